Source: an optimization exercise on an open RTL-to-GDS flow (aim: small area). Production flows keep margins and buffers that such runs may drop. Where RTL was checked, it was by simulation tests only, not by an equivalence proof against the original. The runs stand in the order in which they began. Some may have run side by side, so a run need not build on the results above it, and the first need not be the original design. Some runs may be left out. An edit can pass the tests and still lose a function that they never use. Function not checked in runs 1, 3, 5, 8 to 12 and 15: the RTL went through the layout flow alone. No activity file was given, so power comes from the tool's default toggle rates. No driver is modelled on the clock port, so clocking that relies on it looks cheaper here than on a real chip.

===== config.mk =====
export PLATFORM = sky130hd
export DESIGN_NAME = pellet_tracker
export DESIGN_NICKNAME = pellet_tracker
export VERILOG_FILES = /design/flow/design.v
export SDC_FILE = /design/flow/constraint.sdc
export NUM_CORES = 4
export LEC_CHECK = 0
export CAP_MARGIN = 20
export CORE_MARGIN = 2
export CORE_UTILIZATION = 30
export PLACE_DENSITY = 0.45
export SLEW_MARGIN = 20

===== constraint.sdc =====
create_clock -name core_clock -period 10.0 [get_ports {clk}]
set_input_delay 2.0000 -clock core_clock [delete_from_list [all_inputs] [get_ports {clk}]]
set_output_delay 2.0000 -clock core_clock [all_outputs]
set_load 0.01 [all_outputs]

===== design.v =====
package pacman_pkg;
  localparam int GRID_W       = 28;
  localparam int GRID_H       = 31;
  localparam int N_CELLS      = GRID_W * GRID_H;
  localparam int TILE_SHIFT   = 3;
  localparam int MAZE_X0      = 204;
  localparam int MAZE_Y0      = 30;
  localparam int PELLET_PTS   = 10;
  localparam int POWER_PTS    = 50;
  localparam int POWER_FRAMES = 360;
  localparam logic [TILE_SHIFT-1:0] TILE_CTR = TILE_SHIFT'(1 << (TILE_SHIFT - 1));
  typedef enum logic [1:0] {CELL_NONE = 2'b00, CELL_PELLET = 2'b01, CELL_POWER = 2'b10} cell_t;
  typedef enum logic [1:0] {INIT, IDLE, RD, EAT} state_t;
  function automatic logic [9:0] cell_index(input logic [4:0] tx, input logic [4:0] ty);
    cell_index = 10'(ty) * 10'(GRID_W) + 10'(tx);
  endfunction
endpackage
module pellet_ram #(
  parameter int DEPTH = 868,
  parameter int AW    = 10
) (
  input  logic          clk,
  input  logic          we,
  input  logic [AW-1:0] addr,
  input  logic [1:0]    wd,
  output logic [1:0]    rd
);
  logic [1:0] mem [DEPTH];
  always_ff @(posedge clk) begin
    if (we) mem[addr] <= wd;
    rd <= we ? wd : mem[addr];
  end
endmodule
module pellet_tracker (
  input  logic        clk,
  input  logic        rst_n,
  input  logic        frame_tick,
  input  logic        level_start,
  input  logic [9:0]  pm_xpos,
  input  logic [9:0]  pm_ypos,
  output logic [9:0]  rom_addr,
  input  logic [1:0]  rom_pellet,
  output logic        busy,
  output logic        eat_pulse,
  output logic [15:0] score,
  output logic [9:0]  pellets_left,
  output logic        level_clear,
  output logic        power_active
);
  pacman_pkg::state_t state, state_nx;
  logic pv, last_cell, accept, hit, is_power, ram_we;
  logic [9:0] pa, ca, ram_addr, idx;
  logic [1:0] rom_cell, ram_wd, ram_rd;
  logic [10:0] dx, dy;
  logic [15:0] pts;
  logic [16:0] sum;
  assign dx = {1'b0, pm_xpos} - 11'(pacman_pkg::MAZE_X0);
  assign dy = {1'b0, pm_ypos} - 11'(pacman_pkg::MAZE_Y0);
  assign accept = dx < 11'(pacman_pkg::GRID_W << pacman_pkg::TILE_SHIFT) && dy < 11'(pacman_pkg::GRID_H << pacman_pkg::TILE_SHIFT)
               && dx[pacman_pkg::TILE_SHIFT-1:0] == pacman_pkg::TILE_CTR && dy[pacman_pkg::TILE_SHIFT-1:0] == pacman_pkg::TILE_CTR;
  assign idx = pacman_pkg::cell_index(5'(dx >> pacman_pkg::TILE_SHIFT), 5'(dy >> pacman_pkg::TILE_SHIFT));
  assign last_cell = pv && pa == 10'(pacman_pkg::N_CELLS - 1);
  assign rom_cell = rom_pellet == 2'b11 ? pacman_pkg::CELL_NONE : rom_pellet;
  assign hit = ram_rd == pacman_pkg::CELL_PELLET || ram_rd == pacman_pkg::CELL_POWER;
  assign is_power = ram_rd == pacman_pkg::CELL_POWER;
  assign pts = is_power ? 16'(pacman_pkg::POWER_PTS) : 16'(pacman_pkg::PELLET_PTS);
  assign sum = {1'b0, score} + {1'b0, pts};
  pellet_ram #(.DEPTH(pacman_pkg::N_CELLS), .AW(10)) u_ram (
    .clk  (clk),
    .we   (ram_we),
    .addr (ram_addr),
    .wd   (ram_wd),
    .rd   (ram_rd)
  );
  always_ff @(posedge clk or negedge rst_n)
    if (!rst_n) state <= pacman_pkg::INIT;
    else state <= state_nx;
  always_comb begin
    state_nx = level_start ? pacman_pkg::INIT
             : state == pacman_pkg::INIT ? (last_cell ? pacman_pkg::IDLE : pacman_pkg::INIT)
             : state == pacman_pkg::IDLE ? (frame_tick && accept ? pacman_pkg::RD : pacman_pkg::IDLE)
             : state == pacman_pkg::RD ? pacman_pkg::EAT : pacman_pkg::IDLE;
    busy = state == pacman_pkg::INIT;
    ram_addr = busy ? pa : ca;
    ram_we = !level_start && (busy ? pv : state == pacman_pkg::EAT && hit);
    ram_wd = busy ? rom_cell : pacman_pkg::CELL_NONE;
  end
  always_ff @(posedge clk or negedge rst_n)
    if (!rst_n) begin
      rom_addr <= '0;
      pv <= 1'b0;
      pa <= '0;
      ca <= '0;
      score <= '0;
      pellets_left <= '0;
      eat_pulse <= 1'b0;
      level_clear <= 1'b0;
    end else begin
      eat_pulse <= 1'b0;
      if (level_start) begin
        rom_addr <= '0;
        pv <= 1'b0;
        pellets_left <= '0;
        level_clear <= 1'b0;
      end else if (state == pacman_pkg::INIT) begin
        pv <= !last_cell;
        pa <= rom_addr;
        rom_addr <= rom_addr == 10'(pacman_pkg::N_CELLS - 1) ? rom_addr : rom_addr + 10'd1;
        if (pv && rom_cell != pacman_pkg::CELL_NONE) pellets_left <= pellets_left + 10'd1;
      end else if (state == pacman_pkg::IDLE) begin
        if (frame_tick && accept) ca <= idx;
      end else if (state == pacman_pkg::EAT && hit) begin
        eat_pulse <= 1'b1;
        score <= sum[16] ? 16'hFFFF : sum[15:0];
        if (pellets_left != '0) pellets_left <= pellets_left - 10'd1;
        if (pellets_left == 10'd1) level_clear <= 1'b1;
      end
    end
  logic [8:0] timer;
  always_ff @(posedge clk or negedge rst_n)
    if (!rst_n) timer <= '0;
    else if (level_start) timer <= '0;
    else if (state == pacman_pkg::EAT && hit && is_power) timer <= 9'(pacman_pkg::POWER_FRAMES);
    else if (frame_tick && timer != '0) timer <= timer - 9'd1;
  assign power_active = timer != '0;
endmodule

===== run.sh =====
#!/bin/bash
# synth_recipe.tcl (not shown) runs the flow's synth.tcl, then flattens the netlist and writes it again
# the make line also repeats each setting of config.mk as NAME=value (left out here)
make -C /OpenROAD-flow-scripts/flow DESIGN_CONFIG=/design/flow/config.mk WORK_HOME=/design/flow/orfs CLKGATE_MAP_FILE= SYNTH_SCRIPT=/design/flow/synth_recipe.tcl finish

==> run notes, run 1 <==
* Detailed-router iteration count before antenna repair: 5
- The detailed router finished its first iteration with 4480 violations.
* Critical path startpoint category: flip-flop
- Starting density of the core: 30.2%
- The clock passes through at most 3 buffers.
* Average instance area after synthesis: 17.0 µm²
* Kind of cell adding the most delay to the critical path: simple AND/OR/NAND/NOR gates
* Final worst clock skew: 0.0605 ns
* Total Die Area: 257000 µm²
- Measured in cells, the most critical reg-to-reg path has a length of 16.
* Leading post-synthesis cells by instance count: 1736 x sky130_fd_sc_hd__edfxtp_1, 961 x sky130_fd_sc_hd__nor2_1, 380 x sky130_fd_sc_hd__mux4_2
- After clock tree synthesis, the flow added hold-fix buffers numbering 0.
- Total clock buffers created by CTS: 199
* Share of the clock period used by the worst path: 83.7%
- Max-cap violations in this run came to 0.
- Yosys mapped the design onto 81 distinct sky130hd cell types.
* Ranking of synthesized cells by area: sky130_fd_sc_hd__edfxtp_1 69%, sky130_fd_sc_hd__mux4_2 11%, sky130_fd_sc_hd__nor2_1 4.8%, sky130_fd_sc_hd__dfrtp_1 2.3%, sky130_fd_sc_hd__mux2i_1 1.8%
- Worst path max stage delay: 1.02 ns
- Across all layers, the routed design uses 41826 vias.
- Number of synthesized register bits: 1816
- Total congestion overflow: 0
- For the worst setup path, the data arrival time is 8.85 ns.
- Proportion of register bits with asynchronous set or reset after synthesis: 3.85%
- Traced cell by cell, the critical path runs through buf_12 -> buf_12 -> mux4_2 -> mux2i_1 -> nor3_1 -> nor4_1 -> or3_1 -> o32a_1 -> o221ai_2 -> ha_1 -> or2_2 -> nor2_1 -> a21o_2 -> nand3_2 -> buf_4 -> nor2_1.
* Post-detailed-route wirelength per cell: 29.5 µm
- TritonCTS built the clock tree.
* Post-synthesis to final-layout area growth: 14.3%
* Total of warnings raised by yosys: 2
* Min-delay src: score[0]$_DFFE_PN0P_
* Post-synth top area share: 68.7%
- The final layout contains 4599 nets.
- Buffers added to address setup during post-CTS repair amount to 0.
- Global-route wire length before repair: 334 mm
- Post-synth EDFFs: 1736
- Routed wl met2: 115 mm
* Slowest cell on the critical path: sky130_fd_sc_hd__nand3_2
* RSZ-0062 raised after global routing: false
- Final-report max-slew violation count: 0
- The finished layout holds 8057 standard cells, fillers aside.
- Wires add up to 238 mm.
* Max_slew headroom: 10.3%
- Slack of the worst reg-to-reg path: 1.63 ns
- After detailed routing, the number of vias per cell comes to 5.19.
- The count of final hold-check violations is 0.
* Routed length on met3: 14.3 mm
* Power density cells: 222 nW/µm²
- Number of buffers and inverters on the critical path: 3
- Of all nets on the critical path, the largest fanout is 64.
* Kind of critical path: reg2reg
* Clock-pin slew on the worst setup and hold paths: 0.06 ns
- The share of the Yosys chip area taken by registers is 71.2%.
- The number of global-route vias before repair is 43317.
- Crit path capture type: flip-flop
- Residual antenna-violating net count after detailed routing: 0
- Detailed placement ended at an HPWL of 143 mm.
* Post-synthesis cell type with the largest combined area: sky130_fd_sc_hd__edfxtp_1
* Peak ir drop on the vdd network: 0.198 mV
- Maximum frequency from static timing analysis: 0.119 GHz
* Run status: complete, no violations
- The tree is rooted in a sky130_fd_sc_hd__clkbuf_16.
- In this run the horizontal extent of the chip is 507 µm.
- Reg2reg end: u_ram.mem[23][1]$_DFFE_PP_
* Floorplan core area: 251000 µm²
* Fraction of layout instances using a drive strength above 1: 19.4%
* Initial antenna violation count: 19
* Instance count along the most critical hold path: 1
- In the final routing, the length of wire on met1 measures 103 mm.
- For this run, design rule violations remaining after detail routing come to 0.
* Measured slew at the worst slew-check pin: 1.35 ns
* Largest net degree at the start of global routing: 233
- Setup violations remaining at the end of the flow were counted as 0.
- CTS saw 1816 sinks.
* Endpoint of the worst hold path: score[0]$_DFFE_PN0P_
- Predominant post-synthesis flop cell: sky130_fd_sc_hd__edfxtp_1
* Netlist Area Pre-Place: 75900 µm²
- Most frequently used cell type in the post-synthesis netlist: sky130_fd_sc_hd__edfxtp_1
- The number of placed instances, taps included, is 7687.
- Site row count: 184
* Data required time of the critical path: 10.48 ns
- For this design the top-level I/O count stands at 66.
- Hold crit path type: reg2reg
* Min cycle time layout: 8.37 ns
- Y dimension of the die: 507 µm
- Clock insertion delay at the later pin of the skew report: 0.85 ns
- Top metal layer carrying routed signals: met5
- The H-tree was split into 4 levels.
* Setup TNS Final: 0 ns
- Global routing used 18.2% of the available tracks.
* Gate Count Post-Synth: 4457
- Port buffering added 65 buffers.
- At the end of routability-driven placement, the weighted congestion stood at 0.809.
* Cell leakage power: 0.0264 µW
- Gates resized, CTS repair: 0
==> power breakdown <==
part           total (µW)  internal, µW  switching, µW
clock                7200          4070           3130
combinational        3480          1450           2020
sequential           8570          8450            121
total               19200         14000           5270
==> placed cells by master, fill, tap and decap left out, types with 28 or more instances in the layout <==
cell type / n
sky130_fd_sc_hd__o22ai_1: 31
sky130_fd_sc_hd__mux4_1: 35
sky130_fd_sc_hd__o21ai_0: 33
sky130_fd_sc_hd__mux4_2: 380
sky130_fd_sc_hd__nand3_1: 39
sky130_fd_sc_hd__nand2_1: 125
sky130_fd_sc_hd__buf_4: 115
sky130_fd_sc_hd__nor2_1: 955
sky130_fd_sc_hd__mux2_2: 30
sky130_fd_sc_hd__nor3_1: 33
sky130_fd_sc_hd__clkbuf_16: 199
sky130_fd_sc_hd__clkbuf_1: 48
sky130_fd_sc_hd__dfrtp_1: 70
sky130_fd_sc_hd__a22oi_1: 28
sky130_fd_sc_hd__mux2i_1: 137
sky130_fd_sc_hd__edfxtp_1: 1736
sky130_fd_sc_hd__inv_1: 32
sky130_fd_sc_hd__a21oi_1: 60
sky130_fd_sc_hd__o221ai_1: 32
sky130_fd_sc_hd__clkdlybuf4s50_1: 64
sky130_fd_sc_hd__clkinv_1: 46
==> cell families after synthesis <==
kind of cell    count (synthesis)  share of synthesized area, %
compound gates                315                          3.05
xor+xnor                       46                         0.531
fa+ha+maj                      32                         0.587
buf+inv                       359                          2.77
flops                        1816                          71.2
mux                           584                          14.8
simple gates                 1305                          7.04
==> metrics by stage <==
step                instance area, µm²  worst slack [ns]  power, µW  util [%]  hold slack, ns
CTS                              86700              1.53      19500      34.5           0.477
floorplan                        75900             0.763      11200         -           0.460
finish                           86800              1.63      19200      34.5           0.469
detailed placement               80400              1.59      12300      32.0           0.462
global route                     86800              1.43      19900      34.5           0.512
global placement                 80300              1.27      12300      32.0           0.450
==> worst max-delay path by stage <==
stage | cells past startpoint | end | slack, ns
floorplan | 3 | u_ram.mem[0][1]$_DFFE_PP_ | 0.76
global placement | 17 | u_ram.mem[727][1]$_DFFE_PP_ | 1.27
detailed placement | 16 | u_ram.mem[759][1]$_DFFE_PP_ | 1.59
CTS | 16 | u_ram.mem[23][1]$_DFFE_PP_ | 1.53
global route | 17 | u_ram.mem[23][1]$_DFFE_PP_ | 1.43
finish | 16 | u_ram.mem[23][1]$_DFFE_PP_ | 1.63
==> sequential cells by signal (all words and copies together) (netlist names), named ones only <==
signal	count
timer	9
pv	1
eat_pulse	1
pa	10
u_ram.mem	1736
state	2
level_clear	1
pellets_left	10
rom_addr	10
ca	10
score	16
==> area by class of cell <==
type	instances	area, µm²
Fill cell	24034	165000
Timing Repair Buffer	205	2010
Multi-Input combinational cell	2282	20000
Clock inverter	114	1130
Inverter	37	145
Antenna cell	4	10.0
Sequential cell	1816	54100
Clock buffer	251	5220
Tap cell	3348	4190
==> routing by layer <==
layer / vias up / track usage [%]
met1: 22496 / 25.1
met2: 1437 / 29.8
met5: - / 0
met3: 287 / 2.83
li1: 17604 / -
met4: 2 / 5.00
==> run 2, diff against run 1 <==
==> design.v (replaced) <==
package pacman_pkg;
  localparam int GRID_W       = 28;
  localparam int GRID_H       = 31;
  localparam int N_CELLS      = GRID_W * GRID_H;
  localparam int TILE_SHIFT   = 3;
  localparam int MAZE_X0      = 204;
  localparam int MAZE_Y0      = 30;
  localparam int PELLET_PTS   = 10;
  localparam int POWER_PTS    = 50;
  localparam int POWER_FRAMES = 360;
  localparam int N_GROUPS     = 6;
  localparam int N_TRIPS      = 11;    
  typedef enum logic [1:0] {CELL_NONE = 2'b00, CELL_PELLET = 2'b01, CELL_POWER = 2'b10} cell_t;
  typedef enum logic [1:0] {INIT, IDLE, RD, EAT} state_t;
endpackage
module pellet_ram (
  input  logic       clk,
  input  logic       we,
  input  logic [3:0] trip,
  input  logic [2:0] grp,
  input  logic [7:0] wd,
  output logic [7:0] rd
);
  logic [127:0][7:0] tap;
  logic [127:0] hot;
  for (genvar t = 0; t < pacman_pkg::N_TRIPS; t++) begin : g_trip
    for (genvar g = 0; g < pacman_pkg::N_GROUPS; g++) begin : g_grp
      localparam int W = g == 0 ? 5 : 8;
      logic sel;
      logic [W-1:0] a;
      assign hot[t*8+g] = trip == 4'(t) && grp == 3'(g);
      assign sel = we && hot[t*8+g];
      if (t < pacman_pkg::N_TRIPS - 1) begin : g_ring
        logic [W-1:0] b, c;
        always_ff @(posedge clk) begin
          a <= sel ? wd[W-1:0] : c;
          b <= a;
          c <= b;
        end
        assign tap[t*8+g] = 8'(c);
      end else begin : g_flat
        always_ff @(posedge clk)
          if (sel) a <= wd[W-1:0];
        assign tap[t*8+g] = 8'(a);
      end
    end
  end
  for (genvar i = 0; i < 128; i++) begin : g_unused
    if (i / 8 >= pacman_pkg::N_TRIPS || i % 8 >= pacman_pkg::N_GROUPS) begin : g_z
      assign tap[i] = '0;
      assign hot[i] = 1'b0;
    end
  end
  always_comb begin
    rd = '0;
    for (int i = 0; i < 128; i++) rd = rd | (tap[i] & {8{hot[i]}});
  end
endmodule
module pellet_tracker (
  input  logic        clk,
  input  logic        rst_n,
  input  logic        frame_tick,
  input  logic        level_start,
  input  logic [9:0]  pm_xpos,
  input  logic [9:0]  pm_ypos,
  output logic [9:0]  rom_addr,
  input  logic [1:0]  rom_pellet,
  output logic        busy,
  output logic        eat_pulse,
  output logic [15:0] score,
  output logic [9:0]  pellets_left,
  output logic        level_clear,
  output logic        power_active
);
  pacman_pkg::state_t state;
  logic [3:0] trip;       
  logic [2:0] grp;        
  logic [2:0] pos;        
  logic [1:0] when;       
  logic [1:0] ph;         
  logic [6:0] acc;        
  function automatic logic [9:0] unpack3(input logic [7:0] v);
    case (v)
      8'd0: unpack3 = 10'b0000000000;
      8'd1: unpack3 = 10'b0000000001;
      8'd2: unpack3 = 10'b0000000010;
      8'd3: unpack3 = 10'b0000000100;
      8'd4: unpack3 = 10'b0000000101;
      8'd5: unpack3 = 10'b0000000110;
      8'd6: unpack3 = 10'b0000001000;
      8'd7: unpack3 = 10'b0000001001;
      8'd8: unpack3 = 10'b0000001010;
      8'd9: unpack3 = 10'b0000010000;
      8'd10: unpack3 = 10'b0000010001;
      8'd11: unpack3 = 10'b0000010010;
      8'd12: unpack3 = 10'b0000010100;
      8'd13: unpack3 = 10'b0000010101;
      8'd14: unpack3 = 10'b0000010110;
      8'd15: unpack3 = 10'b0000011000;
      8'd16: unpack3 = 10'b0000011001;
      8'd17: unpack3 = 10'b0000011010;
      8'd18: unpack3 = 10'b0000100000;
      8'd19: unpack3 = 10'b0000100001;
      8'd20: unpack3 = 10'b0000100010;
      8'd21: unpack3 = 10'b0000100100;
      8'd22: unpack3 = 10'b0000100101;
      8'd23: unpack3 = 10'b0000100110;
      8'd24: unpack3 = 10'b0000101000;
      8'd25: unpack3 = 10'b0000101001;
      8'd26: unpack3 = 10'b0000101010;
      8'd27: unpack3 = 10'b0001000000;
      8'd28: unpack3 = 10'b0001000001;
      8'd29: unpack3 = 10'b0001000010;
      8'd30: unpack3 = 10'b0001000100;
      8'd31: unpack3 = 10'b0001000101;
      8'd32: unpack3 = 10'b0001000110;
      8'd33: unpack3 = 10'b0001001000;
      8'd34: unpack3 = 10'b0001001001;
      8'd35: unpack3 = 10'b0001001010;
      8'd36: unpack3 = 10'b0001010000;
      8'd37: unpack3 = 10'b0001010001;
      8'd38: unpack3 = 10'b0001010010;
      8'd39: unpack3 = 10'b0001010100;
      8'd40: unpack3 = 10'b0001010101;
      8'd41: unpack3 = 10'b0001010110;
      8'd42: unpack3 = 10'b0001011000;
      8'd43: unpack3 = 10'b0001011001;
      8'd44: unpack3 = 10'b0001011010;
      8'd45: unpack3 = 10'b0001100000;
      8'd46: unpack3 = 10'b0001100001;
      8'd47: unpack3 = 10'b0001100010;
      8'd48: unpack3 = 10'b0001100100;
      8'd49: unpack3 = 10'b0001100101;
      8'd50: unpack3 = 10'b0001100110;
      8'd51: unpack3 = 10'b0001101000;
      8'd52: unpack3 = 10'b0001101001;
      8'd53: unpack3 = 10'b0001101010;
      8'd54: unpack3 = 10'b0010000000;
      8'd55: unpack3 = 10'b0010000001;
      8'd56: unpack3 = 10'b0010000010;
      8'd57: unpack3 = 10'b0010000100;
      8'd58: unpack3 = 10'b0010000101;
      8'd59: unpack3 = 10'b0010000110;
      8'd60: unpack3 = 10'b0010001000;
      8'd61: unpack3 = 10'b0010001001;
      8'd62: unpack3 = 10'b0010001010;
      8'd63: unpack3 = 10'b0010010000;
      8'd64: unpack3 = 10'b0010010001;
      8'd65: unpack3 = 10'b0010010010;
      8'd66: unpack3 = 10'b0010010100;
      8'd67: unpack3 = 10'b0010010101;
      8'd68: unpack3 = 10'b0010010110;
      8'd69: unpack3 = 10'b0010011000;
      8'd70: unpack3 = 10'b0010011001;
      8'd71: unpack3 = 10'b0010011010;
      8'd72: unpack3 = 10'b0010100000;
      8'd73: unpack3 = 10'b0010100001;
      8'd74: unpack3 = 10'b0010100010;
      8'd75: unpack3 = 10'b0010100100;
      8'd76: unpack3 = 10'b0010100101;
      8'd77: unpack3 = 10'b0010100110;
      8'd78: unpack3 = 10'b0010101000;
      8'd79: unpack3 = 10'b0010101001;
      8'd80: unpack3 = 10'b0010101010;
      8'd81: unpack3 = 10'b0100000000;
      8'd82: unpack3 = 10'b0100000001;
      8'd83: unpack3 = 10'b0100000010;
      8'd84: unpack3 = 10'b0100000100;
      8'd85: unpack3 = 10'b0100000101;
      8'd86: unpack3 = 10'b0100000110;
      8'd87: unpack3 = 10'b0100001000;
      8'd88: unpack3 = 10'b0100001001;
      8'd89: unpack3 = 10'b0100001010;
      8'd90: unpack3 = 10'b0100010000;
      8'd91: unpack3 = 10'b0100010001;
      8'd92: unpack3 = 10'b0100010010;
      8'd93: unpack3 = 10'b0100010100;
      8'd94: unpack3 = 10'b0100010101;
      8'd95: unpack3 = 10'b0100010110;
      8'd96: unpack3 = 10'b0100011000;
      8'd97: unpack3 = 10'b0100011001;
      8'd98: unpack3 = 10'b0100011010;
      8'd99: unpack3 = 10'b0100100000;
      8'd100: unpack3 = 10'b0100100001;
      8'd101: unpack3 = 10'b0100100010;
      8'd102: unpack3 = 10'b0100100100;
      8'd103: unpack3 = 10'b0100100101;
      8'd104: unpack3 = 10'b0100100110;
      8'd105: unpack3 = 10'b0100101000;
      8'd106: unpack3 = 10'b0100101001;
      8'd107: unpack3 = 10'b0100101010;
      8'd108: unpack3 = 10'b0101000000;
      8'd109: unpack3 = 10'b0101000001;
      8'd110: unpack3 = 10'b0101000010;
      8'd111: unpack3 = 10'b0101000100;
      8'd112: unpack3 = 10'b0101000101;
      8'd113: unpack3 = 10'b0101000110;
      8'd114: unpack3 = 10'b0101001000;
      8'd115: unpack3 = 10'b0101001001;
      8'd116: unpack3 = 10'b0101001010;
      8'd117: unpack3 = 10'b0101010000;
      8'd118: unpack3 = 10'b0101010001;
      8'd119: unpack3 = 10'b0101010010;
      8'd120: unpack3 = 10'b0101010100;
      8'd121: unpack3 = 10'b0101010101;
      8'd122: unpack3 = 10'b0101010110;
      8'd123: unpack3 = 10'b0101011000;
      8'd124: unpack3 = 10'b0101011001;
      8'd125: unpack3 = 10'b0101011010;
      8'd126: unpack3 = 10'b0101100000;
      8'd127: unpack3 = 10'b0101100001;
      8'd128: unpack3 = 10'b0101100010;
      8'd129: unpack3 = 10'b0101100100;
      8'd130: unpack3 = 10'b0101100101;
      8'd131: unpack3 = 10'b0101100110;
      8'd132: unpack3 = 10'b0101101000;
      8'd133: unpack3 = 10'b0101101001;
      8'd134: unpack3 = 10'b0101101010;
      8'd135: unpack3 = 10'b0110000000;
      8'd136: unpack3 = 10'b0110000001;
      8'd137: unpack3 = 10'b0110000010;
      8'd138: unpack3 = 10'b0110000100;
      8'd139: unpack3 = 10'b0110000101;
      8'd140: unpack3 = 10'b0110000110;
      8'd141: unpack3 = 10'b0110001000;
      8'd142: unpack3 = 10'b0110001001;
      8'd143: unpack3 = 10'b0110001010;
      8'd144: unpack3 = 10'b0110010000;
      8'd145: unpack3 = 10'b0110010001;
      8'd146: unpack3 = 10'b0110010010;
      8'd147: unpack3 = 10'b0110010100;
      8'd148: unpack3 = 10'b0110010101;
      8'd149: unpack3 = 10'b0110010110;
      8'd150: unpack3 = 10'b0110011000;
      8'd151: unpack3 = 10'b0110011001;
      8'd152: unpack3 = 10'b0110011010;
      8'd153: unpack3 = 10'b0110100000;
      8'd154: unpack3 = 10'b0110100001;
      8'd155: unpack3 = 10'b0110100010;
      8'd156: unpack3 = 10'b0110100100;
      8'd157: unpack3 = 10'b0110100101;
      8'd158: unpack3 = 10'b0110100110;
      8'd159: unpack3 = 10'b0110101000;
      8'd160: unpack3 = 10'b0110101001;
      8'd161: unpack3 = 10'b0110101010;
      8'd162: unpack3 = 10'b1000000000;
      8'd163: unpack3 = 10'b1000000001;
      8'd164: unpack3 = 10'b1000000010;
      8'd165: unpack3 = 10'b1000000100;
      8'd166: unpack3 = 10'b1000000101;
      8'd167: unpack3 = 10'b1000000110;
      8'd168: unpack3 = 10'b1000001000;
      8'd169: unpack3 = 10'b1000001001;
      8'd170: unpack3 = 10'b1000001010;
      8'd171: unpack3 = 10'b1000010000;
      8'd172: unpack3 = 10'b1000010001;
      8'd173: unpack3 = 10'b1000010010;
      8'd174: unpack3 = 10'b1000010100;
      8'd175: unpack3 = 10'b1000010101;
      8'd176: unpack3 = 10'b1000010110;
      8'd177: unpack3 = 10'b1000011000;
      8'd178: unpack3 = 10'b1000011001;
      8'd179: unpack3 = 10'b1000011010;
      8'd180: unpack3 = 10'b1000100000;
      8'd181: unpack3 = 10'b1000100001;
      8'd182: unpack3 = 10'b1000100010;
      8'd183: unpack3 = 10'b1000100100;
      8'd184: unpack3 = 10'b1000100101;
      8'd185: unpack3 = 10'b1000100110;
      8'd186: unpack3 = 10'b1000101000;
      8'd187: unpack3 = 10'b1000101001;
      8'd188: unpack3 = 10'b1000101010;
      8'd189: unpack3 = 10'b1001000000;
      8'd190: unpack3 = 10'b1001000001;
      8'd191: unpack3 = 10'b1001000010;
      8'd192: unpack3 = 10'b1001000100;
      8'd193: unpack3 = 10'b1001000101;
      8'd194: unpack3 = 10'b1001000110;
      8'd195: unpack3 = 10'b1001001000;
      8'd196: unpack3 = 10'b1001001001;
      8'd197: unpack3 = 10'b1001001010;
      8'd198: unpack3 = 10'b1001010000;
      8'd199: unpack3 = 10'b1001010001;
      8'd200: unpack3 = 10'b1001010010;
      8'd201: unpack3 = 10'b1001010100;
      8'd202: unpack3 = 10'b1001010101;
      8'd203: unpack3 = 10'b1001010110;
      8'd204: unpack3 = 10'b1001011000;
      8'd205: unpack3 = 10'b1001011001;
      8'd206: unpack3 = 10'b1001011010;
      8'd207: unpack3 = 10'b1001100000;
      8'd208: unpack3 = 10'b1001100001;
      8'd209: unpack3 = 10'b1001100010;
      8'd210: unpack3 = 10'b1001100100;
      8'd211: unpack3 = 10'b1001100101;
      8'd212: unpack3 = 10'b1001100110;
      8'd213: unpack3 = 10'b1001101000;
      8'd214: unpack3 = 10'b1001101001;
      8'd215: unpack3 = 10'b1001101010;
      8'd216: unpack3 = 10'b1010000000;
      8'd217: unpack3 = 10'b1010000001;
      8'd218: unpack3 = 10'b1010000010;
      8'd219: unpack3 = 10'b1010000100;
      8'd220: unpack3 = 10'b1010000101;
      8'd221: unpack3 = 10'b1010000110;
      8'd222: unpack3 = 10'b1010001000;
      8'd223: unpack3 = 10'b1010001001;
      8'd224: unpack3 = 10'b1010001010;
      8'd225: unpack3 = 10'b1010010000;
      8'd226: unpack3 = 10'b1010010001;
      8'd227: unpack3 = 10'b1010010010;
      8'd228: unpack3 = 10'b1010010100;
      8'd229: unpack3 = 10'b1010010101;
      8'd230: unpack3 = 10'b1010010110;
      8'd231: unpack3 = 10'b1010011000;
      8'd232: unpack3 = 10'b1010011001;
      8'd233: unpack3 = 10'b1010011010;
      8'd234: unpack3 = 10'b1010100000;
      8'd235: unpack3 = 10'b1010100001;
      8'd236: unpack3 = 10'b1010100010;
      8'd237: unpack3 = 10'b1010100100;
      8'd238: unpack3 = 10'b1010100101;
      8'd239: unpack3 = 10'b1010100110;
      8'd240: unpack3 = 10'b1010101000;
      8'd241: unpack3 = 10'b1010101001;
      8'd242: unpack3 = 10'b1010101010;
      default: unpack3 = 10'b0;
    endcase
  endfunction
  function automatic logic [5:0] row_split(input logic [5:0] yq);
    case (yq)
      6'd4: row_split = {4'd0, 2'd0};
      6'd5: row_split = {4'd0, 2'd1};
      6'd6: row_split = {4'd0, 2'd2};
      6'd7: row_split = {4'd1, 2'd0};
      6'd8: row_split = {4'd1, 2'd1};
      6'd9: row_split = {4'd1, 2'd2};
      6'd10: row_split = {4'd2, 2'd0};
      6'd11: row_split = {4'd2, 2'd1};
      6'd12: row_split = {4'd2, 2'd2};
      6'd13: row_split = {4'd3, 2'd0};
      6'd14: row_split = {4'd3, 2'd1};
      6'd15: row_split = {4'd3, 2'd2};
      6'd16: row_split = {4'd4, 2'd0};
      6'd17: row_split = {4'd4, 2'd1};
      6'd18: row_split = {4'd4, 2'd2};
      6'd19: row_split = {4'd5, 2'd0};
      6'd20: row_split = {4'd5, 2'd1};
      6'd21: row_split = {4'd5, 2'd2};
      6'd22: row_split = {4'd6, 2'd0};
      6'd23: row_split = {4'd6, 2'd1};
      6'd24: row_split = {4'd6, 2'd2};
      6'd25: row_split = {4'd7, 2'd0};
      6'd26: row_split = {4'd7, 2'd1};
      6'd27: row_split = {4'd7, 2'd2};
      6'd28: row_split = {4'd8, 2'd0};
      6'd29: row_split = {4'd8, 2'd1};
      6'd30: row_split = {4'd8, 2'd2};
      6'd31: row_split = {4'd9, 2'd0};
      6'd32: row_split = {4'd9, 2'd1};
      6'd33: row_split = {4'd9, 2'd2};
      6'd34: row_split = {4'd10, 2'd0};
      default: row_split = 6'b0;
    endcase
  endfunction
  logic [6:0] xq, yq;
  logic accept, look;
  logic [3:0] a_trip;
  logic [2:0] a_grp, a_pos;
  logic [1:0] a_row3, a_ph, a_when;
  assign xq = pm_xpos[9:3];
  assign yq = pm_ypos[9:3];
  assign accept = pm_xpos[2:0] == 3'd0 && pm_ypos[2:0] == 3'd2
               && xq >= 7'd26 && xq <= 7'd53 && yq >= 7'd4 && yq <= 7'd34;
  always_comb begin
    case (xq[4:0])
      5'd26, 5'd27, 5'd28:                {a_grp, a_pos} = {3'd0, 3'd2} + 6'(xq[4:0] - 5'd26);
      5'd29, 5'd30, 5'd31, 5'd0, 5'd1:    {a_grp, a_pos} = {3'd1, 3'd0} + 6'(5'(xq[4:0] - 5'd29));
      5'd2, 5'd3, 5'd4, 5'd5, 5'd6:       {a_grp, a_pos} = {3'd2, 3'd0} + 6'(xq[4:0] - 5'd2);
      5'd7, 5'd8, 5'd9, 5'd10, 5'd11:     {a_grp, a_pos} = {3'd3, 3'd0} + 6'(xq[4:0] - 5'd7);
      5'd12, 5'd13, 5'd14, 5'd15, 5'd16:  {a_grp, a_pos} = {3'd4, 3'd0} + 6'(xq[4:0] - 5'd12);
      default:                            {a_grp, a_pos} = {3'd5, 3'd0} + 6'(xq[4:0] - 5'd17);
    endcase
  end
  always_comb begin
    {a_trip, a_row3} = row_split(yq[5:0]);
  end
  always_comb begin
    case ({a_row3, a_grp})
      {2'd0, 3'd0}, {2'd0, 3'd3}, {2'd1, 3'd1}, {2'd1, 3'd4}, {2'd2, 3'd2}, {2'd2, 3'd5}: a_ph = 2'd0;
      {2'd1, 3'd0}, {2'd1, 3'd3}, {2'd2, 3'd1}, {2'd2, 3'd4}, {2'd0, 3'd2}, {2'd0, 3'd5}: a_ph = 2'd1;
      default: a_ph = 2'd2;
    endcase
  end
  always_comb begin
    case ({a_ph, ph})
      {2'd0, 2'd0}, {2'd1, 2'd1}, {2'd2, 2'd2}: a_when = 2'd0;
      {2'd1, 2'd0}, {2'd2, 2'd1}, {2'd0, 2'd2}: a_when = 2'd1;
      default: a_when = 2'd2;
    endcase
    if (a_trip == 4'd10) a_when = 2'd0;
  end
  assign look = state == pacman_pkg::IDLE && frame_tick && accept;
  logic [3:0] m_trip;
  logic [2:0] m_grp, m_pos;
  logic [7:0] m_rd, m_wd, m_new, pw;
  logic [1:0] digit, eat_digit, rom_cell;
  logic m_we, tap_now, load_done, word_done;
  logic [7:0] word_in;
  assign m_trip = state == pacman_pkg::IDLE ? a_trip : trip;
  assign m_grp  = state == pacman_pkg::IDLE ? a_grp : grp;
  assign m_pos  = state == pacman_pkg::IDLE ? a_pos : pos;
  pellet_ram u_ram (
    .clk  (clk),
    .we   (m_we),
    .trip (m_trip),
    .grp  (m_grp),
    .wd   (m_wd),
    .rd   (m_rd)
  );
  logic [9:0] dg;
  assign dg = unpack3(m_rd);
  always_comb begin
    case (m_pos)
      3'd0: begin digit = dg[9:8]; pw = 8'd81; end
      3'd1: begin digit = dg[7:6]; pw = 8'd27; end
      3'd2: begin digit = dg[5:4]; pw = 8'd9; end
      3'd3: begin digit = dg[3:2]; pw = 8'd3; end
      default: begin digit = dg[1:0]; pw = 8'd1; end
    endcase
  end
  assign m_new = m_rd - (digit[1] ? {pw[6:0], 1'b0} : digit[0] ? pw : 8'd0);
  assign tap_now = look ? a_when == 2'd0
                 : state == pacman_pkg::RD ? when == 2'd1
                 : state == pacman_pkg::EAT && when == 2'd2;
  assign rom_cell = rom_pellet == 2'b11 ? pacman_pkg::CELL_NONE : rom_pellet;
  assign word_in = 8'(acc) * 8'd3 + 8'(rom_cell);
  assign word_done = pos == 3'd4;
  assign load_done = word_done && trip == 4'd10 && grp == 3'd5;
  assign busy = state == pacman_pkg::INIT;
  assign m_we = busy ? word_done : tap_now;
  assign m_wd = busy ? word_in : m_new;
  assign eat_digit = state == pacman_pkg::EAT && when == 2'd2 ? digit : acc[1:0];
  logic hit, is_power;
  logic [15:0] pts;
  logic [16:0] sum;
  assign hit = eat_digit == pacman_pkg::CELL_PELLET || eat_digit == pacman_pkg::CELL_POWER;
  assign is_power = eat_digit == pacman_pkg::CELL_POWER;
  assign pts = is_power ? 16'(pacman_pkg::POWER_PTS) : 16'(pacman_pkg::PELLET_PTS);
  assign sum = {1'b0, score} + {1'b0, pts};
  always_ff @(posedge clk or negedge rst_n)
    if (!rst_n) state <= pacman_pkg::INIT;
    else if (level_start) state <= pacman_pkg::INIT;
    else case (state)
      pacman_pkg::INIT: if (load_done) state <= pacman_pkg::IDLE;
      pacman_pkg::IDLE: if (frame_tick && accept) state <= pacman_pkg::RD;
      pacman_pkg::RD:   state <= pacman_pkg::EAT;
      default:          state <= pacman_pkg::IDLE;
    endcase
  always_ff @(posedge clk)
    if (busy && pos == 3'd5) ph <= 2'd1;
    else ph <= ph == 2'd2 ? 2'd0 : ph + 2'd1;
  always_ff @(posedge clk or negedge rst_n)
    if (!rst_n) pos <= 3'd5;
    else if (level_start) pos <= 3'd5;
    else if (busy) begin
      if (pos == 3'd5 || (word_done && grp == 3'd5)) pos <= 3'd2;
      else if (word_done) pos <= 3'd0;
      else pos <= pos + 3'd1;
    end else if (look) pos <= a_pos;
  always_ff @(posedge clk)
    if (!level_start) begin
      if (busy) begin
        if (pos == 3'd5) begin
          trip <= '0;
          grp <= '0;
          when <= '0;
          acc <= '0;
        end else if (word_done) begin
          acc <= '0;
          grp <= grp == 3'd5 ? 3'd0 : grp + 3'd1;
          if (grp == 3'd5) begin
            when <= when == 2'd2 ? 2'd0 : when + 2'd1;
            if (when == 2'd2) trip <= trip + 4'd1;
          end
        end else acc <= 7'(word_in);
      end else if (look) begin
        trip <= a_trip;
        grp <= a_grp;
        when <= a_when;
        if (a_when == 2'd0) acc[1:0] <= digit;
      end else if (state == pacman_pkg::RD && when == 2'd1) acc[1:0] <= digit;
    end
  always_ff @(posedge clk or negedge rst_n)
    if (!rst_n) begin
      rom_addr <= '0;
      score <= '0;
      pellets_left <= '0;
      eat_pulse <= 1'b0;
      level_clear <= 1'b0;
    end else begin
      eat_pulse <= 1'b0;
      if (level_start) begin
        rom_addr <= '0;
        pellets_left <= '0;
        level_clear <= 1'b0;
      end else if (state == pacman_pkg::INIT) begin
        rom_addr <= rom_addr == 10'(pacman_pkg::N_CELLS - 1) ? rom_addr : rom_addr + 10'd1;
        if (pos != 3'd5 && rom_cell != pacman_pkg::CELL_NONE) pellets_left <= pellets_left + 10'd1;
      end else if (state == pacman_pkg::EAT && hit) begin
        eat_pulse <= 1'b1;
        score <= sum[16] ? 16'hFFFF : sum[15:0];
        if (pellets_left != '0) pellets_left <= pellets_left - 10'd1;
        if (pellets_left == 10'd1) level_clear <= 1'b1;
      end
    end
  logic [8:0] timer;
  always_ff @(posedge clk or negedge rst_n)
    if (!rst_n) timer <= '0;
    else if (level_start) timer <= '0;
    else if (state == pacman_pkg::EAT && hit && is_power) timer <= 9'(pacman_pkg::POWER_FRAMES);
    else if (frame_tick && timer != '0) timer <= timer - 9'd1;
  assign power_active = timer != '0;
endmodule
--- a/config.mk
+++ b/config.mk
@@ -6,7 +6,12 @@
 export NUM_CORES = 4
 export LEC_CHECK = 0
+export ABC_AREA = 1
 export CAP_MARGIN = 20
 export CORE_MARGIN = 2
-export CORE_UTILIZATION = 30
-export PLACE_DENSITY = 0.45
+export CORE_UTILIZATION = 55
+export CTS_BUF_LIST = sky130_fd_sc_hd__clkbuf_16
+export CTS_CLUSTER_DIAMETER = 60
+export CTS_CLUSTER_SIZE = 30
+export PLACE_DENSITY = 0.65
 export SLEW_MARGIN = 20
+export SYNTH_HIERARCHICAL = 1
==> run notes, run 2 <==
- The proportion of synthesized flip-flops having asynchronous set or reset came to 3.55% (-0.31 points).
* DRC Markers: 0 (unchanged)
- The first-pass GRT wire length was 179 mm (-46%).
- Cell-internal power: 11900 µW (-15%)
- The post-synthesis instance area came to 45100 µm² (-41%).
* Post-synthesis sequential area ratio: 67.0% (-4.3 points)
* Worst path setup slack after routing: 0.600 ns (-1.03 ns)
* Average instance area after synthesis: 9.67 µm² (-43%)
- The count of flip-flops with a built-in enable after synthesis is 61 (-96%).
- The sum of internal, switching and leakage power was 19400 µW (+0.74%).
- Total of warnings raised by yosys: 8 (+6)
- Root Buffer Master: sky130_fd_sc_hd__clkbuf_16
- The leakage power of the design was 0.0221 µW (-17%).
- Worst path most repeated cell: sky130_fd_sc_hd__nand2_1
- The worst hold margin came to 0.312 ns (-0.157 ns).
* Final-report max-slew violation count: 0 (unchanged)
* Multi-input combinational cell area: 13600 µm² (-32%)
* Hold crit path type: reg2reg
* Total clock buffers created by CTS: 86 (-57%)
- Worst path max stage delay: 0.48 ns (-0.54 ns)
- Clock tree from TritonCTS: done
- Final worst clock skew: 0.0569 ns (-0.00361 ns)
* Last weighted congestion value of the routability-driven placer: 0.907 (+12%)
- Portion of total power attributed to sequential cells: 42.3% (-2.2 points)
* Critical path startpoint category: input pin
* Post-synth top area share: 60.0% (-8.6 points)
- Share of the clock period used by the worst path: 94.0% (+10 points)
- The data arrival time of the worst path came to 9.93 ns (+1.08 ns).
- Clock Power Share: 21.5% (-16 points)
- Switching pwr: 7470 µW (+42%)
- The count of antenna-violating nets left after detailed routing came to 0 (unchanged).
* Predominant post-synthesis flop cell: sky130_fd_sc_hd__dfxtp_1
* Maximum frequency from static timing analysis: 0.106 GHz (-11%)
* Total Die Area: 84300 µm² (-67%)
- The worst-case vdd ir drop came to 0.398 mV (+100%).
- Max FFs per register: 495 (-71%)
- Total congestion overflow: 0 (unchanged)
- Site row count: 104 (-43%)
* Fraction of layout instances using a drive strength above 1: 13.1% (-6.3 points)
* Clock-pin slew on the worst setup and hold paths: 0.10 ns (+0.04 ns)
* Most common cell after layout, fill and taps aside: sky130_fd_sc_hd__dfxtp_1
- Die Span X: 290 µm (-43%)
- Routed WL: 117 mm (-51%)
- The global-route usage over all layers came to 27.5% (+9.3 points).
- The half-perimeter wire length after placement was 83.8 mm (-41%).
- Slowest cell on the critical path: sky130_fd_sc_hd__clkdlybuf4s50_1
- The path depth of the worst reg2reg path came to 50 (+34).
- The core area came to 80800 µm² (-68%).
- Part of the total power dissipated in combinational logic: 36.2% (+18 points)
- CTS H-tree depth: 3 (-1)
- sky130_fd_sc_hd__dfxtp_1 is the most common cell in the netlist.
- The number of setup violations in the final report was 0 (unchanged).
- The routed wire length per instance is 19.0 µm (-36%).
* Number of global-route vias before repair: 30411 (-30%)
- Power density cells: 365 nW/µm² (+65%)
* NumNets Final: 5136 (+12%)
* Total via count after detailed routing: 31720 (-24%)
* Leading post-synthesis cells by instance count: 1352 x sky130_fd_sc_hd__dfxtp_1, 1265 x sky130_fd_sc_hd__nand2_1, 560 x sky130_fd_sc_hd__o21ai_0
- Fill cells: 6439 (-73%)
- Number of synthesized register bits: 1465 (-19%)
- The shortest period the worst path allows came to 9.40 ns (+1.03 ns).
* Unique masters post-synth: 63 (-22%)
* Sink Count: 1465 (-19%)
* Maximum clock insertion buffer count: 3 (unchanged)
- The run finished with no timing, DRC or antenna violations.
- Detailed-router iteration count before antenna repair: 6 (+1)
- Number of input and output port buffers inserted: 65 (unchanged)
- Gate Count Post-Synth: 4662 (+4.6%)
* Count of boundary I/O pins: 66 (unchanged)
- Ranking of synthesized cells by area: sky130_fd_sc_hd__dfxtp_1 60%, sky130_fd_sc_hd__nand2_1 11%, sky130_fd_sc_hd__o21ai_0 6.2%, sky130_fd_sc_hd__edfxtp_1 4.1%, sky130_fd_sc_hd__nand3_1 2.8%
- The largest fanout of any net on the critical path came to 37 (-42%).
- The number of cells traversed by the worst hold path is 0 (-1).
- The critical path is of the in2reg type.
* Max_slew headroom: 38.0% (+28 points)
* Clock insertion delay at the later pin of the skew report: 0.69 ns (-0.16 ns)
* Data required time of the critical path: 10.53 ns (+0.05 ns)
* Post-place setup slack: -0.464 ns (-2.06 ns)
- Post-CTS Setup Inserts: 0 (unchanged)
* Post-synthesis to final-layout area growth: 17.7%
- Flip-flop and latch area: 30200 µm² (-44%)
* Post-synthesis cell type with the largest combined area: sky130_fd_sc_hd__dfxtp_1
* Register containing the most flip-flops in the final layout: u_ram.g_trip.g_grp.a
- Crit path capture type: flip-flop
* Y dimension of the die: 290 µm (-43%)
- Final hold violation count: 0 (unchanged)
* RSZ-0062 raised after global routing: false
- Initial antenna violation count: 3 (-16)
* Number of vias per cell after detailed routing: 5.15 (-0.79%)
- Starting density of the core: 55.8% (+26 points)
* Sw frac: 38.5% (+11 points)
* Measured slew at the worst slew-check pin: 0.919 ns (-0.426 ns)
* Commonest cells after routing, fill and taps aside: 1352 x sky130_fd_sc_hd__dfxtp_1, 1261 x sky130_fd_sc_hd__nand2_1, 548 x sky130_fd_sc_hd__o21ai_0, 335 x sky130_fd_sc_hd__buf_4, 297 x sky130_fd_sc_hd__nor2_1
- Maxcap violations: 0 (unchanged)
* Number of design-rule violations left by the first detailed-router iteration: 2715 (-39%)
* Largest net degree at the start of global routing: 53 (-77%)
- Leading registers by flop count: u_ram.g_trip.g_grp.a x495, u_ram.g_trip.g_grp.g_ring.b x450, u_ram.g_trip.g_grp.g_ring.c x450
-- run 2: changes by cell type after synthesis, moves of 53 or more --
cell	delta
sky130_fd_sc_hd__buf_1	-63
sky130_fd_sc_hd__buf_2	-56
sky130_fd_sc_hd__dfxtp_1	+1342
sky130_fd_sc_hd__edfxtp_1	-1675
sky130_fd_sc_hd__ha_1	+53
sky130_fd_sc_hd__inv_1	+165
sky130_fd_sc_hd__mux2i_1	-137
sky130_fd_sc_hd__mux4_2	-380
sky130_fd_sc_hd__nand2_1	+1128
sky130_fd_sc_hd__nand3_1	+184
sky130_fd_sc_hd__nor2_1	-647
sky130_fd_sc_hd__o21ai_0	+527
-- run 2: timing repair --
item,4_1_cts,5_1_grt
hold buffers,0,0
setup endpoints to repair,0,394
resized for setup,0,46
-- run 2: worst paths after layout --
kind	start	slack, ns	end
setup / recovery	pm_xpos[3]	0.60	u_ram.g_trip[3].g_grp[3].a[7]$_DFF_P_
hold / removal	u_ram.g_trip[2].g_grp[0].g_ring.b[1]$_DFF_P_	0.31	u_ram.g_trip[2].g_grp[0].g_ring.c[1]$_DFF_P_
setup reg to reg	state[1]$_DFFE_PN0P_	1.63	u_ram.g_trip[3].g_grp[3].a[7]$_DFF_P_
hold reg to reg	u_ram.g_trip[2].g_grp[0].g_ring.b[1]$_DFF_P_	0.31	u_ram.g_trip[2].g_grp[0].g_ring.c[1]$_DFF_P_
max in group asynchronous	rst_n	8.07	timer[2]$_DFFE_PN0P_
min in group asynchronous	rst_n	1.46	score[13]$_DFFE_PN0P_
-- run 2: modules after synthesis (local to each module, per instance) --
module	copies in the design	flip-flops and latches	cells inside
pellet_ram	1	1395	3502
pellet_tracker	1	70	1160
-- run 2: worst max-delay path: cells and delay by family --
family	cells	cell delay (ns)
and+or+nand+nor	29	3.07
adders and majority gates	3	0.75
buffers and inverters	13	2.45
AOI/OAI and AO/OA	10	1.47
xor gates and xnor gates	1	0.16
-- run 2: area by class of cell --
class                   instances  share of cell area (%)
diodes                          4                  0.0189
clock inverters                66                    1.94
multi-input cells            2819                    25.5
clock buffers                  89                    4.20
repair buffers                435                    7.29
inverters                     221                    1.59
well taps                    1060                    2.50
flip-flops and latches       1465                    56.9
-- run 2: per-layer routing --
metal	vias up	wire length, µm	global-route usage (%)
li1	15877	-	-
met1	14704	54300	38.9
met2	917	51300	42.8
met3	220	6700	4.18
met4	2	4740	10.3
met5	-	13	0
-- run 2: cells by family after synthesis --
family          count (synthesis)  synth area share, %
compound gates                705                 8.29
xor+xnor                       19                0.369
fa+ha+maj                      82                 2.33
buf+inv                       378                 3.26
flops                        1465                 67.0
simple gates                 2013                 18.8
-- run 2: power groups by stage --
stage	Combinational [µW]	Sequential, µW	Clock [µW]
5_1_grt	7550	8350	4430
3_3_place_gp	6900	8270	0
2_1_floorplan	3120	8110	0
3_5_place_dp	6900	8320	0
6_report	7020	8210	4160
4_1_cts	6940	8200	4220
-- run 2: metrics by stage --
stage	std cells	util, %	TNS (ns)	instance area (µm²)
5_1_grt	6155	65.6	0	53000
4_1_cts	6156	65.5	0	52900
3_3_place_gp	6001	61.5	-47.61	49700
6_report	6159	65.7	0	53100
3_5_place_dp	6001	61.5	-73.11	49700
2_1_floorplan	4662	-	0	45100
==> run 3, diff against run 2 <==
--- a/design.v
+++ b/design.v
@@ -364,4 +364,49 @@
     endcase
   endfunction
+  function automatic logic [5:0] col_split(input logic [4:0] xq);
+    case (xq)
+      5'd26: col_split = {3'd0, 3'd2};
+      5'd27: col_split = {3'd0, 3'd3};
+      5'd28: col_split = {3'd0, 3'd4};
+      5'd29: col_split = {3'd1, 3'd0};
+      5'd30: col_split = {3'd1, 3'd1};
+      5'd31: col_split = {3'd1, 3'd2};
+      5'd0: col_split = {3'd1, 3'd3};
+      5'd1: col_split = {3'd1, 3'd4};
+      5'd2: col_split = {3'd2, 3'd0};
+      5'd3: col_split = {3'd2, 3'd1};
+      5'd4: col_split = {3'd2, 3'd2};
+      5'd5: col_split = {3'd2, 3'd3};
+      5'd6: col_split = {3'd2, 3'd4};
+      5'd7: col_split = {3'd3, 3'd0};
+      5'd8: col_split = {3'd3, 3'd1};
+      5'd9: col_split = {3'd3, 3'd2};
+      5'd10: col_split = {3'd3, 3'd3};
+      5'd11: col_split = {3'd3, 3'd4};
+      5'd12: col_split = {3'd4, 3'd0};
+      5'd13: col_split = {3'd4, 3'd1};
+      5'd14: col_split = {3'd4, 3'd2};
+      5'd15: col_split = {3'd4, 3'd3};
+      5'd16: col_split = {3'd4, 3'd4};
+      5'd17: col_split = {3'd5, 3'd0};
+      5'd18: col_split = {3'd5, 3'd1};
+      5'd19: col_split = {3'd5, 3'd2};
+      5'd20: col_split = {3'd5, 3'd3};
+      5'd21: col_split = {3'd5, 3'd4};
+      default: col_split = 6'b0;
+    endcase
+  endfunction
+  function automatic logic x_in(input logic [6:0] q);
+    case (q)
+      7'd26, 7'd27, 7'd28, 7'd29, 7'd30, 7'd31, 7'd32, 7'd33, 7'd34, 7'd35, 7'd36, 7'd37, 7'd38, 7'd39, 7'd40, 7'd41, 7'd42, 7'd43, 7'd44, 7'd45, 7'd46, 7'd47, 7'd48, 7'd49, 7'd50, 7'd51, 7'd52, 7'd53: x_in = 1'b1;
+      default: x_in = 1'b0;
+    endcase
+  endfunction
+  function automatic logic y_in(input logic [6:0] q);
+    case (q)
+      7'd4, 7'd5, 7'd6, 7'd7, 7'd8, 7'd9, 7'd10, 7'd11, 7'd12, 7'd13, 7'd14, 7'd15, 7'd16, 7'd17, 7'd18, 7'd19, 7'd20, 7'd21, 7'd22, 7'd23, 7'd24, 7'd25, 7'd26, 7'd27, 7'd28, 7'd29, 7'd30, 7'd31, 7'd32, 7'd33, 7'd34: y_in = 1'b1;
+      default: y_in = 1'b0;
+    endcase
+  endfunction
   logic [6:0] xq, yq;
   logic accept, look;
@@ -371,16 +416,6 @@
   assign xq = pm_xpos[9:3];
   assign yq = pm_ypos[9:3];
-  assign accept = pm_xpos[2:0] == 3'd0 && pm_ypos[2:0] == 3'd2
-               && xq >= 7'd26 && xq <= 7'd53 && yq >= 7'd4 && yq <= 7'd34;
-  always_comb begin
-    case (xq[4:0])
-      5'd26, 5'd27, 5'd28:                {a_grp, a_pos} = {3'd0, 3'd2} + 6'(xq[4:0] - 5'd26);
-      5'd29, 5'd30, 5'd31, 5'd0, 5'd1:    {a_grp, a_pos} = {3'd1, 3'd0} + 6'(5'(xq[4:0] - 5'd29));
-      5'd2, 5'd3, 5'd4, 5'd5, 5'd6:       {a_grp, a_pos} = {3'd2, 3'd0} + 6'(xq[4:0] - 5'd2);
-      5'd7, 5'd8, 5'd9, 5'd10, 5'd11:     {a_grp, a_pos} = {3'd3, 3'd0} + 6'(xq[4:0] - 5'd7);
-      5'd12, 5'd13, 5'd14, 5'd15, 5'd16:  {a_grp, a_pos} = {3'd4, 3'd0} + 6'(xq[4:0] - 5'd12);
-      default:                            {a_grp, a_pos} = {3'd5, 3'd0} + 6'(xq[4:0] - 5'd17);
-    endcase
-  end
+  assign accept = pm_xpos[2:0] == 3'd0 && pm_ypos[2:0] == 3'd2 && x_in(xq) && y_in(yq);
+  assign {a_grp, a_pos} = col_split(xq[4:0]);
   always_comb begin
     {a_trip, a_row3} = row_split(yq[5:0]);
@@ -430,5 +465,8 @@
     endcase
   end
-  assign m_new = m_rd - (digit[1] ? {pw[6:0], 1'b0} : digit[0] ? pw : 8'd0);
+  logic [7:0] sub1, sub2;
+  assign sub1 = m_rd - pw;
+  assign sub2 = m_rd - {pw[6:0], 1'b0};
+  assign m_new = digit[1] ? sub2 : digit[0] ? sub1 : m_rd;
   assign tap_now = look ? a_when == 2'd0
                  : state == pacman_pkg::RD ? when == 2'd1
@@ -443,10 +481,11 @@
   assign eat_digit = state == pacman_pkg::EAT && when == 2'd2 ? digit : acc[1:0];
   logic hit, is_power;
-  logic [15:0] pts;
   logic [16:0] sum;
   assign hit = eat_digit == pacman_pkg::CELL_PELLET || eat_digit == pacman_pkg::CELL_POWER;
   assign is_power = eat_digit == pacman_pkg::CELL_POWER;
-  assign pts = is_power ? 16'(pacman_pkg::POWER_PTS) : 16'(pacman_pkg::PELLET_PTS);
-  assign sum = {1'b0, score} + {1'b0, pts};
+  logic [16:0] sum_p, sum_x;
+  assign sum_p = {1'b0, score} + 17'(pacman_pkg::PELLET_PTS);
+  assign sum_x = {1'b0, score} + 17'(pacman_pkg::POWER_PTS);
+  assign sum = is_power ? sum_x : sum_p;
   always_ff @(posedge clk or negedge rst_n)
     if (!rst_n) state <= pacman_pkg::INIT;
--- a/config.mk
+++ b/config.mk
@@ -9,9 +9,11 @@
 export CAP_MARGIN = 20
 export CORE_MARGIN = 2
-export CORE_UTILIZATION = 55
+export CORE_UTILIZATION = 65
 export CTS_BUF_LIST = sky130_fd_sc_hd__clkbuf_16
 export CTS_CLUSTER_DIAMETER = 60
 export CTS_CLUSTER_SIZE = 30
-export PLACE_DENSITY = 0.65
+export GPL_TIMING_DRIVEN = 0
+export PLACE_DENSITY = 0.75
+export SETUP_SLACK_MARGIN = 0.15
 export SLEW_MARGIN = 20
 export SYNTH_HIERARCHICAL = 1
==> run notes, run 3 <==
- Number of vias per cell after detailed routing: 5.58 (+8.3%)
- After synthesis, the largest family of logic cells by area is simple AND/OR/NAND/NOR gates.
* Total congestion overflow: 0 (unchanged)
* Peak ir drop on the vdd network: 0.263 mV (-34%)
* Flip-flop and latch area: 30200 µm² (unchanged)
- Dpl cells: 5611 (-6.5%)
- The maximum buffer depth of the clock tree was 3 (unchanged).
- The CTS sink count came to 1465 (unchanged).
* Final worst clock skew: 0.0448 ns (-0.0122 ns)
- Starting density of the core: 65.5% (+9.7 points)
* Y dimension of the die: 266 µm (-8.2%)
- sky130_fd_sc_hd__dfxtp_1 is the most common cell in the netlist.
- The largest registers in the layout are u_ram.g_trip.g_grp.a x495, u_ram.g_trip.g_grp.g_ring.b x450, u_ram.g_trip.g_grp.g_ring.c x450.
- The power density over the cells is 349 nW/µm² (-4.4%).
- In this run the worst hold path is classified as reg2reg.
- Clock insertion delay at the later pin of the skew report: 0.66 ns (-0.03 ns)
- The global routing stage identified its most utilized layer as met2.
* Total of warnings raised by yosys: 8 (unchanged)
- Commonest cells after routing, fill and taps aside: 1352 x sky130_fd_sc_hd__dfxtp_1, 1334 x sky130_fd_sc_hd__nand2_1, 516 x sky130_fd_sc_hd__o21ai_0, 309 x sky130_fd_sc_hd__nand3_1, 241 x sky130_fd_sc_hd__nor2_1
- The part of the total power dissipated in combinational logic came to 32.6% (-3.6 points).
- The flip-flop count of the largest register, all copies and words added was 495 (unchanged).
- Most common cell after layout, fill and taps aside: sky130_fd_sc_hd__dfxtp_1
- The filler cell count is 5103 (-21%).
* GR met2 Demand/Resource: 50.4% (+7.7 points)
- Compared with the post-synthesis result, the final layout area differs by 10.1%.
* Worst path most repeated cell: sky130_fd_sc_hd__nand2_1
- Min cycle time layout: 9.22 ns (-0.177 ns)
- Switching pwr: 6900 µW (-7.7%)
* Share of the synthesized area in compound gates (AO/OA/AOI/OAI): 7.84% (-0.45 points)
- Site row count: 96 (-7.7%)
* Number of setup violations in the final report: 0 (unchanged)
* Number of input and output port buffers inserted: 63 (-3.1%)
- Slowest cell on the critical path: sky130_fd_sc_hd__clkdlybuf4s50_1
- Final hold violation count: 0 (unchanged)
* Number of design-rule violations left by the first detailed-router iteration: 3419 (+26%)
- Setup repair after global routing left no endpoint under its margin.
* CTS H-tree depth: 3 (unchanged)
* Final-report max-slew violation count: 0 (unchanged)
* Worst path setup slack after routing: 0.777 ns (+0.177 ns)
- Floorplan core area: 68300 µm² (-15%)
* Cell leakage power: 0.0202 µW (-8.5%)
- Proportion of register bits with asynchronous set or reset after synthesis: 3.55% (unchanged)
- The weighted congestion reported at the end of routability-driven placement was 0.950 (+4.7%).
- Share of the clock period used by the worst path: 92.2% (-1.8 points)
- The worst setup path is of the in2reg kind.
* Clock Power Share: 19.9% (-1.6 points)
- TritonCTS built the clock tree.
- The top-area cell type share of the netlist area came to 60.5% (+0.42 points).
- The multiplexer share of the synthesized area is 0% (unchanged).
- Post-detailed-route wirelength per cell: 20.2 µm (+6.0%)
- Average instance area after synthesis: 9.60 µm² (-0.78%)
- The max-capacitance violation count was 0 (unchanged).
- The clock input transition at the sequential cells of the worst setup and hold paths came to 0.10 ns (about the same).
- Post-synth EDFFs: 61 (unchanged)
- Sw frac: 40.1% (+1.5 points)
- The register with the most flip-flops in the final layout is u_ram.g_trip.g_grp.a.
- Post-place setup slack: -2.22 ns (-1.75 ns)
- The count of antenna diodes in the layout was 0 (-4).
* Run status: complete, no violations
* Crit path DAT: 9.73 ns (-0.20 ns)
* Portion of total power attributed to sequential cells: 47.5% (+5.2 points)
* Crit path capture type: flip-flop
* Number of global-route vias before repair: 30001 (-1.3%)
- The number of antenna violations at the first check in global routing was 2 (-1).
- The fmax is 0.108 GHz (+1.9%).
- The top-level I/O count was 66 (unchanged).
- DRC Markers: 0 (unchanged)
- Routed WL: 116 mm (-1.3%)
- Largest net degree at the start of global routing: 53 (unchanged)
* Total via count after detailed routing: 31996 (+0.87%)
- The cts-stage hold buffer count was 0 (unchanged).
- Met1 routing resource usage after global routing: 45.6% (+6.7 points)
* Total Die Area: 71000 µm² (-16%)
* Post-synthesis cell type with the largest combined area: sky130_fd_sc_hd__dfxtp_1
- Number of standard cells in the final layout excluding fillers: 5736 (-6.9%)
* Global-route wire length before repair: 174 mm (-2.6%)
- The xor/xnor share of the synthesized area is 0.469% (+0.10 points).
* Gate Count Post-Synth: 4666 (+0.086%)
- The share of cells above drive strength 1 was 6.00% (-7.1 points).
* Multi-input combinational cell area: 13400 µm² (-1.2%)
- Sorting the synthesized cells by how often they occur yields 1352 x sky130_fd_sc_hd__dfxtp_1, 1344 x sky130_fd_sc_hd__nand2_1, 525 x sky130_fd_sc_hd__o21ai_0.
* GR Layer Usage met3: 5.17% (+0.99 points)
* Ranking of synthesized cells by area: sky130_fd_sc_hd__dfxtp_1 60%, sky130_fd_sc_hd__nand2_1 11%, sky130_fd_sc_hd__o21ai_0 5.9%, sky130_fd_sc_hd__edfxtp_1 4.1%, sky130_fd_sc_hd__nand3_1 3.5%
- The count of antenna-violating nets left after detailed routing was 0 (unchanged).
- Measured slew at the worst slew-check pin: 0.932 ns (+0.0136 ns)
- The setup TNS was 0 ns (unchanged).
- Max_slew headroom: 37.8% (-0.13 points)
* Critical path peak fanout: 10 (-73%)
- The number of CTS-inserted buffers came to 70 (-19%).
- Root Buffer Master: sky130_fd_sc_hd__clkbuf_16
- The internal power consumption came to 10300 µW (-13%).
- Adder-Cell Fraction of Synth Area: 2.05% (-0.27 points)
* Unique masters post-synth: 55 (-13%)
* Total track usage: 32.3% (+4.9 points)
* NumNets Final: 4908 (-4.4%)
- Simple logic cell fraction of the synthesized area: 18.9% (+0.13 points)
* Netlist Area Pre-Place: 44800 µm² (-0.70%)
- Predominant post-synthesis flop cell: sky130_fd_sc_hd__dfxtp_1
- The sequential-to-total area share from yosys stat came to 67.5% (+0.47 points).
- STA classifies the critical path startpoint as an input pin.
- The delay contributed by the slowest stage of the critical path was 0.59 ns (+0.11 ns).
- The die width is 266 µm (-8.2%).
- Number of synthesized register bits: 1465 (unchanged)
- The half-perimeter wire length after placement is 82.5 mm (-1.6%).
* Data required time of the critical path: 10.51 ns (-0.02 ns)
* Detailed-router iteration count before antenna repair: 7 (+1)
## run 3: cell types whose count changed after synthesis, moves of 7 or more
cell,previous run,this run
sky130_fd_sc_hd__a21oi_1,66,82
sky130_fd_sc_hd__nand3_2,12,3
sky130_fd_sc_hd__buf_2,15,22
sky130_fd_sc_hd__nand3_1,251,310
sky130_fd_sc_hd__o21ai_0,560,525
sky130_fd_sc_hd__o21ai_1,5,13
sky130_fd_sc_hd__nand2_1,1265,1344
sky130_fd_sc_hd__inv_1,200,186
sky130_fd_sc_hd__nor2_1,314,277
sky130_fd_sc_hd__ha_1,79,67
sky130_fd_sc_hd__nor3_1,30,21
sky130_fd_sc_hd__nand2_2,17,6
## run 3: Yosys stat by module, one instance, submodules excluded
| module | flops+latches | cells inside | cell area (µm²) |
|---|---|---|---|
| pellet_tracker | 70 | 1164 | 7490 |
| pellet_ram | 1395 | 3502 | 37300 |
## run 3: logic make-up (layout without fill, tap and decap cells)
logic type | after synthesis | count (layout)
buffers and inverters | 368 | 556
AOI/OAI and AO/OA | 675 | 675
adders and majority gates | 71 | 71
DFF | 1465 | 1465
xor gates and xnor gates | 24 | 24
and+or+nand+nor | 2063 | 2063
## run 3: worst paths after layout
path                                                        from                                            to  slack [ns]  cells past startpoint
max in group asynchronous                                  rst_n                          timer[8]$_DFFE_PN0P_        8.14                      1
min in group asynchronous                                  rst_n                       rom_addr[3]$_DFFE_PN0P_        1.41                      1
hold reg to reg            u_ram.g_trip[7].g_grp[4].a[3]$_DFF_P_  u_ram.g_trip[7].g_grp[4].g_ring.b[3]$_DFF_P_        0.31                      0
setup / recovery                                      pm_xpos[6]                         score[14]$_DFFE_PN0P_        0.78                     46
hold / removal             u_ram.g_trip[7].g_grp[4].a[3]$_DFF_P_  u_ram.g_trip[7].g_grp[4].g_ring.b[3]$_DFF_P_        0.31                      0
setup reg to reg                            state[1]$_DFFE_PN0P_                         score[14]$_DFFE_PN0P_        1.76                     47
## run 3: area by class of cell
| cell class | count | area share (%) |
|---|---|---|
| multi-input combinational | 2833 | 27.2 |
| tap | 882 | 2.24 |
| timing repair buffer | 73 | 1.46 |
| buffer | 167 | 1.55 |
| clock inverter | 42 | 1.08 |
| inverter | 201 | 1.54 |
| clock buffer | 73 | 3.71 |
| sequential | 1465 | 61.3 |
## run 3: critical path: cells and delay by family
kind,cells,cell delay [ns]
buf+inv,11,1.95
fa+ha+maj,2,0.60
compound gates,6,1.20
simple gates,27,3.94
## run 3: through the flow
stage | total power, µW | utilization (%) | area (µm²) | hold WS, ns
2_1_floorplan | 11100 | - | 44800 | 0.310
3_3_place_gp | 13400 | 68.0 | 46500 | 0.309
3_5_place_dp | 13600 | 68.1 | 46500 | 0.312
4_1_cts | 17000 | 71.7 | 49000 | 0.311
5_1_grt | 18000 | 72.1 | 49300 | 0.316
6_report | 17200 | 72.1 | 49300 | 0.310
## run 3: timing repair
action                                  CTS  global route
endpoints found under the setup margin  487            20
resized for setup                        41            97
setup buffers                             0             9
pin swaps                                 1             5
## run 3: metal layers
| metal | vias to the layer above | part of all wire [%] | wire length [µm] |
|---|---|---|---|
| li1 | 15414 | - | - |
| met1 | 15048 | 44 | 50600 |
| met2 | 1289 | 44 | 51200 |
| met3 | 241 | 8.0 | 9250 |
| met4 | 4 | 3.9 | 4460 |
| met5 | - | 0.027 | 31 |
## run 3: power by group through the flow
stage	Clock [µW]	Sequential (µW)	Combinational (µW)
global route	3650	8310	6010
CTS	3450	8160	5370
detailed placement	0	8270	5300
finish	3420	8180	5620
global placement	0	8200	5230
floorplan	0	8080	2980
==> run 4, diff against run 3 <==
==> design.v: back to that of run 2 <==
==> run notes, run 4 <==
* Run status: complete, no violations
- The via count came to 32177 (+0.57%).
- Total Die Area: 71500 µm² (+0.69%)
- The register with the most flip-flops in the final layout is u_ram.g_trip.g_grp.a.
- Share of the clock period used by the worst path: 96.5% (+4.2 points)
* Final-report max-slew violation count: 0 (unchanged)
- Flip-flop and latch area: 30200 µm² (unchanged)
* Number of setup violations in the final report: 0 (unchanged)
- Slowest cell on the critical path: sky130_fd_sc_hd__clkdlybuf4s50_1
* CTS H-tree depth: 3 (unchanged)
- The total DRC errors in the routed layout came to 0 (unchanged).
- Critical path peak fanout: 10 (unchanged)
- The worst setup path is captured at a flip-flop.
- The cts-stage hold buffer count was 0 (unchanged).
- The per-cell via count in the routed design came to 5.56 (-0.32%).
- In the post-synthesis netlist, the biggest area contributors are sky130_fd_sc_hd__dfxtp_1 60%, sky130_fd_sc_hd__nand2_1 11%, sky130_fd_sc_hd__o21ai_0 6.2%, sky130_fd_sc_hd__edfxtp_1 4.1%, sky130_fd_sc_hd__nand3_1 2.8%.
* Post-synthesis sequential area ratio: 67.0% (-0.47 points)
* Clock insertion delay at the later pin of the skew report: 0.66 ns (about the same)
- Detailed Place HPWL: 83.2 mm (+0.82%)
* Hold crit path type: reg2reg
- The initial cell density of the core is 65.7% (+0.23 points).
* Min cycle time layout: 9.65 ns (+0.423 ns)
- The data arrival time of the worst path came to 10.21 ns (+0.48 ns).
- From synthesis to final layout, the design area changed by 11.0%.
- The die height was 267 µm (+0.35%).
- The area of combinational cells with multiple inputs was 14000 µm² (+4.4%).
- The count of unique library cells instantiated by Yosys came to 63 (+15%).
- Initial antenna violation count: 1 (-1)
- Data required time of the critical path: 10.57 ns (+0.06 ns)
- Maxcap violations: 0 (unchanged)
* Count of boundary I/O pins: 66 (unchanged)
* Number of input and output port buffers inserted: 63 (unchanged)
- The worst setup path is of the in2reg kind.
- Maximum clock insertion buffer count: 3 (unchanged)
* Number of synthesized register bits: 1465 (unchanged)
* Worst path max stage delay: 0.47 ns (-0.12 ns)
* Post-detailed-route wirelength per cell: 20.3 µm (+0.80%)
- Site row count: 96 (unchanged)
* Fraction of layout instances using a drive strength above 1: 8.57% (+2.6 points)
- The clock input transition at the sequential cells of the worst setup and hold paths is 0.10 ns (about the same).
* Residual antenna-violating net count after detailed routing: 0 (unchanged)
- The post-synthesis instance area was 45100 µm² (+0.70%).
* Post-synth EDFFs: 61 (unchanged)
* Leading registers by flop count: u_ram.g_trip.g_grp.a x495, u_ram.g_trip.g_grp.g_ring.b x450, u_ram.g_trip.g_grp.g_ring.c x450
- The first-pass GRT wire length was 176 mm (+0.89%).
- The top-area cell type share of the netlist area came to 60.0% (-0.42 points).
- The pin count of the biggest net entering global routing is 53 (unchanged).
* Routed WL: 118 mm (+1.7%)
* Number of global-route vias before repair: 30117 (+0.39%)
- Setup repair after global routing could not meet its margin everywhere.
- The fmax is 0.104 GHz (-4.4%).
* Final hold violation count: 0 (unchanged)
- The number of DRC markers in iteration 0 came to 3498 (+2.3%).
- For this run, the leading register cell type out of synthesis is sky130_fd_sc_hd__dfxtp_1.
- TritonCTS built the clock tree.
* Final worst clock skew: 0.0513 ns (+0.00650 ns)
* Gate Count Post-Synth: 4662 (-0.086%)
- The filler cell count is 5065 (-0.74%).
- Last weighted congestion value of the routability-driven placer: 0.926 (-2.5%)
- Average instance area after synthesis: 9.67 µm² (+0.79%)
* Max_slew headroom: 27.0% (-11 points)
- STA classifies the critical path startpoint as an input pin.
- Leaving out fill and tap cells, the most frequent cell in the layout is sky130_fd_sc_hd__dfxtp_1.
* Detailed-router iteration count before antenna repair: 5 (-2)
- Sink Count: 1465 (unchanged)
- Total of warnings raised by yosys: 8 (unchanged)
* Max FFs per register: 495 (unchanged)
* Measured slew at the worst slew-check pin: 1.08 ns (+0.149 ns)
- Total track usage: 32.5% (+0.19 points)
* Floorplan core area: 68600 µm² (+0.35%)
* Worst path most repeated cell: sky130_fd_sc_hd__nand2_1
- Root Buffer Master: sky130_fd_sc_hd__clkbuf_16
* Post-synthesis cell type with the largest combined area: sky130_fd_sc_hd__dfxtp_1
- Total congestion overflow: 0 (unchanged)
* Final non-filler cell area: 50100 µm² (+1.5%)
- The proportion of synthesized flip-flops having asynchronous set or reset came to 3.55% (unchanged).
* Die Span X: 267 µm (+0.35%)
- The commonest cells after synthesis are 1352 x sky130_fd_sc_hd__dfxtp_1, 1265 x sky130_fd_sc_hd__nand2_1, 560 x sky130_fd_sc_hd__o21ai_0.
- Total clock buffers created by CTS: 68 (-2.9%)
* Most frequently used cell type in the post-synthesis netlist: sky130_fd_sc_hd__dfxtp_1
- Commonest cells after routing, fill and taps aside: 1352 x sky130_fd_sc_hd__dfxtp_1, 1252 x sky130_fd_sc_hd__nand2_1, 517 x sky130_fd_sc_hd__o21ai_0, 265 x sky130_fd_sc_hd__nor2_1, 245 x sky130_fd_sc_hd__nand3_1
* Area post-placement: 46900 µm² (+0.85%)
- The layout net count came to 4926 (+0.37%).
==> run 4: changes by cell type in the layout (fill, tap and decap cells not counted), sizes merged, moves of 8 or more <==
cell / before / now
buf: 46 / 63
nor3: 21 / 35
nand3: 313 / 266
clkbuf: 205 / 188
inv: 215 / 239
nor2: 300 / 345
ha: 67 / 79
o21ai: 541 / 570
clkinv: 22 / 14
nand2: 1351 / 1287
a21oi: 83 / 67
==> run 4: metrics by stage <==
step	hold slack (ns)	instances	setup TNS, ns	util, %	setup slack [ns]
global placement	0.310	5656	-1671.09	68.4	-4.39
global route	0.316	5786	-0.00318	73.0	-0.00163
floorplan	0.310	4662	0	-	1.34
finish	0.314	5787	0	73.0	0.354
CTS	0.308	5771	0	72.2	0.159
detailed placement	0.312	5657	-1539.09	68.4	-3.55
==> run 4: modules after synthesis (local to each module, per instance) <==
module	flip-flops and latches	cell area, µm²	cells
pellet_ram	1395	37300	3502
pellet_tracker	70	7800	1160
==> run 4: layout make-up <==
cell class                      instances  area share [%]
Antenna cell                            1         0.00500
Buffer                                157            1.70
Clock buffer                           70            3.50
Clock inverter                         37           0.857
Inverter                              221            1.73
Multi-Input combinational cell       2820            27.9
Sequential cell                      1465            60.3
Tap cell                              931            2.33
Timing Repair Buffer                   85            1.61
==> run 4: worst paths after layout <==
check | from | end | slack [ns] | depth (start not counted)
max in group asynchronous | rst_n | pellets_left[4]$_DFFE_PN0P_ | 8.13 | 1
worst max register to register | state[1]$_DFFE_PN0P_ | u_ram.g_trip[5].g_grp[3].a[6]$_DFF_P_ | 1.61 | 42
min in group asynchronous | rst_n | score[11]$_DFFE_PN0P_ | 1.39 | 1
worst min register to register | u_ram.g_trip[7].g_grp[4].g_ring.b[1]$_DFF_P_ | u_ram.g_trip[7].g_grp[4].g_ring.c[1]$_DFF_P_ | 0.31 | 0
worst min-delay path | u_ram.g_trip[7].g_grp[4].g_ring.b[1]$_DFF_P_ | u_ram.g_trip[7].g_grp[4].g_ring.c[1]$_DFF_P_ | 0.31 | 0
worst max-delay path | pm_xpos[7] | u_ram.g_trip[2].g_grp[0].a[3]$_DFF_P_ | 0.35 | 52
==> run 4: critical path: cells and delay by family <==
kind	cells	cell delay, ns
buffers and inverters	9	2.06
AND/OR/NAND/NOR	30	3.51
adder cells (fa/ha/maj)	3	0.61
AO/OA/AOI/OAI	10	2.00
==> run 4: per-layer routing <==
metal	vias to the layer above	wire (µm)	global-route usage, %
met2	1285	52200	50.8
met1	15168	50300	45.2
met4	0	5720	15.1
met3	286	9390	4.39
met5	-	0	0
li1	15438	-	-
==> run 4: cell families (layout without fill, tap and decap cells) <==
kind of cell             after synthesis  count (layout)  share of synthesized area, %
buffers and inverters                378             570                          3.26
adder cells (fa/ha/maj)               82              82                          2.33
AND/OR/NAND/NOR                     2013            2014                          18.8
AO/OA/AOI/OAI                        705             705                          8.29
flip-flops                          1465            1465                          67.0
XOR/XNOR                              19              19                         0.369
other                                  0               1                             0
==> run 4: what timing repair did <==
| item | in CTS | in global routing |
|---|---|---|
| setup buffers | 7 | 14 |
| endpoints found under the setup margin | 532 | 488 |
| pin swaps | 4 | 11 |
| resized for setup | 152 | 198 |
| endpoints found under the hold margin | 0 | 0 |
| cloned | 0 | 1 |
Power of run 4 is not shown: the default activity estimate is doubtful for this run.
==> run 5, diff against run 4 <==
==> design.v: back to that of run 3 <==
==> flow/run.sh (new file) <==
#!/bin/bash
set -euo pipefail
CTS="-sink_clustering_enable -repair_clock_nets -dont_use_dummy_load -sink_clustering_size 30 -sink_clustering_max_diameter 60 -buf_list sky130_fd_sc_hd__clkbuf_16"
bash standard.sh "CTS_ARGS=$CTS" finish > flow_make.log 2>&1
==> standard.sh (new file) <==
#!/bin/bash
# synth_recipe.tcl (not shown) runs the flow's synth.tcl, then flattens the netlist and writes it again
# the make line also repeats each setting of config.mk as NAME=value (left out here)
make -C /OpenROAD-flow-scripts/flow DESIGN_CONFIG=/design/flow/config.mk WORK_HOME=/design/flow/orfs CLKGATE_MAP_FILE= SYNTH_SCRIPT=/design/flow/synth_recipe.tcl "${@:-finish}"
removed: run.sh
==> run notes, run 5 <==
- Run status: complete, no violations
* Floorplan core area: 68300 µm² (-0.35%)
- Maximum clock insertion buffer count: 3 (unchanged)
- The number of antenna violations at the first check in global routing was 1 (unchanged).
- The half-perimeter wire length after placement was 82.5 mm (-0.81%).
- Utilization of the core after routing: 71.2% (-1.8 points)
* Number of design-rule violations left by the first detailed-router iteration: 3458 (-1.1%)
* Max FFs per register: 495 (unchanged)
* Hold crit path type: reg2reg
* Unique masters post-synth: 55 (-13%)
- Leading post-synthesis cells by instance count: 1352 x sky130_fd_sc_hd__dfxtp_1, 1344 x sky130_fd_sc_hd__nand2_1, 525 x sky130_fd_sc_hd__o21ai_0
- Routed WL: 115 mm (-2.1%)
- The floorplan die area came to 71000 µm² (-0.69%).
- Max_slew headroom: 35.3% (+8.3 points)
- In this run the power density over the cells is 344 nW/µm².
- Worst path most repeated cell: sky130_fd_sc_hd__nand2_1
- The fraction of the cycle the final worst path needs is 92.8% (-3.7 points).
- Combinational logic is responsible for 33.4% of the overall power.
- Most common cell after layout, fill and taps aside: sky130_fd_sc_hd__dfxtp_1
- Proportion of register bits with asynchronous set or reset after synthesis: 3.55% (unchanged)
* Number of vias per cell after detailed routing: 5.60 (+0.75%)
- Fill cells: 5200 (+2.7%)
* Min-delay src: u_ram.g_trip[2].g_grp[4].a[1]$_DFF_P_
* Number of global-route vias before repair: 29785 (-1.1%)
- The shortest period the worst path allows is 9.28 ns (-0.367 ns).
- Clock insertion delay at the later pin of the skew report: 0.66 ns (about the same)
* Startpoint of the worst-slack reg-to-reg timing path: state[1]$_DFFE_PN0P_
- Final worst clock skew: 0.110 ns (+0.0589 ns)
- The data arrival time of the worst path is 9.75 ns (-0.46 ns).
- The pin count of the biggest net entering global routing came to 53 (unchanged).
- The iteration count of the initial detailed-routing pass was 6 (+1).
* Clock tree from TritonCTS: done
- The post-route standard cell area excluding fillers came to 48700 µm² (-2.7%).
- The post-synthesis register bit count is 1465 (unchanged).
- The total placed instance area was 46500 µm² (-0.85%).
- The die width came to 266 µm (-0.34%).
- Net switching is 39.8% of the power.
- The count of input and output buffers was 63 (unchanged).
- The share of cells above drive strength 1 came to 5.24% (-3.3 points).
* Final hold violation count: 0 (unchanged)
- The top-area cell type share of the netlist area came to 60.5% (+0.42 points).
- Portion of total power attributed to sequential cells: 48.8%
- Post-synthesis cell type with the largest combined area: sky130_fd_sc_hd__dfxtp_1
* Instance count along the most critical hold path: 0 (unchanged)
* Reg2reg end: score[14]$_DFFE_PN0P_
- The synthesized instance count was 4666 (+0.086%).
- The layout net count came to 4908 (-0.37%).
- For hold timing, the worst endpoint is u_ram.g_trip[2].g_grp[4].g_ring.b[1]$_DFF_P_.
* Leading registers by flop count: u_ram.g_trip.g_grp.a x495, u_ram.g_trip.g_grp.g_ring.b x450, u_ram.g_trip.g_grp.g_ring.c x450
- After layout, the design draws a total of 16700 µW.
- The count of flip-flops with a built-in enable after synthesis was 61 (unchanged).
- Broken down by cell family, the worst path's largest delay share belongs to simple AND/OR/NAND/NOR gates.
* Worst path max stage delay: 0.58 ns (+0.11 ns)
- The first-pass GRT wire length came to 173 mm (-1.4%).
- The CTS sink count came to 1465 (unchanged).
- The setup TNS came to 0 ns (unchanged).
- The largest fanout of any net on the critical path came to 10 (unchanged).
* Slowest cell on the critical path: sky130_fd_sc_hd__clkdlybuf4s50_1
* Peak ir drop on the vdd network: 0.261 mV
* Crit path capture type: flip-flop
- The count of antenna-violating nets left after detailed routing is 0 (unchanged).
* Netlist Area Pre-Place: 44800 µm² (-0.70%)
- The share of total power dissipated in the clock network is 17.7%.
* Site row count: 96 (unchanged)
- The total DRC errors in the routed layout is 0 (unchanged).
- Last weighted congestion value of the routability-driven placer: 0.950 (+2.6%)
* Register containing the most flip-flops in the final layout: u_ram.g_trip.g_grp.a
- The top-level I/O count is 66 (unchanged).
- The via count came to 31882 (-0.92%).
- Setup repair after global routing left no endpoint under its margin.
- Number of buffers and inverters on the critical path: 11 (+2)
- Number of setup violations in the final report: 0 (unchanged)
- Root Buffer Master: sky130_fd_sc_hd__clkbuf_16
- Total clock buffers created by CTS: 70 (+2.9%)
- Ranking of synthesized cells by area: sky130_fd_sc_hd__dfxtp_1 60%, sky130_fd_sc_hd__nand2_1 11%, sky130_fd_sc_hd__o21ai_0 5.9%, sky130_fd_sc_hd__edfxtp_1 4.1%, sky130_fd_sc_hd__nand3_1 3.5%
- The die height came to 266 µm (-0.34%).
- The routed wire length per instance is 20.2 µm (-0.46%).
- Predominant post-synthesis flop cell: sky130_fd_sc_hd__dfxtp_1
* Final-report max-slew violation count: 0 (unchanged)
- In this run the power spent charging and discharging nets is 6670 µW.
- The sequential-to-total area share from yosys stat was 67.5% (+0.47 points).
- Clock-pin slew on the worst setup and hold paths: 0.10 ns (about the same)
- The overall overflow remaining after global route is 0 (unchanged).
- The count of antenna diodes in the layout is 0 (-1).
- From synthesis to final layout, the design area changed by 8.73%.
- The Yosys warning count was 8 (unchanged).
- The analysis attributes to cell leakage a power of 0.0199 µW.
* Slack of the worst reg-to-reg path: 1.73 ns (+0.12 ns)
* Starting density of the core: 65.5% (-0.23 points)
- Average instance area after synthesis: 9.60 µm² (-0.78%)
- Commonest cells after routing, fill and taps aside: 1352 x sky130_fd_sc_hd__dfxtp_1, 1334 x sky130_fd_sc_hd__nand2_1, 516 x sky130_fd_sc_hd__o21ai_0, 308 x sky130_fd_sc_hd__nand3_1, 240 x sky130_fd_sc_hd__nor2_1
* Maxcap violations: 0 (unchanged)
- Kind of critical path: in2reg
- The fmax came to 0.108 GHz (+4.0%).
* Data required time of the critical path: 10.48 ns (-0.09 ns)
* Path depth of the worst reg2reg path: 45 (+7.1%)
* Most frequently used cell type in the post-synthesis netlist: sky130_fd_sc_hd__dfxtp_1
- The worst setup path is launched from an input pin.
* Hold Worst Slack: 0.292 ns (-0.0219 ns)
- The global-route usage over all layers is 32.2% (-0.29 points).
- The cts-stage hold buffer count came to 0 (unchanged).
- The internal portion of the total power is 10100 µW.
* CTS H-tree depth: 3 (unchanged)
* Measured slew at the worst slew-check pin: 0.967 ns (-0.115 ns)
## run 5: cell types whose count changed in the layout (fill, tap and decap cells not counted), sizes merged, moves of 5 or more
cell,previous run,this run
clkinv,14,2
nand3,266,313
o21ai,570,541
a21oi,67,83
nand2,1287,1351
nor2,345,300
buf,63,47
nor3,35,21
clkbuf,188,201
o22ai,15,10
inv,239,199
ha,79,67
## run 5: Yosys stat by module, one instance, submodules excluded
| module | copies in the design | flip-flops and latches |
|---|---|---|
| pellet_ram | 1 | 1395 |
| pellet_tracker | 1 | 70 |
## run 5: cells by family (layout without fill, tap and decap cells)
| family | count (synthesis) | count (layout) | synth area share, % |
|---|---|---|---|
| DFF | 1465 | 1465 | 67.5 |
| adders and majority gates | 71 | 71 | 2.05 |
| AOI/OAI and AO/OA | 675 | 675 | 7.84 |
| xor gates and xnor gates | 24 | 24 | 0.469 |
| and+or+nand+nor | 2063 | 2063 | 18.9 |
| buffers and inverters | 368 | 511 | 3.28 |
## run 5: area by class of cell
class | instances | area, µm² | share of cell area, %
Buffer | 167 | 762 | 1.57
Clock buffer | 70 | 1750 | 3.60
Inverter | 201 | 757 | 1.55
Multi-Input combinational cell | 2833 | 13400 | 27.5
Sequential cell | 1465 | 30200 | 62.0
Tap cell | 882 | 1100 | 2.27
Timing Repair Buffer | 73 | 718 | 1.48
## run 5: worst max path at each step
stage          startpoint                    end  slack (ns)  depth (start not counted)
3_5_place_dp   pm_xpos[4]  score[14]$_DFFE_PN0P_       -2.22                         46
5_1_grt        pm_ypos[5]  score[14]$_DFFE_PN0P_        0.13                         51
4_1_cts        pm_xpos[4]  score[14]$_DFFE_PN0P_        0.15                         50
2_1_floorplan  pm_xpos[4]  score[14]$_DFFE_PN0P_        1.89                         45
6_report       pm_xpos[6]  score[14]$_DFFE_PN0P_        0.72                         45
3_3_place_gp   pm_xpos[4]  score[14]$_DFFE_PN0P_       -2.09                         46
## run 5: layer usage
layer | share of wire [%] | global-route usage (%)
met3 | 8.0 | 5.60
met1 | 44 | 45.5
met5 | 0 | 0
met4 | 3.3 | 10.8
met2 | 45 | 50.5
## run 5: timing repair
item | CTS | global route
setup buffers | 0 | 9
endpoints found under the setup margin | 493 | 17
gates resized for setup | 43 | 93
pin swaps | 1 | 5
## run 5: through the flow
| step | setup WS, ns | instances |
|---|---|---|
| 3_3_place_gp | -2.09 | 5611 |
| 4_1_cts | 0.152 | 5681 |
| 5_1_grt | 0.135 | 5691 |
| 2_1_floorplan | 1.89 | 4666 |
| 6_report | 0.721 | 5691 |
| 3_5_place_dp | -2.22 | 5611 |
## run 5: power by group through the flow
stage	sequential (µW)	combinational [µW]	clock (µW)
after global routing	8310	6010	3190
final	8170	5600	2970
after floorplan	8080	2980	0
after global placement	8200	5230	0
after CTS	8160	5380	2990
after detailed placement	8270	5300	0
==> run 6, diff against run 5 <==
--- a/design.v
+++ b/design.v
@@ -19,40 +19,59 @@
   input  logic [3:0] trip,
   input  logic [2:0] grp,
+  input  logic       pol,
   input  logic [7:0] wd,
   output logic [7:0] rd
 );
-  logic [127:0][7:0] tap;
-  logic [127:0] hot;
-  for (genvar t = 0; t < pacman_pkg::N_TRIPS; t++) begin : g_trip
-    for (genvar g = 0; g < pacman_pkg::N_GROUPS; g++) begin : g_grp
-      localparam int W = g == 0 ? 5 : 8;
-      logic sel;
-      logic [W-1:0] a;
-      assign hot[t*8+g] = trip == 4'(t) && grp == 3'(g);
-      assign sel = we && hot[t*8+g];
-      if (t < pacman_pkg::N_TRIPS - 1) begin : g_ring
-        logic [W-1:0] b, c;
-        always_ff @(posedge clk) begin
-          a <= sel ? wd[W-1:0] : c;
-          b <= a;
-          c <= b;
-        end
-        assign tap[t*8+g] = 8'(c);
-      end else begin : g_flat
-        always_ff @(posedge clk)
-          if (sel) a <= wd[W-1:0];
-        assign tap[t*8+g] = 8'(a);
-      end
+  localparam int NT = pacman_pkg::N_TRIPS - 1;   
+  localparam int NR = NT * pacman_pkg::N_GROUPS + 2;
+  logic [NR-1:0][7:0] tap;
+  logic [NR-1:0] hot;
+  logic [7:0] wdx, rdx;
+  assign wdx = wd ^ {8{pol}};
+  logic [NR-1:0] sel, keep;
+  pellet_dec #(.NT(NT), .NR(NR)) u_dec (.we(we), .trip(trip), .grp(grp), .hot(hot), .sel(sel), .keep(keep));
+  for (genvar r = 0; r < NR; r++) begin : g_ring
+    localparam int T = r < NT * pacman_pkg::N_GROUPS ? r / pacman_pkg::N_GROUPS : NT;
+    localparam int G = r < NT * pacman_pkg::N_GROUPS ? r % pacman_pkg::N_GROUPS : r - NT * pacman_pkg::N_GROUPS;
+    localparam int W = T < NT && G == 0 ? 5 : 8;
+    logic [W-1:0] a, b, c;
+    always_ff @(posedge clk) begin
+      a <= ~((c | {W{sel[r]}}) & (wdx[W-1:0] | {W{keep[r]}}));   
+      b <= a;
+      c <= b;
     end
-  end
-  for (genvar i = 0; i < 128; i++) begin : g_unused
-    if (i / 8 >= pacman_pkg::N_TRIPS || i % 8 >= pacman_pkg::N_GROUPS) begin : g_z
-      assign tap[i] = '0;
-      assign hot[i] = 1'b0;
+    if (W == 8) begin : g_w8
+      assign tap[r] = c;
+    end else begin : g_w5
+      assign tap[r] = {{(8 - W){pol}}, c};   
     end
   end
   always_comb begin
-    rd = '0;
-    for (int i = 0; i < 128; i++) rd = rd | (tap[i] & {8{hot[i]}});
+    rdx = '0;
+    for (int i = 0; i < NR; i++) rdx = rdx | (tap[i] & {8{hot[i]}});
+  end
+  assign rd = rdx ^ {8{pol}};
+endmodule
+module pellet_dec #(
+  parameter int NT = 10,
+  parameter int NR = 62
+) (
+  input  logic          we,
+  input  logic [3:0]    trip,
+  input  logic [2:0]    grp,
+  output logic [NR-1:0] hot,
+  output logic [NR-1:0] sel,
+  output logic [NR-1:0] keep
+);
+  assign sel = {NR{we}} & hot;
+  assign keep = ~sel;
+  for (genvar r = 0; r < NR; r++) begin : g_hot
+    localparam int T = r < NT * pacman_pkg::N_GROUPS ? r / pacman_pkg::N_GROUPS : NT;
+    localparam int G = r < NT * pacman_pkg::N_GROUPS ? r % pacman_pkg::N_GROUPS : r - NT * pacman_pkg::N_GROUPS;
+    if (T < NT) begin : g_col
+      assign hot[r] = trip == 4'(T) && grp == 3'(G);
+    end else begin : g_last
+      assign hot[r] = trip == 4'(T) && (grp >= 3'd3) == (G == 1);
+    end
   end
 endmodule
@@ -79,4 +98,5 @@
   logic [1:0] when;       
   logic [1:0] ph;         
+  logic       pol;        
   logic [6:0] acc;        
   function automatic logic [9:0] unpack3(input logic [7:0] v);
@@ -434,5 +454,4 @@
       default: a_when = 2'd2;
     endcase
-    if (a_trip == 4'd10) a_when = 2'd0;
   end
   assign look = state == pacman_pkg::IDLE && frame_tick && accept;
@@ -449,4 +468,5 @@
     .clk  (clk),
     .we   (m_we),
+    .pol  (pol),
     .trip (m_trip),
     .grp  (m_grp),
@@ -500,4 +520,6 @@
     if (busy && pos == 3'd5) ph <= 2'd1;
     else ph <= ph == 2'd2 ? 2'd0 : ph + 2'd1;
+  always_ff @(posedge clk)
+    if (ph == 2'd2) pol <= ~pol;
   always_ff @(posedge clk or negedge rst_n)
     if (!rst_n) pos <= 3'd5;
==> flow/run.sh (replaced) <==
#!/bin/bash
set -euo pipefail
CTS="-sink_clustering_enable -repair_clock_nets -dont_use_dummy_load -sink_clustering_size 30 -sink_clustering_max_diameter 60 -buf_list sky130_fd_sc_hd__clkbuf_16"
bash standard.sh "CTS_ARGS=$CTS" "REMOVE_ABC_BUFFERS=1" "BUFFER_PORTS_ARGS=-buffer_cell sky130_fd_sc_hd__buf_2" finish > flow_make.log 2>&1
==> run notes, run 6 <==
- The final wirelength was 107 mm (-7.0%).
- The share of cells above drive strength 1 was 7.06% (+1.8 points).
* Commonest cells after routing, fill and taps aside: 1400 x sky130_fd_sc_hd__dfxtp_1, 1216 x sky130_fd_sc_hd__nand2_1, 473 x sky130_fd_sc_hd__o22ai_1, 310 x sky130_fd_sc_hd__nor2_1, 170 x sky130_fd_sc_hd__inv_1
- CTS H-tree depth: 3 (unchanged)
- The setup slack on the worst flop-to-flop path came to 1.04 ns (-0.69 ns).
- Last weighted congestion value of the routability-driven placer: 0.936 (-1.5%)
* Proportion of register bits with asynchronous set or reset after synthesis: 3.54% (-0.0097 points)
- Clock insertion delay at the later pin of the skew report: 0.65 ns (about the same)
* Final hold violation count: 0 (unchanged)
- In this run the worst setup path begins at pm_xpos[3].
- Number of design-rule violations left by the first detailed-router iteration: 2931 (-15%)
- Critical path peak fanout: 20 (+10)
- For this run, the leading register cell type out of synthesis is sky130_fd_sc_hd__dfxtp_1.
- Measured slew at the worst slew-check pin: 1.05 ns (+0.0846 ns)
- Crit path DAT: 9.76 ns (about the same)
* DRC Markers: 0 (unchanged)
- Post-synthesis cell type with the largest combined area: sky130_fd_sc_hd__dfxtp_1
- Number of vias per cell after detailed routing: 5.73 (+2.3%)
* Total congestion overflow: 0 (unchanged)
- Final-report max-slew violation count: 0 (unchanged)
- The delay contributed by the slowest stage of the critical path came to 0.42 ns (-0.16 ns).
- Leading post-synthesis cells by instance count: 1400 x sky130_fd_sc_hd__dfxtp_1, 1225 x sky130_fd_sc_hd__nand2_1, 473 x sky130_fd_sc_hd__o22ai_1
- By area the synthesized netlist is led by sky130_fd_sc_hd__dfxtp_1 63%, sky130_fd_sc_hd__nand2_1 10%, sky130_fd_sc_hd__o22ai_1 6.7%, sky130_fd_sc_hd__nor2_1 3.0%, sky130_fd_sc_hd__dfrtp_1 2.8%.
- The library cell used most frequently in the layout, excluding fill and tap cells, is sky130_fd_sc_hd__dfxtp_1.
- The number of antenna violations at the first check in global routing came to 0 (-1).
- Number of input and output port buffers inserted: 65 (+3.2%)
* Total Die Area: 70400 µm² (-0.81%)
- STA classifies the critical path startpoint as an input pin.
* Gate Count Post-Synth: 4545 (-2.6%)
* Sink Count: 1469 (+0.27%)
* Maximum frequency from static timing analysis: 0.108 GHz (about the same)
- The final cell count without fillers was 5334 (-6.3%).
- Total of hold buffers inserted after clock tree synthesis: 0 (unchanged)
* Root Buffer Master: sky130_fd_sc_hd__clkbuf_16
- The max-capacitance violation count came to 0 (unchanged).
- The number of cells in the design after placement is 5259 (-6.3%).
- Maximum clock insertion buffer count: 3 (unchanged)
- The mean post-synth cell area was 9.77 µm² (+1.8%).
- The sequential-to-total area share from yosys stat is 67.2% (-0.25 points).
* Min cycle time layout: 9.28 ns (+0.00188 ns)
- Total track usage: 29.6% (-2.7 points)
- RSZ-0062 raised after global routing: true
- TritonCTS built the clock tree.
* Number of global-route vias before repair: 28400 (-4.6%)
* Share of the clock period used by the worst path: 92.8% (about the same)
* Total clock buffers created by CTS: 67 (-4.3%)
- Post-detailed-route wirelength per cell: 20.1 µm (-0.74%)
- Netlist Area Pre-Place: 44400 µm² (-0.82%)
* Most frequently used cell type in the post-synthesis netlist: sky130_fd_sc_hd__dfxtp_1
* Die Span X: 265 µm (-0.41%)
- Slowest cell on the critical path: sky130_fd_sc_hd__o21ai_4
* Max_slew headroom: 29.3% (-5.9 points)
- The pin count of the biggest net entering global routing is 62 (+17%).
- Critical path endpoint: score[14]$_DFFE_PN0P_
* Leading registers by flop count: u_ram.g_ring.a x466, u_ram.g_ring.b x466, u_ram.g_ring.c x466
* Total of warnings raised by yosys: 8 (unchanged)
- The core area came to 67400 µm² (-1.4%).
* Reg2reg end: score[14]$_DFFE_PN0P_
* Hold crit path type: reg2reg
* Final worst clock skew: 0.130 ns (+0.0203 ns)
- Post-synth EDFFs: 17 (-72%)
- The post-synthesis register bit count was 1469 (+0.27%).
- By startpoint and endpoint, the worst setup path is classified as in2reg.
* Starting density of the core: 65.9% (+0.38 points)
- Data required time of the critical path: 10.48 ns (about the same)
- Startpoint of the worst-slack reg-to-reg timing path: state[1]$_DFFE_PN0P_
- The count of antenna-violating nets left after detailed routing came to 0 (unchanged).
* Post-synth top area share: 63.1% (+2.7 points)
- Clock-pin slew on the worst setup and hold paths: 0.10 ns (about the same)
- Path depth of the worst reg2reg path: 48 (+6.7%)
- Detailed Place HPWL: 73.2 mm (-11%)
- The worst setup path is captured at a flip-flop.
* NumNets Final: 4560 (-7.1%)
- The most numerous cell type found on the critical path is sky130_fd_sc_hd__nand2_1.
* Detailed-router iteration count before antenna repair: 8 (+2)
- Number of diodes: 0 (unchanged)
* Unique masters post-synth: 50 (-9.1%)
* Total via count after detailed routing: 30572 (-4.1%)
* Global-route wire length before repair: 161 mm (-7.0%)
* Number of setup violations in the final report: 0 (unchanged)
* Post-synthesis to final-layout area growth: 7.66%
- Setup TNS Final: 0 ns (unchanged)
* Y dimension of the die: 265 µm (-0.41%)
- Count of boundary I/O pins: 66 (unchanged)
- Site row count: 95 (-1.0%)
- Run status: complete, no violations
-- run 6: cell count changes in the layout (fill, tap and decap cells not counted), sizes merged, moves of 41 or more --
cell,before,now
o22ai,10,473
o21ai,541,107
nand3,313,166
clkbuf,201,67
nand2,1351,1250
nor2,300,368
buf,47,107
clkdlybuf4s50,60,0
nand4,60,11
dfxtp,1352,1400
edfxtp,61,17
nor3,21,62
-- run 6: per-layer routing --
layer / part of all wire, % / up-vias / global-route usage [%] / routed length (µm)
met4: 3.7 / 0 / 11.8 / 3940
met5: 0 / - / 0 / 0
met3: 8.0 / 234 / 4.34 / 8590
met2: 44 / 1289 / 45.3 / 47100
met1: 44 / 14390 / 42.5 / 47400
li1: - / 14659 / - / -
-- run 6: worst min path at each step --
stage / from / to / slack (ns) / cells after the start
final: u_ram.g_ring[60].b[7]$_DFF_P_ / u_ram.g_ring[60].c[7]$_DFF_P_ / 0.19 / 0
after global routing: u_ram.g_ring[60].b[7]$_DFF_P_ / u_ram.g_ring[60].c[7]$_DFF_P_ / 0.19 / 0
after CTS: u_ram.g_ring[60].b[7]$_DFF_P_ / u_ram.g_ring[60].c[7]$_DFF_P_ / 0.19 / 0
after detailed placement: u_ram.g_ring[44].a[1]$_DFF_P_ / u_ram.g_ring[44].b[1]$_DFF_P_ / 0.31 / 0
after global placement: u_ram.g_ring[53].a[4]$_DFF_P_ / u_ram.g_ring[53].b[4]$_DFF_P_ / 0.31 / 0
after floorplan: u_ram.g_ring[0].a[0]$_DFF_P_ / u_ram.g_ring[0].b[0]$_DFF_P_ / 0.31 / 0
-- run 6: area by class of cell --
cell class | instances | area (µm²)
sequential | 1469 | 29800
multi-input combinational | 2629 | 13100
inverter | 187 | 719
timing repair inverter | 2 | 10.0
tap | 873 | 1090
fill | 4906 | 19600
clock buffer | 67 | 1680
timing repair buffer | 107 | 1360
-- run 6: what timing repair did --
action                                  4_1_cts  5_1_grt
setup buffers                                 0        4
resized for setup                            17       69
pin swaps                                     0        2
endpoints found under the setup margin      396       30
cloned                                        1        3
-- run 6: stage by stage --
stage	cell area, µm²	hold WS (ns)	setup WS [ns]	util [%]
floorplan	43300	0.310	0.829	-
global placement	44700	0.310	-7.39	66.3
detailed placement	45800	0.312	-1.80	68.0
CTS	47500	0.194	0.210	70.6
global route	47800	0.194	0.0620	70.9
finish	47800	0.192	0.719	70.9
-- run 6: per-module statistics from Yosys, one instance, submodules excluded, excerpt --
module / cell area, µm² / cells / flip-flops and latches / times used
pellet_tracker: 7650 / 1205 / 71 / 1
pellet_ram: 35600 / 3054 / 1398 / 1
-- run 6: kinds of logic after synthesis --
logic type	after synthesis	share of synthesized area (%)
AND/OR/NAND/NOR	1866	16.9
adder cells (fa/ha/maj)	71	2.07
buffers and inverters	449	4.14
AO/OA/AOI/OAI	661	8.99
flip-flops	1469	67.2
XOR/XNOR	29	0.690
-- run 6: worst max-delay path: cells and delay by family --
kind            cells  cell delay (ns)
compound gates      7             1.31
simple gates       31             4.28
fa+ha+maj           4             1.11
buf+inv             9             1.02
Power of run 6 is not shown: the default activity estimate is doubtful for this run.
==> run 7, diff against run 6 <==
==> flow/run.sh (replaced) <==
#!/bin/bash
set -euo pipefail
CTS="-sink_clustering_enable -repair_clock_nets -dont_use_dummy_load -sink_clustering_size 30 -sink_clustering_max_diameter 60 -buf_list sky130_fd_sc_hd__clkbuf_16"
bash standard.sh "CTS_ARGS=$CTS" finish > flow_make.log 2>&1
==> run notes, run 7 <==
- Run status: complete, no violations
* Kind of critical path: in2reg
* Detailed-router iteration count before antenna repair: 6 (-2)
- sky130_fd_sc_hd__dfxtp_1 is the most common cell in the netlist.
- The tree is rooted in a sky130_fd_sc_hd__clkbuf_16.
* Average instance area after synthesis: 9.77 µm² (unchanged)
- Worst path most repeated cell: sky130_fd_sc_hd__nand2_1
- The Yosys warning count was 8 (unchanged).
- Global-route wire length before repair: 170 mm (+5.4%)
* Final hold violation count: 0 (unchanged)
- The layout net count was 4790 (+5.0%).
- The via count came to 31468 (+2.9%).
- STA classifies the critical path startpoint as an input pin.
- Routed WL: 113 mm (+5.3%)
* Most common cell after layout, fill and taps aside: sky130_fd_sc_hd__dfxtp_1
- The tightest slew margin relative to the limit came to 19.0% (-10 points).
- Leading registers by flop count: u_ram.g_ring.a x466, u_ram.g_ring.b x466, u_ram.g_ring.c x466
- The total DRC errors in the routed layout was 0 (unchanged).
* Detailed Place HPWL: 76.2 mm (+4.1%)
- Unique masters post-synth: 50 (unchanged)
* Number of vias per cell after detailed routing: 5.66 (-1.3%)
- The initial cell density of the core was 65.9% (unchanged).
- In the synthesized netlist the dominant register cell turns out to be sky130_fd_sc_hd__dfxtp_1.
- Last weighted congestion value of the routability-driven placer: 0.969 (+3.5%)
- The shortest period the worst path allows was 9.31 ns (+0.0262 ns).
- Leaving out fill and tap cells, the most frequent cells in the layout are 1400 x sky130_fd_sc_hd__dfxtp_1, 1217 x sky130_fd_sc_hd__nand2_1, 473 x sky130_fd_sc_hd__o22ai_1, 336 x sky130_fd_sc_hd__nor2_1, 171 x sky130_fd_sc_hd__inv_1.
- Die Span X: 265 µm (unchanged)
- The number of global-route vias before repair is 29588 (+4.2%).
- Clock tree from TritonCTS: done
- By count the netlist is led by 1400 x sky130_fd_sc_hd__dfxtp_1, 1225 x sky130_fd_sc_hd__nand2_1, 473 x sky130_fd_sc_hd__o22ai_1.
- Maximum frequency from static timing analysis: 0.107 GHz (-0.28%)
- Floorplan core area: 67400 µm² (unchanged)
- Post-synthesis sequential area ratio: 67.2% (unchanged)
- The number of CTS-inserted buffers came to 68 (+1.5%).
- The overall overflow remaining after global route was 0 (unchanged).
* Crit path DAT: 9.79 ns (+0.03 ns)
- CTS H-tree depth: 3 (unchanged)
- The number of setup violations in the final report was 0 (unchanged).
- Clock-pin slew on the worst setup and hold paths: 0.11 ns (about the same)
- The max-capacitance violation count was 0 (unchanged).
- Post-detailed-route wirelength per cell: 20.3 µm (+0.99%)
* Critical path peak fanout: 10 (-50%)
- The proportion of synthesized flip-flops having asynchronous set or reset came to 3.54% (unchanged).
* Post-synth top area share: 63.1% (unchanged)
- Ranking of synthesized cells by area: sky130_fd_sc_hd__dfxtp_1 63%, sky130_fd_sc_hd__nand2_1 10%, sky130_fd_sc_hd__o22ai_1 6.7%, sky130_fd_sc_hd__nor2_1 3.0%, sky130_fd_sc_hd__dfrtp_1 2.8%
* Number of diodes: 0 (unchanged)
* Number of synthesized register bits: 1469 (unchanged)
- Maximum clock insertion buffer count: 3 (unchanged)
- Sink Count: 1469 (unchanged)
- RSZ-0062 raised after global routing: false
- Post-synthesis to final-layout area growth: 8.44%
- The global-route usage over all layers came to 31.6% (+2.0 points).
- Total Die Area: 70400 µm² (unchanged)
- Of all cell types, the one taking the most synthesized area is sky130_fd_sc_hd__dfxtp_1.
- Crit path capture type: flip-flop
- The synthesized instance count came to 4545 (unchanged).
- Number of input and output port buffers inserted: 64 (-1.5%)
- The post-synthesis instance area was 44400 µm² (unchanged).
- The share of cells above drive strength 1 is 6.18% (-0.88 points).
- The top-level I/O count was 66 (unchanged).
- Among all stages on the critical path, the largest delay is contributed by sky130_fd_sc_hd__clkdlybuf4s50_1.
- Final-report max-slew violation count: 0 (unchanged)
- The delay contributed by the slowest stage of the critical path was 0.64 ns (+0.22 ns).
- Site row count: 95 (unchanged)
* Residual antenna-violating net count after detailed routing: 0 (unchanged)
- Measured slew at the worst slew-check pin: 1.21 ns (+0.162 ns)
- Final worst clock skew: 0.0911 ns (-0.0394 ns)
- The number of DRC markers in iteration 0 was 2836 (-3.2%).
- The data required time at the worst endpoint was 10.49 ns (about the same).
- The clock insertion delay at the later pin of the skew report is 0.66 ns (about the same).
* Share of the clock period used by the worst path: 93.1% (+0.26 points)
* Largest net degree at the start of global routing: 53 (-15%)
- Hold crit path type: reg2reg
- Y dimension of the die: 265 µm (unchanged)
- The final core utilization came to 71.4% (+0.51 points).
- The number of antenna violations at the first check in global routing was 2 (+2).
- The count of flip-flops with a built-in enable after synthesis is 17 (unchanged).
run 7: changes by cell type in the layout (fill, tap and decap cells not counted), moves of 20 or more:
cell	before	now
sky130_fd_sc_hd__nor2_2	44	24
sky130_fd_sc_hd__clkbuf_1	0	56
sky130_fd_sc_hd__buf_16	34	0
sky130_fd_sc_hd__nor2_1	310	336
sky130_fd_sc_hd__buf_1	0	105
sky130_fd_sc_hd__clkdlybuf4s50_1	0	61
sky130_fd_sc_hd__clkbuf_2	0	20
run 7: per-layer routing:
layer	GRT usage (%)	share of wire, %	wire length (µm)
met5	0	0.017	19
met4	12.9	4.3	4890
met3	4.97	7.5	8490
met2	49.8	45	50300
met1	43.7	43	49000
run 7: layout make-up:
cell class | instances | area, µm²
well taps | 873 | 1090
plain buffers | 262 | 1180
inverters | 187 | 704
flip-flops and latches | 1469 | 29800
multi-input cells | 2628 | 12900
fillers | 5125 | 19200
repair buffers | 77 | 757
clock buffers | 68 | 1700
run 7: worst max-delay path, delay by kind of cell:
kind / cells / cell delay [ns]
AND/OR/NAND/NOR: 33 / 4.37
buffers and inverters: 11 / 2.10
AO/OA/AOI/OAI: 4 / 0.63
adder cells (fa/ha/maj): 2 / 0.61
run 7: cell families (layout without fill, tap and decap cells):
group	Yosys count	after routing	share of synthesized area, %
xor gates and xnor gates	29	29	0.690
adders and majority gates	71	71	2.07
DFF	1469	1469	67.2
buffers and inverters	449	594	4.14
AOI/OAI and AO/OA	661	661	8.99
and+or+nand+nor	1866	1867	16.9
run 7: modules after synthesis, one instance, submodules excluded, a selection:
| module | times used | cell area [µm²] |
|---|---|---|
| pellet_ram | 1 | 35600 |
| pellet_tracker | 1 | 7650 |
run 7: path summary, 6_finish.rpt:
check	slack (ns)	depth (start not counted)	start	to
max in group asynchronous	8.07	1	rst_n	pellets_left[0]$_DFFE_PN0P_
worst min register to register	0.27	0	u_ram.g_ring[17].b[3]$_DFF_P_	u_ram.g_ring[17].c[3]$_DFF_P_
worst max-delay path	0.69	50	pm_xpos[6]	score[15]$_DFFE_PN0P_
worst min-delay path	0.27	0	u_ram.g_ring[17].b[3]$_DFF_P_	u_ram.g_ring[17].c[3]$_DFF_P_
worst max register to register	1.98	49	state[1]$_DFFE_PN0P_	score[15]$_DFFE_PN0P_
min in group asynchronous	1.44	1	rst_n	rom_addr[7]$_DFFE_PN0P_
run 7: through the flow:
stage	setup WS, ns	instance area (µm²)	hold slack (ns)	TNS [ns]	std cells
detailed placement	-1.13	46200	0.312	-236.51	5483
floorplan	2.02	44400	0.310	0	4545
global placement	-0.998	46100	0.309	-230.42	5482
CTS	0.153	47900	0.277	0	5551
global route	0.136	48200	0.279	0	5564
finish	0.693	48200	0.271	0	5564
run 7: what timing repair did:
action | in CTS | in global routing
hold buffers | 0 | 0
endpoints found under the setup margin | 243 | 182
cloned | 0 | 1
pin swaps | 0 | 4
setup buffers | 0 | 12
gates resized for setup | 8 | 81
Power of run 7 is not shown: the default activity estimate is doubtful for this run.
==> run 8, diff against run 7 <==
--- a/design.v
+++ b/design.v
@@ -16,5 +16,4 @@
 module pellet_ram (
   input  logic       clk,
-  input  logic       we,
   input  logic [3:0] trip,
   input  logic [2:0] grp,
@@ -29,6 +28,6 @@
   logic [7:0] wdx, rdx;
   assign wdx = wd ^ {8{pol}};
-  logic [NR-1:0] sel, keep;
-  pellet_dec #(.NT(NT), .NR(NR)) u_dec (.we(we), .trip(trip), .grp(grp), .hot(hot), .sel(sel), .keep(keep));
+  logic [NR-1:0] keep;
+  pellet_dec #(.NT(NT), .NR(NR)) u_dec (.trip(trip), .grp(grp), .hot(hot), .keep(keep));
   for (genvar r = 0; r < NR; r++) begin : g_ring
     localparam int T = r < NT * pacman_pkg::N_GROUPS ? r / pacman_pkg::N_GROUPS : NT;
@@ -37,5 +36,5 @@
     logic [W-1:0] a, b, c;
     always_ff @(posedge clk) begin
-      a <= ~((c | {W{sel[r]}}) & (wdx[W-1:0] | {W{keep[r]}}));   
+      a <= ~((c | {W{hot[r]}}) & (wdx[W-1:0] | {W{keep[r]}}));   
       b <= a;
       c <= b;
@@ -57,13 +56,10 @@
   parameter int NR = 62
 ) (
-  input  logic          we,
   input  logic [3:0]    trip,
   input  logic [2:0]    grp,
   output logic [NR-1:0] hot,
-  output logic [NR-1:0] sel,
   output logic [NR-1:0] keep
 );
-  assign sel = {NR{we}} & hot;
-  assign keep = ~sel;
+  assign keep = ~hot;
   for (genvar r = 0; r < NR; r++) begin : g_hot
     localparam int T = r < NT * pacman_pkg::N_GROUPS ? r / pacman_pkg::N_GROUPS : NT;
@@ -460,5 +456,5 @@
   logic [7:0] m_rd, m_wd, m_new, pw;
   logic [1:0] digit, eat_digit, rom_cell;
-  logic m_we, tap_now, load_done, word_done;
+  logic tap_now, load_done, word_done;
   logic [7:0] word_in;
   assign m_trip = state == pacman_pkg::IDLE ? a_trip : trip;
@@ -467,5 +463,4 @@
   pellet_ram u_ram (
     .clk  (clk),
-    .we   (m_we),
     .pol  (pol),
     .trip (m_trip),
@@ -488,5 +483,5 @@
   assign sub1 = m_rd - pw;
   assign sub2 = m_rd - {pw[6:0], 1'b0};
-  assign m_new = digit[1] ? sub2 : digit[0] ? sub1 : m_rd;
+  assign m_new = tap_now && digit[1] ? sub2 : tap_now && digit[0] ? sub1 : m_rd;
   assign tap_now = look ? a_when == 2'd0
                  : state == pacman_pkg::RD ? when == 2'd1
@@ -497,6 +492,5 @@
   assign load_done = word_done && trip == 4'd10 && grp == 3'd5;
   assign busy = state == pacman_pkg::INIT;
-  assign m_we = busy ? word_done : tap_now;
-  assign m_wd = busy ? word_in : m_new;
+  assign m_wd = busy ? (word_done ? word_in : m_rd) : m_new;
   assign eat_digit = state == pacman_pkg::EAT && when == 2'd2 ? digit : acc[1:0];
   logic hit, is_power;
==> flow/run.sh (replaced) <==
#!/bin/bash
set -euo pipefail
CTS="-sink_clustering_enable -repair_clock_nets -dont_use_dummy_load -sink_clustering_size 30 -sink_clustering_max_diameter 60 -buf_list sky130_fd_sc_hd__clkbuf_16"
bash standard.sh "CTS_ARGS=$CTS" "REMOVE_ABC_BUFFERS=1" "BUFFER_PORTS_ARGS=-buffer_cell sky130_fd_sc_hd__buf_2" finish > flow_make.log 2>&1
==> run notes, run 8 <==
* Run status: complete, no violations
- The data required time at the worst endpoint came to 10.48 ns (about the same).
- Met1 routing resource usage after global routing: 39.3% (-4.4 points)
* Total Die Area: 69700 µm² (-0.99%)
- Number of buffers and inverters on the critical path: 10 (-1)
- NumNets Final: 4563 (-4.7%)
- The setup TNS was 0 ns (unchanged).
* Number of design-rule violations left by the first detailed-router iteration: 2687 (-5.3%)
* Total track usage: 27.4% (-4.2 points)
* Maximum clock insertion buffer count: 3 (unchanged)
* Unique masters post-synth: 53 (+6.0%)
* Clock-pin slew on the worst setup and hold paths: 0.10 ns (about the same)
- Post-place setup slack: -1.69 ns (-0.562 ns)
- The number of setup violations in the final report was 0 (unchanged).
* Measured slew at the worst slew-check pin: 1.03 ns (-0.185 ns)
- Worst path most repeated cell: sky130_fd_sc_hd__nor2_1
- Startpoint of the worst-slack reg-to-reg timing path: state[1]$_DFFE_PN0P_
- Predominant post-synthesis flop cell: sky130_fd_sc_hd__dfxtp_1
- By count the netlist is led by 1400 x sky130_fd_sc_hd__dfxtp_1, 1151 x sky130_fd_sc_hd__nand2_1, 477 x sky130_fd_sc_hd__o22ai_1.
* DRC Markers: 0 (unchanged)
- The worst setup path is captured at a flip-flop.
- The mean post-synth cell area is 10.0 µm² (+2.6%).
- The min-delay analysis places its worst path in the category reg2reg.
- Path depth of the worst reg2reg path: 46 (-6.1%)
- The row count was 95 (unchanged).
- The number of CTS-inserted buffers is 69 (+1.5%).
- The count of antenna-violating nets left after detailed routing came to 0 (unchanged).
- The area growth from synthesis to layout is 11.2%.
- Setup repair after global routing left no endpoint under its margin.
- Initial antenna violation count: 0 (-2)
* Fraction of layout instances using a drive strength above 1: 11.5% (+5.4 points)
- Among all stages on the critical path, the largest delay is contributed by sky130_fd_sc_hd__nor2_1.
* Clock insertion delay at the later pin of the skew report: 0.66 ns (about the same)
- Layer carrying the most global-route usage: met2
- Post-synth EDFFs: 17 (unchanged)
- Leading registers by flop count: u_ram.g_ring.a x466, u_ram.g_ring.b x466, u_ram.g_ring.c x466
- Post-synthesis cell type with the largest combined area: sky130_fd_sc_hd__dfxtp_1
* Count of boundary I/O pins: 66 (unchanged)
* Post-synth top area share: 63.8% (+0.64 points)
- The count of final hold-check violations was 0 (unchanged).
- In the post-synthesis netlist, the cell with the most instances is sky130_fd_sc_hd__dfxtp_1.
* Total of warnings raised by yosys: 8 (unchanged)
* Post-synthesis sequential area ratio: 67.9% (+0.68 points)
- The slack of the critical path is 0.604 ns (-0.0892 ns).
* Detailed-router iteration count before antenna repair: 8 (+2)
* Commonest cells after routing, fill and taps aside: 1400 x sky130_fd_sc_hd__dfxtp_1, 1134 x sky130_fd_sc_hd__nand2_1, 477 x sky130_fd_sc_hd__o22ai_1, 252 x sky130_fd_sc_hd__nor2_1, 156 x sky130_fd_sc_hd__buf_4
- The routed wire length per instance is 19.1 µm (-6.0%).
- Critical path peak fanout: 19 (+9)
- Number of diodes: 0 (unchanged)
* GR met2 Demand/Resource: 42.8% (-7.0 points)
- Root Buffer Master: sky130_fd_sc_hd__clkbuf_16
- Worst path max stage delay: 0.65 ns (about the same)
- Critical path startpoint category: input pin
- The die height was 264 µm (-0.50%).
- The synthesized instance count came to 4385 (-3.5%).
- Utilization of the core after routing: 72.9% (+1.4 points)
- The tightest slew margin relative to the limit was 31.4% (+12 points).
* Total via count after detailed routing: 30096 (-4.4%)
* Slack of the worst reg-to-reg path: 1.13 ns (-0.85 ns)
* Instance count along the most critical hold path: 0 (unchanged)
- The max-capacitance violation count is 0 (unchanged).
- The number of global-route vias before repair is 27245 (-7.9%).
* CTS H-tree depth: 3 (unchanged)
- Among cell families on the critical path, the largest total delay comes from simple AND/OR/NAND/NOR gates.
* Final-report max-slew violation count: 0 (unchanged)
- Detailed Place HPWL: 66.0 mm (-13%)
- Reg2reg end: score[14]$_DFFE_PN0P_
- The worst clock skew is 0.0951 ns (+0.00409 ns).
- Most common cell after layout, fill and taps aside: sky130_fd_sc_hd__dfxtp_1
- Proportion of register bits with asynchronous set or reset after synthesis: 3.54% (unchanged)
* Routed WL: 102 mm (-9.8%)
- The data arrival time of the worst path was 9.87 ns (+0.08 ns).
* Die Span X: 264 µm (-0.50%)
- The critical path in this run is classified as in2reg.
- The per-cell via count in the routed design came to 5.64 (-0.29%).
* Last weighted congestion value of the routability-driven placer: 0.911 (-6.0%)
* Clock tree from TritonCTS: done
- Number of synthesized register bits: 1469 (unchanged)
- Min-delay src: u_ram.g_ring[27].a[4]$_DFF_P_
* Netlist Area Pre-Place: 44000 µm² (-1.0%)
- Share of the clock period used by the worst path: 94.0% (+0.89 points)
- Total of hold buffers inserted after clock tree synthesis: 0 (unchanged)
* Sink Count: 1469 (unchanged)
- The shortest period the worst path allows was 9.40 ns (+0.0892 ns).
- The pin count of the biggest net entering global routing was 53 (unchanged).
- The overall overflow remaining after global route came to 0 (unchanged).
- Endpoint of the worst hold path: u_ram.g_ring[27].b[4]$_DFF_P_
* Ranking of synthesized cells by area: sky130_fd_sc_hd__dfxtp_1 64%, sky130_fd_sc_hd__nand2_1 9.8%, sky130_fd_sc_hd__o22ai_1 6.8%, sky130_fd_sc_hd__dfrtp_1 2.8%, sky130_fd_sc_hd__nor2_1 2.7%
- The core area was 67000 µm² (-0.53%).
* Maximum frequency from static timing analysis: 0.106 GHz (-0.95%)
* Starting density of the core: 65.6% (-0.32 points)
- The first-pass GRT wire length was 150 mm (-11%).
* Number of input and output port buffers inserted: 65 (+1.6%)
- GR Layer Usage met3: 3.80% (-1.2 points)
==> run 8: logic make-up (layout without fill, tap and decap cells) <==
kind of cell    count (synthesis)  after routing  synth area share (%)
simple gates                 1661           1662                  15.1
flops                        1469           1469                  67.9
compound gates                717            717                  9.90
buf+inv                       432            510                  4.20
fa+ha+maj                      71             71                  2.09
xor+xnor                       32             32                 0.783
mux                             3              3                0.0683
==> run 8: what timing repair did <==
| item | in CTS | in global routing |
|---|---|---|
| pin swaps | 0 | 43 |
| setup buffers | 0 | 168 |
| cloned | 0 | 2 |
| endpoints found under the setup margin | 502 | 136 |
| resized for setup | 81 | 113 |
==> run 8: stage by stage <==
step | std cells | hold WS (ns) | instance area [µm²]
3_3_place_gp | 5070 | 0.309 | 44200
4_1_cts | 5167 | 0.256 | 47000
3_5_place_dp | 5098 | 0.312 | 45000
5_1_grt | 5337 | 0.260 | 48900
6_report | 5337 | 0.253 | 48900
2_1_floorplan | 4132 | 0.310 | 42800
==> run 8: worst max path at each step <==
stage,startpoint,end,cells after the start
floorplan,pm_xpos[4],u_ram.g_ring[10].a[7]$_DFF_P_,36
global placement,pm_xpos[4],u_ram.g_ring[21].a[7]$_DFF_P_,38
detailed placement,pm_xpos[4],score[14]$_DFFE_PN0P_,43
CTS,pm_ypos[4],score[14]$_DFFE_PN0P_,52
global route,pm_ypos[4],score[14]$_DFFE_PN0P_,49
finish,pm_xpos[5],score[13]$_DFFE_PN0P_,45
==> run 8: cell type report <==
type,count,area (µm²)
Timing Repair inverter,1,5.00
Tap cell,873,1090
Sequential cell,1469,29800
Multi-Input combinational cell,2485,13100
Clock buffer,69,1730
Inverter,179,694
Fill cell,4550,18200
Timing Repair Buffer,261,2440
==> run 8: Yosys stat by module, one instance, submodules excluded, a selection <==
module | flip-flops and latches | cells | cell area, µm² | copies in the design
pellet_tracker | 71 | 1134 | 7540 | 1
pellet_ram | 1398 | 3064 | 35700 | 1
==> run 8: routing by layer <==
layer  vias to the layer above  part of all wire [%]  wire length [µm]
met5                         -                     0                 0
met4                         0                   3.7              3810
met3                       228                   6.4              6470
met2                      1100                    45             45800
met1                     14266                    45             45600
li1                      14502                     -                 -
Power of run 8 is not shown: the default activity estimate is doubtful for this run.
==> run 9, diff against run 8 <==
==> flow/run.sh (replaced) <==
#!/bin/bash
set -euo pipefail
CTS="-sink_clustering_enable -repair_clock_nets -dont_use_dummy_load -sink_clustering_size 30 -sink_clustering_max_diameter 90 -buf_list sky130_fd_sc_hd__clkbuf_16"
bash standard.sh "CTS_ARGS=$CTS" "REMOVE_ABC_BUFFERS=1" "BUFFER_PORTS_ARGS=-buffer_cell sky130_fd_sc_hd__buf_2" finish > flow_make.log 2>&1
==> run notes, run 9 <==
* Netlist Area Pre-Place: 44000 µm² (unchanged)
- Kind of cell adding the most delay to the critical path: simple AND/OR/NAND/NOR gates
* Worst Setup SP: pm_ypos[8]
- Leading post-synthesis cells by instance count: 1400 x sky130_fd_sc_hd__dfxtp_1, 1151 x sky130_fd_sc_hd__nand2_1, 477 x sky130_fd_sc_hd__o22ai_1
- Clock-pin slew on the worst setup and hold paths: 0.10 ns (about the same)
- Predominant post-synthesis flop cell: sky130_fd_sc_hd__dfxtp_1
- The CTS sink count was 1469 (unchanged).
* Critical path peak fanout: 29 (+10)
* Largest net degree at the start of global routing: 53 (unchanged)
* Crit path DAT: 10.00 ns (+0.13 ns)
- The layout net count is 4498 (-1.4%).
- The actual transition at the worst max-transition pin was 0.997 ns (-0.0325 ns).
- TritonCTS built the clock tree.
- The floorplan die area came to 69700 µm² (unchanged).
- CTS H-tree depth: 2 (-1)
- In the final layout, the registers with the most flip-flops are u_ram.g_ring.a x466, u_ram.g_ring.b x466, u_ram.g_ring.c x466.
- The post-route standard cell area excluding fillers was 48100 µm² (-1.5%).
* Detailed Place HPWL: 66.0 mm (unchanged)
- Detailed-router iteration count before antenna repair: 8 (unchanged)
- The data required time at the worst endpoint came to 10.51 ns (+0.03 ns).
- After detailed routing, no signal wire sits above met4.
- The core area was 67000 µm² (unchanged).
- Routed wl met2: 44.7 mm (-2.3%)
* Instance count along the most critical hold path: 0 (unchanged)
- Worst path max stage delay: 0.43 ns (-0.22 ns)
- Proportion of register bits with asynchronous set or reset after synthesis: 3.54% (unchanged)
- Run status: complete, no violations
* Number of setup violations in the final report: 0 (unchanged)
* Initial antenna violation count: 0 (unchanged)
- Post-detailed-route wirelength per cell: 19.0 µm (-0.24%)
* Site row count: 95 (unchanged)
- The post-synthesis register bit count is 1469 (unchanged).
- For hold timing, the worst endpoint is u_ram.g_ring[24].c[0]$_DFF_P_.
- Ranking of synthesized cells by area: sky130_fd_sc_hd__dfxtp_1 64%, sky130_fd_sc_hd__nand2_1 9.8%, sky130_fd_sc_hd__o22ai_1 6.8%, sky130_fd_sc_hd__dfrtp_1 2.8%, sky130_fd_sc_hd__nor2_1 2.7%
- The logic depth of the worst path, buffers included was 48 (+6.7%).
- The overall overflow remaining after global route came to 0 (unchanged).
* Hold crit path type: reg2reg
* Slack of the worst reg-to-reg path: 0.99 ns (-0.14 ns)
- The die width came to 264 µm (unchanged).
- Crit path capture type: flip-flop
* Maximum frequency from static timing analysis: 0.105 GHz (-0.94%)
- Setup repair after global routing left no endpoint under its margin.
* Post-synthesis to final-layout area growth: 9.51%
- The fraction of the cycle the final worst path needs is 94.9% (+0.90 points).
* Global-route wire length before repair: 150 mm (-0.45%)
* Dpl cells: 5098 (unchanged)
* Final-report max-slew violation count: 0 (unchanged)
* Critical path startpoint category: input pin
- Total clock buffers created by CTS: 56 (-19%)
- The per-cell via count in the routed design was 5.63 (about the same).
* Area post-placement: 45000 µm² (unchanged)
- Most frequently used cell type in the post-synthesis netlist: sky130_fd_sc_hd__dfxtp_1
- sky130_fd_sc_hd__dfxtp_1 takes more of the synthesized area than any other cell.
* Count of boundary I/O pins: 66 (unchanged)
- Number of buffers and inverters on the critical path: 8 (-2)
* Starting density of the core: 65.6% (unchanged)
- Leaving out fill and tap cells, the most frequent cell in the layout is sky130_fd_sc_hd__dfxtp_1.
- Total via count after detailed routing: 29700 (-1.3%)
- The slowest stage of the critical path belongs to the cell sky130_fd_sc_hd__inv_1.
- The startpoint identified for the worst hold timing path is u_ram.g_ring[24].b[0]$_DFF_P_.
* Post-synth top area share: 63.8% (unchanged)
* DRT met1 WL: 45.1 mm (-1.1%)
- Min cycle time layout: 9.49 ns (+0.0895 ns)
- Max_slew headroom: 33.5% (+2.2 points)
- Post-synth EDFFs: 17 (unchanged)
* Number of design-rule violations left by the first detailed-router iteration: 2541 (-5.4%)
- The maximum buffer depth of the clock tree is 3 (unchanged).
- Total track usage: 27.1% (-0.26 points)
* Number of standard cells in the final layout excluding fillers: 5272 (-1.2%)
- The share of cells above drive strength 1 is 10.2% (-1.4 points).
* Residual antenna-violating net count after detailed routing: 0 (unchanged)
* Final hold violation count: 0 (unchanged)
- Kind of critical path: in2reg
- The Yosys warning count came to 8 (unchanged).
* Number of input and output port buffers inserted: 65 (unchanged)
- The mean post-synth cell area came to 10.0 µm² (unchanged).
- Among the stages of the critical path, the cell type that occurs most often is sky130_fd_sc_hd__nor2_1.
- In this run the critical register-to-register path is launched from state[1]$_DFFE_PN0P_.
- The worst register-to-register path ends at score[14]$_DFFE_PN0P_.
- The count of unique library cells instantiated by Yosys was 53 (unchanged).
- Number of global-route vias before repair: 27047 (-0.73%)
* Last weighted congestion value of the routability-driven placer: 0.911 (unchanged)
- Final worst clock skew: 0.0964 ns (+0.00122 ns)
- Gate Count Post-Synth: 4385 (unchanged)
- The path depth of the worst reg2reg path came to 45 (-2.2%).
* Maxcap violations: 0 (unchanged)
- The setup TNS came to 0 ns (unchanged).
* Commonest cells after routing, fill and taps aside: 1400 x sky130_fd_sc_hd__dfxtp_1, 1134 x sky130_fd_sc_hd__nand2_1, 477 x sky130_fd_sc_hd__o22ai_1, 253 x sky130_fd_sc_hd__nor2_1, 155 x sky130_fd_sc_hd__inv_1
* Clock insertion delay at the later pin of the skew report: 0.68 ns (+0.02 ns)
* Post-synthesis sequential area ratio: 67.9% (unchanged)
- The total DRC errors in the routed layout was 0 (unchanged).
- Routed WL: 100 mm (-1.5%)
* Number of diodes: 0 (unchanged)
* Total of hold buffers inserted after clock tree synthesis: 0 (unchanged)
- The die height is 264 µm (unchanged).
- Root Buffer Master: sky130_fd_sc_hd__clkbuf_16
* Routed length on met3: 6.36 mm (-1.7%)
## run 9: cell counts after synthesis
No cell type changed its count.
## run 9: layer usage
metal,track usage [%],vias to the layer above
met2,42.7,1020
met3,3.31,243
met1,39.2,14080
li1,-,14357
met5,0,-
met4,9.18,0
## run 9: worst register-to-register path: cells and delay by family, from the launching register on
| family | cells | cell delay [ns] |
|---|---|---|
| simple gates | 26 | 3.98 |
| compound gates | 8 | 1.82 |
| buf+inv | 8 | 1.50 |
| flops | 1 | 0.41 |
| fa+ha+maj | 3 | 1.26 |
## run 9: logic make-up after synthesis
family	count (synthesis)	synth area share, %
fa+ha+maj	71	2.09
flops	1469	67.9
buf+inv	432	4.20
xor+xnor	32	0.783
compound gates	717	9.90
mux	3	0.0683
simple gates	1661	15.1
## run 9: area by class of cell
type	instances	area, µm²
timing repair inverter	1	5.00
sequential	1469	29800
clock buffer	56	1400
inverter	179	683
multi-input combinational	2485	13000
tap	873	1090
fill	4730	18900
timing repair buffer	209	2070
## run 9: per-stage QoR
stage / worst slack, ns / util (%) / hold slack [ns]
after floorplan: 1.12 / - / 0.310
after global placement: -4.19 / 65.9 / 0.309
after detailed placement: -1.69 / 67.1 / 0.312
after CTS: 0.170 / 69.5 / 0.310
after global routing: 0.0583 / 71.8 / 0.306
final: 0.514 / 71.8 / 0.307
## run 9: timing repair
item,in CTS,in global routing
pin swaps,0,35
setup endpoints to repair,489,305
setup buffers,0,116
cloned,0,2
resized for setup,67,119
## run 9: worst max-delay path by stage
stage / slack, ns / end
floorplan: 1.12 / u_ram.g_ring[10].a[7]$_DFF_P_
global placement: -4.19 / u_ram.g_ring[21].a[7]$_DFF_P_
detailed placement: -1.69 / score[14]$_DFFE_PN0P_
CTS: 0.17 / score[14]$_DFFE_PN0P_
global route: 0.06 / score[14]$_DFFE_PN0P_
finish: 0.51 / score[14]$_DFFE_PN0P_
## run 9: modules after synthesis (local to each module, per instance), a selection
module | area (µm²) | flops+latches | cells | times used
pellet_ram | 35700 | 1398 | 3064 | 1
pellet_tracker | 7540 | 71 | 1134 | 1
Power of run 9 is not shown: the default activity estimate is doubtful for this run.
==> run 10, diff against run 9 <==
--- a/design.v
+++ b/design.v
@@ -46,8 +46,33 @@
     end
   end
-  always_comb begin
-    rdx = '0;
-    for (int i = 0; i < NR; i++) rdx = rdx | (tap[i] & {8{hot[i]}});
+  logic [64*8-1:0] or6;
+  logic [32*8-1:0] or5;
+  logic [16*8-1:0] or4;
+  logic [8*8-1:0] or3;
+  logic [4*8-1:0] or2;
+  logic [2*8-1:0] or1;
+  for (genvar i = 0; i < 64; i++) begin : g_leaf
+    if (i < NR) begin : g_used
+      assign or6[i*8 +: 8] = tap[i] & {8{hot[i]}};
+    end else begin : g_zero
+      assign or6[i*8 +: 8] = '0;
+    end
+  end
+  for (genvar i = 0; i < 32; i++) begin : g_or5
+    assign or5[i*8 +: 8] = or6[2*i*8 +: 8] | or6[(2*i+1)*8 +: 8];
+  end
+  for (genvar i = 0; i < 16; i++) begin : g_or4
+    assign or4[i*8 +: 8] = or5[2*i*8 +: 8] | or5[(2*i+1)*8 +: 8];
+  end
+  for (genvar i = 0; i < 8; i++) begin : g_or3
+    assign or3[i*8 +: 8] = or4[2*i*8 +: 8] | or4[(2*i+1)*8 +: 8];
+  end
+  for (genvar i = 0; i < 4; i++) begin : g_or2
+    assign or2[i*8 +: 8] = or3[2*i*8 +: 8] | or3[(2*i+1)*8 +: 8];
+  end
+  for (genvar i = 0; i < 2; i++) begin : g_or1
+    assign or1[i*8 +: 8] = or2[2*i*8 +: 8] | or2[(2*i+1)*8 +: 8];
   end
+  assign rdx = or1[7:0] | or1[15:8];
   assign rd = rdx ^ {8{pol}};
 endmodule
@@ -499,6 +524,5 @@
   assign is_power = eat_digit == pacman_pkg::CELL_POWER;
   logic [16:0] sum_p, sum_x;
-  assign sum_p = {1'b0, score} + 17'(pacman_pkg::PELLET_PTS);
-  assign sum_x = {1'b0, score} + 17'(pacman_pkg::POWER_PTS);
+  pellet_sums u_sums (.score(score), .sum_p(sum_p), .sum_x(sum_x));
   assign sum = is_power ? sum_x : sum_p;
   always_ff @(posedge clk or negedge rst_n)
@@ -578,2 +602,10 @@
   assign power_active = timer != '0;
 endmodule
+module pellet_sums (
+  input  logic [15:0] score,
+  output logic [16:0] sum_p,
+  output logic [16:0] sum_x
+);
+  assign sum_p = {1'b0, score} + 17'(pacman_pkg::PELLET_PTS);
+  assign sum_x = {1'b0, score} + 17'(pacman_pkg::POWER_PTS);
+endmodule
==> flow/run.sh (replaced) <==
#!/bin/bash
set -euo pipefail
CTS="-sink_clustering_enable -repair_clock_nets -dont_use_dummy_load -sink_clustering_size 30 -sink_clustering_max_diameter 60 -buf_list sky130_fd_sc_hd__clkbuf_16"
bash standard.sh "CTS_ARGS=$CTS" "REMOVE_ABC_BUFFERS=1" "BUFFER_PORTS_ARGS=-buffer_cell sky130_fd_sc_hd__buf_2" finish > flow_make.log 2>&1
==> run notes, run 10 <==
- Fill cells: 4785 (+1.2%)
- Post-synth top area share: 63.0% (-0.78 points)
* Worst path most repeated cell: sky130_fd_sc_hd__nand2_1
* Sink Count: 1469 (unchanged)
- The post-route standard cell area excluding fillers is 49000 µm² (+1.8%).
- Total of hold buffers inserted after clock tree synthesis: 0 (unchanged)
* Data required time of the critical path: 10.47 ns (-0.04 ns)
- Unique masters post-synth: 56 (+5.7%)
* Multi-input combinational cell area: 13400 µm² (+3.1%)
* Number of buffers and inverters on the critical path: 8 (unchanged)
* Area post-placement: 45600 µm² (+1.4%)
- The post-synthesis register bit count was 1469 (unchanged).
* Crit path DAT: 9.62 ns (-0.38 ns)
- Clock insertion delay at the later pin of the skew report: 0.65 ns (-0.03 ns)
- By area the synthesized netlist is led by sky130_fd_sc_hd__dfxtp_1 63%, sky130_fd_sc_hd__nand2_1 10%, sky130_fd_sc_hd__o22ai_1 6.6%, sky130_fd_sc_hd__nor2_1 2.9%, sky130_fd_sc_hd__dfrtp_1 2.8%.
- Number of design-rule violations left by the first detailed-router iteration: 2582 (+1.6%)
- TritonCTS built the clock tree.
- Predominant post-synthesis flop cell: sky130_fd_sc_hd__dfxtp_1
- CTS H-tree depth: 3 (+1)
- Run status: complete, no violations
- Number of input and output port buffers inserted: 65 (unchanged)
* Die Span X: 266 µm (+0.61%)
- The layout net count was 4622 (+2.8%).
* Leading post-synthesis cells by instance count: 1400 x sky130_fd_sc_hd__dfxtp_1, 1215 x sky130_fd_sc_hd__nand2_1, 473 x sky130_fd_sc_hd__o22ai_1
- The via count is 30278 (+1.9%).
- RSZ-0062 raised after global routing: false
* Hold crit path type: reg2reg
- The kind of cell with the highest combined delay along the critical path is simple AND/OR/NAND/NOR gates.
* Gate Count Post-Synth: 4511 (+2.9%)
- The number of max-slew violations in the final report was 0 (unchanged).
- The clock input transition at the sequential cells of the worst setup and hold paths is 0.10 ns (about the same).
- The first-pass GRT wire length came to 156 mm (+4.3%).
- Min cycle time layout: 9.15 ns (-0.336 ns)
- Total clock buffers created by CTS: 68 (+21%)
- STA classifies the critical path startpoint as an input pin.
- Setup TNS Final: 0 ns (unchanged)
- Last weighted congestion value of the routability-driven placer: 0.888 (-2.6%)
- The iteration count of the initial detailed-routing pass was 6 (-2).
- The die height was 266 µm (+0.61%).
- The row count is 95 (unchanged).
- Largest net degree at the start of global routing: 53 (unchanged)
- The half-perimeter wire length after placement was 67.1 mm (+1.7%).
- The total DRC errors in the routed layout was 0 (unchanged).
* Worst path setup slack after routing: 0.851 ns (+0.336 ns)
- Most frequently used cell type in the post-synthesis netlist: sky130_fd_sc_hd__dfxtp_1
- The overall overflow remaining after global route is 0 (unchanged).
- The delay contributed by the slowest stage of the critical path was 0.45 ns (+0.02 ns).
* Starting density of the core: 65.9% (+0.35 points)
- The worst hold margin is 0.289 ns (-0.0184 ns).
* Post-place setup slack: -2.50 ns (-0.811 ns)
- The floorplan die area came to 70600 µm² (+1.2%).
- The count of antenna-violating nets left after detailed routing came to 0 (unchanged).
- The number of antenna violations at the first check in global routing came to 1 (+1).
- The Yosys warning count came to 8 (unchanged).
- Share of the clock period used by the worst path: 91.5% (-3.4 points)
- The mean post-synth cell area came to 9.87 µm² (-1.6%).
- Max_slew headroom: 23.3% (-10 points)
* Post-synthesis cell type with the largest combined area: sky130_fd_sc_hd__dfxtp_1
- The total routed wire length on the met1 layer is 47.3 mm (+4.8%).
- Number of global-route vias before repair: 27936 (+3.3%)
- Final worst clock skew: 0.0955 ns (-0.000900 ns)
* Floorplan core area: 67500 µm² (+0.71%)
- Maxcap violations: 0 (unchanged)
- The global-route usage over all layers came to 28.1% (+1.0 points).
- Post-synthesis to final-layout area growth: 10.1%
- The final wirelength was 102 mm (+1.7%).
- Among all stages on the critical path, the largest delay is contributed by sky130_fd_sc_hd__o21ai_0.
* Post-detailed-route wirelength per cell: 18.9 µm (-0.71%)
- The met3 layer wire length in the routed design is 5.66 mm (-11%).
* Most common cell after layout, fill and taps aside: sky130_fd_sc_hd__dfxtp_1
- The count of flip-flops with a built-in enable after synthesis is 17 (unchanged).
- Flip-flop and latch area: 29800 µm² (unchanged)
- Maximum frequency from static timing analysis: 0.109 GHz (+3.7%)
- Measured slew at the worst slew-check pin: 1.14 ns (+0.142 ns)
- By startpoint and endpoint, the worst setup path is classified as in2reg.
- The largest fanout of any net on the critical path came to 18 (-38%).
- Commonest cells after routing, fill and taps aside: 1400 x sky130_fd_sc_hd__dfxtp_1, 1199 x sky130_fd_sc_hd__nand2_1, 473 x sky130_fd_sc_hd__o22ai_1, 272 x sky130_fd_sc_hd__nor2_1, 162 x sky130_fd_sc_hd__inv_1
- Number of setup violations in the final report: 0 (unchanged)
* Crit path capture type: flip-flop
- Routed wl met2: 45.6 mm (+1.9%)
* Post-synthesis sequential area ratio: 67.1% (-0.83 points)
* Final hold violation count: 0 (unchanged)
* Proportion of register bits with asynchronous set or reset after synthesis: 3.54% (unchanged)
- Count of boundary I/O pins: 66 (unchanged)
- Root Buffer Master: sky130_fd_sc_hd__clkbuf_16
- Top metal layer carrying routed signals: met4
- Leading registers by flop count: u_ram.g_ring.a x466, u_ram.g_ring.b x466, u_ram.g_ring.c x466
* Maximum clock insertion buffer count: 3 (unchanged)
- Number of vias per cell after detailed routing: 5.61 (-0.47%)
- The share of cells above drive strength 1 was 10.0% (-0.13 points).
* Netlist Area Pre-Place: 44500 µm² (+1.2%)
-- run 10: logic make-up after synthesis --
family                     after synthesis  synth area share, %
and+or+nand+nor                       1748                 15.7
DFF                                   1469                 67.1
AOI/OAI and AO/OA                      737                 10.0
buffers and inverters                  451                 4.30
adders and majority gates               68                 1.98
xor gates and xnor gates                37                0.922
muxes                                    1               0.0225
-- run 10: Yosys stat by module, one instance, submodules excluded, excerpt --
module          flops+latches  cells inside  times used
pellet_ram               1398          3072           1
pellet_tracker             71          1120           1
pellet_sums                 0           132           1
-- run 10: what timing repair did --
item	in CTS	in global routing
endpoints found under the setup margin	441	33
setup buffers	0	112
resized for setup	88	83
pin swaps	0	30
-- run 10: layout make-up --
cell class              count  share of cell area [%]
flip-flops and latches   1469                    60.9
multi-input cells        2591                    27.4
repair buffers            210                    4.51
clock buffers              68                    3.47
well taps                 873                    2.23
inverters                 188                    1.46
diodes                      1                 0.00511
-- run 10: final timing paths --
kind                                                from                             to  slack (ns)  cells past startpoint
setup / recovery                              pm_xpos[5]           timer[4]$_DFFE_PN0P_        0.85                     42
hold / removal             u_ram.g_ring[19].a[2]$_DFF_P_  u_ram.g_ring[19].b[2]$_DFF_P_        0.29                      0
setup reg to reg                    state[1]$_DFFE_PN0P_           timer[4]$_DFFE_PN0P_        1.02                     38
hold reg to reg            u_ram.g_ring[19].a[2]$_DFF_P_  u_ram.g_ring[19].b[2]$_DFF_P_        0.29                      0
max in group asynchronous                          rst_n           state[0]$_DFFE_PN0P_        8.03                      1
min in group asynchronous                          rst_n           score[9]$_DFFE_PN0P_        1.38                      1
-- run 10: metrics by stage --
| step | utilization, % | std cells |
|---|---|---|
| 3_5_place_dp | 67.6 | 5219 |
| 6_report | 72.6 | 5400 |
| 3_3_place_gp | 66.2 | 5186 |
| 4_1_cts | 70.5 | 5287 |
| 2_1_floorplan | - | 4248 |
| 5_1_grt | 72.6 | 5400 |
-- run 10: routing by layer --
metal / vias to the layer above / GRT usage, %
met5: - / 0
met4: 0 / 9.58
met3: 212 / 3.27
met2: 932 / 43.4
met1: 14365 / 41.5
li1: 14769 / -
Power of run 10 is not shown: the default activity estimate is doubtful for this run.
==> run 11, diff against run 10 <==
--- a/config.mk
+++ b/config.mk
@@ -7,5 +7,5 @@
 export LEC_CHECK = 0
 export ABC_AREA = 1
-export CAP_MARGIN = 20
+export CAP_MARGIN = 5
 export CORE_MARGIN = 2
 export CORE_UTILIZATION = 65
@@ -16,4 +16,4 @@
 export PLACE_DENSITY = 0.75
 export SETUP_SLACK_MARGIN = 0.15
-export SLEW_MARGIN = 20
+export SLEW_MARGIN = 5
 export SYNTH_HIERARCHICAL = 1
==> run notes, run 11 <==
* Worst path max stage delay: 0.89 ns (+0.44 ns)
- Compared with the post-synthesis result, the final layout area differs by 9.83%.
* Most common cell after layout, fill and taps aside: sky130_fd_sc_hd__dfxtp_1
- The count of unique library cells instantiated by Yosys was 56 (unchanged).
* Leading post-synthesis cells by instance count: 1400 x sky130_fd_sc_hd__dfxtp_1, 1215 x sky130_fd_sc_hd__nand2_1, 473 x sky130_fd_sc_hd__o22ai_1
* Commonest cells after routing, fill and taps aside: 1400 x sky130_fd_sc_hd__dfxtp_1, 1199 x sky130_fd_sc_hd__nand2_1, 473 x sky130_fd_sc_hd__o22ai_1, 275 x sky130_fd_sc_hd__nor2_1, 162 x sky130_fd_sc_hd__inv_1
- The die height is 266 µm (unchanged).
* Most frequently used cell type in the post-synthesis netlist: sky130_fd_sc_hd__dfxtp_1
* Maximum clock insertion buffer count: 3 (unchanged)
* Ranking of synthesized cells by area: sky130_fd_sc_hd__dfxtp_1 63%, sky130_fd_sc_hd__nand2_1 10%, sky130_fd_sc_hd__o22ai_1 6.6%, sky130_fd_sc_hd__nor2_1 2.9%, sky130_fd_sc_hd__dfrtp_1 2.8%
- The number of CTS-inserted buffers was 68 (unchanged).
- Measured slew at the worst slew-check pin: 1.19 ns (+0.0539 ns)
* Count of boundary I/O pins: 66 (unchanged)
- Slowest cell on the critical path: sky130_fd_sc_hd__nor2_1
* Starting density of the core: 65.9% (unchanged)
* Netlist Area Pre-Place: 44500 µm² (unchanged)
* Number of input and output port buffers inserted: 65 (unchanged)
- Number of setup violations in the final report: 0 (unchanged)
- The routed wire length per instance came to 18.9 µm (+0.29%).
- The number of max-slew violations in the final report is 0 (unchanged).
- The tightest min-delay check is of the reg2reg type.
- The CTS sink count was 1469 (unchanged).
- The data required time at the worst endpoint is 10.40 ns (-0.07 ns).
* Detailed-router iteration count before antenna repair: 6 (unchanged)
- Dpl cells: 5214 (-0.096%)
* Share of the clock period used by the worst path: 92.7% (+1.2 points)
- Number of diodes: 0 (-1)
- Residual antenna-violating net count after detailed routing: 0 (unchanged)
* Gate Count Post-Synth: 4511 (unchanged)
- The most used flip-flop cell after synthesis is sky130_fd_sc_hd__dfxtp_1.
* Average instance area after synthesis: 9.87 µm² (unchanged)
- The count of flip-flops with a built-in enable after synthesis is 17 (unchanged).
- The largest fanout of any net on the critical path came to 18 (unchanged).
- The run finished with no timing, DRC or antenna violations.
- The top-area cell type share of the netlist area came to 63.0% (unchanged).
- The number of DRC markers in iteration 0 was 2566 (-0.62%).
* Largest net degree at the start of global routing: 53 (unchanged)
- Root Buffer Master: sky130_fd_sc_hd__clkbuf_16
- The final wirelength is 102 mm (+0.17%).
- Crit path DAT: 9.66 ns (+0.04 ns)
* Total Die Area: 70600 µm² (unchanged)
- The biggest area contributor in the post-synthesis netlist is sky130_fd_sc_hd__dfxtp_1.
- The die width was 266 µm (unchanged).
- The clock input transition at the sequential cells of the worst setup and hold paths is 0.10 ns (about the same).
* Final worst clock skew: 0.115 ns (+0.0192 ns)
* DRC Markers: 0 (unchanged)
* Number of synthesized register bits: 1469 (unchanged)
- Initial antenna violation count: 0 (-1)
- Critical path startpoint category: input pin
- The max-capacitance violation count was 0 (unchanged).
- The half-perimeter wire length after placement is 66.4 mm (-0.95%).
* Total track usage: 28.0% (-0.16 points)
- The setup TNS is 0 ns (unchanged).
- The Yosys warning count was 8 (unchanged).
* Total congestion overflow: 0 (unchanged)
- The share of cells above drive strength 1 came to 9.84% (-0.19 points).
* Last weighted congestion value of the routability-driven placer: 0.888 (unchanged)
- Clock insertion delay at the later pin of the skew report: 0.66 ns (about the same)
- Site row count: 95 (unchanged)
- Proportion of register bits with asynchronous set or reset after synthesis: 3.54% (unchanged)
- The shortest period the worst path allows is 9.27 ns (+0.116 ns).
* Crit path capture type: flip-flop
- Final hold violation count: 0 (unchanged)
- Max_slew headroom: 20.2% (-3.1 points)
* Total via count after detailed routing: 30246 (-0.11%)
- Clock tree from TritonCTS: done
* CTS H-tree depth: 3 (unchanged)
- The layout net count came to 4617 (-0.11%).
* Number of standard cells in the final layout excluding fillers: 5394 (-0.11%)
- Leading registers by flop count: u_ram.g_ring.a x466, u_ram.g_ring.b x466, u_ram.g_ring.c x466
* RSZ-0062 raised after global routing: false
* Global-route wire length before repair: 155 mm (-0.48%)
- Maximum frequency from static timing analysis: 0.108 GHz (-1.3%)
- Total of hold buffers inserted after clock tree synthesis: 0 (unchanged)
* Kind of critical path: in2reg
- Worst path most repeated cell: sky130_fd_sc_hd__nand2_1
- The sequential-to-total area share from yosys stat is 67.1% (unchanged).
* Number of global-route vias before repair: 28022 (+0.31%)
* Number of vias per cell after detailed routing: 5.61 (about the same)
- Floorplan core area: 67500 µm² (unchanged)
==> run 11: cell counts after synthesis <==
Identical to the previous run, type by type.
==> run 11: cell type report <==
| cell class | instances | area, µm² |
|---|---|---|
| flip-flops and latches | 1469 | 29800 |
| fillers | 4811 | 18600 |
| multi-input cells | 2592 | 13500 |
| repair buffers | 204 | 2070 |
| clock buffers | 68 | 1700 |
| well taps | 873 | 1090 |
| inverters | 188 | 717 |
==> run 11: logic make-up after synthesis <==
logic type | count (synthesis) | synth area share (%)
flip-flops | 1469 | 67.1
XOR/XNOR | 37 | 0.922
multiplexers | 1 | 0.0225
AND/OR/NAND/NOR | 1748 | 15.7
adder cells (fa/ha/maj) | 68 | 1.98
buffers and inverters | 451 | 4.30
AO/OA/AOI/OAI | 737 | 10.0
==> run 11: worst max-delay path, delay by kind of cell <==
kind	cells	cell delay (ns)
and+or+nand+nor	19	4.23
AOI/OAI and AO/OA	7	1.74
buffers and inverters	6	0.84
adders and majority gates	2	0.53
muxes	1	0.29
==> run 11: metal layers <==
layer	global-route usage [%]	vias up	part of all wire, %
met2	43.1	962	45
met3	3.78	208	5.8
met4	9.91	0	3.2
met1	40.8	14312	46
met5	0	-	0
li1	-	14764	-
==> run 11: per-stage QoR <==
step,cell area [µm²],worst slack [ns],util [%],hold slack (ns)
final,48900,0.734,72.4,0.263
after detailed placement,45500,-2.46,67.4,0.312
after global routing,48900,0.0237,72.4,0.262
after CTS,47600,0.218,70.5,0.262
after global placement,44700,-5.27,66.2,0.310
after floorplan,43300,0.751,-,0.310
==> run 11: timing repair <==
action / in CTS / in global routing
endpoints found under the hold margin: 0 / 0
pin swaps: 0 / 29
endpoints found under the setup margin: 451 / 50
gates resized for setup: 92 / 81
cloned: 0 / 1
setup buffers: 5 / 106
==> run 11: final timing paths <==
path                                                  to  depth (start not counted)                          start  slack, ns
setup / recovery                    score[7]$_DFFE_PN0P_                         35                     pm_ypos[8]       0.73
hold / removal             u_ram.g_ring[50].c[2]$_DFF_P_                          0  u_ram.g_ring[50].b[2]$_DFF_P_       0.26
setup reg to reg                    score[7]$_DFFE_PN0P_                         35           state[1]$_DFFE_PN0P_       0.86
hold reg to reg            u_ram.g_ring[50].c[2]$_DFF_P_                          0  u_ram.g_ring[50].b[2]$_DFF_P_       0.26
max in group asynchronous          score[12]$_DFFE_PN0P_                          1                          rst_n       8.05
min in group asynchronous           score[1]$_DFFE_PN0P_                          1                          rst_n       1.40
==> run 11: modules after synthesis (local to each module, per instance), excerpt <==
module / area [µm²] / cells inside
pellet_ram: 35700 / 3072
pellet_sums: 682 / 132
pellet_tracker: 7370 / 1120
Power of run 11 is not shown: the default activity estimate is doubtful for this run.
==> run 12, diff against run 11 <==
--- a/design.v
+++ b/design.v
@@ -16,4 +16,5 @@
 module pellet_ram (
   input  logic       clk,
+  input  logic       we,
   input  logic [3:0] trip,
   input  logic [2:0] grp,
@@ -28,6 +29,6 @@
   logic [7:0] wdx, rdx;
   assign wdx = wd ^ {8{pol}};
-  logic [NR-1:0] keep;
-  pellet_dec #(.NT(NT), .NR(NR)) u_dec (.trip(trip), .grp(grp), .hot(hot), .keep(keep));
+  logic [NR-1:0] sel, keep;
+  pellet_dec #(.NT(NT), .NR(NR)) u_dec (.we(we), .trip(trip), .grp(grp), .hot(hot), .sel(sel), .keep(keep));
   for (genvar r = 0; r < NR; r++) begin : g_ring
     localparam int T = r < NT * pacman_pkg::N_GROUPS ? r / pacman_pkg::N_GROUPS : NT;
@@ -36,5 +37,5 @@
     logic [W-1:0] a, b, c;
     always_ff @(posedge clk) begin
-      a <= ~((c | {W{hot[r]}}) & (wdx[W-1:0] | {W{keep[r]}}));   
+      a <= ~((c | {W{sel[r]}}) & (wdx[W-1:0] | {W{keep[r]}}));   
       b <= a;
       c <= b;
@@ -81,10 +82,13 @@
   parameter int NR = 62
 ) (
+  input  logic          we,
   input  logic [3:0]    trip,
   input  logic [2:0]    grp,
   output logic [NR-1:0] hot,
+  output logic [NR-1:0] sel,
   output logic [NR-1:0] keep
 );
-  assign keep = ~hot;
+  assign sel = {NR{we}} & hot;
+  assign keep = ~sel;
   for (genvar r = 0; r < NR; r++) begin : g_hot
     localparam int T = r < NT * pacman_pkg::N_GROUPS ? r / pacman_pkg::N_GROUPS : NT;
@@ -481,5 +485,5 @@
   logic [7:0] m_rd, m_wd, m_new, pw;
   logic [1:0] digit, eat_digit, rom_cell;
-  logic tap_now, load_done, word_done;
+  logic m_we, tap_now, load_done, word_done;
   logic [7:0] word_in;
   assign m_trip = state == pacman_pkg::IDLE ? a_trip : trip;
@@ -488,4 +492,5 @@
   pellet_ram u_ram (
     .clk  (clk),
+    .we   (m_we),
     .pol  (pol),
     .trip (m_trip),
@@ -508,5 +513,5 @@
   assign sub1 = m_rd - pw;
   assign sub2 = m_rd - {pw[6:0], 1'b0};
-  assign m_new = tap_now && digit[1] ? sub2 : tap_now && digit[0] ? sub1 : m_rd;
+  assign m_new = digit[1] ? sub2 : digit[0] ? sub1 : m_rd;
   assign tap_now = look ? a_when == 2'd0
                  : state == pacman_pkg::RD ? when == 2'd1
@@ -517,5 +522,6 @@
   assign load_done = word_done && trip == 4'd10 && grp == 3'd5;
   assign busy = state == pacman_pkg::INIT;
-  assign m_wd = busy ? (word_done ? word_in : m_rd) : m_new;
+  assign m_we = busy ? word_done : tap_now;
+  assign m_wd = busy ? word_in : m_new;
   assign eat_digit = state == pacman_pkg::EAT && when == 2'd2 ? digit : acc[1:0];
   logic hit, is_power;
@@ -524,5 +530,6 @@
   assign is_power = eat_digit == pacman_pkg::CELL_POWER;
   logic [16:0] sum_p, sum_x;
-  pellet_sums u_sums (.score(score), .sum_p(sum_p), .sum_x(sum_x));
+  assign sum_p = {1'b0, score} + 17'(pacman_pkg::PELLET_PTS);
+  assign sum_x = {1'b0, score} + 17'(pacman_pkg::POWER_PTS);
   assign sum = is_power ? sum_x : sum_p;
   always_ff @(posedge clk or negedge rst_n)
@@ -602,10 +609,2 @@
   assign power_active = timer != '0;
 endmodule
-module pellet_sums (
-  input  logic [15:0] score,
-  output logic [16:0] sum_p,
-  output logic [16:0] sum_x
-);
-  assign sum_p = {1'b0, score} + 17'(pacman_pkg::PELLET_PTS);
-  assign sum_x = {1'b0, score} + 17'(pacman_pkg::POWER_PTS);
-endmodule
==> flow/run.sh (replaced) <==
#!/bin/bash
set -euo pipefail
CTS="-sink_clustering_enable -repair_clock_nets -dont_use_dummy_load -sink_clustering_size 30 -sink_clustering_max_diameter 90 -buf_list sky130_fd_sc_hd__clkbuf_16"
bash standard.sh "CTS_ARGS=$CTS" "REMOVE_ABC_BUFFERS=1" "BUFFER_PORTS_ARGS=-buffer_cell sky130_fd_sc_hd__buf_2" finish > flow_make.log 2>&1
--- a/config.mk
+++ b/config.mk
@@ -7,5 +7,5 @@
 export LEC_CHECK = 0
 export ABC_AREA = 1
-export CAP_MARGIN = 5
+export CAP_MARGIN = 20
 export CORE_MARGIN = 2
 export CORE_UTILIZATION = 65
@@ -16,4 +16,4 @@
 export PLACE_DENSITY = 0.75
 export SETUP_SLACK_MARGIN = 0.15
-export SLEW_MARGIN = 5
+export SLEW_MARGIN = 20
 export SYNTH_HIERARCHICAL = 1
==> run notes, run 12 <==
- Run status: complete, no violations
- Critical path startpoint category: input pin
- The overall overflow remaining after global route is 0 (unchanged).
- Post-detailed-route wirelength per cell: 19.4 µm (+2.6%)
- The cts-stage hold buffer count came to 0 (unchanged).
- The number of CTS-inserted buffers was 57 (-16%).
- Total via count after detailed routing: 30230 (-0.053%)
- Post-synth top area share: 63.1% (+0.12 points)
* Sink Count: 1469 (unchanged)
- The total routed wire length on the met1 layer was 46.4 mm (-1.8%).
* Worst path most repeated cell: sky130_fd_sc_hd__nand2_1
- Maximum clock insertion buffer count: 3 (unchanged)
* Top metal layer carrying routed signals: met5
- The largest registers in the layout are u_ram.g_ring.a x466, u_ram.g_ring.b x466, u_ram.g_ring.c x466.
* Final-report max-slew violation count: 0 (unchanged)
- CTS H-tree depth: 2 (-1)
* DRC Markers: 0 (unchanged)
- Ranking of synthesized cells by area: sky130_fd_sc_hd__dfxtp_1 63%, sky130_fd_sc_hd__nand2_1 10%, sky130_fd_sc_hd__o22ai_1 6.7%, sky130_fd_sc_hd__nor2_1 3.0%, sky130_fd_sc_hd__dfrtp_1 2.8%
* Total Die Area: 70400 µm² (-0.20%)
- TritonCTS built the clock tree.
- The actual transition at the worst max-transition pin was 0.995 ns (-0.198 ns).
- Number of global-route vias before repair: 28709 (+2.5%)
- The delay contributed by the slowest stage of the critical path was 0.38 ns (-0.51 ns).
- Number of setup violations in the final report: 0 (unchanged)
* Most common cell after layout, fill and taps aside: sky130_fd_sc_hd__dfxtp_1
- For this run, the leading register cell type out of synthesis is sky130_fd_sc_hd__dfxtp_1.
- The top-level I/O count came to 66 (unchanged).
* Netlist Area Pre-Place: 44400 µm² (-0.20%)
- The data arrival time of the worst path is 9.75 ns (+0.09 ns).
- Site row count: 95 (unchanged)
- Routed wl met2: 46.3 mm (+1.7%)
* Hold Worst Slack: 0.293 ns (+0.0293 ns)
* Leading post-synthesis cells by instance count: 1400 x sky130_fd_sc_hd__dfxtp_1, 1233 x sky130_fd_sc_hd__nand2_1, 473 x sky130_fd_sc_hd__o22ai_1
- Final hold violation count: 0 (unchanged)
- Min cycle time layout: 9.23 ns (-0.0363 ns)
* Clock insertion delay at the later pin of the skew report: 0.68 ns (+0.02 ns)
- Fraction of layout instances using a drive strength above 1: 6.84% (-3.0 points)
- The top cell types in the final layout, fill and taps aside, are 1400 x sky130_fd_sc_hd__dfxtp_1, 1223 x sky130_fd_sc_hd__nand2_1, 473 x sky130_fd_sc_hd__o22ai_1, 311 x sky130_fd_sc_hd__nor2_1, 172 x sky130_fd_sc_hd__inv_1.
- Share of the clock period used by the worst path: 92.3% (-0.36 points)
* RSZ-0062 raised after global routing: false
- Last weighted congestion value of the routability-driven placer: 0.876 (-1.3%)
- The tightest slew margin relative to the limit was 33.1% (+13 points).
* Number of synthesized register bits: 1469 (unchanged)
- Summed over all instances, the cell type with the most area after synthesis is sky130_fd_sc_hd__dfxtp_1.
- Number of vias per cell after detailed routing: 5.67 (+1.1%)
- Most frequently used cell type in the post-synthesis netlist: sky130_fd_sc_hd__dfxtp_1
* Residual antenna-violating net count after detailed routing: 0 (unchanged)
- Routed length on met3: 7.03 mm (+18%)
- Clock-pin slew on the worst setup and hold paths: 0.11 ns (about the same)
- Number of input and output port buffers inserted: 65 (unchanged)
- Total of warnings raised by yosys: 8 (unchanged)
* Total track usage: 28.8% (+0.83 points)
- The fmax is 0.108 GHz (+0.39%).
* Final worst clock skew: 0.0668 ns (-0.0479 ns)
- Detailed-router iteration count before antenna repair: 6 (unchanged)
- Starting density of the core: 65.9% (about the same)
- Initial antenna violation count: 1 (+1)
- Number of diodes: 0 (unchanged)
- The count of flip-flops with a built-in enable after synthesis came to 17 (unchanged).
- Global-route wire length before repair: 159 mm (+2.3%)
- The mean post-synth cell area is 9.76 µm² (-1.1%).
* Die Span X: 265 µm (about the same)
- Proportion of register bits with asynchronous set or reset after synthesis: 3.54% (unchanged)
- The data required time at the worst endpoint was 10.53 ns (+0.13 ns).
* Detailed Place HPWL: 69.9 mm (+5.1%)
- Floorplan core area: 67400 µm² (-0.18%)
- Slowest cell on the critical path: sky130_fd_sc_hd__ha_1
- On the critical path the largest part of the delay comes from simple AND/OR/NAND/NOR gates.
- The worst setup path is of the in2reg kind.
* Largest net degree at the start of global routing: 62 (+17%)
- Post-synthesis to final-layout area growth: 7.18%
* Unique masters post-synth: 50 (-11%)
- Routed WL: 104 mm (+1.4%)
- The die height was 265 µm (about the same).
* Number of buffers and inverters on the critical path: 12 (+6)
* Hold crit path type: reg2reg
- Gate Count Post-Synth: 4553 (+0.93%)
- Crit path capture type: flip-flop
* Root Buffer Master: sky130_fd_sc_hd__clkbuf_16
- Post-synthesis sequential area ratio: 67.2% (+0.13 points)
* Number of design-rule violations left by the first detailed-router iteration: 2751 (+7.2%)
* Maxcap violations: 0 (unchanged)
* Critical path peak fanout: 16 (-2)
- The layout net count is 4559 (-1.3%).
run 12: cell types whose count changed after synthesis, moves of 11 or more:
cell | before | now
sky130_fd_sc_hd__a31oi_1 | 20 | 3
sky130_fd_sc_hd__buf_1 | 57 | 107
sky130_fd_sc_hd__buf_2 | 99 | 65
sky130_fd_sc_hd__buf_4 | 21 | 5
sky130_fd_sc_hd__nand2_1 | 1215 | 1233
sky130_fd_sc_hd__nand3_1 | 96 | 160
sky130_fd_sc_hd__nand4_1 | 22 | 11
sky130_fd_sc_hd__nor2_1 | 341 | 353
sky130_fd_sc_hd__nor3_1 | 25 | 62
sky130_fd_sc_hd__o211ai_1 | 27 | 3
sky130_fd_sc_hd__o21ai_0 | 117 | 89
run 12: worst paths after layout:
| path | start | end | slack, ns | depth (start not counted) |
|---|---|---|---|---|
| min | u_ram.g_ring[30].b[1]$_DFF_P_ | u_ram.g_ring[30].c[1]$_DFF_P_ | 0.29 | 0 |
| min reg2reg | u_ram.g_ring[30].b[1]$_DFF_P_ | u_ram.g_ring[30].c[1]$_DFF_P_ | 0.29 | 0 |
| max | pm_xpos[5] | score[14]$_DFFE_PN0P_ | 0.77 | 52 |
| max reg2reg | state[1]$_DFFE_PN0P_ | score[14]$_DFFE_PN0P_ | 1.33 | 49 |
| min in group asynchronous | rst_n | score[0]$_DFFE_PN0P_ | 1.38 | 1 |
| max in group asynchronous | rst_n | state[1]$_DFFE_PN0P_ | 8.12 | 1 |
run 12: kinds of logic after synthesis:
group	synth area share, %
AOI/OAI and AO/OA	8.99
xor gates and xnor gates	0.690
adders and majority gates	2.07
and+or+nand+nor	17.0
DFF	67.2
buffers and inverters	4.09
run 12: stage by stage:
step           setup slack (ns)  cells  area (µm²)  utilization (%)  TNS [ns]
2_1_floorplan             0.614   4291       43300                -         0
3_3_place_gp              -7.42   5229       44700             66.4  -3355.85
3_5_place_dp              -1.67   5268       45900             68.1   -134.95
4_1_cts                   0.176   5326       47400             70.3         0
5_1_grt                   0.135   5333       47600             70.6         0
6_report                  0.771   5333       47600             70.6         0
run 12: timing repair:
| action | in CTS | in global routing |
|---|---|---|
| endpoints found under the setup margin | 67 | 30 |
| setup buffers | 0 | 4 |
| cloned | 1 | 2 |
| gates resized for setup | 25 | 54 |
| endpoints found under the hold margin | 0 | 0 |
run 12: modules after synthesis, one instance, submodules excluded, excerpt:
module | cells inside | cell area [µm²] | flip-flops and latches | copies in the design
pellet_tracker | 1205 | 7650 | 71 | 1
pellet_ram | 3062 | 35600 | 1398 | 1
run 12: worst reg2reg max path: cells and delay by family (launching register included):
family,cells,cell delay (ns)
buf+inv,11,1.63
simple gates,27,3.68
compound gates,7,1.27
flops,1,0.41
fa+ha+maj,4,1.59
run 12: area by class of cell:
cell class	instances	area, µm²
Clock buffer	57	1430
Fill cell	4975	19800
Inverter	187	717
Multi-Input combinational cell	2636	13100
Sequential cell	1469	29800
Tap cell	873	1090
Timing Repair Buffer	109	1380
Timing Repair inverter	2	10.0
run 12: layer usage:
layer / global-route usage (%) / vias up
met5: 0 / -
met4: 10.4 / 2
met3: 3.84 / 230
met2: 45.3 / 1066
met1: 41.1 / 14246
li1: - / 14686
Power of run 12 is not shown: the default activity estimate is doubtful for this run.
==> run 13, diff against run 12 <==
--- a/design.v
+++ b/design.v
@@ -47,33 +47,8 @@
     end
   end
-  logic [64*8-1:0] or6;
-  logic [32*8-1:0] or5;
-  logic [16*8-1:0] or4;
-  logic [8*8-1:0] or3;
-  logic [4*8-1:0] or2;
-  logic [2*8-1:0] or1;
-  for (genvar i = 0; i < 64; i++) begin : g_leaf
-    if (i < NR) begin : g_used
-      assign or6[i*8 +: 8] = tap[i] & {8{hot[i]}};
-    end else begin : g_zero
-      assign or6[i*8 +: 8] = '0;
-    end
-  end
-  for (genvar i = 0; i < 32; i++) begin : g_or5
-    assign or5[i*8 +: 8] = or6[2*i*8 +: 8] | or6[(2*i+1)*8 +: 8];
-  end
-  for (genvar i = 0; i < 16; i++) begin : g_or4
-    assign or4[i*8 +: 8] = or5[2*i*8 +: 8] | or5[(2*i+1)*8 +: 8];
-  end
-  for (genvar i = 0; i < 8; i++) begin : g_or3
-    assign or3[i*8 +: 8] = or4[2*i*8 +: 8] | or4[(2*i+1)*8 +: 8];
-  end
-  for (genvar i = 0; i < 4; i++) begin : g_or2
-    assign or2[i*8 +: 8] = or3[2*i*8 +: 8] | or3[(2*i+1)*8 +: 8];
-  end
-  for (genvar i = 0; i < 2; i++) begin : g_or1
-    assign or1[i*8 +: 8] = or2[2*i*8 +: 8] | or2[(2*i+1)*8 +: 8];
+  always_comb begin
+    rdx = '0;
+    for (int i = 0; i < NR; i++) rdx = rdx | (tap[i] & {8{hot[i]}});
   end
-  assign rdx = or1[7:0] | or1[15:8];
   assign rd = rdx ^ {8{pol}};
 endmodule
==> run notes, run 13 <==
- Max_slew headroom: 34.4% (+1.3 points)
- Run status: complete, no violations
* Number of vias per cell after detailed routing: 5.74 (+1.2%)
- The post-route standard cell area excluding fillers came to 47600 µm² (about the same).
* Slowest cell on the critical path: sky130_fd_sc_hd__nor2_1
* Total clock buffers created by CTS: 56 (-1.8%)
- The pin count of the biggest net entering global routing is 62 (unchanged).
* Number of input and output port buffers inserted: 65 (unchanged)
* Last weighted congestion value of the routability-driven placer: 0.936 (+6.9%)
- The total placed instance area was 45800 µm² (-0.10%).
- Setup TNS Final: 0 ns (unchanged)
- STA classifies the critical path endpoint as a flip-flop.
* Count of boundary I/O pins: 66 (unchanged)
* Unique masters post-synth: 50 (unchanged)
- The half-perimeter wire length after placement was 73.2 mm (+4.7%).
* Min cycle time layout: 9.29 ns (+0.0583 ns)
- Kind of critical path: in2reg
- The fraction of the cycle the final worst path needs came to 92.9% (+0.58 points).
- The sequential-to-total area share from yosys stat is 67.2% (about the same).
- Predominant post-synthesis flop cell: sky130_fd_sc_hd__dfxtp_1
- The area growth from synthesis to final layout was 7.15% (about the same).
- The via count came to 30564 (+1.1%).
- Post-detailed-route wirelength per cell: 20.0 µm (+2.9%)
- CTS H-tree depth: 2 (unchanged)
- DRC Markers: 0 (unchanged)
- The first-pass GRT wire length came to 159 mm (+0.38%).
* RSZ-0062 raised after global routing: false
- Root Buffer Master: sky130_fd_sc_hd__clkbuf_16
* Total of warnings raised by yosys: 8 (unchanged)
- Number of buffers and inverters on the critical path: 8 (-4)
* Total congestion overflow: 0 (unchanged)
- Total of hold buffers inserted after clock tree synthesis: 0 (unchanged)
- The count of antenna-violating nets left after detailed routing is 0 (unchanged).
* Y dimension of the die: 265 µm (about the same)
* NumNets Final: 4555 (-0.088%)
* Leading post-synthesis cells by instance count: 1400 x sky130_fd_sc_hd__dfxtp_1, 1225 x sky130_fd_sc_hd__nand2_1, 473 x sky130_fd_sc_hd__o22ai_1
- Detailed-router iteration count before antenna repair: 6 (unchanged)
- Number of diodes: 0 (unchanged)
- Commonest cells after routing, fill and taps aside: 1400 x sky130_fd_sc_hd__dfxtp_1, 1216 x sky130_fd_sc_hd__nand2_1, 473 x sky130_fd_sc_hd__o22ai_1, 311 x sky130_fd_sc_hd__nor2_1, 170 x sky130_fd_sc_hd__inv_1
* Kind of cell adding the most delay to the critical path: simple AND/OR/NAND/NOR gates
- In the final layout, the registers with the most flip-flops are u_ram.g_ring.a x466, u_ram.g_ring.b x466, u_ram.g_ring.c x466.
* Utilization of the core after routing: 70.6% (about the same)
* Post-synth top area share: 63.1% (about the same)
- The worst hold path belongs to the class reg2reg.
- Site row count: 95 (unchanged)
- The proportion of synthesized flip-flops having asynchronous set or reset came to 3.54% (unchanged).
- The synthesized design spends more area on one cell type than any other, namely sky130_fd_sc_hd__dfxtp_1.
- The CTS sink count was 1469 (unchanged).
* Maxcap violations: 0 (unchanged)
* Critical path peak fanout: 20 (+4)
- The delay contributed by the slowest stage of the critical path was 0.45 ns (+0.07 ns).
- Number of global-route vias before repair: 28018 (-2.4%)
* Final worst clock skew: 0.103 ns (+0.0359 ns)
- Final hold violation count: 0 (unchanged)
* Total Die Area: 70400 µm² (about the same)
* Starting density of the core: 65.9% (about the same)
* Number of design-rule violations left by the first detailed-router iteration: 2828 (+2.8%)
- The number of setup violations in the final report came to 0 (unchanged).
* Post-synth EDFFs: 17 (unchanged)
- The worst setup path is launched from an input pin.
- Maximum clock insertion buffer count: 3 (unchanged)
- Clock-pin slew on the worst setup and hold paths: 0.10 ns (about the same)
- Final-report max-slew violation count: 0 (unchanged)
- Data required time of the critical path: 10.49 ns (-0.04 ns)
* Most common cell after layout, fill and taps aside: sky130_fd_sc_hd__dfxtp_1
- Netlist Area Pre-Place: 44400 µm² (about the same)
- Initial antenna violation count: 1 (unchanged)
- The mean post-synth cell area is 9.77 µm² (+0.15%).
* Ranking of synthesized cells by area: sky130_fd_sc_hd__dfxtp_1 63%, sky130_fd_sc_hd__nand2_1 10%, sky130_fd_sc_hd__o22ai_1 6.7%, sky130_fd_sc_hd__nor2_1 3.0%, sky130_fd_sc_hd__dfrtp_1 2.8%
- Crit path DAT: 9.77 ns (+0.02 ns)
* Fraction of layout instances using a drive strength above 1: 6.93% (+0.096 points)
- The post-synthesis register bit count was 1469 (unchanged).
- The clock insertion delay at the later pin of the skew report came to 0.68 ns (about the same).
* Floorplan core area: 67400 µm² (unchanged)
* Total track usage: 29.2% (+0.38 points)
- Routed WL: 106 mm (+2.8%)
- Die Span X: 265 µm (about the same)
- Maximum frequency from static timing analysis: 0.108 GHz (-0.63%)
- The pre-CTS worst setup slack came to -1.80 ns (-0.132 ns).
* Clock tree from TritonCTS: done
- Worst path setup slack after routing: 0.712 ns (-0.0583 ns)
- In the post-synthesis netlist, the cell with the most instances is sky130_fd_sc_hd__dfxtp_1.
- Gate Count Post-Synth: 4545 (-0.18%)
* Worst path most repeated cell: sky130_fd_sc_hd__nand2_1
- The actual transition at the worst max-transition pin was 0.976 ns (-0.0188 ns).
[run 13: cell types whose count changed after synthesis]
cell / previous run / this run
sky130_fd_sc_hd__clkbuf_1: 81 / 74
sky130_fd_sc_hd__buf_4: 5 / 4
sky130_fd_sc_hd__nor2_1: 353 / 352
sky130_fd_sc_hd__buf_6: 4 / 6
sky130_fd_sc_hd__nand2_1: 1233 / 1225
sky130_fd_sc_hd__buf_2: 65 / 71
sky130_fd_sc_hd__o21ai_1: 17 / 21
sky130_fd_sc_hd__nand3_1: 160 / 161
sky130_fd_sc_hd__o21ai_0: 89 / 85
[run 13: final timing paths]
check                                                end  slack (ns)  cells after the start                          start
min reg2reg                u_ram.g_ring[10].c[2]$_DFF_P_        0.28                      0  u_ram.g_ring[10].b[2]$_DFF_P_
min                        u_ram.g_ring[10].c[2]$_DFF_P_        0.28                      0  u_ram.g_ring[10].b[2]$_DFF_P_
max in group asynchronous           state[0]$_DFFE_PN0P_        8.10                      1                          rst_n
max reg2reg                        score[14]$_DFFE_PN0P_        1.01                     43           state[1]$_DFFE_PN0P_
max                                score[14]$_DFFE_PN0P_        0.71                     46                     pm_xpos[4]
min in group asynchronous             pos[1]$_DFFE_PN0P_        1.42                      1                          rst_n
[run 13: layer usage]
layer | global-route usage (%) | vias up | part of all wire (%) | wire, µm
li1 | - | 14645 | - | -
met1 | 42.4 | 14391 | 45 | 47500
met2 | 44.8 | 1289 | 44 | 46900
met3 | 4.08 | 237 | 7.6 | 8040
met4 | 11.0 | 2 | 3.7 | 3880
met5 | 0 | - | 0.0085 | 9
[run 13: through the flow]
step	hold slack, ns	instances
finish	0.280	5329
global route	0.284	5329
CTS	0.280	5316
detailed placement	0.312	5259
global placement	0.310	5221
floorplan	0.310	4283
[run 13: worst reg2reg max path: cells and delay by family, from the launching register on]
kind,cells,cell delay (ns)
buf+inv,9,1.61
flops,1,0.42
simple gates,23,3.88
compound gates,8,1.84
fa+ha+maj,3,1.14
[run 13: kinds of logic after synthesis]
kind of cell | Yosys count | synth area share (%)
and+or+nand+nor | 1866 | 16.9
DFF | 1469 | 67.2
AOI/OAI and AO/OA | 661 | 8.99
buffers and inverters | 449 | 4.14
adders and majority gates | 71 | 2.07
xor gates and xnor gates | 29 | 0.690
[run 13: modules after synthesis (local to each module, per instance), a selection]
module | copies in the design | cells | flops+latches
pellet_ram | 1 | 3054 | 1398
pellet_tracker | 1 | 1205 | 71
[run 13: final cells by class]
type,count,area [µm²]
Timing Repair inverter,2,10.0
Clock buffer,56,1400
Timing Repair Buffer,113,1410
Sequential cell,1469,29800
Fill cell,4993,19800
Multi-Input combinational cell,2629,13100
Inverter,187,718
Tap cell,873,1090
[run 13: repair_timing]
item	4_1_cts	5_1_grt
setup buffers	0	9
cloned	1	3
hold endpoints to repair	0	0
pin swaps	0	5
setup endpoints to repair	267	37
gates resized for setup	15	68
Power of run 13 is not shown: the default activity estimate is doubtful for this run.
==> run 14, diff against run 13 <==
--- a/config.mk
+++ b/config.mk
@@ -9,10 +9,10 @@
 export CAP_MARGIN = 20
 export CORE_MARGIN = 2
-export CORE_UTILIZATION = 65
+export CORE_UTILIZATION = 72
 export CTS_BUF_LIST = sky130_fd_sc_hd__clkbuf_16
 export CTS_CLUSTER_DIAMETER = 60
 export CTS_CLUSTER_SIZE = 30
 export GPL_TIMING_DRIVEN = 0
-export PLACE_DENSITY = 0.75
+export PLACE_DENSITY = 0.82
 export SETUP_SLACK_MARGIN = 0.15
 export SLEW_MARGIN = 20
==> run notes, run 14 <==
- RSZ-0062 raised after global routing: false
* Proportion of register bits with asynchronous set or reset after synthesis: 3.54% (unchanged)
- Crit path capture type: flip-flop
* Startpoint of the worst-slack reg-to-reg timing path: state[1]$_DFFE_PN0P_
- Largest net degree at the start of global routing: 62 (unchanged)
* Setup TNS Final: 0 ns (unchanged)
- The max-capacitance violation count was 0 (unchanged).
- Flip-flop and latch area: 29800 µm² (unchanged)
- The run finished with no timing, DRC or antenna violations.
- The fraction of the cycle the final worst path needs was 93.9% (+0.98 points).
- Leading post-synthesis cells by instance count: 1400 x sky130_fd_sc_hd__dfxtp_1, 1225 x sky130_fd_sc_hd__nand2_1, 473 x sky130_fd_sc_hd__o22ai_1
* Worst Setup SP: pm_xpos[3]
- Maximum frequency from static timing analysis: 0.107 GHz (-1.0%)
* Sink Count: 1469 (unchanged)
- Predominant post-synthesis flop cell: sky130_fd_sc_hd__dfxtp_1
- The post-route standard cell area excluding fillers was 47800 µm² (+0.44%).
* Crit path DAT: 9.94 ns (+0.17 ns)
- By startpoint and endpoint, the worst setup path is classified as in2reg.
- Clock tree from TritonCTS: done
- The number of max-slew violations in the final report was 0 (unchanged).
* Site row count: 91 (-4.2%)
- The sequential-to-total area share from yosys stat came to 67.2% (unchanged).
* Final hold violation count: 0 (unchanged)
- Critical path startpoint category: input pin
* Clock insertion delay at the later pin of the skew report: 0.67 ns (about the same)
* Netlist Area Pre-Place: 44400 µm² (unchanged)
- The count of antenna-violating nets left after detailed routing is 0 (unchanged).
- Number of synthesized register bits: 1469 (unchanged)
- The overall overflow remaining after global route is 0 (unchanged).
* Global-route wire length before repair: 163 mm (+2.4%)
- The data required time at the worst endpoint was 10.56 ns (+0.07 ns).
* Total of warnings raised by yosys: 8 (unchanged)
- Multi-input combinational cell area: 13300 µm² (+1.3%)
* Slowest cell on the critical path: sky130_fd_sc_hd__a31oi_1
* Clock-pin slew on the worst setup and hold paths: 0.10 ns (about the same)
- The top-level I/O count was 66 (unchanged).
- Unique masters post-synth: 50 (unchanged)
- The final wirelength is 110 mm (+3.1%).
- Post-synth top area share: 63.1% (unchanged)
* Critical path peak fanout: 33 (+65%)
- The count of antenna diodes in the layout was 0 (unchanged).
- CTS H-tree depth: 2 (unchanged)
- The per-cell via count in the routed design was 5.99 (+4.4%).
* Most frequently used cell type in the post-synthesis netlist: sky130_fd_sc_hd__dfxtp_1
- Fill cells: 3877 (-22%)
- The count of input and output buffers is 65 (unchanged).
- The number of antenna violations at the first check in global routing was 0 (-1).
- Of all cell types, the one taking the most synthesized area is sky130_fd_sc_hd__dfxtp_1.
- Number of design-rule violations left by the first detailed-router iteration: 3499 (+24%)
- The maximum buffer depth of the clock tree came to 3 (unchanged).
- Ranking of synthesized cells by area: sky130_fd_sc_hd__dfxtp_1 63%, sky130_fd_sc_hd__nand2_1 10%, sky130_fd_sc_hd__o22ai_1 6.7%, sky130_fd_sc_hd__nor2_1 3.0%, sky130_fd_sc_hd__dfrtp_1 2.8%
* Total of hold buffers inserted after clock tree synthesis: 0 (unchanged)
- The delay contributed by the slowest stage of the critical path came to 0.74 ns (+0.29 ns).
* Min-delay src: u_ram.g_ring[33].b[3]$_DFF_P_
- Total clock buffers created by CTS: 56 (unchanged)
- Y dimension of the die: 252 µm (-4.9%)
- Min cycle time layout: 9.39 ns (+0.0980 ns)
* DRC Markers: 0 (unchanged)
- The total placed instance area is 45700 µm² (-0.23%).
- Leading registers by flop count: u_ram.g_ring.a x466, u_ram.g_ring.b x466, u_ram.g_ring.c x466
* Number of setup violations in the final report: 0 (unchanged)
- The path class of the tightest hold or removal check is reg2reg.
* Total Die Area: 63700 µm² (-9.6%)
- The library cell used most frequently in the layout, excluding fill and tap cells, is sky130_fd_sc_hd__dfxtp_1.
- Starting density of the core: 72.4% (+6.5 points)
- Post-synth EDFFs: 17 (unchanged)
* Detailed-router iteration count before antenna repair: 7 (+1)
- The core area was 61400 µm² (-8.9%).
- Gate Count Post-Synth: 4545 (unchanged)
- The area growth from synthesis to layout is 7.62%.
- Post-detailed-route wirelength per cell: 20.9 µm (+4.4%)
- The mean post-synth cell area was 9.77 µm² (unchanged).
* Measured slew at the worst slew-check pin: 1.04 ns (+0.0617 ns)
- NumNets Final: 4570 (+0.33%)
- In this design, the critical path's most frequently occurring cell is sky130_fd_sc_hd__nand2_1.
- The share of cells above drive strength 1 is 7.58% (+0.65 points).
- CTS placed an instance of sky130_fd_sc_hd__clkbuf_16 at the clock tree root.
- The number of global-route vias before repair was 29137 (+4.0%).
- Total via count after detailed routing: 31499 (+3.1%)
- The worst clock skew was 0.0817 ns (-0.0210 ns).
* Max_slew headroom: 30.3% (-4.1 points)
- Die Span X: 252 µm (-4.9%)
- The global-route usage over all layers was 33.2% (+4.0 points).
- Detailed Place HPWL: 72.7 mm (-0.58%)
- The library cells used most frequently in the layout, excluding fill and tap cells, are 1400 x sky130_fd_sc_hd__dfxtp_1, 1216 x sky130_fd_sc_hd__nand2_1, 473 x sky130_fd_sc_hd__o22ai_1, 297 x sky130_fd_sc_hd__nor2_1, 169 x sky130_fd_sc_hd__inv_1.
* Last weighted congestion value of the routability-driven placer: 0.906 (-3.2%)
## run 14: cell counts after synthesis
No cell type changed its count.
## run 14: repair_timing
item | in CTS | in global routing
cloned | 0 | 3
gates resized for setup | 18 | 103
endpoints found under the setup margin | 69 | 31
pin swaps | 0 | 6
setup buffers | 0 | 24
## run 14: critical path, delay by kind of cell
family	cells	cell delay, ns
simple gates	31	4.43
compound gates	8	2.06
buf+inv	4	0.84
fa+ha+maj	2	0.54
## run 14: layout make-up
type | instances | share of cell area (%)
sequential | 1469 | 62.4
multi-input combinational | 2628 | 27.8
timing repair buffer | 129 | 3.23
clock buffer | 56 | 2.93
tap | 790 | 2.07
inverter | 187 | 1.52
timing repair inverter | 2 | 0.0209
## run 14: logic make-up after synthesis
| kind of cell | after synthesis | share of synthesized area (%) |
|---|---|---|
| AO/OA/AOI/OAI | 661 | 8.99 |
| flip-flops | 1469 | 67.2 |
| buffers and inverters | 449 | 4.14 |
| AND/OR/NAND/NOR | 1866 | 16.9 |
| adder cells (fa/ha/maj) | 71 | 2.07 |
| XOR/XNOR | 29 | 0.690 |
## run 14: final timing paths
kind,to,slack (ns),depth (start not counted)
max in group asynchronous,rom_addr[5]$_DFFE_PN0P_,8.09,1
min in group asynchronous,score[13]$_DFFE_PN0P_,1.39,1
worst min-delay path,u_ram.g_ring[33].c[3]$_DFF_P_,0.28,0
worst max register to register,pellets_left[5]$_DFFE_PN0P_,0.80,41
worst max-delay path,pellets_left[5]$_DFFE_PN0P_,0.61,45
worst min register to register,u_ram.g_ring[33].c[3]$_DFF_P_,0.28,0
## run 14: stage by stage
| step | std cells | setup slack, ns | utilization, % | hold WS, ns |
|---|---|---|---|---|
| after CTS | 5233 | 0.193 | 76.9 | 0.281 |
| after detailed placement | 5177 | -1.58 | 74.5 | 0.312 |
| after global placement | 5138 | -7.15 | 72.7 | 0.309 |
| after floorplan | 4283 | 0.829 | - | 0.310 |
| after global routing | 5261 | 0.0916 | 77.9 | 0.279 |
| final | 5261 | 0.614 | 77.9 | 0.279 |
## run 14: per-layer routing
metal / vias up / GRT usage, % / wire (µm)
met4: 0 / 15.5 / 5200
met1: 14830 / 47.0 / 46200
met5: - / 0 / 0
li1: 14700 / - / -
met2: 1653 / 50.5 / 48400
met3: 316 / 5.31 / 9930
## run 14: modules after synthesis (local to each module, per instance), excerpt
| module | flops+latches | area (µm²) |
|---|---|---|
| pellet_tracker | 71 | 7650 |
| pellet_ram | 1398 | 35600 |
Power of run 14 is not shown: the default activity estimate is doubtful for this run.
==> run 15, diff against run 14 <==
--- a/design.v
+++ b/design.v
@@ -485,8 +485,5 @@
     endcase
   end
-  logic [7:0] sub1, sub2;
-  assign sub1 = m_rd - pw;
-  assign sub2 = m_rd - {pw[6:0], 1'b0};
-  assign m_new = digit[1] ? sub2 : digit[0] ? sub1 : m_rd;
+  assign m_new = m_rd - (digit[1] ? {pw[6:0], 1'b0} : digit[0] ? pw : 8'd0);
   assign tap_now = look ? a_when == 2'd0
                  : state == pacman_pkg::RD ? when == 2'd1
@@ -529,5 +526,5 @@
       else if (word_done) pos <= 3'd0;
       else pos <= pos + 3'd1;
-    end else if (look) pos <= a_pos;
+    end else if (state == pacman_pkg::IDLE) pos <= a_pos;
   always_ff @(posedge clk)
     if (!level_start) begin
@@ -546,9 +543,9 @@
           end
         end else acc <= 7'(word_in);
-      end else if (look) begin
+      end else if (state == pacman_pkg::IDLE) begin
         trip <= a_trip;
         grp <= a_grp;
         when <= a_when;
-        if (a_when == 2'd0) acc[1:0] <= digit;
+        acc[1:0] <= digit;
       end else if (state == pacman_pkg::RD && when == 2'd1) acc[1:0] <= digit;
     end
--- a/config.mk
+++ b/config.mk
@@ -9,10 +9,10 @@
 export CAP_MARGIN = 20
 export CORE_MARGIN = 2
-export CORE_UTILIZATION = 72
+export CORE_UTILIZATION = 65
 export CTS_BUF_LIST = sky130_fd_sc_hd__clkbuf_16
 export CTS_CLUSTER_DIAMETER = 60
 export CTS_CLUSTER_SIZE = 30
 export GPL_TIMING_DRIVEN = 0
-export PLACE_DENSITY = 0.82
+export PLACE_DENSITY = 0.75
 export SETUP_SLACK_MARGIN = 0.15
 export SLEW_MARGIN = 20
==> run notes, run 15 <==
- The flow ran to the end and the layout has no timing, DRC or antenna violations.
- After synthesis, the cell types taking the most area are sky130_fd_sc_hd__dfxtp_1 63%, sky130_fd_sc_hd__nand2_1 10%, sky130_fd_sc_hd__o22ai_1 6.7%, sky130_fd_sc_hd__nor2_1 2.9%, sky130_fd_sc_hd__dfrtp_1 2.8%.
* Total congestion overflow: 0 (unchanged)
- Count of boundary I/O pins: 66 (unchanged)
- Number of global-route vias before repair: 27970 (-4.0%)
* Number of synthesized register bits: 1469 (unchanged)
- Largest net degree at the start of global routing: 62 (unchanged)
- The tightest slew margin relative to the limit was 28.2% (-2.0 points).
* Clock insertion delay at the later pin of the skew report: 0.68 ns (about the same)
- Predominant post-synthesis flop cell: sky130_fd_sc_hd__dfxtp_1
- The Yosys warning count is 8 (unchanged).
- Maximum clock insertion buffer count: 3 (unchanged)
- Final hold violation count: 0 (unchanged)
- Gate Count Post-Synth: 4486 (-1.3%)
* Fraction of layout instances using a drive strength above 1: 7.84% (+0.26 points)
- Hold crit path type: reg2reg
* Proportion of register bits with asynchronous set or reset after synthesis: 3.54% (unchanged)
- The number of H-tree branching levels is 2 (unchanged).
- Setup TNS Final: 0 ns (unchanged)
- The number of max-slew violations in the final report came to 0 (unchanged).
* Min cycle time layout: 9.37 ns (-0.0190 ns)
* Last weighted congestion value of the routability-driven placer: 0.928 (+2.4%)
- Total clock buffers created by CTS: 56 (unchanged)
- The CTS sink count came to 1469 (unchanged).
- The clock input transition at the sequential cells of the worst setup and hold paths is 0.10 ns (about the same).
- The most common cell in the synthesized netlist is sky130_fd_sc_hd__dfxtp_1.
- The sequential-to-total area share from yosys stat was 67.5% (+0.30 points).
* Post-synth EDFFs: 17 (unchanged)
- Crit path DAT: 9.82 ns (-0.12 ns)
- The top-area cell type share of the netlist area is 63.4% (+0.29 points).
* Die Span X: 265 µm (+4.9%)
- The cell sitting at the root of the clock tree is a sky130_fd_sc_hd__clkbuf_16.
* Post-synthesis cell type with the largest combined area: sky130_fd_sc_hd__dfxtp_1
- Detailed Place HPWL: 72.4 mm (-0.51%)
* Worst path max stage delay: 0.63 ns (-0.11 ns)
- The initial cell density of the core was 65.7% (-6.7 points).
- Y dimension of the die: 265 µm (+4.9%)
- The largest registers in the layout are u_ram.g_ring.a x466, u_ram.g_ring.b x466, u_ram.g_ring.c x466.
- Critical path startpoint category: input pin
- Unique masters post-synth: 60 (+20%)
* Netlist Area Pre-Place: 44200 µm² (-0.45%)
- The final wirelength is 106 mm (-3.2%).
* Global-route wire length before repair: 160 mm (-1.9%)
- The data required time at the worst endpoint was 10.45 ns (-0.11 ns).
- Most common cell after layout, fill and taps aside: sky130_fd_sc_hd__dfxtp_1
- Number of design-rule violations left by the first detailed-router iteration: 3179 (-9.1%)
* Measured slew at the worst slew-check pin: 1.07 ns (+0.0302 ns)
* Number of vias per cell after detailed routing: 5.70 (-4.7%)
- Critical path peak fanout: 18 (-45%)
* Total via count after detailed routing: 30160 (-4.3%)
- Total Die Area: 70100 µm² (+10%)
* Area post-placement: 45600 µm² (-0.29%)
- Slowest cell on the critical path: sky130_fd_sc_hd__nor2_1
- The setup slack on the worst flop-to-flop path is 0.94 ns (+0.14 ns).
- The count of antenna-violating nets left after detailed routing was 0 (unchanged).
- Counting instances in the post-synthesis netlist gives the leading cell types as 1400 x sky130_fd_sc_hd__dfxtp_1, 1209 x sky130_fd_sc_hd__nand2_1, 472 x sky130_fd_sc_hd__o22ai_1.
- The global-route usage over all layers was 29.5% (-3.7 points).
- Maxcap violations: 0 (unchanged)
* Final non-filler cell area: 47600 µm² (-0.45%)
- Average instance area after synthesis: 9.85 µm² (+0.86%)
* Kind of critical path: in2reg
- Fill cells: 4951 (+28%)
- The area growth from synthesis to final layout was 7.62% (about the same).
- The worst clock skew is 0.103 ns (+0.0210 ns).
- Setup repair after global routing left no endpoint under its margin.
* Site row count: 95 (+4.4%)
- The fraction of the cycle the final worst path needs is 93.7% (-0.19 points).
- Initial antenna violation count: 2 (+2)
- Detailed-router iteration count before antenna repair: 6 (-1)
* NumNets Final: 4510 (-1.3%)
- TritonCTS built the clock tree.
- The number of setup violations in the final report came to 0 (unchanged).
- The fmax is 0.107 GHz (+0.20%).
- In the layout the commonest cells are 1400 x sky130_fd_sc_hd__dfxtp_1, 1200 x sky130_fd_sc_hd__nand2_1, 472 x sky130_fd_sc_hd__o22ai_1, 293 x sky130_fd_sc_hd__nor2_1, 143 x sky130_fd_sc_hd__inv_1.
* Post-detailed-route wirelength per cell: 20.1 µm (-3.7%)
* Worst path most repeated cell: sky130_fd_sc_hd__nand2_1
- STA classifies the critical path endpoint as a flip-flop.
- Number of input and output port buffers inserted: 65 (unchanged)
* Floorplan core area: 67300 µm² (+9.6%)
- DRC Markers: 0 (unchanged)
[run 15: repair_timing]
item,CTS,global route
gates resized for setup,33,64
hold buffers,0,0
cloned,1,1
setup buffers,5,22
setup endpoints to repair,442,383
hold endpoints to repair,0,0
pin swaps,3,7
[run 15: final timing paths]
check | start | to | depth (start not counted)
worst max-delay path | pm_ypos[5] | u_ram.g_ring[60].a[6]$_DFF_P_ | 49
worst min-delay path | u_ram.g_ring[31].b[0]$_DFF_P_ | u_ram.g_ring[31].c[0]$_DFF_P_ | 0
worst max register to register | state[1]$_DFFE_PN0P_ | u_ram.g_ring[60].a[6]$_DFF_P_ | 48
worst min register to register | u_ram.g_ring[31].b[0]$_DFF_P_ | u_ram.g_ring[31].c[0]$_DFF_P_ | 0
max in group asynchronous | rst_n | timer[5]$_DFFE_PN0P_ | 1
min in group asynchronous | rst_n | rom_addr[2]$_DFFE_PN0P_ | 1
[run 15: area by class of cell]
class / instances / area (µm²) / area share (%)
repair buffers: 129 / 1540 / 3.24
multi-input cells: 2591 / 13000 / 27.4
well taps: 873 / 1090 / 2.30
diodes: 2 / 5.00 / 0.0105
inverters: 167 / 648 / 1.36
clock buffers: 56 / 1400 / 2.95
flip-flops and latches: 1469 / 29800 / 62.7
[run 15: critical path: cells and delay by family]
family | cells | cell delay, ns
AO/OA/AOI/OAI | 11 | 1.79
XOR/XNOR | 1 | 0.31
adder cells (fa/ha/maj) | 3 | 0.95
buffers and inverters | 10 | 1.31
AND/OR/NAND/NOR | 24 | 3.39
[run 15: layer usage]
| layer | vias to the layer above | global-route usage (%) | part of all wire, % |
|---|---|---|---|
| met5 | - | 0 | 0 |
| met4 | 0 | 11.8 | 4.0 |
| met3 | 235 | 3.27 | 7.1 |
| met2 | 1119 | 44.3 | 43 |
| met1 | 14258 | 43.8 | 46 |
| li1 | 14548 | - | - |
[run 15: modules after synthesis, one instance, submodules excluded, a selection]
module          flops+latches  area [µm²]  times used
pellet_ram               1398       35600           1
pellet_tracker             71        7450           1
[run 15: metrics by stage]
step	hold slack [ns]	setup WS [ns]	cells	utilization [%]
5_1_grt	0.281	0.0825	5287	70.7
2_1_floorplan	0.310	0.324	4225	-
6_report	0.275	0.633	5287	70.7
3_5_place_dp	0.312	-1.61	5200	67.8
3_3_place_gp	0.310	-6.90	5163	66.1
4_1_cts	0.268	0.159	5262	70.1
[run 15: logic make-up after synthesis]
group                    after synthesis  synth area share [%]
adder cells (fa/ha/maj)               70                  2.03
buffers and inverters                428                  3.99
AND/OR/NAND/NOR                     1817                  16.6
flip-flops                          1469                  67.5
XOR/XNOR                              22                 0.555
AO/OA/AOI/OAI                        680                  9.30
Power of run 15 is not shown: the default activity estimate is doubtful for this run.
==> run 16, diff against run 15 <==
--- a/design.v
+++ b/design.v
@@ -485,5 +485,8 @@
     endcase
   end
-  assign m_new = m_rd - (digit[1] ? {pw[6:0], 1'b0} : digit[0] ? pw : 8'd0);
+  logic [7:0] sub1, sub2;
+  assign sub1 = m_rd - pw;
+  assign sub2 = m_rd - {pw[6:0], 1'b0};
+  assign m_new = digit[1] ? sub2 : digit[0] ? sub1 : m_rd;
   assign tap_now = look ? a_when == 2'd0
                  : state == pacman_pkg::RD ? when == 2'd1
@@ -518,5 +521,6 @@
     else ph <= ph == 2'd2 ? 2'd0 : ph + 2'd1;
   always_ff @(posedge clk)
-    if (ph == 2'd2) pol <= ~pol;
+    if (busy && pos == 3'd5) pol <= 1'b0;
+    else if (ph == 2'd2) pol <= ~pol;
   always_ff @(posedge clk or negedge rst_n)
     if (!rst_n) pos <= 3'd5;
@@ -526,5 +530,5 @@
       else if (word_done) pos <= 3'd0;
       else pos <= pos + 3'd1;
-    end else if (state == pacman_pkg::IDLE) pos <= a_pos;
+    end else if (look) pos <= a_pos;
   always_ff @(posedge clk)
     if (!level_start) begin
@@ -543,9 +547,9 @@
           end
         end else acc <= 7'(word_in);
-      end else if (state == pacman_pkg::IDLE) begin
+      end else if (look) begin
         trip <= a_trip;
         grp <= a_grp;
         when <= a_when;
-        acc[1:0] <= digit;
+        if (a_when == 2'd0) acc[1:0] <= digit;
       end else if (state == pacman_pkg::RD && when == 2'd1) acc[1:0] <= digit;
     end
==> run notes, run 16 <==
- The flow ran to the end and the layout has no timing, DRC or antenna violations.
- CTS H-tree depth: 2 (unchanged)
- Floorplan core area: 67400 µm² (+0.18%)
- Number of input and output port buffers inserted: 65 (unchanged)
* Starting density of the core: 66.0% (+0.28 points)
* Number of vias per cell after detailed routing: 5.68 (-0.35%)
- The path with the worst hold slack has its endpoint at u_ram.g_ring[7].b[5]$_DFF_P_.
* Maximum clock insertion buffer count: 3 (unchanged)
- Final hold violation count: 0 (unchanged)
* Gate Count Post-Synth: 4550 (+1.4%)
* Number of setup violations in the final report: 0 (unchanged)
- The half-perimeter wire length after placement is 71.0 mm (-2.0%).
- The count of unique library cells instantiated by Yosys came to 51 (-15%).
- Y dimension of the die: 266 µm (+0.30%)
- The top-level I/O count came to 66 (unchanged).
* Kind of critical path: in2reg
- STA classifies the critical path startpoint as an input pin.
* Worst path max stage delay: 0.40 ns (-0.23 ns)
- The cts-stage hold buffer count was 0 (unchanged).
- Data required time of the critical path: 10.54 ns (+0.09 ns)
- Global-route wire length before repair: 158 mm (-1.2%)
- The layout net count came to 4554 (+0.98%).
* Max_slew headroom: 31.5% (+3.3 points)
* Share of the clock period used by the worst path: 91.9% (-1.8 points)
- The fmax came to 0.109 GHz (+1.9%).
- The max-capacitance violation count came to 0 (unchanged).
- The floorplan die area was 70500 µm² (+0.59%).
- Initial antenna violation count: 1 (-1)
- After synthesis, the most frequently instantiated cells are 1401 x sky130_fd_sc_hd__dfxtp_1, 1249 x sky130_fd_sc_hd__nand2_1, 474 x sky130_fd_sc_hd__o22ai_1.
- The final wirelength came to 104 mm (-2.5%).
- In the synthesized netlist the dominant register cell turns out to be sky130_fd_sc_hd__dfxtp_1.
- The count of antenna diodes in the layout is 0 (-2).
- Final worst clock skew: 0.0634 ns (-0.0393 ns)
- Multi-input combinational cell area: 13400 µm² (+2.5%)
* Flip-flop and latch area: 29800 µm² (about the same)
* Sink Count: 1469 (unchanged)
- The total DRC errors in the routed layout is 0 (unchanged).
- In this run the critical register-to-register path is launched from state[1]$_DFFE_PN0P_.
- Number of global-route vias before repair: 28180 (+0.75%)
- The filler cell count is 4874 (-1.6%).
- Crit path capture type: flip-flop
* RSZ-0062 raised after global routing: false
- The largest registers in the layout are u_ram.g_ring.a x466, u_ram.g_ring.b x466, u_ram.g_ring.c x466.
- The global-route usage over all layers is 28.8% (-0.64 points).
- The pin count of the biggest net entering global routing was 62 (unchanged).
- The count of flip-flops with a built-in enable after synthesis was 16 (-1).
- Netlist Area Pre-Place: 44500 µm² (+0.60%)
- The count of antenna-violating nets left after detailed routing is 0 (unchanged).
- Measured slew at the worst slew-check pin: 1.02 ns (-0.0486 ns)
- Clock insertion delay at the later pin of the skew report: 0.67 ns (about the same)
- For this design, the slowest cell found on the critical path is sky130_fd_sc_hd__o21ai_4.
* Clock tree from TritonCTS: done
* Commonest cells after routing, fill and taps aside: 1400 x sky130_fd_sc_hd__dfxtp_1, 1239 x sky130_fd_sc_hd__nand2_1, 474 x sky130_fd_sc_hd__o22ai_1, 297 x sky130_fd_sc_hd__nor2_1, 155 x sky130_fd_sc_hd__inv_1
- The data arrival time of the worst path is 9.73 ns (-0.09 ns).
- The routed wire length per instance is 19.4 µm (-3.2%).
* Total clock buffers created by CTS: 56 (unchanged)
* Post-synthesis cell type with the largest combined area: sky130_fd_sc_hd__dfxtp_1
* Dpl cells: 5266 (+1.3%)
- The number of cells traversed by the worst hold path was 0 (unchanged).
* Ranking of synthesized cells by area: sky130_fd_sc_hd__dfxtp_1 63%, sky130_fd_sc_hd__nand2_1 11%, sky130_fd_sc_hd__o22ai_1 6.7%, sky130_fd_sc_hd__nor2_1 2.9%, sky130_fd_sc_hd__dfrtp_1 2.8%
- Post-synth top area share: 63.1% (-0.33 points)
- Min cycle time layout: 9.19 ns (-0.176 ns)
- Total via count after detailed routing: 30287 (+0.42%)
- Number of standard cells in the final layout excluding fillers: 5328 (+0.78%)
- Last weighted congestion value of the routability-driven placer: 0.911 (-1.9%)
* Fraction of layout instances using a drive strength above 1: 7.34% (-0.50 points)
* Detailed-router iteration count before antenna repair: 5 (-1)
* Worst path most repeated cell: sky130_fd_sc_hd__nand2_1
* Total congestion overflow: 0 (unchanged)
- The post-synthesis register bit count was 1469 (unchanged).
- The mean post-synth cell area is 9.77 µm² (-0.81%).
- The clock input transition at the sequential cells of the worst setup and hold paths is 0.11 ns (about the same).
- The setup slack on the worst flop-to-flop path came to 1.08 ns (+0.14 ns).
* Most frequently used cell type in the post-synthesis netlist: sky130_fd_sc_hd__dfxtp_1
- Min-delay src: u_ram.g_ring[7].a[5]$_DFF_P_
* Post-synthesis to final-layout area growth: 7.24%
- The number of DRC markers in iteration 0 is 3072 (-3.4%).
- Post-synthesis sequential area ratio: 67.1% (-0.43 points)
- The die width is 266 µm (+0.30%).
* Hold crit path type: reg2reg
- Site row count: 95 (unchanged)
- The path depth of the worst reg2reg path was 46 (-4.2%).
- The proportion of synthesized flip-flops having asynchronous set or reset was 3.54% (unchanged).
- The number of max-slew violations in the final report was 0 (unchanged).
- Leaving out fill and tap cells, the most frequent cell in the layout is sky130_fd_sc_hd__dfxtp_1.
* Reg2reg end: score[14]$_DFFE_PN0P_
- Root Buffer Master: sky130_fd_sc_hd__clkbuf_16
- The largest fanout of any net on the critical path is 11 (-7).
- The Yosys warning count was 8 (unchanged).
run 16: cell count changes after synthesis, sizes merged, moves of 3 or more:
cell / previous run / this run
xor2: 14 / 22
a22oi: 3 / 0
nor3: 57 / 64
clkbuf: 77 / 73
nand2: 1230 / 1274
nand3: 137 / 153
inv: 164 / 176
and3: 0 / 3
a21oi: 62 / 58
xnor2: 8 / 11
a31oi: 7 / 3
nor2: 362 / 367
o21ai: 114 / 94
run 16: through the flow:
| step | util [%] | instance area, µm² | hold slack, ns | TNS [ns] | setup slack (ns) |
|---|---|---|---|---|---|
| 2_1_floorplan | - | 43400 | 0.310 | 0 | 0.866 |
| 3_3_place_gp | 66.4 | 44800 | 0.309 | -3411.59 | -7.59 |
| 3_5_place_dp | 68.1 | 45900 | 0.312 | -74.41 | -1.22 |
| 4_1_cts | 70.2 | 47300 | 0.316 | 0 | 0.193 |
| 5_1_grt | 70.8 | 47700 | 0.317 | 0 | 0.0866 |
| 6_report | 70.8 | 47700 | 0.310 | 0 | 0.810 |
run 16: final cells by class:
| class | instances | share of cell area, % |
|---|---|---|
| multi-input cells | 2646 | 28.0 |
| repair buffers | 105 | 2.76 |
| well taps | 873 | 2.29 |
| clock buffers | 56 | 2.94 |
| flip-flops and latches | 1469 | 62.6 |
| inverters | 179 | 1.43 |
run 16: per-layer routing:
layer / up-vias / part of all wire, % / track usage [%]
li1: 14669 / - / -
met1: 14341 / 45 / 41.8
met2: 1066 / 44 / 44.8
met3: 211 / 6.4 / 3.26
met4: 0 / 3.7 / 10.8
met5: - / 0 / 0
run 16: cell families after synthesis:
logic type               after synthesis  share of synthesized area, %
AND/OR/NAND/NOR                     1890                          17.2
flip-flops                          1469                          67.1
AO/OA/AOI/OAI                        651                          8.85
buffers and inverters                436                          4.00
adder cells (fa/ha/maj)               71                          2.07
XOR/XNOR                              33                         0.768
run 16: repair_timing:
item,4_1_cts,5_1_grt
setup buffers,0,5
resized for setup,10,96
cloned,0,1
endpoints found under the setup margin,29,33
pin swaps,0,3
run 16: worst max path at each step:
stage                    start                            end  cells past startpoint
finish              pm_xpos[4]          score[14]$_DFFE_PN0P_                     50
global placement    pm_xpos[4]  u_ram.g_ring[60].a[7]$_DFF_P_                     21
global route        pm_xpos[4]          score[14]$_DFFE_PN0P_                     51
CTS                 pm_xpos[4]          score[14]$_DFFE_PN0P_                     50
floorplan           pm_xpos[4]  u_ram.g_ring[10].a[7]$_DFF_P_                     20
detailed placement  pm_xpos[4]          score[14]$_DFFE_PN0P_                     50
run 16: per-module statistics from Yosys, one instance, submodules excluded, a selection:
module | times used | flip-flops and latches
pellet_ram | 1 | 1398
pellet_tracker | 1 | 71
run 16: worst max-delay path, delay by kind of cell:
kind	cells	cell delay, ns
AOI/OAI and AO/OA	5	1.19
adders and majority gates	4	1.24
buffers and inverters	9	1.03
and+or+nand+nor	32	4.24
Power of run 16 is not shown: the default activity estimate is doubtful for this run.
==> run 17, diff against run 16 <==
--- a/design.v
+++ b/design.v
@@ -27,6 +27,9 @@
   logic [NR-1:0][7:0] tap;
   logic [NR-1:0] hot;
-  logic [7:0] wdx, rdx;
-  assign wdx = wd ^ {8{pol}};
+  logic [7:0] rdx;
+  logic [3:0][7:0] wdq;
+  for (genvar q = 0; q < 4; q++) begin : g_quarter
+    pellet_pol u_pol (.wd(wd), .pol(pol), .wdx(wdq[q]));
+  end
   logic [NR-1:0] sel, keep;
   pellet_dec #(.NT(NT), .NR(NR)) u_dec (.we(we), .trip(trip), .grp(grp), .hot(hot), .sel(sel), .keep(keep));
@@ -37,5 +40,5 @@
     logic [W-1:0] a, b, c;
     always_ff @(posedge clk) begin
-      a <= ~((c | {W{sel[r]}}) & (wdx[W-1:0] | {W{keep[r]}}));   
+      a <= ~((c | {W{sel[r]}}) & (wdq[r / 16][W-1:0] | {W{keep[r]}}));   
       b <= a;
       c <= b;
@@ -76,4 +79,11 @@
   end
 endmodule
+module pellet_pol (
+  input  logic [7:0] wd,
+  input  logic       pol,
+  output logic [7:0] wdx
+);
+  assign wdx = wd ^ {8{pol}};
+endmodule
 module pellet_tracker (
   input  logic        clk,
==> run notes, run 17 <==
- The pin count of the biggest net entering global routing was 62 (unchanged).
- Slowest cell on the critical path: sky130_fd_sc_hd__o21ai_0
- Total clock buffers created by CTS: 57 (+1.8%)
* Number of setup violations in the final report: 0 (unchanged)
* Worst path setup slack after routing: 0.790 ns (-0.0203 ns)
- Post-synthesis to final-layout area growth: 5.23%
- Leading registers by flop count: u_ram.g_ring.a x466, u_ram.g_ring.b x466, u_ram.g_ring.c x466
- The total DRC errors in the routed layout came to 0 (unchanged).
- Starting density of the core: 65.6% (-0.38 points)
- The post-route standard cell area excluding fillers was 47300 µm² (-0.89%).
- Startpoint of the worst-slack reg-to-reg timing path: state[1]$_DFFE_PN0P_
* CTS H-tree depth: 2 (unchanged)
- Setup repair after global routing left no endpoint under its margin.
- Worst path most repeated cell: sky130_fd_sc_hd__nand2_1
- DRT met1 WL: 46.3 mm (-1.6%)
- Clock insertion delay at the later pin of the skew report: 0.67 ns (about the same)
* Ranking of synthesized cells by area: sky130_fd_sc_hd__dfxtp_1 62%, sky130_fd_sc_hd__nand2_1 11%, sky130_fd_sc_hd__o22ai_1 6.6%, sky130_fd_sc_hd__nor2_1 2.9%, sky130_fd_sc_hd__dfrtp_1 2.8%
* Min-delay src: u_ram.g_ring[42].b[4]$_DFF_P_
- Proportion of register bits with asynchronous set or reset after synthesis: 3.54% (unchanged)
- Area post-placement: 45400 µm² (-1.1%)
- The filler cell count was 5207 (+6.8%).
- Post-place setup slack: -1.42 ns (-0.200 ns)
* Initial antenna violation count: 0 (-1)
* Site row count: 96 (+1.1%)
- Maximum frequency from static timing analysis: 0.109 GHz (-0.22%)
* Count of boundary I/O pins: 66 (unchanged)
- Maximum clock insertion buffer count: 3 (unchanged)
* Post-synthesis sequential area ratio: 66.4% (-0.66 points)
* Fraction of layout instances using a drive strength above 1: 6.68% (-0.66 points)
- The critical path in this run is classified as in2reg.
* Routed length on met3: 7.68 mm (+15%)
- The number of global-route vias before repair came to 28869 (+2.4%).
* Total Die Area: 71200 µm² (+0.98%)
- Netlist Area Pre-Place: 44900 µm² (+1.0%)
* Top metal layer carrying routed signals: met4
- Dpl cells: 5371 (+2.0%)
* Root Buffer Master: sky130_fd_sc_hd__clkbuf_16
* Clock-pin slew on the worst setup and hold paths: 0.11 ns (about the same)
- Hold crit path type: reg2reg
- Total via count after detailed routing: 30653 (+1.2%)
- The tightest slew margin relative to the limit was 25.1% (-6.4 points).
* Number of vias per cell after detailed routing: 5.64 (-0.77%)
* NumNets Final: 4651 (+2.1%)
- The count of flip-flops with a built-in enable after synthesis is 16 (unchanged).
* Setup TNS Final: 0 ns (unchanged)
- Total of warnings raised by yosys: 8 (unchanged)
* Crit path DAT: 9.72 ns (about the same)
- The number of max-slew violations in the final report was 0 (unchanged).
- The mean post-synth cell area is 9.60 µm² (-1.8%).
- Number of input and output port buffers inserted: 65 (unchanged)
* Y dimension of the die: 267 µm (+0.49%)
- Critical path startpoint category: input pin
* Share of the clock period used by the worst path: 92.1% (+0.20 points)
- Number of design-rule violations left by the first detailed-router iteration: 2904 (-5.5%)
- The first-pass GRT wire length is 160 mm (+1.1%).
- Leading post-synthesis cells by instance count: 1401 x sky130_fd_sc_hd__dfxtp_1, 1345 x sky130_fd_sc_hd__nand2_1, 474 x sky130_fd_sc_hd__o22ai_1
- Data required time of the critical path: 10.51 ns (-0.03 ns)
- The count of antenna diodes in the layout was 0 (unchanged).
- The routed wire length per instance is 19.4 µm (-0.34%).
- Gate Count Post-Synth: 4679 (+2.8%)
- The shortest period the worst path allows was 9.21 ns (+0.0203 ns).
* Final worst clock skew: 0.0820 ns (+0.0186 ns)
- Number of standard cells in the final layout excluding fillers: 5434 (+2.0%)
- The count of unique library cells instantiated by Yosys was 52 (+2.0%).
- Commonest cells after routing, fill and taps aside: 1400 x sky130_fd_sc_hd__dfxtp_1, 1335 x sky130_fd_sc_hd__nand2_1, 474 x sky130_fd_sc_hd__o22ai_1, 293 x sky130_fd_sc_hd__nor2_1, 186 x sky130_fd_sc_hd__inv_1
- Sink Count: 1469 (unchanged)
* Total track usage: 28.9% (+0.11 points)
* Detailed Place HPWL: 70.7 mm (-0.36%)
- Die Span X: 267 µm (+0.49%)
- The post-synthesis register bit count is 1469 (unchanged).
- Post-synth top area share: 62.4% (-0.62 points)
- TritonCTS built the clock tree.
* Measured slew at the worst slew-check pin: 1.12 ns (+0.101 ns)
- Crit path capture type: flip-flop
* Worst path max stage delay: 0.75 ns (+0.35 ns)
- Total congestion overflow: 0 (unchanged)
- Post-synthesis cell type with the largest combined area: sky130_fd_sc_hd__dfxtp_1
- Maxcap violations: 0 (unchanged)
- The weighted congestion reported at the end of routability-driven placement came to 0.924 (+1.5%).
* Final hold violation count: 0 (unchanged)
- The core area came to 68500 µm² (+1.6%).
- Yosys instantiated no cell more often than sky130_fd_sc_hd__dfxtp_1.
- The wire length on met2 is 47.3 mm (+2.8%).
- The largest fanout of any net on the critical path was 19 (+8).
- Most common cell after layout, fill and taps aside: sky130_fd_sc_hd__dfxtp_1
- The final wirelength was 105 mm (+1.6%).
* Detailed-router iteration count before antenna repair: 6 (+1)
* Residual antenna-violating net count after detailed routing: 0 (unchanged)
* Worst Setup SP: pm_ypos[8]
- Run status: complete, no violations
* Predominant post-synthesis flop cell: sky130_fd_sc_hd__dfxtp_1
[run 17: final cells by class]
cell class,count,area (µm²),area share [%]
clock buffers,57,1430,3.02
multi-input cells,2734,13500,28.6
well taps,882,1100,2.33
flip-flops and latches,1469,29800,63.1
repair buffers,77,563,1.19
inverters,215,813,1.72
[run 17: logic make-up (layout without fill, tap and decap cells)]
| logic type | count (synthesis) | count (layout) | share of synthesized area [%] |
|---|---|---|---|
| AND/OR/NAND/NOR | 1986 | 1987 | 17.9 |
| buffers and inverters | 477 | 349 | 4.39 |
| flip-flops | 1469 | 1469 | 66.4 |
| XOR/XNOR | 25 | 25 | 0.488 |
| AO/OA/AOI/OAI | 651 | 651 | 8.77 |
| adder cells (fa/ha/maj) | 71 | 71 | 2.04 |
[run 17: worst paths after layout]
| check | slack [ns] | cells past startpoint | to |
|---|---|---|---|
| worst max-delay path | 0.79 | 46 | score[14]$_DFFE_PN0P_ |
| worst min-delay path | 0.25 | 0 | u_ram.g_ring[42].c[4]$_DFF_P_ |
| worst max register to register | 0.90 | 46 | score[14]$_DFFE_PN0P_ |
| worst min register to register | 0.25 | 0 | u_ram.g_ring[42].c[4]$_DFF_P_ |
| max in group asynchronous | 8.09 | 1 | rom_addr[1]$_DFFE_PN0P_ |
| min in group asynchronous | 1.40 | 1 | score[0]$_DFFE_PN0P_ |
[run 17: routing by layer]
metal	track usage (%)	vias to the layer above
met5	0	-
met4	10.1	0
met3	3.34	231
met2	45.9	1149
met1	41.3	14353
li1	-	14920
[run 17: per-stage QoR]
step           util, %  hold slack, ns
2_1_floorplan        -           0.310
3_3_place_gp      66.0           0.310
3_5_place_dp      66.3           0.312
4_1_cts           68.4           0.250
5_1_grt           69.0           0.252
6_report          69.0           0.253
[run 17: Yosys stat by module, one instance, submodules excluded, excerpt]
module,cells,flip-flops and latches,area [µm²]
pellet_pol,34,0,135
pellet_ram,3047,1398,35500
pellet_tracker,1210,71,7710
[run 17: what timing repair did]
| action | 4_1_cts | 5_1_grt |
|---|---|---|
| cloned | 0 | 1 |
| hold buffers | 0 | 0 |
| setup buffers | 0 | 5 |
| endpoints found under the setup margin | 264 | 115 |
| pin swaps | 0 | 4 |
| gates resized for setup | 14 | 97 |
[run 17: worst max-delay path, delay by kind of cell]
kind                     cells  cell delay, ns
buffers and inverters       10            1.28
AO/OA/AOI/OAI                6            1.60
adder cells (fa/ha/maj)      2            0.62
AND/OR/NAND/NOR             28            4.17
Power of run 17 is not shown: the default activity estimate is doubtful for this run.
==> run 18, diff against run 17 <==
--- a/design.v
+++ b/design.v
@@ -495,8 +495,5 @@
     endcase
   end
-  logic [7:0] sub1, sub2;
-  assign sub1 = m_rd - pw;
-  assign sub2 = m_rd - {pw[6:0], 1'b0};
-  assign m_new = digit[1] ? sub2 : digit[0] ? sub1 : m_rd;
+  assign m_new = m_rd - (digit[1] ? {pw[6:0], 1'b0} : digit[0] ? pw : 8'd0);
   assign tap_now = look ? a_when == 2'd0
                  : state == pacman_pkg::RD ? when == 2'd1
@@ -540,5 +537,5 @@
       else if (word_done) pos <= 3'd0;
       else pos <= pos + 3'd1;
-    end else if (look) pos <= a_pos;
+    end else if (state == pacman_pkg::IDLE) pos <= a_pos;
   always_ff @(posedge clk)
     if (!level_start) begin
@@ -557,9 +554,9 @@
           end
         end else acc <= 7'(word_in);
-      end else if (look) begin
+      end else if (state == pacman_pkg::IDLE) begin
         trip <= a_trip;
         grp <= a_grp;
         when <= a_when;
-        if (a_when == 2'd0) acc[1:0] <= digit;
+        acc[1:0] <= digit;
       end else if (state == pacman_pkg::RD && when == 2'd1) acc[1:0] <= digit;
     end
==> run notes, run 18 <==
* Total via count after detailed routing: 30435 (-0.71%)
- The worst register-to-register path begins at state[1]$_DFFE_PN0P_.
* Final worst clock skew: 0.0808 ns (-0.00126 ns)
- The pin count of the biggest net entering global routing came to 62 (unchanged).
* Post-synth EDFFs: 16 (unchanged)
- The data required time at the worst endpoint is 10.53 ns (+0.02 ns).
- The overall overflow remaining after global route is 0 (unchanged).
* Maximum frequency from static timing analysis: 0.105 GHz (-3.1%)
- Average instance area after synthesis: 9.68 µm² (+0.86%)
- The routed wire length per instance was 19.5 µm (+0.71%).
- The synthesized instance count is 4609 (-1.5%).
* Critical path peak fanout: 16 (-3)
* Critical path startpoint category: input pin
- Die Span X: 266 µm (-0.32%)
* Reg2reg end: u_ram.g_ring[6].a[3]$_DFF_P_
* Final-report max-slew violation count: 0 (unchanged)
- Setup repair after global routing left no endpoint under its margin.
- Root Buffer Master: sky130_fd_sc_hd__clkbuf_16
* Share of the clock period used by the worst path: 95.1% (+3.0 points)
- The count of input and output buffers is 65 (unchanged).
- The largest individual stage delay along the critical path comes from the cell sky130_fd_sc_hd__nand2_1.
- Most frequently used cell type in the post-synthesis netlist: sky130_fd_sc_hd__dfxtp_1
* Last weighted congestion value of the routability-driven placer: 0.900 (-2.7%)
- The half-perimeter wire length after placement came to 68.5 mm (-3.1%).
- Number of buffers and inverters on the critical path: 7 (-3)
* Number of diodes: 0 (unchanged)
- The run finished with no timing, DRC or antenna violations.
- Proportion of register bits with asynchronous set or reset after synthesis: 3.54% (unchanged)
- Residual antenna-violating net count after detailed routing: 0 (unchanged)
* Ranking of synthesized cells by area: sky130_fd_sc_hd__dfxtp_1 63%, sky130_fd_sc_hd__nand2_1 11%, sky130_fd_sc_hd__o22ai_1 6.6%, sky130_fd_sc_hd__dfrtp_1 2.8%, sky130_fd_sc_hd__nor2_1 2.8%
- Worst Setup SP: pm_xpos[4]
* Final hold violation count: 0 (unchanged)
- Clock-pin slew on the worst setup and hold paths: 0.10 ns (about the same)
* Utilization of the core after routing: 68.9% (-0.17 points)
* Leading registers by flop count: u_ram.g_ring.a x466, u_ram.g_ring.b x466, u_ram.g_ring.c x466
* Number of vias per cell after detailed routing: 5.67 (+0.43%)
- The CTS sink count was 1469 (unchanged).
* Total of warnings raised by yosys: 8 (unchanged)
- Floorplan core area: 68200 µm² (-0.35%)
- Worst path most repeated cell: sky130_fd_sc_hd__nand2_1
- The number of CTS-inserted buffers is 56 (-1.8%).
* Count of boundary I/O pins: 66 (unchanged)
- Post-synth top area share: 62.9% (+0.41 points)
- Total track usage: 28.4% (-0.50 points)
- The pre-CTS worst setup slack is -2.12 ns (-0.697 ns).
- Area post-placement: 44900 µm² (-0.97%)
- The delay contributed by the slowest stage of the critical path is 0.58 ns (-0.17 ns).
- NumNets Final: 4588 (-1.4%)
* Number of synthesized register bits: 1469 (unchanged)
* Post-synthesis to final-layout area growth: 5.29% (about the same)
- The final cell count without fillers came to 5372 (-1.1%).
- Leading post-synthesis cells by instance count: 1401 x sky130_fd_sc_hd__dfxtp_1, 1321 x sky130_fd_sc_hd__nand2_1, 470 x sky130_fd_sc_hd__o22ai_1
* Total Die Area: 70800 µm² (-0.64%)
* Starting density of the core: 65.4% (-0.20 points)
- Y dimension of the die: 266 µm (-0.32%)
- The library cells used most frequently in the layout, excluding fill and tap cells, are 1400 x sky130_fd_sc_hd__dfxtp_1, 1299 x sky130_fd_sc_hd__nand2_1, 469 x sky130_fd_sc_hd__o22ai_1, 277 x sky130_fd_sc_hd__nor2_1, 171 x sky130_fd_sc_hd__inv_1.
* Path depth of the worst reg2reg path: 47 (+2.2%)
- The worst setup path is captured at a flip-flop.
* CTS H-tree depth: 2 (unchanged)
- The post-synthesis instance area is 44600 µm² (-0.65%).
- The actual transition at the worst max-transition pin was 1.06 ns (-0.0575 ns).
- Most common cell after layout, fill and taps aside: sky130_fd_sc_hd__dfxtp_1
- The total DRC errors in the routed layout was 0 (unchanged).
- The number of setup violations in the final report came to 0 (unchanged).
- Maxcap violations: 0 (unchanged)
* Fraction of layout instances using a drive strength above 1: 7.17% (+0.49 points)
- The filler cell count came to 5228 (+0.40%).
- Clock insertion delay at the later pin of the skew report: 0.66 ns (about the same)
- Maximum clock insertion buffer count: 3 (unchanged)
- The post-route standard cell area excluding fillers is 47000 µm² (-0.60%).
- The number of antenna violations at the first check in global routing was 0 (unchanged).
* Post-synthesis cell type with the largest combined area: sky130_fd_sc_hd__dfxtp_1
* Crit path DAT: 10.04 ns (+0.32 ns)
- Clock tree from TritonCTS: done
* Routed WL: 105 mm (-0.44%)
- The sequential-to-total area share from yosys stat came to 66.9% (+0.44 points).
- The row count is 96 (unchanged).
- Predominant post-synthesis flop cell: sky130_fd_sc_hd__dfxtp_1
* Number of design-rule violations left by the first detailed-router iteration: 3021 (+4.0%)
* Kind of critical path: in2reg
- The kind of cell with the highest combined delay along the critical path is simple AND/OR/NAND/NOR gates.
* Unique masters post-synth: 59 (+13%)
- The number of cells in the design after placement came to 5292 (-1.5%).
* Hold crit path type: reg2reg
- Critical path endpoint: u_ram.g_ring[6].a[3]$_DFF_P_
- The number of global-route vias before repair is 28427 (-1.5%).
- The setup slack on the worst flop-to-flop path came to 0.90 ns (about the same).
- The logic depth of the worst path, buffers included came to 49 (+6.5%).
- Max_slew headroom: 29.0% (+3.9 points)
* Detailed-router iteration count before antenna repair: 7 (+1)
- Worst path setup slack after routing: 0.493 ns (-0.296 ns)
* Global-route wire length before repair: 157 mm (-1.7%)
- Min cycle time layout: 9.51 ns (+0.296 ns)
## run 18: cell count changes after synthesis, moves of 7 or more
cell / previous run / this run
sky130_fd_sc_hd__inv_1: 188 / 174
sky130_fd_sc_hd__inv_2: 24 / 17
sky130_fd_sc_hd__nand2_1: 1345 / 1321
sky130_fd_sc_hd__nand3_1: 144 / 129
sky130_fd_sc_hd__nor2_1: 346 / 331
sky130_fd_sc_hd__nor3_1: 64 / 56
sky130_fd_sc_hd__o21ai_0: 77 / 93
sky130_fd_sc_hd__xor2_1: 14 / 6
## run 18: kinds of logic (layout without fill, tap and decap cells)
group / count (synthesis) / after routing / share of synthesized area, %
buffers and inverters: 461 / 338 / 4.30
and+or+nand+nor: 1912 / 1916 / 17.3
DFF: 1469 / 1469 / 66.9
xor gates and xnor gates: 15 / 15 / 0.294
AOI/OAI and AO/OA: 681 / 681 / 9.26
muxes: 1 / 1 / 0.0224
adders and majority gates: 70 / 70 / 2.01
## run 18: per-stage QoR
step	hold WS (ns)	TNS [ns]
2_1_floorplan	0.310	0
3_3_place_gp	0.309	-934.50
3_5_place_dp	0.312	-705.52
4_1_cts	0.301	0
5_1_grt	0.300	0
6_report	0.298	0
## run 18: metal layers
layer  vias to the layer above  GRT usage [%]  share of wire (%)
li1                      14770              -                  -
met1                     14367           41.2                 45
met2                      1062           44.0                 44
met3                       236           3.94                7.0
met4                         0           9.91                3.5
met5                         -              0                  0
## run 18: what timing repair did
| action | in CTS | in global routing |
|---|---|---|
| setup buffers | 0 | 19 |
| setup endpoints to repair | 491 | 467 |
| gates cloned | 0 | 5 |
| pin swaps | 0 | 8 |
| hold buffers | 0 | 0 |
| endpoints found under the hold margin | 0 | 0 |
| gates resized for setup | 32 | 93 |
## run 18: worst min path at each step
stage	from	endpoint	cells past startpoint
global route	u_ram.g_ring[54].b[0]$_DFF_P_	u_ram.g_ring[54].c[0]$_DFF_P_	0
floorplan	u_ram.g_ring[0].a[0]$_DFF_P_	u_ram.g_ring[0].b[0]$_DFF_P_	0
detailed placement	u_ram.g_ring[11].b[0]$_DFF_P_	u_ram.g_ring[11].c[0]$_DFF_P_	0
CTS	u_ram.g_ring[58].a[4]$_DFF_P_	u_ram.g_ring[58].b[4]$_DFF_P_	0
global placement	u_ram.g_ring[51].a[3]$_DFF_P_	u_ram.g_ring[51].b[3]$_DFF_P_	0
finish	u_ram.g_ring[54].b[0]$_DFF_P_	u_ram.g_ring[54].c[0]$_DFF_P_	0
## run 18: cell type report
class	instances	area [µm²]	share of cell area, %
clock buffer	56	1400	2.98
multi-input combinational	2683	13300	28.4
sequential	1469	29800	63.5
timing repair inverter	1	5.00	0.0107
inverter	194	743	1.58
timing repair buffer	87	551	1.17
tap	882	1100	2.35
## run 18: Yosys stat by module, one instance, submodules excluded, a selection
module	cell area, µm²	copies in the design	flops+latches
pellet_ram	35500	1	1398
pellet_pol	135	4	0
pellet_tracker	7420	1	71
Power of run 18 is not shown: the default activity estimate is doubtful for this run.

what the ideal ports hide:
The flow's constraints put no driver on any port. The routed layouts listed below were extracted and timed again, unchanged, in two steps.
Step 1 (the two cells are an assumption about what drives the block):
set clk [get_ports {clk}]
set_driving_cell -lib_cell sky130_fd_sc_hd__clkbuf_16 $clk
set_driving_cell -lib_cell sky130_fd_sc_hd__buf_2 [delete_from_list [all_inputs] $clk]
Step 2 moves the port delays by t, midway between the first and last clock arrival at a register: inputs arrive t later, outputs are due t later. That takes back most of the time a late clock gives input paths.
a / b / c = ideal ports / drivers / drivers and shift; a / b = the first two.
run | t, ns | setup slack, ns | worst setup path after step 2 | clock arrival spread, ns | worst register clock-pin slew, ns
run 1 | 0.907 | 1.627 / 1.627 / 1.627 | register to register | 0.060 / 0.060 | 0.07 / 0.07
run 2 | 0.726 | 0.600 / 0.640 / -0.086 | input to register | 0.057 / 0.057 | 0.11 / 0.11
run 3 | 0.712 | 0.777 / 0.818 / 0.106 | input to register | 0.045 / 0.044 | 0.11 / 0.11
run 4 | 0.704 | 0.354 / 0.396 / -0.307 | input to register | 0.051 / 0.051 | 0.11 / 0.11
run 5 | 0.669 | 0.721 / 0.756 / 0.087 | input to register | 0.111 / 0.110 | 0.11 / 0.11
run 6 | 0.650 | 0.719 / 0.751 / 0.101 | input to register | 0.130 / 0.130 | 0.11 / 0.11
run 7 | 0.677 | 0.693 / 0.713 / 0.036 | input to register | 0.091 / 0.091 | 0.11 / 0.11
run 8 | 0.677 | 0.604 / 0.647 / -0.030 | input to register | 0.095 / 0.095 | 0.11 / 0.11
run 9 | 0.687 | 0.514 / 0.542 / -0.145 | input to register | 0.097 / 0.096 | 0.11 / 0.11
run 10 | 0.659 | 0.851 / 0.867 / 0.207 | input to register | 0.095 / 0.095 | 0.11 / 0.11
run 11 | 0.664 | 0.734 / 0.745 / 0.081 | input to register | 0.114 / 0.115 | 0.11 / 0.11
run 12 | 0.712 | 0.771 / 0.795 / 0.084 | input to register | 0.067 / 0.067 | 0.11 / 0.11
run 13 | 0.691 | 0.712 / 0.755 / 0.064 | input to register | 0.102 / 0.103 | 0.11 / 0.11
run 14 | 0.694 | 0.614 / 0.641 / -0.053 | input to register | 0.081 / 0.081 | 0.11 / 0.11
run 15 | 0.691 | 0.633 / 0.637 / -0.053 | input to register | 0.103 / 0.103 | 0.12 / 0.12
run 16 | 0.702 | 0.810 / 0.851 / 0.149 | input to register | 0.064 / 0.064 | 0.11 / 0.11
run 17 | 0.693 | 0.790 / 0.821 / 0.128 | input to register | 0.082 / 0.082 | 0.11 / 0.11
run 18 | 0.685 | 0.493 / 0.532 / -0.153 | input to register | 0.081 / 0.081 | 0.11 / 0.11
Met with ideal ports but missed after step 2: setup timing in 7 of these runs. For run 12, which loses most, drivers alone change the setup slack by +0.024 ns; drivers and shift together by -0.687 ns.
